This design comes from an exercise in tuning for small area, a short achievable clock period and few clock cycles on the open sky130 flow, not from production work.
RTL that was checked went through simulation tests only; none was proved equivalent to the original.
Order is by start time. A run may have started before the one above it ended, and the first run may already hold edits.
Some runs may be left out. An edit can pass the tests and still lose a function that they never use.
Function not checked in runs 3, 4 and 7: the RTL went through the layout flow alone.

==> design.v <==
`default_nettype none
package gte_pkg;
   localparam int MAX_NODES = 32;
   localparam int NODE_W    = 5;
   localparam int CNT_W     = $clog2(MAX_NODES + 1);
   localparam int ROW_W     = 32;
   localparam int COUNT_W   = 6;
   localparam int CSR_ADDR_W = 3;
   localparam int CSR_DATA_W = 32;
   localparam logic [COUNT_W-1:0] NODE_COUNT_RESET = COUNT_W'(32);
   localparam logic [0:0] CSR_NODE_COUNT = 1'b0;
   typedef enum logic {
      KIND_LOAD  = 1'b0,
      KIND_FETCH = 1'b1
   } kind_type;
   typedef struct packed {
      logic load;
      logic start;
      logic read_u;
      logic latch_u;
      logic pick_v;
      logic step_u;
      logic take_hit;
      logic take_miss;
   } gte_cmd_type;
   typedef struct packed {
      logic u_done;
      logic cand_empty;
      logic hit;
   } gte_stat_type;
endpackage
`default_nettype wire
`default_nettype none
import gte_pkg::*;
module gte_ctrl (
   input  wire logic                  clock,
   input  wire logic                  reset,
   input  wire logic                  req_valid,
   output logic                       req_ready,
   input  wire logic                  req_kind,
   output logic                       rsp_valid,
   input  wire logic                  rsp_ready,
   input  wire gte_pkg::gte_stat_type stat,
   output gte_pkg::gte_cmd_type       cmd
);
   typedef enum logic [2:0] {
      S_IDLE,
      S_READ_U,
      S_LOAD_U,
      S_PICK_V,
      S_EVAL
   } state_type;
   state_type state_ff;
   state_type state_in;
   logic      rsp_valid_ff;
   logic      fin_ok;
   assign fin_ok    = !rsp_valid_ff || rsp_ready;
   assign req_ready = (state_ff == S_IDLE);
   assign rsp_valid = rsp_valid_ff;
   always_comb begin
      cmd      = '0;
      state_in = state_ff;
      case (state_ff)
         S_IDLE: begin
            if (req_valid) begin
               if (req_kind == KIND_LOAD) begin
                  cmd.load = 1'b1;
               end else begin
                  cmd.start = 1'b1;
                  state_in  = S_READ_U;
               end
            end
         end
         S_READ_U: begin
            if (stat.u_done) begin
               if (fin_ok) begin
                  cmd.take_miss = 1'b1;
                  state_in      = S_IDLE;
               end
            end else begin
               cmd.read_u = 1'b1;
               state_in   = S_LOAD_U;
            end
         end
         S_LOAD_U: begin
            cmd.latch_u = 1'b1;
            state_in    = S_PICK_V;
         end
         S_PICK_V: begin
            if (stat.cand_empty) begin
               cmd.step_u = 1'b1;
               state_in   = S_READ_U;
            end else begin
               cmd.pick_v = 1'b1;
               state_in   = S_EVAL;
            end
         end
         S_EVAL: begin
            if (stat.hit) begin
               if (fin_ok) begin
                  cmd.take_hit = 1'b1;
                  state_in     = S_IDLE;
               end
            end else begin
               state_in = S_PICK_V;
            end
         end
         default: begin
            state_in = S_IDLE;
         end
      endcase
   end
   always_ff @(posedge clock) begin
      if (reset) begin
         state_ff     <= S_IDLE;
         rsp_valid_ff <= 1'b0;
      end else begin
         state_ff <= state_in;
         if (cmd.take_hit || cmd.take_miss) begin
            rsp_valid_ff <= 1'b1;
         end else if (rsp_ready) begin
            rsp_valid_ff <= 1'b0;
         end
      end
   end
endmodule
`default_nettype wire
`default_nettype none
import gte_pkg::*;
module gte_dp (
   input  wire logic                          clock,
   input  wire logic                          reset,
   input  wire gte_pkg::gte_cmd_type          cmd,
   output gte_pkg::gte_stat_type              stat,
   input  wire logic [gte_pkg::NODE_W-1:0]    req_row_index,
   input  wire logic [gte_pkg::ROW_W-1:0]     req_row_bits,
   input  wire logic [gte_pkg::COUNT_W-1:0]   node_count,
   output logic      [gte_pkg::NODE_W-1:0]    rsp_first_node,
   output logic      [gte_pkg::NODE_W-1:0]    rsp_second_node,
   output logic      [gte_pkg::NODE_W-1:0]    rsp_third_node,
   output logic                               rsp_found
);
   function automatic logic [NODE_W-1:0] low_index(input logic [ROW_W-1:0] x);
      integer j;
      low_index = '0;
      for (j = ROW_W - 1; j >= 0; j = j - 1) begin
         if (x[j]) begin
            low_index = j[NODE_W-1:0];
         end
      end
   endfunction
   function automatic logic [ROW_W-1:0] mask_from(input logic [CNT_W-1:0] lo);
      integer j;
      for (j = 0; j < ROW_W; j = j + 1) begin
         mask_from[j] = (j >= lo);
      end
   endfunction
   function automatic logic [ROW_W-1:0] mask_below(input logic [CNT_W-1:0] hi);
      integer j;
      for (j = 0; j < ROW_W; j = j + 1) begin
         mask_below[j] = (j < hi);
      end
   endfunction
   logic [ROW_W-1:0]     mem [0:MAX_NODES-1];
   logic [MAX_NODES-1:0] vld_ff;
   logic [ROW_W-1:0]     rd_row_ff;
   logic                 rd_vld_ff;
   logic [ROW_W-1:0]     rd_row;
   logic [NODE_W-1:0]    rd_addr;
   logic [CNT_W-1:0]     cur_low_ff;
   logic [CNT_W-1:0]     cur_mid_ff;
   logic [CNT_W-1:0]     cur_high_ff;
   logic [CNT_W-1:0]     u_ff;
   logic                 first_ff;
   logic [ROW_W-1:0]     rowu_ff;
   logic [ROW_W-1:0]     cand_ff;
   logic [NODE_W-1:0]    v_ff;
   logic [NODE_W-1:0]    first_node_ff;
   logic [NODE_W-1:0]    second_node_ff;
   logic [NODE_W-1:0]    third_node_ff;
   logic                 found_ff;
   logic [CNT_W-1:0]     n_eff;
   logic [ROW_W-1:0]     rowu_in;
   logic [CNT_W-1:0]     u_next;
   logic [CNT_W-1:0]     v_start;
   logic [CNT_W-1:0]     v_ext;
   logic [CNT_W-1:0]     v_next;
   logic [CNT_W-1:0]     w_start;
   logic [ROW_W-1:0]     hit_mask;
   logic [NODE_W-1:0]    w_sel;
   logic [NODE_W-1:0]    v_sel;
   assign n_eff = (CNT_W'(node_count) > CNT_W'(MAX_NODES)) ? CNT_W'(MAX_NODES)
                                                          : CNT_W'(node_count);
   assign rd_row  = rd_vld_ff ? rd_row_ff : '0;
   assign v_sel   = low_index(cand_ff);
   assign rd_addr = cmd.pick_v ? v_sel : u_ff[NODE_W-1:0];
   assign rowu_in = rd_row & mask_below(n_eff);
   assign u_next  = u_ff + CNT_W'(1);
   assign v_start = (first_ff && (cur_mid_ff > u_next)) ? cur_mid_ff : u_next;
   assign v_ext   = CNT_W'(v_ff);
   assign v_next  = v_ext + CNT_W'(1);
   assign w_start = (first_ff && (v_ext == cur_mid_ff) && (cur_high_ff > v_next))
                    ? cur_high_ff : v_next;
   assign hit_mask = rd_row & rowu_ff & mask_from(w_start);
   assign w_sel    = low_index(hit_mask);
   assign stat.u_done     = (u_ff >= n_eff);
   assign stat.cand_empty = (cand_ff == '0);
   assign stat.hit        = (hit_mask != '0);
   always_ff @(posedge clock) begin
      if (cmd.load && (CNT_W'(req_row_index) < CNT_W'(MAX_NODES))) begin
         mem[req_row_index] <= req_row_bits;
      end
      if (cmd.read_u || cmd.pick_v) begin
         rd_row_ff <= mem[rd_addr];
         rd_vld_ff <= vld_ff[rd_addr];
      end
   end
   always_ff @(posedge clock) begin
      if (reset) begin
         vld_ff      <= '0;
         cur_low_ff  <= '0;
         cur_mid_ff  <= '0;
         cur_high_ff <= '0;
      end else begin
         if (cmd.load) begin
            if (CNT_W'(req_row_index) < CNT_W'(MAX_NODES)) begin
               vld_ff[req_row_index] <= 1'b1;
            end
            cur_low_ff  <= '0;
            cur_mid_ff  <= '0;
            cur_high_ff <= '0;
         end else if (cmd.take_hit) begin
            cur_low_ff  <= u_ff;
            cur_mid_ff  <= v_ext;
            cur_high_ff <= CNT_W'(w_sel) + CNT_W'(1);
         end
      end
   end
   always_ff @(posedge clock) begin
      if (cmd.start) begin
         u_ff     <= cur_low_ff;
         first_ff <= 1'b1;
      end else if (cmd.step_u) begin
         u_ff     <= u_next;
         first_ff <= 1'b0;
      end
      if (cmd.latch_u) begin
         rowu_ff <= rowu_in;
         cand_ff <= rowu_in & mask_from(v_start);
      end else if (cmd.pick_v) begin
         v_ff    <= v_sel;
         cand_ff <= cand_ff & (cand_ff - ROW_W'(1));
      end
      if (cmd.take_hit) begin
         first_node_ff  <= u_ff[NODE_W-1:0];
         second_node_ff <= v_ff;
         third_node_ff  <= w_sel;
         found_ff       <= 1'b1;
      end else if (cmd.take_miss) begin
         first_node_ff  <= '0;
         second_node_ff <= '0;
         third_node_ff  <= '0;
         found_ff       <= 1'b0;
      end
   end
   assign rsp_first_node  = first_node_ff;
   assign rsp_second_node = second_node_ff;
   assign rsp_third_node  = third_node_ff;
   assign rsp_found       = found_ff;
endmodule
`default_nettype wire
`default_nettype none
import gte_pkg::*;
module graph_triangle_enumerator (
   input  wire logic                              clock,
   input  wire logic                              reset,
   input  wire logic                              req_valid,
   output logic                                   req_ready,
   input  wire logic                              req_kind,
   input  wire logic [gte_pkg::NODE_W-1:0]        req_row_index,
   input  wire logic [gte_pkg::ROW_W-1:0]         req_row_bits,
   output logic                                   rsp_valid,
   input  wire logic                              rsp_ready,
   output logic      [gte_pkg::NODE_W-1:0]        rsp_first_node,
   output logic      [gte_pkg::NODE_W-1:0]        rsp_second_node,
   output logic      [gte_pkg::NODE_W-1:0]        rsp_third_node,
   output logic                                   rsp_found,
   input  wire logic                              psel,
   input  wire logic                              penable,
   input  wire logic                              pwrite,
   input  wire logic [gte_pkg::CSR_ADDR_W-1:0]    paddr,
   input  wire logic [gte_pkg::CSR_DATA_W-1:0]    pwdata,
   output logic      [gte_pkg::CSR_DATA_W-1:0]    prdata,
   output logic                                   pready
);
   logic [COUNT_W-1:0] node_count_ff;
   gte_pkg::gte_cmd_type  cmd;
   gte_pkg::gte_stat_type stat;
   logic               csr_sel;
   assign pready  = 1'b1;
   assign csr_sel = (paddr[CSR_ADDR_W-1] == CSR_NODE_COUNT);
   assign prdata  = csr_sel ? CSR_DATA_W'(node_count_ff) : '0;
   always_ff @(posedge clock) begin
      if (reset) begin
         node_count_ff <= NODE_COUNT_RESET;
      end else if (psel && penable && pwrite && pready && csr_sel) begin
         node_count_ff <= pwdata[COUNT_W-1:0];
      end
   end
   gte_ctrl u_ctrl (
      .clock     (clock),
      .reset     (reset),
      .req_valid (req_valid),
      .req_ready (req_ready),
      .req_kind  (req_kind),
      .rsp_valid (rsp_valid),
      .rsp_ready (rsp_ready),
      .stat      (stat),
      .cmd       (cmd)
   );
   gte_dp u_dp (
      .clock           (clock),
      .reset           (reset),
      .cmd             (cmd),
      .stat            (stat),
      .req_row_index   (req_row_index),
      .req_row_bits    (req_row_bits),
      .node_count      (node_count_ff),
      .rsp_first_node  (rsp_first_node),
      .rsp_second_node (rsp_second_node),
      .rsp_third_node  (rsp_third_node),
      .rsp_found       (rsp_found)
   );
endmodule
`default_nettype wire
==> run.sh <==
#!/bin/bash
# synth_recipe.tcl (not shown) runs the flow's synth.tcl, then flattens the netlist and writes it again
# the make line also repeats each setting of config.mk as NAME=value (left out here)
make -C /OpenROAD-flow-scripts/flow DESIGN_CONFIG=/design/flow/config.mk WORK_HOME=/design/flow/orfs CLKGATE_MAP_FILE= SYNTH_SCRIPT=/design/flow/synth_recipe.tcl finish
==> config.mk <==
export PLATFORM = sky130hd
export DESIGN_NAME = graph_triangle_enumerator
export DESIGN_NICKNAME = graph_triangle_enumerator
export VERILOG_FILES = /design/flow/design.v
export SDC_FILE = /design/flow/constraint.sdc
export NUM_CORES = 4
export LEC_CHECK = 0
export CAP_MARGIN = 20
export CORE_MARGIN = 2
export CORE_UTILIZATION = 40
export PLACE_DENSITY = 0.6
export SLEW_MARGIN = 20
==> constraint.sdc <==
create_clock -name core_clock -period 7.0 [get_ports {clock}]
set_input_delay 1.4000 -clock core_clock [delete_from_list [all_inputs] [get_ports {clock}]]
set_output_delay 1.4000 -clock core_clock [all_outputs]
set_load 0.01 [all_outputs]
==> flow_metrics.tcl, run 1 <==
set metrics [dict create \
    viasPerCell 5.68 \
    ys.flop_type "edfxtp_1" \
    path_buf_inv 3 \
    placed_cell_area_mm2 0.0544 \
    antenna_found_initial 6 \
    drtIter0Drc 3724 \
    final-hold-violation-count 0 \
    setup_viol 0 \
    dieHeight_um 363 \
    htreeDepth 4 \
    async_flop_share_pct 0 \
    drt_pass1_iterations 8 \
    route.detailed.drc 0 \
    cts_tree "done" \
    maxSlewHeadroom_pct 5.81 \
    grt_remaining_overflow 0 \
    cts_buffer_depth 3 \
    start_kind "register" \
    synth_edf_count 1147 \
    cpPeakStageDelay_ns 0.69 \
    clkTransAtPathRegs_ns 0.06 \
    grt_pass1_vias 32200 \
    coreArea_mm2 0.128 \
    fillCellCount 11300 \
    vias 34400 \
    cts_buffers 131 \
    cp_slowest_cell "edfxtp_1" \
    syn_area_per_cell_um2 12.2 \
    fin_area_mm2 0.0584 \
    syn-instance-count 4228 \
    area_growth_pct 13.2 \
    yosys_warnings 3 \
    rsz0062_at_grt "no" \
    cts.sinks 1208 \
    crit_chain "ha_1 -> xor2_1 -> inv_1 -> ha_1 -> and4_4 -> a311o_1 -> a311oi_4 -> buf_12 -> mux2_2 -> a211oi_1 -> a21boi_0 -> nand4b_2 -> o2111ai_4 -> buf_4 -> nor2_1 -> a21oi_1 -> nor2_1" \
    worst_hold_path_type "register to register" \
    final_min_period_over_clock_period_pct 92.1 \
    status "timing/DRC/antenna clean" \
    dieWidth_um 363 \
    place.detailed.hpwl_um 87500 \
    cp-end-kind "register" \
    rows 131 \
    antenna_left 0 \
    portBuffers 75 \
    io_pins 131 \
    synth.ff_latch_count 1208 \
    nets 4387 \
    synth_top_cell_area_share_pct 66.8 \
    gp_congestion 0.931 \
    required_ns 7.63 \
    worst_pin_slew_ns 1.41 \
    ys_seq_area_share_pct 69.1 \
    synth_cell_types 99 \
    synth_top_cell_by_area "edfxtp_1" \
    path_delay_family "compound AO/OA/AOI/OAI gates" \
    initial_core_util_pct 40.4 \
    cp.arrival_ns 7.08 \
    grt_max_degree 184 \
    crit_type "register to register" \
    grt_usage_pct 22.2 \
    synth.cell_area_mm2 0.0516 \
    routedWlPerCell_um 24.5 \
    synthTopCellsByArea "edfxtp_1, nand2_1, nand3_1, dfxtp_1, nor2_1" \
    period_needed_ns 6.45 \
    fin_tns_setup_ns 0 \
    dieArea_mm2 0.132 \
    fin_skew_ns 0.0359 \
    finalMaxSlewViolations 0 \
    cts_setup_buffers 0 \
    clk_latency_ns 0.76 \
    clock.fmax_mhz 155 \
    wl_um 149000 \
    layout-drive-gt1-share_pct 9.09 \
    cts_hold_buf 0 \
    path_max_fanout 55 \
    drv_cap 0 \
    root_buffer "clkbuf_16" \
    cts_resized 0 \
    grt_pass1_wl_um 217000 \
]
-- worst register-to-register path: cells and delay by family, from the launching register on --
kind                     cells  cell delay (ns)
multiplexers                 1             0.45
AO/OA/AOI/OAI                6             2.09
buffers and inverters        3             0.91
XOR/XNOR                     1             0.66
flip-flops                   1             0.69
AND/OR/NAND/NOR              4             0.60
adder cells (fa/ha/maj)      2             0.94
-- routing by layer --
metal	track usage [%]	vias up	share of wire [%]
met5	0	-	0.023
met4	6.58	6	2.7
met1	30.6	17200	43
met2	36.2	1303	48
met3	3.81	236	7.0
li1	-	15600	-
-- state kept, by name (all words and copies together) (netlist names) --
register,cells
u_dp.first_node_ff,5
u_dp.rowu_ff,32
u_ctrl.rsp_valid_ff,1
u_dp.rd_row_ff,32
node_count_ff,6
u_dp.cur_low_ff,6
u_dp.first_ff,1
u_dp.cand_ff,32
u_dp.mem,1024
u_dp.third_node_ff,5
u_dp.v_ff,5
u_dp.cur_mid_ff,5
u_dp.found_ff,1
u_dp.rd_vld_ff,1
u_dp.cur_high_ff,6
u_dp.vld_ff,32
u_dp.u_ff,6
u_ctrl.state_ff,3
u_dp.second_node_ff,5
-- kinds of logic (layout without fill, tap and decap cells) --
family | count (synthesis) | in the layout | share of synthesized area, %
xor+xnor | 19 | 19 | 0.337
fa+ha+maj | 25 | 25 | 0.602
compound gates | 643 | 643 | 8.78
mux | 75 | 75 | 1.94
flops | 1208 | 1208 | 69.1
simple gates | 1938 | 1938 | 16.3
buf+inv | 318 | 453 | 2.90
other cells | 2 | 29 | 0.0146
-- stage by stage --
stage	util (%)	worst slack, ns	cells	hold WS [ns]
after floorplan	-	2.03	4253	0.422
after global placement	42.6	0.792	5809	0.434
after detailed placement	42.6	0.671	5810	0.438
after CTS	45.8	0.589	6048	0.446
after global routing	45.7	0.0634	6051	0.457
final	45.7	0.554	6052	0.445
-- final cells by class --
cell class	instances	area [um^2]	share of cell area [%]
inverter	41	156	0.268
antenna	2	5.00	0.00857
sequential	1208	35700	61.1
timing repair buffer	174	1600	2.74
clock inverter	54	520	0.891
multi-input combinational	2727	14900	25.4
tap	1662	2080	3.56
clock buffer	184	3520	6.03
-- worst paths after layout --
| path | start | end | slack, ns | cells after the start |
|---|---|---|---|---|
| max | u_dp.v_ff[1]$_DFFE_PP_ | u_dp.cur_low_ff[0]$_SDFFE_PP0P_ | 0.55 | 17 |
| min | u_dp.first_ff$_SDFFE_PP1P_ | u_dp.first_ff$_SDFFE_PP1P_ | 0.44 | 2 |
| max reg2reg | u_dp.v_ff[1]$_DFFE_PP_ | u_dp.cur_low_ff[0]$_SDFFE_PP0P_ | 0.55 | 17 |
| min reg2reg | u_dp.first_ff$_SDFFE_PP1P_ | u_dp.first_ff$_SDFFE_PP1P_ | 0.44 | 2 |
-- cells in the mapped netlist, types with 24 or more instances --
cell type and number:
o22ai_1 40, a21oi_1 150, clkbuf_1 159, dfxtp_1 61, o21ai_0 50, a31oi_1 77, edfxtp_1 1147, o211ai_1 70
inv_1 40, a221oi_1 55, buf_4 37, ha_1 24, nor2b_1 26, nand2_1 1147, nand3_1 340, a211oi_1 70
and3_1 31, and2_1 67, buf_2 65, mux2i_1 37, nor2_1 202
-- cells in the final DEF, fill, tap and decap left out, types with 11 or more instances in the layout --
master / instances
clkinv_1: 23
o21ai_0: 50
mux4_2: 16
clkinv_2: 11
nor4_1: 22
edfxtp_1: 1147
nand2_1: 1145
buf_4: 84
o211ai_1: 70
a311oi_1: 13
a31oi_1: 77
nor2_1: 169
clkbuf_16: 133
and2_1: 67
nor3_1: 21
conb_1: 27
ha_1: 24
inv_1: 40
nand3_1: 340
a211oi_1: 70
dfxtp_1: 61
and3_1: 31
nor2b_1: 26
xnor2_1: 11
buf_2: 12
clkbuf_1: 51
nor2_4: 35
a21oi_1: 150
nand2b_1: 19
buf_12: 12
mux2i_1: 37
o22ai_1: 40
a221oi_1: 55
clkdlybuf4s50_1: 63
mux2_2: 14
Testbench counts, summed over its fixed seeds: cycles 152,277.
Power of run 1 is not shown: the default activity estimate is doubtful for this run.
==> run 2, diff against run 1 <==
==> design.v (replaced) <==
`default_nettype none
package gte_pkg;
   localparam int MAX_NODES  = 32;
   localparam int NODE_W     = 5;
   localparam int ROW_W      = 32;
   localparam int COUNT_W    = 6;
   localparam int CSR_ADDR_W = 3;
   localparam int CSR_DATA_W = 32;
   localparam logic [COUNT_W-1:0] NODE_COUNT_RESET = 6'd32;
endpackage
`default_nettype wire
`default_nettype none
import gte_pkg::*;
module gte_ctrl (
   input  wire logic                   clock,
   input  wire logic                   reset,
   input  wire logic                   req_valid,
   output logic                        req_ready,
   input  wire logic                   req_kind,
   output logic                        rsp_valid,
   input  wire logic                   rsp_ready,
   output logic      [NODE_W-1:0]      rsp_first_node,
   output logic      [NODE_W-1:0]      rsp_second_node,
   output logic      [NODE_W-1:0]      rsp_third_node,
   output logic                        rsp_found,
   input  wire logic [COUNT_W-1:0]     node_count,
   input  wire logic                   count_write,
   output logic                        load_acc,
   output logic      [MAX_NODES-1:0]   rd_sel,
   input  wire logic [ROW_W-1:0]       rd_row
);
   function automatic logic [31:0] pre_or(input logic [31:0] x);
      logic [31:0] p;
      integer k;
      p = {x[30:0], 1'b0};
      for (k = 1; k < 32; k = k * 2) begin
         p = p | (p << k);
      end
      pre_or = p;
   endfunction
   function automatic logic [31:0] low_bit(input logic [31:0] x);
      low_bit = x & ~pre_or(x);
   endfunction
   function automatic logic [4:0] enc(input logic [31:0] x);
      integer i;
      enc = '0;
      for (i = 0; i < 32; i = i + 1) begin
         if (x[i]) begin
            enc = enc | i[4:0];
         end
      end
   endfunction
   function automatic logic [31:0] dec(input logic [4:0] k);
      integer i;
      for (i = 0; i < 32; i = i + 1) begin
         dec[i] = (k == i[4:0]);
      end
   endfunction
   function automatic logic [31:0] above(input logic [4:0] k);
      integer i;
      for (i = 0; i < 32; i = i + 1) begin
         above[i] = (i[4:0] > k);
      end
   endfunction
   function automatic logic [31:0] below(input logic [5:0] k);
      integer i;
      for (i = 0; i < 32; i = i + 1) begin
         below[i] = (i[5:0] < k);
      end
   endfunction
   localparam logic [1:0] S_RSTU = 2'd0;
   localparam logic [1:0] S_RSTV = 2'd1;
   localparam logic [1:0] S_SCAN = 2'd2;
   localparam logic [1:0] S_DONE = 2'd3;
   logic              pend_ff;
   logic              rsp_valid_ff;
   logic              out_found_ff;
   logic [NODE_W-1:0] out_a_ff;
   logic [NODE_W-1:0] out_b_ff;
   logic [NODE_W-1:0] out_c_ff;
   logic              cur_ff;         
   logic [1:0]        st_ff;
   logic [NODE_W-1:0] au_ff;
   logic [ROW_W-1:0]  vset_ff;
   logic              eflag_ff;
   logic              c_valid_ff;
   logic              c_last_ff;
   logic [NODE_W-1:0] c_u_ff;
   logic [NODE_W-1:0] c_v_ff;
   logic [ROW_W-1:0]  c_w_ff;
   logic              fetch_acc;
   logic              nx_valid;
   logic              out_space;
   logic              pop;
   logic              restart;
   logic [ROW_W-1:0]  mask_n;
   logic [NODE_W-1:0] cu;
   logic [NODE_W-1:0] cv;
   logic [ROW_W-1:0]  v_sel;
   logic [ROW_W-1:0]  v_rest;
   logic [NODE_W-1:0] v_idx;
   logic [ROW_W-1:0]  w_scan;
   logic [ROW_W-1:0]  w_rstv;
   logic              w_any;
   logic              c_free;
   logic              c_load;
   logic [ROW_W-1:0]  c_w_sel;
   logic [ROW_W-1:0]  c_w_rest;
   logic [NODE_W-1:0] c_w_idx;
   logic [5:0]        n_eff;
   assign n_eff  = (node_count > 6'd32) ? 6'd32 : node_count;
   assign mask_n = below(n_eff);
   assign nx_valid  = c_valid_ff || (st_ff == S_DONE);
   assign out_space = !rsp_valid_ff || rsp_ready;
   assign pop       = pend_ff && nx_valid && out_space;
   assign req_ready = !pend_ff || (nx_valid && out_space);
   assign fetch_acc = req_valid && req_ready && req_kind;
   assign load_acc  = req_valid && req_ready && !req_kind;
   assign restart   = load_acc || count_write;
   assign cu = cur_ff ? out_a_ff : '0;
   assign cv = cur_ff ? out_b_ff : '0;
   assign v_sel  = low_bit(vset_ff);
   assign v_rest = vset_ff & ~v_sel;
   assign v_idx  = enc(v_sel);
   assign w_scan = rd_row & v_rest;
   assign w_rstv = rd_row & vset_ff & above(out_c_ff);
   always_comb begin
      case (st_ff)
         S_RSTU:  rd_sel = dec(cu);
         S_RSTV:  rd_sel = dec(out_b_ff);
         default: rd_sel = (vset_ff == '0) ? dec(au_ff + 5'd1) : v_sel;
      endcase
   end
   assign c_free   = !c_valid_ff || (pop && c_last_ff);
   assign w_any    = (w_scan != '0);
   assign c_load   = (st_ff == S_SCAN) && (vset_ff != '0) && w_any && c_free;
   assign c_w_sel  = low_bit(c_w_ff);
   assign c_w_rest = c_w_ff & ~c_w_sel;
   assign c_w_idx  = enc(c_w_sel);
   always_ff @(posedge clock) begin
      if (reset) begin
         pend_ff      <= 1'b0;
         rsp_valid_ff <= 1'b0;
         cur_ff       <= 1'b0;
      end else begin
         if (fetch_acc) begin
            pend_ff <= 1'b1;
         end else if (pop) begin
            pend_ff <= 1'b0;
         end
         if (pop) begin
            rsp_valid_ff <= 1'b1;
         end else if (rsp_ready) begin
            rsp_valid_ff <= 1'b0;
         end
         if (load_acc) begin
            cur_ff <= 1'b0;
         end else if (pop && c_valid_ff) begin
            cur_ff <= 1'b1;
         end
      end
   end
   always_ff @(posedge clock) begin
      if (pop) begin
         out_found_ff <= c_valid_ff;
         if (c_valid_ff) begin
            out_a_ff <= c_u_ff;
            out_b_ff <= c_v_ff;
            out_c_ff <= c_w_idx;
         end
      end
   end
   assign rsp_valid       = rsp_valid_ff;
   assign rsp_found       = out_found_ff;
   assign rsp_first_node  = out_found_ff ? out_a_ff : '0;
   assign rsp_second_node = out_found_ff ? out_b_ff : '0;
   assign rsp_third_node  = out_found_ff ? out_c_ff : '0;
   always_ff @(posedge clock) begin
      if (reset || restart) begin
         st_ff <= S_RSTU;
      end else begin
         case (st_ff)
            S_RSTU: st_ff <= S_RSTV;
            S_RSTV: st_ff <= S_SCAN;
            S_SCAN: begin
               if ((vset_ff == '0) && ({1'b0, au_ff} + 6'd3 >= n_eff)) begin
                  st_ff <= S_DONE;
               end
            end
            default: st_ff <= st_ff;
         endcase
      end
   end
   always_ff @(posedge clock) begin
      case (st_ff)
         S_RSTU: begin
            au_ff    <= cu;
            vset_ff  <= rd_row & mask_n & above(cv);
            eflag_ff <= cur_ff && ((rd_row & mask_n & dec(cv)) != '0);
         end
         S_SCAN: begin
            if (vset_ff == '0) begin
               au_ff   <= au_ff + 5'd1;
               vset_ff <= rd_row & mask_n;
            end else if (!w_any || c_free) begin
               vset_ff <= v_rest;
            end
         end
         default: begin
         end
      endcase
   end
   always_ff @(posedge clock) begin
      if (reset || restart) begin
         c_valid_ff <= 1'b0;
      end else if ((st_ff == S_RSTV) && eflag_ff && (w_rstv != '0)) begin
         c_valid_ff <= 1'b1;
      end else if (c_load) begin
         c_valid_ff <= 1'b1;
      end else if (pop && c_valid_ff && c_last_ff) begin
         c_valid_ff <= 1'b0;
      end
   end
   always_ff @(posedge clock) begin
      if (st_ff == S_RSTV) begin
         c_u_ff    <= au_ff;
         c_v_ff    <= out_b_ff;
         c_w_ff    <= w_rstv;
         c_last_ff <= ((w_rstv & pre_or(w_rstv)) == '0);
      end else if (c_load) begin
         c_u_ff    <= au_ff;
         c_v_ff    <= v_idx;
         c_w_ff    <= w_scan;
         c_last_ff <= ((w_scan & pre_or(w_scan)) == '0);
      end else if (pop && c_valid_ff) begin
         c_w_ff    <= c_w_rest;
         c_last_ff <= ((c_w_rest & pre_or(c_w_rest)) == '0);
      end
   end
endmodule
`default_nettype wire
`default_nettype none
import gte_pkg::*;
module gte_dp (
   input  wire logic                        clock,
   input  wire logic                        reset,
   input  wire logic                        wr_en,
   input  wire logic [NODE_W-1:0]           wr_row,
   input  wire logic [ROW_W-1:0]            wr_bits,
   input  wire logic [MAX_NODES-1:0]        rd_sel,
   output logic      [ROW_W-1:0]            rd_row
);
   logic [MAX_NODES-1:0] vld_ff;
   logic [MAX_NODES-1:0] sel_v;
   logic [(MAX_NODES-1)*ROW_W-1:0] mem_q;
   always_ff @(posedge clock) begin
      if (reset) begin
         vld_ff <= '0;
      end else if (wr_en) begin
         vld_ff[wr_row] <= 1'b1;
      end
   end
   assign sel_v = rd_sel & vld_ff;
   genvar r, c;
   generate
      for (r = 0; r < MAX_NODES - 1; r = r + 1) begin : g_row
         for (c = 0; c < ROW_W; c = c + 1) begin : g_col
            if (c > r) begin : g_bit
               always_ff @(posedge clock) begin
                  if (wr_en && (wr_row == r)) begin
                     mem_q[r*ROW_W+c] <= wr_bits[c];
                  end
               end
            end
         end
      end
   endgenerate
   always_comb begin
      integer v, w;
      rd_row = '0;
      for (w = 1; w < ROW_W; w = w + 1) begin
         for (v = 0; v < w; v = v + 1) begin
            rd_row[w] = rd_row[w] | (sel_v[v] & mem_q[v*ROW_W+w]);
         end
      end
   end
endmodule
`default_nettype wire
`default_nettype none
import gte_pkg::*;
module graph_triangle_enumerator (
   input  wire logic                              clock,
   input  wire logic                              reset,
   input  wire logic                              req_valid,
   output logic                                   req_ready,
   input  wire logic                              req_kind,
   input  wire logic [gte_pkg::NODE_W-1:0]        req_row_index,
   input  wire logic [gte_pkg::ROW_W-1:0]         req_row_bits,
   output logic                                   rsp_valid,
   input  wire logic                              rsp_ready,
   output logic      [gte_pkg::NODE_W-1:0]        rsp_first_node,
   output logic      [gte_pkg::NODE_W-1:0]        rsp_second_node,
   output logic      [gte_pkg::NODE_W-1:0]        rsp_third_node,
   output logic                                   rsp_found,
   input  wire logic                              psel,
   input  wire logic                              penable,
   input  wire logic                              pwrite,
   input  wire logic [gte_pkg::CSR_ADDR_W-1:0]    paddr,
   input  wire logic [gte_pkg::CSR_DATA_W-1:0]    pwdata,
   output logic      [gte_pkg::CSR_DATA_W-1:0]    prdata,
   output logic                                   pready
);
   logic [COUNT_W-1:0]   node_count_ff;
   logic                 count_write;
   logic                 load_acc;
   logic [MAX_NODES-1:0] rd_sel;
   logic [ROW_W-1:0]     rd_row;
   assign pready      = 1'b1;
   assign prdata      = paddr[2] ? '0 : {26'd0, node_count_ff};
   assign count_write = psel && penable && pwrite && !paddr[2];
   always_ff @(posedge clock) begin
      if (reset) begin
         node_count_ff <= NODE_COUNT_RESET;
      end else if (count_write) begin
         node_count_ff <= pwdata[COUNT_W-1:0];
      end
   end
   gte_ctrl u_ctrl (
      .clock           (clock),
      .reset           (reset),
      .req_valid       (req_valid),
      .req_ready       (req_ready),
      .req_kind        (req_kind),
      .rsp_valid       (rsp_valid),
      .rsp_ready       (rsp_ready),
      .rsp_first_node  (rsp_first_node),
      .rsp_second_node (rsp_second_node),
      .rsp_third_node  (rsp_third_node),
      .rsp_found       (rsp_found),
      .node_count      (node_count_ff),
      .count_write     (count_write),
      .load_acc        (load_acc),
      .rd_sel          (rd_sel),
      .rd_row          (rd_row)
   );
   gte_dp u_dp (
      .clock   (clock),
      .reset   (reset),
      .wr_en   (load_acc),
      .wr_row  (req_row_index),
      .wr_bits (req_row_bits),
      .rd_sel  (rd_sel),
      .rd_row  (rd_row)
   );
endmodule
`default_nettype wire
==> flow_metrics.tcl, run 2 <==
set metrics [dict create \
    status "timing/DRC/antenna clean" \
    route.detailed.drc 0 \
    portBuffers 74 \
    dieWidth_um 289 \
    async_flop_share_pct 0 \
    viasPerCell 6.83 \
    routedWlPerCell_um 35.3 \
    yosys.area_share.adder_pct 1.44 \
    yosys.area_share.simple_pct 18.3 \
    synthMuxAreaShare_pct 0.950 \
    fin_tns_setup_ns 0 \
    final_common_cell "edfxtp_1" \
    drv_cap 0 \
    synth_compound_area_share_pct 18.6 \
    crit_type "register to register" \
    htreeDepth 3 \
    grt_max_degree 66 \
    mostFrequentLayoutCells "edfxtp_1, nand2_1, nor2_1" \
    vias 29100 \
    synthTopCellsByArea "edfxtp_1, nand2_1, nor2_1, dfxtp_1, a21oi_1" \
    required_ns 7.31 \
    synth_comb_area_leader "compound AO/OA/AOI/OAI gates" \
    area_growth_pct 17.3 \
    gp_congestion 1.02 \
    rows 104 \
    grt_usage_pct 35.2 \
    drt_pass1_iterations 6 \
    layout-drive-gt1-share_pct 13.4 \
    synth_edf_count 591 \
    start_kind "register" \
    post-place-ws_ns 0.591 \
    cts_hold_buf 0 \
    synth_most_common_cell "edfxtp_1" \
    drtIter0Drc 4502 \
    cts_buffers 73 \
    finalMaxSlewViolations 0 \
    ys.flop_type "edfxtp_1" \
    fin_skew_ns 0.0502 \
    clock.fmax_mhz 153 \
    synth_cell_types 103 \
    ys_seq_area_share_pct 57.2 \
    wl_um 150000 \
    regMostFlops "u_dp.mem_q" \
    yosys_warnings 3 \
    final_min_period_over_clock_period_pct 93.4 \
    cts_tree "done" \
    timing.final.ws_setup_ns 0.460 \
    syn-instance-count 2937 \
    fillCellCount 7334 \
    synth_top_cell_area_share_pct 54.6 \
    antenna_found_initial 4 \
    rsz0062_at_grt "no" \
    syn_area_per_cell_um2 11.1 \
    initial_core_util_pct 40.4 \
    cts_buffer_depth 3 \
    coreArea_mm2 0.0805 \
    final-hold-violation-count 0 \
    synth_commonest_cells "edfxtp_1, nand2_1, nor2_1, a21oi_1, o21ai_0" \
    maxSlewHeadroom_pct 18.6 \
    cp.arrival_ns 6.85 \
    root_buffer "clkbuf_16" \
    setup_viol 0 \
    synth_top_cell_by_area "edfxtp_1" \
    period_needed_ns 6.54 \
    path_max_fanout 31 \
    synth.cell_area_mm2 0.0325 \
    cts_setup_buffers 0 \
    dieArea_mm2 0.0836 \
    antenna_left 0 \
    clk_latency_ns 0.67 \
    cts.sinks 634 \
    cp-end-kind "register" \
    grt_remaining_overflow 0 \
    grt_pass1_vias 27500 \
    grt_pass1_wl_um 206000 \
    worst_pin_slew_ns 1.21 \
    nets 3240 \
    place.detailed.hpwl_um 107000 \
    largest_reg_flops 496 \
    io_pins 131 \
    synth.ff_latch_count 634 \
    timing.hold.ws_ns 0.412 \
    dieHeight_um 289 \
    clkTransAtPathRegs_ns 0.06 \
    worst_hold_path_type "register to register" \
    synth-xor-area-share_pct 0.185 \
    cts_resized 0 \
]
==> run 2: metrics by stage <==
step,std cells,util (%),area [um^2]
4_1_cts,4251,47.4,38200
3_3_place_gp,4121,44.4,35800
2_1_floorplan,2962,-,32600
5_1_grt,4252,47.4,38200
6_report,4254,47.4,38200
3_5_place_dp,4121,44.4,35800
==> run 2: area by class of cell <==
class	count	area [um^2]	share of cell area (%)
Sequential cell	634	18600	48.7
Multi-Input combinational cell	2090	13200	34.5
Timing Repair Buffer	295	2530	6.63
Clock buffer	83	1860	4.88
Tap cell	1060	1330	3.47
Clock inverter	47	494	1.29
Inverter	43	161	0.423
Antenna cell	2	5.00	0.0131
==> run 2: final timing paths <==
check,to,slack [ns],start,cells past startpoint
max reg2reg,u_ctrl.vset_ff[5]$_DFFE_PP_,0.46,u_ctrl.st_ff[0]$_SDFFE_PP0P_,19
min reg2reg,u_ctrl.out_a_ff[1]$_DFFE_PP_,0.41,u_ctrl.c_u_ff[1]$_DFFE_PP_,0
min,u_ctrl.out_a_ff[1]$_DFFE_PP_,0.41,u_ctrl.c_u_ff[1]$_DFFE_PP_,0
max,u_ctrl.vset_ff[5]$_DFFE_PP_,0.46,u_ctrl.st_ff[0]$_SDFFE_PP0P_,19
==> run 2: metal layers <==
layer	up-vias	wire length, um	share of wire (%)	GRT usage (%)
met5	-	11	0.0073	0
met2	2234	65200	43	52.9
li1	12000	-	-	-
met4	2	10200	6.8	20.9
met3	477	17900	12	9.15
met1	14400	56700	38	45.7
==> run 2: logic make-up (layout without fill, tap and decap cells) <==
kind of cell / Yosys count / count (layout)
other cells: 2 / 29
xor+xnor: 6 / 6
mux: 30 / 30
flops: 634 / 634
simple gates: 1154 / 1154
compound gates: 832 / 832
fa+ha+maj: 41 / 41
buf+inv: 238 / 468
==> run 2: critical path, stage by stage, from the launching register on <==
cell and delay (ns):
dfxtp_1 0.45, inv_1 0.11, ha_1 0.35, or2_1 0.28
buf_4 0.26, o211a_1 0.16, o2bb2ai_1 0.23, buf_4 0.26
a32o_1 0.27, a221o_1 0.25, a2111oi_0 1.01, buf_4 0.24
and4_1 0.41, a21o_1 0.19, o211ai_1 0.13, nor4_2 0.46
nand3_1 0.24, o211a_1 0.38, a21oi_2 0.23, buf_12 0.25
Testbench counts for the RTL of run 2, summed over its fixed seeds: cycles 33,335.
Power of run 2 is not shown: the default activity estimate is doubtful for this run.
==> run 3, diff against run 2 <==
--- a/design.v
+++ b/design.v
@@ -69,9 +69,8 @@
       end
    endfunction
    localparam logic [1:0] S_RSTU = 2'd0;
-   localparam logic [1:0] S_RSTV = 2'd1;
-   localparam logic [1:0] S_SCAN = 2'd2;
-   localparam logic [1:0] S_DONE = 2'd3;
+   localparam logic [1:0] S_SCAN = 2'd1;
+   localparam logic [1:0] S_DONE = 2'd2;
    logic              pend_ff;
    logic              rsp_valid_ff;
    logic              out_found_ff;
@@ -82,9 +81,8 @@
    logic [1:0]        st_ff;
    logic [NODE_W-1:0] au_ff;
    logic [ROW_W-1:0]  vset_ff;
-   logic              eflag_ff;
+   logic              floor_ff;       
    logic              c_valid_ff;
-   logic              c_last_ff;
    logic [NODE_W-1:0] c_u_ff;
    logic [NODE_W-1:0] c_v_ff;
    logic [ROW_W-1:0]  c_w_ff;
@@ -100,7 +98,8 @@
    logic [ROW_W-1:0]  v_rest;
    logic [NODE_W-1:0] v_idx;
    logic [ROW_W-1:0]  w_scan;
-   logic [ROW_W-1:0]  w_rstv;
+   logic [ROW_W-1:0]  w_floor;
+   logic              c_multi;
    logic              w_any;
    logic              c_free;
    logic              c_load;
@@ -122,21 +121,18 @@
    assign v_sel  = low_bit(vset_ff);
    assign v_rest = vset_ff & ~v_sel;
    assign v_idx  = enc(v_sel);
-   assign w_scan = rd_row & v_rest;
-   assign w_rstv = rd_row & vset_ff & above(out_c_ff);
-   always_comb begin
-      case (st_ff)
-         S_RSTU:  rd_sel = dec(cu);
-         S_RSTV:  rd_sel = dec(out_b_ff);
-         default: rd_sel = (vset_ff == '0) ? dec(au_ff + 5'd1) : v_sel;
-      endcase
-   end
-   assign c_free   = !c_valid_ff || (pop && c_last_ff);
+   assign w_floor = floor_ff ? above(out_c_ff) : '1;
+   assign w_scan = rd_row & v_rest & w_floor;
+   assign rd_sel = v_sel
+                 | (((st_ff == S_SCAN) && (vset_ff == '0)) ? dec(au_ff + 5'd1) : '0)
+                 | ((st_ff == S_RSTU) ? dec(cu) : '0);
+   assign c_free   = !c_valid_ff || (pop && !c_multi);
    assign w_any    = (w_scan != '0);
    assign c_load   = (st_ff == S_SCAN) && (vset_ff != '0) && w_any && c_free;
    assign c_w_sel  = low_bit(c_w_ff);
    assign c_w_rest = c_w_ff & ~c_w_sel;
    assign c_w_idx  = enc(c_w_sel);
+   assign c_multi  = (c_w_rest != '0);
    always_ff @(posedge clock) begin
       if (reset) begin
          pend_ff      <= 1'b0;
@@ -180,8 +176,7 @@
          st_ff <= S_RSTU;
       end else begin
          case (st_ff)
-            S_RSTU: st_ff <= S_RSTV;
-            S_RSTV: st_ff <= S_SCAN;
+            S_RSTU: st_ff <= S_SCAN;
             S_SCAN: begin
                if ((vset_ff == '0) && ({1'b0, au_ff} + 6'd3 >= n_eff)) begin
                   st_ff <= S_DONE;
@@ -192,49 +187,46 @@
       end
    end
    always_ff @(posedge clock) begin
-      case (st_ff)
-         S_RSTU: begin
-            au_ff    <= cu;
-            vset_ff  <= rd_row & mask_n & above(cv);
-            eflag_ff <= cur_ff && ((rd_row & mask_n & dec(cv)) != '0);
-         end
-         S_SCAN: begin
-            if (vset_ff == '0) begin
-               au_ff   <= au_ff + 5'd1;
-               vset_ff <= rd_row & mask_n;
-            end else if (!w_any || c_free) begin
-               vset_ff <= v_rest;
+      if (reset || restart) begin
+         vset_ff  <= '0;
+         floor_ff <= 1'b0;
+      end else begin
+         case (st_ff)
+            S_RSTU: begin
+               au_ff    <= cu;
+               vset_ff  <= rd_row & mask_n & (above(cv) | dec(cv));
+               floor_ff <= cur_ff && ((rd_row & mask_n & dec(cv)) != '0);
             end
-         end
-         default: begin
-         end
-      endcase
+            S_SCAN: begin
+               if (vset_ff == '0) begin
+                  au_ff   <= au_ff + 5'd1;
+                  vset_ff <= rd_row & mask_n;
+               end else if (!w_any || c_free) begin
+                  vset_ff  <= v_rest;
+                  floor_ff <= 1'b0;
+               end
+            end
+            default: begin
+            end
+         endcase
+      end
    end
    always_ff @(posedge clock) begin
       if (reset || restart) begin
          c_valid_ff <= 1'b0;
-      end else if ((st_ff == S_RSTV) && eflag_ff && (w_rstv != '0)) begin
-         c_valid_ff <= 1'b1;
       end else if (c_load) begin
          c_valid_ff <= 1'b1;
-      end else if (pop && c_valid_ff && c_last_ff) begin
+      end else if (pop && !c_multi) begin
          c_valid_ff <= 1'b0;
       end
    end
    always_ff @(posedge clock) begin
-      if (st_ff == S_RSTV) begin
-         c_u_ff    <= au_ff;
-         c_v_ff    <= out_b_ff;
-         c_w_ff    <= w_rstv;
-         c_last_ff <= ((w_rstv & pre_or(w_rstv)) == '0);
-      end else if (c_load) begin
-         c_u_ff    <= au_ff;
-         c_v_ff    <= v_idx;
-         c_w_ff    <= w_scan;
-         c_last_ff <= ((w_scan & pre_or(w_scan)) == '0);
+      if (c_load) begin
+         c_u_ff <= au_ff;
+         c_v_ff <= v_idx;
+         c_w_ff <= w_scan;
       end else if (pop && c_valid_ff) begin
-         c_w_ff    <= c_w_rest;
-         c_last_ff <= ((c_w_rest & pre_or(c_w_rest)) == '0);
+         c_w_ff <= c_w_rest;
       end
    end
 endmodule
--- a/config.mk
+++ b/config.mk
@@ -9,4 +9,5 @@
 export CORE_MARGIN = 2
 export CORE_UTILIZATION = 40
 export PLACE_DENSITY = 0.6
+export SETUP_SLACK_MARGIN = 3.0
 export SLEW_MARGIN = 20
==> flow_metrics.tcl, run 3 <==
set metrics [dict create \
    synth_top_cell_area_share_pct 48.2 \
    status "timing/DRC/antenna clean" \
    coreArea_mm2 0.0855 \
    worst_hold_path_type "register to register" \
    rows 107 \
    antenna_found_initial 19 \
    path_delay_family "simple AND/OR/NAND/NOR gates" \
    synth_most_common_cell "edfxtp_1" \
    crit_top_cell "buf_4" \
    dieWidth_um 298 \
    synth_commonest_cells "edfxtp_1, nand2_1, nor2_1, nand3_1, clkbuf_1" \
    yosys_warnings 3 \
    wl_um 241000 \
    final-hold-violation-count 0 \
    cts.sinks 632 \
    start_kind "register" \
    grt_pass1_wl_um 316000 \
    synth_cell_types 103 \
    drv_cap 0 \
    cts_buffer_depth 3 \
    antenna_left 0 \
    synth_edf_count 557 \
    grt_pass1_vias 34900 \
    cp.arrival_ns 5.42 \
    syn-instance-count 3530 \
    viasPerCell 7.37 \
    synthTopCellsByArea "edfxtp_1, nand2_1, dfxtp_1, nand3_1, nor2_1" \
    area_growth_pct 32.1 \
    path_max_fanout 13 \
    fin_tns_setup_ns 0 \
    ys_seq_area_share_pct 52.6 \
    cpPeakStageDelay_ns 0.60 \
    clock.fmax_mhz 199 \
    ys.flop_type "edfxtp_1" \
    rsz0062_at_grt "yes" \
    synth_top_cell_by_area "edfxtp_1" \
    regMostFlops "u_dp.mem_q" \
    grt_remaining_overflow 0 \
    grt_usage_pct 52.8 \
    maxSlewHeadroom_pct 12.6 \
    vias 38700 \
    portBuffers 74 \
    cp-end-kind "register" \
    crit_type "register to register" \
    dieHeight_um 298 \
    grt_max_degree 42 \
    dieArea_mm2 0.0890 \
    gp_congestion 1.12 \
    crit_chain "buf_4 -> nor3_1 -> nand4_1 -> or3_1 -> and2_1 -> o221ai_1 -> nor4_1 -> nand4_1 -> o31ai_2 -> buf_4 -> o211ai_1 -> nor4_2 -> buf_4 -> and2_4 -> or3_4 -> buf_12 -> nand2b_4 -> clkbuf_16" \
    top_regs "u_dp.mem_q x496, u_ctrl.vset_ff x31, u_dp.vld_ff x31" \
    synth.ff_latch_count 632 \
    clkTransAtPathRegs_ns 0.07 \
    worst_pin_slew_ns 1.31 \
    layout-drive-gt1-share_pct 26.6 \
    place.detailed.hpwl_um 166000 \
    io_pins 131 \
    fin_skew_ns 0.0486 \
    synth.cell_area_mm2 0.0347 \
    cp_slowest_cell "or3_1" \
    route.detailed.drc 0 \
    root_buffer "clkbuf_16" \
    htreeDepth 3 \
    initial_core_util_pct 40.5 \
    syn_area_per_cell_um2 9.82 \
    setup_viol 0 \
    required_ns 7.39 \
    routedWlPerCell_um 46.0 \
    final_common_cell "edfxtp_1" \
    drtIter0Drc 8121 \
    clk_latency_ns 0.71 \
    drt_pass1_iterations 9 \
    mostFrequentLayoutCells "edfxtp_1, buf_4, nand2_1" \
    nets 4129 \
    async_flop_share_pct 0 \
    final_min_period_over_clock_period_pct 71.9 \
    finalMaxSlewViolations 0 \
    largest_reg_flops 496 \
    cts_tree "done" \
    cts_buffers 72 \
    path_buf_inv 5 \
    period_needed_ns 5.03 \
]
## run 3: what timing repair did
action                                  4_1_cts  5_1_grt
endpoints found under the hold margin         0        0
endpoints found under the setup margin      139      108
pin swaps                                    78       38
gates resized for setup                     373       72
cloned                                        7        2
hold buffers                                  0        0
setup buffers                               244       20
## run 3: logic make-up (layout without fill, tap and decap cells)
family / count (synthesis) / after routing / share of synthesized area [%]
AO/OA/AOI/OAI: 894 / 894 / 17.9
XOR/XNOR: 11 / 11 / 0.278
adder cells (fa/ha/maj): 24 / 24 / 0.823
buffers and inverters: 335 / 867 / 4.15
flip-flops: 632 / 632 / 52.6
multiplexers: 45 / 45 / 1.39
other: 2 / 40 / 0.0217
AND/OR/NAND/NOR: 1587 / 1587 / 22.9
## run 3: per-layer routing
layer	up-vias	global-route usage, %	part of all wire, %	wire (um)
met5	-	1.01	0.13	309
met4	24	38.2	9.9	23900
met3	1163	29.1	17	41100
met2	3964	69.8	38	90800
met1	18800	64.2	35	84900
li1	14700	-	-	-
## run 3: through the flow
stage / instances / instance area, um^2 / hold WS (ns) / util [%] / worst slack (ns)
after floorplan: 3555 / 35000 / 0.400 / - / 2.79
after global placement: 4827 / 38900 / 0.401 / 45.4 / 1.08
after detailed placement: 4827 / 38900 / 0.406 / 45.4 / 1.12
after CTS: 5208 / 45200 / 0.402 / 52.8 / 2.19
after global routing: 5232 / 45800 / 0.420 / 53.5 / 1.96
final: 5244 / 45800 / 0.398 / 53.5 / 1.97
## run 3: layout make-up
class / instances / area, um^2
repair buffers: 700 / 6580
well taps: 1144 / 1430
flip-flops and latches: 632 / 18300
inverters: 37 / 151
clock buffers: 83 / 1850
fillers: 7689 / 39700
diodes: 13 / 32.5
clock inverters: 47 / 556
multi-input cells: 2588 / 16900
## run 3: final timing paths
kind,from,endpoint,slack (ns),cells past startpoint
min,u_ctrl.c_v_ff[0]$_SDFFCE_PP1P_,u_ctrl.out_b_ff[0]$_DFFE_PP_,0.40,0
min reg2reg,u_ctrl.c_v_ff[0]$_SDFFCE_PP1P_,u_ctrl.out_b_ff[0]$_DFFE_PP_,0.40,0
max,u_ctrl.vset_ff[24]$_SDFFE_PP0P_,u_ctrl.c_w_ff[8]$_DFFE_PP_,1.97,18
max reg2reg,u_ctrl.vset_ff[24]$_SDFFE_PP0P_,u_ctrl.c_w_ff[8]$_DFFE_PP_,1.97,18
Power of run 3 is not shown: the default activity estimate is doubtful for this run.
==> run 4, diff against run 3 <==
--- a/design.v
+++ b/design.v
@@ -82,6 +82,10 @@
    logic [NODE_W-1:0] au_ff;
    logic [ROW_W-1:0]  vset_ff;
    logic              floor_ff;       
+   logic              b_valid_ff;
+   logic [NODE_W-1:0] b_u_ff;
+   logic [NODE_W-1:0] b_v_ff;
+   logic [ROW_W-1:0]  b_w_ff;
    logic              c_valid_ff;
    logic [NODE_W-1:0] c_u_ff;
    logic [NODE_W-1:0] c_v_ff;
@@ -91,25 +95,26 @@
    logic              out_space;
    logic              pop;
    logic              restart;
+   logic [5:0]        n_eff;
    logic [ROW_W-1:0]  mask_n;
    logic [NODE_W-1:0] cu;
    logic [NODE_W-1:0] cv;
+   logic [NODE_W-1:0] au_next;
+   logic              scan_row;
+   logic              scan_edge;
+   logic [ROW_W-1:0]  row_in;
    logic [ROW_W-1:0]  v_sel;
    logic [ROW_W-1:0]  v_rest;
-   logic [NODE_W-1:0] v_idx;
-   logic [ROW_W-1:0]  w_scan;
    logic [ROW_W-1:0]  w_floor;
+   logic [ROW_W-1:0]  w_scan;
    logic              c_multi;
-   logic              w_any;
    logic              c_free;
-   logic              c_load;
+   logic              b_free;
    logic [ROW_W-1:0]  c_w_sel;
    logic [ROW_W-1:0]  c_w_rest;
-   logic [NODE_W-1:0] c_w_idx;
-   logic [5:0]        n_eff;
-   assign n_eff  = (node_count > 6'd32) ? 6'd32 : node_count;
-   assign mask_n = below(n_eff);
-   assign nx_valid  = c_valid_ff || (st_ff == S_DONE);
+   assign n_eff   = (node_count > 6'd32) ? 6'd32 : node_count;
+   assign mask_n  = below(n_eff);
+   assign nx_valid  = c_valid_ff || ((st_ff == S_DONE) && !b_valid_ff);
    assign out_space = !rsp_valid_ff || rsp_ready;
    assign pop       = pend_ff && nx_valid && out_space;
    assign req_ready = !pend_ff || (nx_valid && out_space);
@@ -118,21 +123,82 @@
    assign restart   = load_acc || count_write;
    assign cu = cur_ff ? out_a_ff : '0;
    assign cv = cur_ff ? out_b_ff : '0;
+   assign au_next   = au_ff + 5'd1;
+   assign scan_row  = (st_ff == S_SCAN) && (vset_ff == '0);
+   assign scan_edge = (st_ff == S_SCAN) && (vset_ff != '0) && b_free;
    assign v_sel  = low_bit(vset_ff);
    assign v_rest = vset_ff & ~v_sel;
-   assign v_idx  = enc(v_sel);
-   assign w_floor = floor_ff ? above(out_c_ff) : '1;
-   assign w_scan = rd_row & v_rest & w_floor;
    assign rd_sel = v_sel
-                 | (((st_ff == S_SCAN) && (vset_ff == '0)) ? dec(au_ff + 5'd1) : '0)
+                 | (scan_row ? dec(au_next) : '0)
                  | ((st_ff == S_RSTU) ? dec(cu) : '0);
-   assign c_free   = !c_valid_ff || (pop && !c_multi);
-   assign w_any    = (w_scan != '0);
-   assign c_load   = (st_ff == S_SCAN) && (vset_ff != '0) && w_any && c_free;
+   assign w_floor = floor_ff ? above(out_c_ff) : '1;
+   assign w_scan  = rd_row & v_rest & w_floor;
+   assign row_in  = rd_row & mask_n;
+   always_ff @(posedge clock) begin
+      if (reset || restart) begin
+         st_ff <= S_RSTU;
+      end else begin
+         case (st_ff)
+            S_RSTU: st_ff <= S_SCAN;
+            S_SCAN: begin
+               if (scan_row && ({1'b0, au_ff} + 6'd3 >= n_eff)) begin
+                  st_ff <= S_DONE;
+               end
+            end
+            default: st_ff <= st_ff;
+         endcase
+      end
+   end
+   always_ff @(posedge clock) begin
+      if (reset || restart) begin
+         vset_ff  <= '0;
+         floor_ff <= 1'b0;
+      end else if (st_ff == S_RSTU) begin
+         au_ff    <= cu;
+         vset_ff  <= row_in & (above(cv) | dec(cv));
+         floor_ff <= cur_ff && ((row_in & dec(cv)) != '0);
+      end else if (scan_row) begin
+         au_ff    <= au_next;
+         vset_ff  <= row_in;
+      end else if (scan_edge) begin
+         vset_ff  <= v_rest;
+         floor_ff <= 1'b0;
+      end
+   end
    assign c_w_sel  = low_bit(c_w_ff);
    assign c_w_rest = c_w_ff & ~c_w_sel;
-   assign c_w_idx  = enc(c_w_sel);
    assign c_multi  = (c_w_rest != '0);
+   assign c_free   = !c_valid_ff || (pop && !c_multi);
+   assign b_free   = !b_valid_ff || c_free;
+   always_ff @(posedge clock) begin
+      if (reset || restart) begin
+         b_valid_ff <= 1'b0;
+         c_valid_ff <= 1'b0;
+      end else begin
+         if (scan_edge) begin
+            b_valid_ff <= (w_scan != '0);
+         end else if (c_free) begin
+            b_valid_ff <= 1'b0;
+         end
+         if (c_free) begin
+            c_valid_ff <= b_valid_ff;
+         end
+      end
+   end
+   always_ff @(posedge clock) begin
+      if (scan_edge) begin
+         b_u_ff <= au_ff;
+         b_v_ff <= enc(v_sel);
+         b_w_ff <= w_scan;
+      end
+      if (c_free) begin
+         c_u_ff <= b_u_ff;
+         c_v_ff <= b_v_ff;
+         c_w_ff <= b_w_ff;
+      end else if (pop && c_valid_ff) begin
+         c_w_ff <= c_w_rest;
+      end
+   end
    always_ff @(posedge clock) begin
       if (reset) begin
          pend_ff      <= 1'b0;
@@ -162,7 +228,7 @@
          if (c_valid_ff) begin
             out_a_ff <= c_u_ff;
             out_b_ff <= c_v_ff;
-            out_c_ff <= c_w_idx;
+            out_c_ff <= enc(c_w_sel);
          end
       end
    end
@@ -171,64 +237,6 @@
    assign rsp_first_node  = out_found_ff ? out_a_ff : '0;
    assign rsp_second_node = out_found_ff ? out_b_ff : '0;
    assign rsp_third_node  = out_found_ff ? out_c_ff : '0;
-   always_ff @(posedge clock) begin
-      if (reset || restart) begin
-         st_ff <= S_RSTU;
-      end else begin
-         case (st_ff)
-            S_RSTU: st_ff <= S_SCAN;
-            S_SCAN: begin
-               if ((vset_ff == '0) && ({1'b0, au_ff} + 6'd3 >= n_eff)) begin
-                  st_ff <= S_DONE;
-               end
-            end
-            default: st_ff <= st_ff;
-         endcase
-      end
-   end
-   always_ff @(posedge clock) begin
-      if (reset || restart) begin
-         vset_ff  <= '0;
-         floor_ff <= 1'b0;
-      end else begin
-         case (st_ff)
-            S_RSTU: begin
-               au_ff    <= cu;
-               vset_ff  <= rd_row & mask_n & (above(cv) | dec(cv));
-               floor_ff <= cur_ff && ((rd_row & mask_n & dec(cv)) != '0);
-            end
-            S_SCAN: begin
-               if (vset_ff == '0) begin
-                  au_ff   <= au_ff + 5'd1;
-                  vset_ff <= rd_row & mask_n;
-               end else if (!w_any || c_free) begin
-                  vset_ff  <= v_rest;
-                  floor_ff <= 1'b0;
-               end
-            end
-            default: begin
-            end
-         endcase
-      end
-   end
-   always_ff @(posedge clock) begin
-      if (reset || restart) begin
-         c_valid_ff <= 1'b0;
-      end else if (c_load) begin
-         c_valid_ff <= 1'b1;
-      end else if (pop && !c_multi) begin
-         c_valid_ff <= 1'b0;
-      end
-   end
-   always_ff @(posedge clock) begin
-      if (c_load) begin
-         c_u_ff <= au_ff;
-         c_v_ff <= v_idx;
-         c_w_ff <= w_scan;
-      end else if (pop && c_valid_ff) begin
-         c_w_ff <= c_w_rest;
-      end
-   end
 endmodule
 `default_nettype wire
 `default_nettype none
==> flow_metrics.tcl, run 4 <==
set metrics [dict create \
    status "timing/DRC/antenna clean" \
    dieWidth_um 306 \
    cts_buffer_depth 3 \
    drt_pass1_iterations 8 \
    r2r-end "u_ctrl.b_valid_ff$_SDFFE_PN0P_" \
    route.detailed.drc 0 \
    cp.arrival_ns 4.88 \
    grt_usage_pct 48.9 \
    rr_worst_depth 13 \
    required_ns 7.58 \
    htreeDepth 3 \
    vias 39300 \
    area_growth_pct 27.0 \
    portBuffers 74 \
    period_needed_ns 4.30 \
    clock.fmax_mhz 233 \
    worst_pin_slew_ns 1.21 \
    rows 110 \
    mostFrequentLayoutCells "edfxtp_1, nand2_1, buf_4" \
    final_common_cell "edfxtp_1" \
    synth_top_cell_area_share_pct 49.1 \
    crit_type "register to register" \
    cts.sinks 673 \
    cp-end-kind "register" \
    worst_hold_path_type "register to register" \
    r2r_start "u_ctrl.au_ff[0]$_DFFE_PP_" \
    regMostFlops "u_dp.mem_q" \
    syn-instance-count 3667 \
    top_regs "u_dp.mem_q x496, u_ctrl.vset_ff x31, u_dp.vld_ff x31" \
    largest_reg_flops 496 \
    coreArea_mm2 0.0903 \
    drtIter0Drc 7964 \
    fin_area_mm2 0.0464 \
    viasPerCell 7.43 \
    dieHeight_um 306 \
    syn_area_per_cell_um2 9.96 \
    rsz0062_at_grt "yes" \
    initial_core_util_pct 40.4 \
    fin_util_pct 51.4 \
    yosys_warnings 3 \
    placed_cell_area_mm2 0.0397 \
    grt_max_degree 45 \
    root_buffer "clkbuf_16" \
    grt_remaining_overflow 0 \
    antenna_found_initial 15 \
    wl_met3_um 38100 \
    path_max_fanout 8 \
    timing.hold.ws_ns 0.418 \
    setup_viol 0 \
    met2_length_um 91100 \
    synth_top_cell_by_area "edfxtp_1" \
    maxSlewHeadroom_pct 18.8 \
    antenna_left 0 \
    min_from "u_ctrl.b_v_ff[2]$_SDFFCE_PP1P_" \
    start_kind "register" \
    clkTransAtPathRegs_ns 0.06 \
    synth.ff_latch_count 673 \
    hold_path_depth 0 \
    wl_met1_um 84000 \
    top_layer_used "met5" \
    dieArea_mm2 0.0937 \
    fin_tns_setup_ns 0 \
    nets 4143 \
    finalMaxSlewViolations 0 \
    cts_tree "done" \
    grt_pass1_vias 35400 \
    io_pins 131 \
    place.detailed.hpwl_um 161000 \
    async_flop_share_pct 0 \
    cts_buffers 79 \
    synth_commonest_cells "edfxtp_1, nand2_1, nor2_1, nand3_1, a21oi_1" \
    gp_congestion 1.10 \
    layout-drive-gt1-share_pct 23.2 \
    rrSetupSlack_ns 2.70 \
    clk_latency_ns 0.74 \
    synth_cell_types 114 \
    ys_seq_area_share_pct 53.3 \
    drv_cap 0 \
    synthTopCellsByArea "edfxtp_1, nand2_1, dfxtp_1, nand3_1, nor2_1" \
    ys.flop_type "edfxtp_1" \
    grt_pass1_wl_um 309000 \
    final-hold-violation-count 0 \
    final_min_period_over_clock_period_pct 61.4 \
    fin_skew_ns 0.0605 \
    routedWlPerCell_um 44.6 \
    wl_um 236000 \
    synth_most_common_cell "edfxtp_1" \
    synth.cell_area_mm2 0.0365 \
    worstHoldEndpoint "u_ctrl.c_v_ff[2]$_DFFE_PP_" \
    synth_edf_count 597 \
]
-- run 4: cell types whose count changed in the layout (fill, tap and decap cells not counted), sizes merged, moves of 19 or more --
cell | previous run | this run
a21oi | 147 | 185
buf | 625 | 491
edfxtp | 557 | 597
mux2i | 37 | 12
nand2 | 460 | 440
nand3 | 243 | 286
nand4 | 103 | 158
o21ai | 136 | 177
o22ai | 124 | 85
or3 | 47 | 28
-- run 4: worst max path at each step --
| stage | startpoint | to | slack, ns | depth (start not counted) |
|---|---|---|---|---|
| 3_3_place_gp | u_ctrl.au_ff[3]$_DFFE_PP_ | u_ctrl.b_valid_ff$_SDFFE_PN0P_ | 1.48 | 12 |
| 4_1_cts | u_ctrl.au_ff[1]$_DFFE_PP_ | u_ctrl.b_valid_ff$_SDFFE_PN0P_ | 2.61 | 17 |
| 2_1_floorplan | rsp_ready | u_ctrl.vset_ff[18]$_SDFFE_PN0P_ | 2.93 | 12 |
| 3_5_place_dp | u_ctrl.au_ff[3]$_DFFE_PP_ | u_ctrl.b_valid_ff$_SDFFE_PN0P_ | 1.40 | 13 |
| 5_1_grt | u_ctrl.au_ff[0]$_DFFE_PP_ | u_ctrl.b_valid_ff$_SDFFE_PN0P_ | 2.71 | 16 |
| 6_report | u_ctrl.au_ff[0]$_DFFE_PP_ | u_ctrl.b_valid_ff$_SDFFE_PN0P_ | 2.70 | 13 |
-- run 4: what timing repair did --
action / CTS / global route
gates cloned: 4 / 0
setup buffers: 132 / 99
endpoints found under the setup margin: 314 / 127
hold buffers: 0 / 0
gates resized for setup: 232 / 190
pin swaps: 67 / 76
-- run 4: cell families (layout without fill, tap and decap cells) --
kind of cell / Yosys count / in the layout / synth area share, %
flip-flops: 673 / 673 / 53.3
buffers and inverters: 339 / 751 / 4.23
adder cells (fa/ha/maj): 21 / 21 / 0.699
multiplexers: 15 / 15 / 0.421
other: 2 / 39 / 0.0206
XOR/XNOR: 12 / 12 / 0.411
AND/OR/NAND/NOR: 1674 / 1675 / 23.4
AO/OA/AOI/OAI: 931 / 932 / 17.6
-- run 4: per-stage QoR --
stage                     setup WS [ns]  cells
after floorplan                    2.93   3692
after global placement             1.48   4905
after detailed placement           1.40   4905
after CTS                          2.61   5183
after global routing               2.71   5282
final                              2.70   5294
-- run 4: metal layers --
layer / GRT usage, % / up-vias
met2: 66.4 / 4055
met1: 59.7 / 19000
li1: - / 15000
met5: 0.258 / -
met4: 34.1 / 22
met3: 25.0 / 1198
-- run 4: cell type report --
type	count	area, um^2
inverter	45	184
multi-input combinational	2682	17400
antenna	12	30.0
fill	8261	43900
clock inverter	48	573
clock buffer	94	2110
sequential	673	19500
tap	1176	1470
timing repair buffer	564	5140
-- run 4: worst max-delay path, cell delays in order (launching register included) --
cell and delay (ns):
edfxtp_1 0.50, ha_4 0.33, nand3_4 0.13, xnor2_4 0.50
buf_12 0.18, nor4_2 0.05, buf_4 0.22, nand2_1 0.28
nand4_1 0.18, nor4_2 0.44, nand2_2 0.25, and3_1 0.30
or4_1 0.52, o31a_1 0.30
Power of run 4 is not shown: the default activity estimate is doubtful for this run.
==> run 5, diff against run 4 <==
--- a/design.v
+++ b/design.v
@@ -41,6 +41,21 @@
    function automatic logic [31:0] low_bit(input logic [31:0] x);
       low_bit = x & ~pre_or(x);
    endfunction
+   function automatic logic [2:0] cnt3(input logic [31:0] x);
+      logic [2:0] c [0:31];
+      integer i, k;
+      for (i = 0; i < 32; i = i + 1) begin
+         c[i] = {2'b00, x[i]};
+      end
+      for (k = 1; k < 32; k = k * 2) begin
+         for (i = 0; i + k < 32; i = i + 2 * k) begin
+            c[i] = {c[i][2] | c[i+k][2] | (c[i][1] & c[i+k][0]) | (c[i][0] & c[i+k][1]),
+                    c[i][1] | c[i+k][1] | (c[i][0] & c[i+k][0]),
+                    c[i][0] | c[i+k][0]};
+         end
+      end
+      cnt3 = c[0];
+   endfunction
    function automatic logic [4:0] enc(input logic [31:0] x);
       integer i;
       enc = '0;
@@ -87,6 +102,7 @@
    logic [NODE_W-1:0] b_v_ff;
    logic [ROW_W-1:0]  b_w_ff;
    logic              c_valid_ff;
+   logic              c_last_ff;      
    logic [NODE_W-1:0] c_u_ff;
    logic [NODE_W-1:0] c_v_ff;
    logic [ROW_W-1:0]  c_w_ff;
@@ -107,9 +123,11 @@
    logic [ROW_W-1:0]  v_rest;
    logic [ROW_W-1:0]  w_floor;
    logic [ROW_W-1:0]  w_scan;
-   logic              c_multi;
+   logic [2:0]        b_cnt;
+   logic [2:0]        c_cnt;
    logic              c_free;
    logic              b_free;
+   logic              b_any;
    logic [ROW_W-1:0]  c_w_sel;
    logic [ROW_W-1:0]  c_w_rest;
    assign n_eff   = (node_count > 6'd32) ? 6'd32 : node_count;
@@ -117,7 +135,7 @@
    assign nx_valid  = c_valid_ff || ((st_ff == S_DONE) && !b_valid_ff);
    assign out_space = !rsp_valid_ff || rsp_ready;
    assign pop       = pend_ff && nx_valid && out_space;
-   assign req_ready = !pend_ff || (nx_valid && out_space);
+   assign req_ready = !pend_ff || (nx_valid && !rsp_valid_ff) || (nx_valid && rsp_ready);
    assign fetch_acc = req_valid && req_ready && req_kind;
    assign load_acc  = req_valid && req_ready && !req_kind;
    assign restart   = load_acc || count_write;
@@ -131,7 +149,7 @@
    assign rd_sel = v_sel
                  | (scan_row ? dec(au_next) : '0)
                  | ((st_ff == S_RSTU) ? dec(cu) : '0);
-   assign w_floor = floor_ff ? above(out_c_ff) : '1;
+   assign w_floor = (floor_ff && vset_ff[cv]) ? above(out_c_ff) : '1;
    assign w_scan  = rd_row & v_rest & w_floor;
    assign row_in  = rd_row & mask_n;
    always_ff @(posedge clock) begin
@@ -156,10 +174,11 @@
       end else if (st_ff == S_RSTU) begin
          au_ff    <= cu;
          vset_ff  <= row_in & (above(cv) | dec(cv));
-         floor_ff <= cur_ff && ((row_in & dec(cv)) != '0);
+         floor_ff <= cur_ff;
       end else if (scan_row) begin
          au_ff    <= au_next;
          vset_ff  <= row_in;
+         floor_ff <= 1'b0;
       end else if (scan_edge) begin
          vset_ff  <= v_rest;
          floor_ff <= 1'b0;
@@ -167,21 +186,23 @@
    end
    assign c_w_sel  = low_bit(c_w_ff);
    assign c_w_rest = c_w_ff & ~c_w_sel;
-   assign c_multi  = (c_w_rest != '0);
-   assign c_free   = !c_valid_ff || (pop && !c_multi);
-   assign b_free   = !b_valid_ff || c_free;
+   assign b_cnt    = cnt3(b_w_ff);
+   assign c_cnt    = cnt3(c_w_ff);
+   assign c_free   = !c_valid_ff || (pop && c_last_ff);
+   assign b_any    = b_valid_ff && b_cnt[0];
+   assign b_free   = !b_any || c_free;
    always_ff @(posedge clock) begin
       if (reset || restart) begin
          b_valid_ff <= 1'b0;
          c_valid_ff <= 1'b0;
       end else begin
          if (scan_edge) begin
-            b_valid_ff <= (w_scan != '0);
+            b_valid_ff <= 1'b1;
          end else if (c_free) begin
             b_valid_ff <= 1'b0;
          end
          if (c_free) begin
-            c_valid_ff <= b_valid_ff;
+            c_valid_ff <= b_any;
          end
       end
    end
@@ -192,11 +213,13 @@
          b_w_ff <= w_scan;
       end
       if (c_free) begin
-         c_u_ff <= b_u_ff;
-         c_v_ff <= b_v_ff;
-         c_w_ff <= b_w_ff;
+         c_u_ff    <= b_u_ff;
+         c_v_ff    <= b_v_ff;
+         c_w_ff    <= b_w_ff;
+         c_last_ff <= !b_cnt[1];
       end else if (pop && c_valid_ff) begin
-         c_w_ff <= c_w_rest;
+         c_w_ff    <= c_w_rest;
+         c_last_ff <= !c_cnt[2];
       end
    end
    always_ff @(posedge clock) begin
--- a/config.mk
+++ b/config.mk
@@ -5,9 +5,10 @@
 export SDC_FILE = /design/flow/constraint.sdc
 export NUM_CORES = 4
 export LEC_CHECK = 0
+export ABC_AREA = 1
 export CAP_MARGIN = 20
 export CORE_MARGIN = 2
 export CORE_UTILIZATION = 40
-export PLACE_DENSITY = 0.6
-export SETUP_SLACK_MARGIN = 3.0
+export PLACE_DENSITY = 0.5
+export SETUP_SLACK_MARGIN = 3.4
 export SLEW_MARGIN = 20
==> flow_metrics.tcl, run 5 <==
set metrics [dict create \
    status "timing/DRC/antenna clean" \
    maxSlewHeadroom_pct 23.1 \
    drv_cap 0 \
    ys.flop_type "edfxtp_1" \
    synth_top_cell_area_share_pct 57.8 \
    setup_viol 0 \
    crit_chain "nor2_2 -> nand2_1 -> nor2_2 -> nand2_4 -> nor2_8 -> buf_4 -> nand3_1 -> nand2_1 -> nand2_1 -> inv_1 -> buf_6 -> nand2_1 -> nand2_1 -> nor2_1 -> nand2_1 -> nor2_1 -> nand2_1 -> nand3_1 -> nor2_1" \
    gp_congestion 0.924 \
    final_cells 4507 \
    period_needed_ns 3.52 \
    drtIter0Drc 2344 \
    htreeDepth 3 \
    fin_area_mm2 0.0364 \
    worst_pin_slew_ns 1.15 \
    coreArea_mm2 0.0772 \
    synth_compound_area_share_pct 7.93 \
    grt_remaining_overflow 0 \
    synth.ff_latch_count 674 \
    synthTopCellsByArea "edfxtp_1, nand2_1, nor2_1, dfxtp_1, inv_1" \
    synth-xor-area-share_pct 0.113 \
    route.detailed.drc 0 \
    synth_most_common_cell "nand2_1" \
    grt_pass1_wl_um 164000 \
    rsz0062_at_grt "no" \
    start_kind "register" \
    fin_tns_setup_ns 0 \
    yosys.area_share.simple_pct 22.5 \
    cts_hold_buf 0 \
    async_flop_share_pct 0 \
    synth_cell_types 64 \
    largest_reg_flops 496 \
    fin_skew_ns 0.0305 \
    place.detailed.hpwl_um 77500 \
    area_growth_pct 17.2 \
    grt_max_degree 41 \
    antenna_found_initial 3 \
    cp-end-kind "register" \
    layout-drive-gt1-share_pct 9.09 \
    clkTransAtPathRegs_ns 0.06 \
    path_max_fanout 22 \
    syn-instance-count 3257 \
    cp.arrival_ns 4.01 \
    routedWlPerCell_um 25.6 \
    grt_usage_pct 28.8 \
    ys_seq_area_share_pct 62.7 \
    path_buf_inv 3 \
    dieWidth_um 283 \
    io_pins 131 \
    synthMuxAreaShare_pct 0 \
    portBuffers 74 \
    cts_buffers 77 \
    cts_buffer_depth 3 \
    antenna_left 0 \
    place_inst 4328 \
    mostFrequentLayoutCells "nand2_1, edfxtp_1, nor2_1" \
    dieArea_mm2 0.0799 \
    regMostFlops "u_dp.mem_q" \
    final-hold-violation-count 0 \
    finalMaxSlewViolations 0 \
    initial_core_util_pct 40.2 \
    crit_top_cell "nand2_1" \
    vias 24500 \
    synth_commonest_cells "nand2_1, edfxtp_1, nor2_1, inv_1, nand3_1" \
    clock.fmax_mhz 284 \
    wl_um 115000 \
    cp_slowest_cell "dfxtp_1" \
    synth_top_cell_by_area "edfxtp_1" \
    root_buffer "clkbuf_16" \
    dieHeight_um 283 \
    path_delay_family "simple AND/OR/NAND/NOR gates" \
    cts_tree "done" \
    yosys.area_share.adder_pct 0.725 \
    viasPerCell 5.43 \
    syn_area_per_cell_um2 9.54 \
    yosys_warnings 5 \
    final_min_period_over_clock_period_pct 50.3 \
    timing.hold.ws_ns 0.416 \
    drt_pass1_iterations 8 \
    nets 3512 \
    synth.cell_area_mm2 0.0311 \
    antenna_cells 0 \
    required_ns 7.49 \
    crit_type "register to register" \
    final_common_cell "nand2_1" \
    clk_latency_ns 0.65 \
    worst_hold_path_type "register to register" \
    placed_cell_area_mm2 0.0330 \
    synth_comb_area_leader "simple AND/OR/NAND/NOR gates" \
    cpPeakStageDelay_ns 0.38 \
    grt_pass1_vias 23400 \
    rows 102 \
    synth_edf_count 598 \
    cts.sinks 674 \
    top_regs "u_dp.mem_q x496, u_ctrl.vset_ff x31, u_dp.vld_ff x31" \
]
[run 5: changes by cell type after synthesis, sizes merged, moves of 52 or more]
cell,before,now
clkbuf,173,40
a31oi,82,10
nor4,69,8
and2,76,2
nand4,158,52
o22ai,85,19
nand2,440,916
nor2,308,430
nor3,109,44
inv,45,324
nand3,285,224
buf,121,69
[run 5: metal layers]
| metal | vias to the layer above | routed length, um | global-route usage, % |
|---|---|---|---|
| li1 | 11300 | - | - |
| met1 | 11900 | 48500 | 38.5 |
| met2 | 1005 | 54300 | 47.7 |
| met3 | 233 | 7310 | 3.45 |
| met4 | 4 | 5070 | 11.8 |
| met5 | - | 32 | 0 |
[run 5: worst paths after layout]
path                                                      start                            to  slack (ns)  cells past startpoint
worst max register to register  u_ctrl.vset_ff[13]$_SDFFE_PN0P_   u_ctrl.b_w_ff[23]$_DFFE_PP_        3.48                     19
worst min-delay path                 u_ctrl.c_u_ff[4]$_DFFE_PP_  u_ctrl.out_a_ff[4]$_DFFE_PP_        0.42                      0
worst min register to register       u_ctrl.c_u_ff[4]$_DFFE_PP_  u_ctrl.out_a_ff[4]$_DFFE_PP_        0.42                      0
worst max-delay path            u_ctrl.vset_ff[13]$_SDFFE_PN0P_   u_ctrl.b_w_ff[23]$_DFFE_PP_        3.48                     19
[run 5: layout make-up]
class,instances,area [um^2]
repair buffers,159,1590
flip-flops and latches,674,19500
fillers,7322,40800
inverters,330,1350
multi-input cells,2171,10100
well taps,1040,1300
clock buffers,96,2050
repair inverters,1,7.51
clock inverters,36,497
[run 5: stage by stage]
stage	utilization (%)	setup slack [ns]
global placement	42.8	1.79
detailed placement	42.8	1.75
finish	47.2	3.48
CTS	46.9	3.38
floorplan	-	3.10
global route	47.2	3.40
[run 5: what timing repair did]
action	4_1_cts	5_1_grt
resized for setup	79	40
cloned	3	0
pin swaps	12	3
setup buffers	37	7
setup endpoints to repair	489	121
[run 5: kinds of logic (layout without fill, tap and decap cells)]
| kind of cell | count (synthesis) | after routing |
|---|---|---|
| compound gates | 432 | 433 |
| xor+xnor | 4 | 4 |
| simple gates | 1688 | 1689 |
| other cells | 2 | 27 |
| fa+ha+maj | 18 | 18 |
| flops | 674 | 674 |
| buf+inv | 439 | 622 |
[run 5: worst register-to-register path, delay by kind of cell, from the launching register on]
family | cells | cell delay (ns)
simple gates | 16 | 2.41
buf+inv | 3 | 0.58
flops | 1 | 0.38
Testbench counts for the RTL of run 5, summed over its fixed seeds: cycles 33,239.
Power of run 5 is not shown: the default activity estimate is doubtful for this run.
==> run 6, diff against run 5 <==
--- a/design.v
+++ b/design.v
@@ -25,6 +25,7 @@
    output logic                        rsp_found,
    input  wire logic [COUNT_W-1:0]     node_count,
    input  wire logic                   count_write,
+   input  wire logic                   write_busy,
    output logic                        load_acc,
    output logic      [MAX_NODES-1:0]   rd_sel,
    input  wire logic [ROW_W-1:0]       rd_row
@@ -138,7 +139,7 @@
    assign req_ready = !pend_ff || (nx_valid && !rsp_valid_ff) || (nx_valid && rsp_ready);
    assign fetch_acc = req_valid && req_ready && req_kind;
    assign load_acc  = req_valid && req_ready && !req_kind;
-   assign restart   = load_acc || count_write;
+   assign restart   = load_acc || count_write || write_busy;
    assign cu = cur_ff ? out_a_ff : '0;
    assign cv = cur_ff ? out_b_ff : '0;
    assign au_next   = au_ff + 5'd1;
@@ -336,6 +337,9 @@
    logic [COUNT_W-1:0]   node_count_ff;
    logic                 count_write;
    logic                 load_acc;
+   logic                 wr_en_ff;
+   logic [NODE_W-1:0]    wr_row_ff;
+   logic [ROW_W-1:0]     wr_bits_ff;
    logic [MAX_NODES-1:0] rd_sel;
    logic [ROW_W-1:0]     rd_row;
    assign pready      = 1'b1;
@@ -348,6 +352,15 @@
          node_count_ff <= pwdata[COUNT_W-1:0];
       end
    end
+   always_ff @(posedge clock) begin
+      if (reset) begin
+         wr_en_ff <= 1'b0;
+      end else begin
+         wr_en_ff <= load_acc;
+      end
+      wr_row_ff  <= req_row_index;
+      wr_bits_ff <= req_row_bits;
+   end
    gte_ctrl u_ctrl (
       .clock           (clock),
       .reset           (reset),
@@ -362,6 +375,7 @@
       .rsp_found       (rsp_found),
       .node_count      (node_count_ff),
       .count_write     (count_write),
+      .write_busy      (wr_en_ff),
       .load_acc        (load_acc),
       .rd_sel          (rd_sel),
       .rd_row          (rd_row)
@@ -369,9 +383,9 @@
    gte_dp u_dp (
       .clock   (clock),
       .reset   (reset),
-      .wr_en   (load_acc),
-      .wr_row  (req_row_index),
-      .wr_bits (req_row_bits),
+      .wr_en   (wr_en_ff),
+      .wr_row  (wr_row_ff),
+      .wr_bits (wr_bits_ff),
       .rd_sel  (rd_sel),
       .rd_row  (rd_row)
    );
--- a/config.mk
+++ b/config.mk
@@ -10,5 +10,5 @@
 export CORE_MARGIN = 2
 export CORE_UTILIZATION = 40
 export PLACE_DENSITY = 0.5
-export SETUP_SLACK_MARGIN = 3.4
+export SETUP_SLACK_MARGIN = 3.8
 export SLEW_MARGIN = 20
==> flow_metrics.tcl, run 6 <==
set metrics [dict create \
    status "timing/DRC/antenna clean" \
    largest_reg_flops 496 \
    final_min_period_over_clock_period_pct 46.0 \
    worstSetupEndpoint "req_ready" \
    rsz0062_at_grt "yes" \
    synth_edf_count 598 \
    area_growth_pct 18.4 \
    root_buffer "clkbuf_16" \
    grt_usage_pct 26.8 \
    mostFrequentLayoutCells "nand2_1, edfxtp_1, nor2_1" \
    synth_commonest_cells "nand2_1, edfxtp_1, nor2_1, inv_1, nand3_1" \
    async_flop_share_pct 0 \
    io_pins 131 \
    required_ns 5.60 \
    maxSlewHeadroom_pct 24.9 \
    finalMaxSlewViolations 0 \
    fillCellCount 7423 \
    cts_hold_buf 0 \
    syn_area_per_cell_um2 9.75 \
    antenna_found_initial 1 \
    worst_pin_slew_ns 1.13 \
    antenna_cells 0 \
    coreArea_mm2 0.0790 \
    syn-instance-count 3272 \
    timing.hold.ws_ns 0.414 \
    setup_viol 0 \
    place.detailed.hpwl_um 75000 \
    worst_hold_path_type "register to register" \
    grt_pass1_wl_um 159000 \
    htreeDepth 3 \
    final_common_cell "nand2_1" \
    cts_tree "done" \
    dieWidth_um 286 \
    placed_cell_area_mm2 0.0337 \
    gp_congestion 0.945 \
    synth_most_common_cell "nand2_1" \
    drt_pass1_iterations 6 \
    fin_tns_setup_ns 0 \
    crit_type "input port to primary output" \
    yosys_warnings 5 \
    grt_max_degree 43 \
    clkTransAtPathRegs_ns 0.06 \
    synth_cell_types 60 \
    synth.cell_area_mm2 0.0319 \
    cts_buffer_depth 3 \
    clock.fmax_mhz 310 \
    viasPerCell 5.35 \
    ys_seq_area_share_pct 63.4 \
    synth_top_cell_by_area "edfxtp_1" \
    synth_top_cell_area_share_pct 56.3 \
    nets 3551 \
    setup.worst_path.start "rsp_ready" \
    synthTopCellsByArea "edfxtp_1, nand2_1, dfxtp_1, nor2_1, inv_1" \
    synth.ff_latch_count 711 \
    period_needed_ns 3.22 \
    fin_util_pct 47.8 \
    cp.arrival_ns 1.82 \
    r2r_start "u_ctrl.vset_ff[12]$_SDFFE_PN0P_" \
    regMostFlops "u_dp.mem_q" \
    portBuffers 74 \
    grt_pass1_vias 23400 \
    fin_area_mm2 0.0378 \
    r2r-end "u_ctrl.vset_ff[29]$_SDFFE_PN0P_" \
    fin_skew_ns 0.0361 \
    clk_latency_ns 0.65 \
    grt_remaining_overflow 0 \
    path_max_fanout 2 \
    dieHeight_um 286 \
    cp-end-kind "primary output" \
    dieArea_mm2 0.0821 \
    final-hold-violation-count 0 \
    drv_cap 0 \
    wl_um 111000 \
    route.detailed.drc 0 \
    start_kind "input port" \
    vias 24400 \
    ys.flop_type "edfxtp_1" \
    drtIter0Drc 2387 \
    antenna_left 0 \
    rows 103 \
    rrSetupSlack_ns 3.85 \
    cts.sinks 711 \
    initial_core_util_pct 40.4 \
    rr_worst_depth 15 \
    layout-drive-gt1-share_pct 11.8 \
    routedWlPerCell_um 24.4 \
    cts_buffers 78 \
]
run 6: metrics by stage:
step	setup slack, ns	cells
floorplan	3.86	3297
global placement	2.20	4339
detailed placement	2.17	4340
CTS	3.77	4555
global route	3.76	4569
finish	3.78	4569
run 6: layout make-up:
class	instances	area, um^2	share of cell area (%)
flip-flops and latches	711	20200	53.5
clock inverters	38	490	1.30
repair inverters	5	40.0	0.106
repair buffers	172	1580	4.17
inverters	354	1500	3.97
clock buffers	108	2200	5.81
well taps	1050	1310	3.48
multi-input cells	2131	10400	27.6
run 6: cell families (layout without fill, tap and decap cells):
group	Yosys count	in the layout	synth area share [%]
other cells	2	27	0.0235
flops	711	711	63.4
simple gates	1679	1683	22.2
fa+ha+maj	18	18	0.706
buf+inv	459	677	6.22
compound gates	400	400	7.39
xor+xnor	3	3	0.0823
run 6: critical path: stages:
cell and delay [ns]:
buf_6 0.09, inv_2 0.04, nand2_2 0.05, nand2_2 0.07
nand2_2 0.06, buf_6 0.12
run 6: worst min-delay path by stage:
stage	startpoint	endpoint	slack, ns	cells past startpoint
floorplan	wr_bits_ff[1]$_DFF_P_	u_dp.mem_q[1]$_DFFE_PP_	0.39	0
global placement	u_ctrl.c_u_ff[0]$_DFFE_PP_	u_ctrl.out_a_ff[0]$_DFFE_PP_	0.40	0
detailed placement	u_ctrl.b_v_ff[0]$_SDFFCE_PP1P_	u_ctrl.c_v_ff[0]$_DFFE_PP_	0.40	0
CTS	u_ctrl.c_v_ff[4]$_DFFE_PP_	u_ctrl.out_b_ff[4]$_DFFE_PP_	0.42	0
global route	u_ctrl.c_u_ff[3]$_DFFE_PP_	u_ctrl.out_a_ff[3]$_DFFE_PP_	0.42	0
finish	u_ctrl.c_v_ff[4]$_DFFE_PP_	u_ctrl.out_b_ff[4]$_DFFE_PP_	0.41	0
run 6: routing by layer:
metal  up-vias  share of wire, %  wire length (um)  GRT usage, %
met5         -                 0                 0             0
met3       185               5.2              5800          2.68
met2       887                49             54200          45.5
li1      11500                 -                 -             -
met1     11900                43             47700          36.2
met4         0               3.3              3680          8.69
run 6: what timing repair did:
action	CTS	global route
setup buffers	62	11
gates cloned	7	2
setup endpoints to repair	139	80
pin swaps	15	15
gates resized for setup	180	80
Testbench counts for the RTL of run 6, summed over its fixed seeds: cycles 33,239.
Power of run 6 is not shown: the default activity estimate is doubtful for this run.
==> run 7, diff against run 6 <==
--- a/design.v
+++ b/design.v
@@ -103,7 +103,6 @@
    logic [NODE_W-1:0] b_v_ff;
    logic [ROW_W-1:0]  b_w_ff;
    logic              c_valid_ff;
-   logic              c_last_ff;      
    logic [NODE_W-1:0] c_u_ff;
    logic [NODE_W-1:0] c_v_ff;
    logic [ROW_W-1:0]  c_w_ff;
@@ -129,11 +128,13 @@
    logic              c_free;
    logic              b_free;
    logic              b_any;
+   logic              c_any;
+   logic              scan_c;
    logic [ROW_W-1:0]  c_w_sel;
    logic [ROW_W-1:0]  c_w_rest;
    assign n_eff   = (node_count > 6'd32) ? 6'd32 : node_count;
    assign mask_n  = below(n_eff);
-   assign nx_valid  = c_valid_ff || ((st_ff == S_DONE) && !b_valid_ff);
+   assign nx_valid  = c_any || ((st_ff == S_DONE) && !b_valid_ff);
    assign out_space = !rsp_valid_ff || rsp_ready;
    assign pop       = pend_ff && nx_valid && out_space;
    assign req_ready = !pend_ff || (nx_valid && !rsp_valid_ff) || (nx_valid && rsp_ready);
@@ -189,21 +190,23 @@
    assign c_w_rest = c_w_ff & ~c_w_sel;
    assign b_cnt    = cnt3(b_w_ff);
    assign c_cnt    = cnt3(c_w_ff);
-   assign c_free   = !c_valid_ff || (pop && c_last_ff);
    assign b_any    = b_valid_ff && b_cnt[0];
+   assign c_any    = c_valid_ff && c_cnt[0];
+   assign c_free   = !c_any || (pop && !c_cnt[1]);
    assign b_free   = !b_any || c_free;
+   assign scan_c   = scan_edge && !b_any && c_free;
    always_ff @(posedge clock) begin
       if (reset || restart) begin
          b_valid_ff <= 1'b0;
          c_valid_ff <= 1'b0;
       end else begin
-         if (scan_edge) begin
+         if (scan_edge && !scan_c) begin
             b_valid_ff <= 1'b1;
          end else if (c_free) begin
             b_valid_ff <= 1'b0;
          end
          if (c_free) begin
-            c_valid_ff <= b_any;
+            c_valid_ff <= b_any || scan_c;
          end
       end
    end
@@ -214,13 +217,17 @@
          b_w_ff <= w_scan;
       end
       if (c_free) begin
-         c_u_ff    <= b_u_ff;
-         c_v_ff    <= b_v_ff;
-         c_w_ff    <= b_w_ff;
-         c_last_ff <= !b_cnt[1];
-      end else if (pop && c_valid_ff) begin
-         c_w_ff    <= c_w_rest;
-         c_last_ff <= !c_cnt[2];
+         if (b_any) begin
+            c_u_ff <= b_u_ff;
+            c_v_ff <= b_v_ff;
+            c_w_ff <= b_w_ff;
+         end else begin
+            c_u_ff <= au_ff;
+            c_v_ff <= enc(v_sel);
+            c_w_ff <= w_scan;
+         end
+      end else if (pop && c_any) begin
+         c_w_ff <= c_w_rest;
       end
    end
    always_ff @(posedge clock) begin
@@ -241,15 +248,15 @@
          end
          if (load_acc) begin
             cur_ff <= 1'b0;
-         end else if (pop && c_valid_ff) begin
+         end else if (pop && c_any) begin
             cur_ff <= 1'b1;
          end
       end
    end
    always_ff @(posedge clock) begin
       if (pop) begin
-         out_found_ff <= c_valid_ff;
-         if (c_valid_ff) begin
+         out_found_ff <= c_any;
+         if (c_any) begin
             out_a_ff <= c_u_ff;
             out_b_ff <= c_v_ff;
             out_c_ff <= enc(c_w_sel);
@@ -274,25 +281,17 @@
    input  wire logic [MAX_NODES-1:0]        rd_sel,
    output logic      [ROW_W-1:0]            rd_row
 );
-   logic [MAX_NODES-1:0] vld_ff;
-   logic [MAX_NODES-1:0] sel_v;
    logic [(MAX_NODES-1)*ROW_W-1:0] mem_q;
-   always_ff @(posedge clock) begin
-      if (reset) begin
-         vld_ff <= '0;
-      end else if (wr_en) begin
-         vld_ff[wr_row] <= 1'b1;
-      end
-   end
-   assign sel_v = rd_sel & vld_ff;
+   logic [ROW_W-1:0]               wdata;
+   assign wdata = reset ? '0 : wr_bits;
    genvar r, c;
    generate
       for (r = 0; r < MAX_NODES - 1; r = r + 1) begin : g_row
          for (c = 0; c < ROW_W; c = c + 1) begin : g_col
             if (c > r) begin : g_bit
                always_ff @(posedge clock) begin
-                  if (wr_en && (wr_row == r)) begin
-                     mem_q[r*ROW_W+c] <= wr_bits[c];
+                  if (reset || (wr_en && (wr_row == r))) begin
+                     mem_q[r*ROW_W+c] <= wdata[c];
                   end
                end
             end
@@ -304,7 +303,7 @@
       rd_row = '0;
       for (w = 1; w < ROW_W; w = w + 1) begin
          for (v = 0; v < w; v = v + 1) begin
-            rd_row[w] = rd_row[w] | (sel_v[v] & mem_q[v*ROW_W+w]);
+            rd_row[w] = rd_row[w] | (rd_sel[v] & mem_q[v*ROW_W+w]);
          end
       end
    end
--- a/config.mk
+++ b/config.mk
@@ -9,6 +9,8 @@
 export CAP_MARGIN = 20
 export CORE_MARGIN = 2
 export CORE_UTILIZATION = 40
+export CTS_CLUSTER_DIAMETER = 100
+export CTS_CLUSTER_SIZE = 30
 export PLACE_DENSITY = 0.5
 export SETUP_SLACK_MARGIN = 3.8
 export SLEW_MARGIN = 20
==> flow_metrics.tcl, run 7 <==
set metrics [dict create \
    mostFrequentLayoutCells "nand2_1, edfxtp_1, nor2_1" \
    clkTransAtPathRegs_ns 0.11 \
    period_needed_ns 3.70 \
    root_buffer "clkbuf_16" \
    cts_buffer_depth 3 \
    path_max_fanout 3 \
    gp_congestion 0.982 \
    synth_most_common_cell "nand2_1" \
    syn_area_per_cell_um2 9.57 \
    clk_latency_ns 0.69 \
    synth.ff_latch_count 679 \
    htreeDepth 1 \
    synth_commonest_cells "nand2_1, edfxtp_1, nor2_1, inv_1, o21ai_0" \
    vias 23900 \
    nets 3538 \
    place.detailed.hpwl_um 72700 \
    required_ns 5.60 \
    clock.fmax_mhz 270 \
    cp-end-kind "primary output" \
    crit_type "register to primary output" \
    coreArea_mm2 0.0761 \
    grt_remaining_overflow 0 \
    final_min_period_over_clock_period_pct 52.9 \
    rows 101 \
    synth.cell_area_mm2 0.0308 \
    route.detailed.drc 0 \
    ys.flop_type "edfxtp_1" \
    final-hold-violation-count 0 \
    regMostFlops "u_dp.mem_q" \
    setup_viol 0 \
    synth_cell_types 62 \
    antenna_cells 0 \
    final_common_cell "nand2_1" \
    largest_reg_flops 496 \
    cp.arrival_ns 2.30 \
    syn-instance-count 3217 \
    rsz0062_at_grt "yes" \
    fillCellCount 7249 \
    worst_hold_path_type "register to register" \
    grt_max_degree 46 \
    synthTopCellsByArea "edfxtp_1, nand2_1, dfxtp_1, nor2_1, inv_1" \
    wl_um 110000 \
    top_regs "u_dp.mem_q x496, u_ctrl.vset_ff x31, wr_bits_ff x31" \
    dieHeight_um 281 \
    drtIter0Drc 2289 \
    initial_core_util_pct 40.5 \
    area_growth_pct 18.1 \
    maxSlewHeadroom_pct 22.9 \
    synth_edf_count 597 \
    dieArea_mm2 0.0792 \
    dieWidth_um 281 \
    cts_tree "done" \
    routedWlPerCell_um 24.5 \
    grt_pass1_wl_um 155000 \
    cts_buffers 31 \
    io_pins 131 \
    antenna_left 0 \
    async_flop_share_pct 0 \
    worst_pin_slew_ns 1.16 \
    drv_cap 0 \
    grt_usage_pct 27.1 \
    start_kind "register" \
    grt_pass1_vias 22400 \
    synth_top_cell_by_area "edfxtp_1" \
    antenna_found_initial 3 \
    cts.sinks 679 \
    portBuffers 74 \
    status "timing/DRC/antenna clean" \
    drt_pass1_iterations 6 \
    finalMaxSlewViolations 0 \
    cts_hold_buf 0 \
    fin_tns_setup_ns 0 \
    viasPerCell 5.31 \
    yosys_warnings 5 \
    layout-drive-gt1-share_pct 15.5 \
    ys_seq_area_share_pct 63.5 \
    fin_skew_ns 0.0438 \
    synth_top_cell_area_share_pct 58.2 \
]
-- run 7: kinds of logic after synthesis --
kind of cell	Yosys count	synth area share [%]
and+or+nand+nor	1700	22.8
DFF	679	63.5
buffers and inverters	452	6.16
AOI/OAI and AO/OA	368	6.90
adders and majority gates	12	0.487
xor gates and xnor gates	3	0.110
other	2	0.0244
muxes	1	0.0325
-- run 7: final timing paths --
path	from	to	slack, ns	cells after the start
max	u_ctrl.c_w_ff[16]$_DFFE_PP_	req_ready	3.30	9
min	u_ctrl.c_u_ff[1]$_DFFE_PN_	u_ctrl.out_a_ff[1]$_DFFE_PP_	0.43	0
max reg2reg	u_ctrl.au_ff[1]$_DFFE_PP_	u_ctrl.c_w_ff[17]$_DFFE_PP_	3.87	20
min reg2reg	u_ctrl.c_u_ff[1]$_DFFE_PN_	u_ctrl.out_a_ff[1]$_DFFE_PP_	0.43	0
-- run 7: area by class of cell --
class                           count  area [um^2]  area share (%)
Timing Repair inverter              1         7.51          0.0206
Inverter                          332         1270            3.51
Sequential cell                   679        19600            53.9
Clock buffer                       46          875            2.41
Multi-Input combinational cell   2117        10500            28.8
Clock inverter                     12          196           0.540
Timing Repair Buffer              284         2650            7.29
Tap cell                         1030         1290            3.54
-- run 7: repair_timing --
item,in CTS,in global routing
setup buffers,94,53
endpoints found under the setup margin,174,127
pin swaps,32,63
gates resized for setup,215,158
gates cloned,5,5
-- run 7: stage by stage --
stage	utilization (%)	hold WS, ns	instances	cell area (um^2)	setup slack [ns]
3_5_place_dp	43.3	0.410	4286	33000	2.44
4_1_cts	46.5	0.429	4443	35400	3.30
6_report	47.8	0.429	4501	36400	3.30
3_3_place_gp	43.3	0.402	4286	33000	2.48
5_1_grt	47.8	0.440	4501	36400	3.21
2_1_floorplan	-	0.400	3242	30900	3.55
-- run 7: critical path: stages (launching register included) --
cell	delay (ns)
edfxtp_1	0.45
nor2_1	0.16
nand2_1	0.14
nor2_2	0.20
nand2_4	0.10
o21ai_4	0.19
o31ai_4	0.10
nand2_2	0.10
nand2_4	0.06
buf_6	0.13
-- run 7: per-layer routing --
layer  share of wire [%]  up-vias  global-route usage, %
met5                   0        -                      0
met3                 5.6      143                   2.24
met4                 3.7        0                   8.51
met1                  44    11800                   37.3
met2                  47      822                   45.7
li1                    -    11200                      -
Power of run 7 is not shown: the default activity estimate is doubtful for this run.
==> run 8, diff against run 7 <==
--- a/design.v
+++ b/design.v
@@ -27,6 +27,7 @@
    input  wire logic                   count_write,
    input  wire logic                   write_busy,
    output logic                        load_acc,
+   output logic                        write_now,
    output logic      [MAX_NODES-1:0]   rd_sel,
    input  wire logic [ROW_W-1:0]       rd_row
 );
@@ -87,7 +88,7 @@
    localparam logic [1:0] S_RSTU = 2'd0;
    localparam logic [1:0] S_SCAN = 2'd1;
    localparam logic [1:0] S_DONE = 2'd2;
-   logic              pend_ff;
+   logic [1:0]        pend_ff;        
    logic              rsp_valid_ff;
    logic              out_found_ff;
    logic [NODE_W-1:0] out_a_ff;
@@ -136,11 +137,12 @@
    assign mask_n  = below(n_eff);
    assign nx_valid  = c_any || ((st_ff == S_DONE) && !b_valid_ff);
    assign out_space = !rsp_valid_ff || rsp_ready;
-   assign pop       = pend_ff && nx_valid && out_space;
-   assign req_ready = !pend_ff || (nx_valid && !rsp_valid_ff) || (nx_valid && rsp_ready);
+   assign pop       = (pend_ff != 2'd0) && nx_valid && out_space;
+   assign write_now = write_busy && (pend_ff == 2'd0);
+   assign req_ready = (pend_ff != 2'd2) && !(write_busy && (pend_ff != 2'd0));
    assign fetch_acc = req_valid && req_ready && req_kind;
    assign load_acc  = req_valid && req_ready && !req_kind;
-   assign restart   = load_acc || count_write || write_busy;
+   assign restart   = write_now || count_write;
    assign cu = cur_ff ? out_a_ff : '0;
    assign cv = cur_ff ? out_b_ff : '0;
    assign au_next   = au_ff + 5'd1;
@@ -232,21 +234,17 @@
    end
    always_ff @(posedge clock) begin
       if (reset) begin
-         pend_ff      <= 1'b0;
+         pend_ff      <= 2'd0;
          rsp_valid_ff <= 1'b0;
          cur_ff       <= 1'b0;
       end else begin
-         if (fetch_acc) begin
-            pend_ff <= 1'b1;
-         end else if (pop) begin
-            pend_ff <= 1'b0;
-         end
+         pend_ff <= pend_ff + {1'b0, fetch_acc} - {1'b0, pop};
          if (pop) begin
             rsp_valid_ff <= 1'b1;
          end else if (rsp_ready) begin
             rsp_valid_ff <= 1'b0;
          end
-         if (load_acc) begin
+         if (write_now) begin
             cur_ff <= 1'b0;
          end else if (pop && c_any) begin
             cur_ff <= 1'b1;
@@ -336,6 +334,7 @@
    logic [COUNT_W-1:0]   node_count_ff;
    logic                 count_write;
    logic                 load_acc;
+   logic                 write_now;
    logic                 wr_en_ff;
    logic [NODE_W-1:0]    wr_row_ff;
    logic [ROW_W-1:0]     wr_bits_ff;
@@ -354,11 +353,15 @@
    always_ff @(posedge clock) begin
       if (reset) begin
          wr_en_ff <= 1'b0;
-      end else begin
-         wr_en_ff <= load_acc;
+      end else if (load_acc) begin
+         wr_en_ff <= 1'b1;
+      end else if (write_now) begin
+         wr_en_ff <= 1'b0;
+      end
+      if (load_acc) begin
+         wr_row_ff  <= req_row_index;
+         wr_bits_ff <= req_row_bits;
       end
-      wr_row_ff  <= req_row_index;
-      wr_bits_ff <= req_row_bits;
    end
    gte_ctrl u_ctrl (
       .clock           (clock),
@@ -376,13 +379,14 @@
       .count_write     (count_write),
       .write_busy      (wr_en_ff),
       .load_acc        (load_acc),
+      .write_now       (write_now),
       .rd_sel          (rd_sel),
       .rd_row          (rd_row)
    );
    gte_dp u_dp (
       .clock   (clock),
       .reset   (reset),
-      .wr_en   (wr_en_ff),
+      .wr_en   (write_now),
       .wr_row  (wr_row_ff),
       .wr_bits (wr_bits_ff),
       .rd_sel  (rd_sel),
--- a/config.mk
+++ b/config.mk
@@ -12,5 +12,5 @@
 export CTS_CLUSTER_DIAMETER = 100
 export CTS_CLUSTER_SIZE = 30
 export PLACE_DENSITY = 0.5
-export SETUP_SLACK_MARGIN = 3.8
+export SETUP_SLACK_MARGIN = 3.9
 export SLEW_MARGIN = 20
==> flow_metrics.tcl, run 8 <==
set metrics [dict create \
    synth.cell_area_mm2 0.0314 \
    worstHoldEndpoint "u_ctrl.out_a_ff[3]$_DFFE_PP_" \
    regMostFlops "u_dp.mem_q" \
    synth_cell_types 59 \
    synth_most_common_cell "nand2_1" \
    grt_max_degree 51 \
    period_needed_ns 3.12 \
    grt_pass1_vias 22700 \
    cp-end-kind "primary output" \
    r2r_start "u_ctrl.au_ff[1]$_DFFE_PP_" \
    dieHeight_um 284 \
    rrSetupSlack_ns 3.95 \
    async_flop_share_pct 0 \
    routedWlPerCell_um 24.3 \
    final_common_cell "nand2_1" \
    path_buf_inv 2 \
    final_min_period_over_clock_period_pct 44.6 \
    setup_viol 0 \
    clock.fmax_mhz 321 \
    start_kind "input port" \
    drtIter0Drc 2143 \
    cts_buffers 35 \
    yosys_warnings 5 \
    dieArea_mm2 0.0808 \
    gp_congestion 0.974 \
    wl_um 110000 \
    io_pins 131 \
    required_ns 5.60 \
    grt_remaining_overflow 0 \
    vias 23800 \
    fillCellCount 7393 \
    largest_reg_flops 496 \
    synth_compound_area_share_pct 6.66 \
    dieWidth_um 284 \
    hold_path_depth 0 \
    grt_usage_pct 26.5 \
    status "timing/DRC/antenna clean" \
    synth-xor-area-share_pct 0.191 \
    rr_worst_depth 17 \
    yosys.area_share.simple_pct 23.0 \
    drt_pass1_iterations 5 \
    synth.ff_latch_count 680 \
    rsz0062_at_grt "yes" \
    ys_seq_area_share_pct 63.5 \
    cp.arrival_ns 1.72 \
    cp_slowest_cell "buf_12" \
    layout-drive-gt1-share_pct 13.1 \
    syn_area_per_cell_um2 9.58 \
    crit_chain "buf_12 -> nor2_4 -> buf_6" \
    final-hold-violation-count 0 \
    rows 102 \
    drv_cap 0 \
    cts_tree "done" \
    place.detailed.hpwl_um 71200 \
    cpPeakStageDelay_ns 0.13 \
    maxSlewHeadroom_pct 24.7 \
    synth_top_cell_by_area "edfxtp_1" \
    area_growth_pct 16.9 \
    root_buffer "clkbuf_16" \
    grt_pass1_wl_um 156000 \
    clkTransAtPathRegs_ns 0.10 \
    antenna_found_initial 3 \
    finalMaxSlewViolations 0 \
    initial_core_util_pct 40.5 \
    ys.flop_type "edfxtp_1" \
    synth_comb_area_leader "simple AND/OR/NAND/NOR gates" \
    worst_hold_path_type "register to register" \
    mostFrequentLayoutCells "nand2_1, edfxtp_1, nor2_1" \
    cts_hold_buf 0 \
    top_regs "u_dp.mem_q x496, u_ctrl.vset_ff x31, wr_bits_ff x31" \
    synth_commonest_cells "nand2_1, edfxtp_1, nor2_1, inv_1, o21ai_0" \
    portBuffers 74 \
    path_max_fanout 7 \
    crit_type "input port to primary output" \
    syn-instance-count 3280 \
    cts_buffer_depth 3 \
    synthMuxAreaShare_pct 0 \
    viasPerCell 5.28 \
    min_from "u_ctrl.c_u_ff[3]$_DFFE_PN_" \
    cts.sinks 680 \
    fin_tns_setup_ns 0 \
    route.detailed.drc 0 \
    synth_top_cell_area_share_pct 60.5 \
    htreeDepth 2 \
    antenna_left 0 \
    clk_latency_ns 0.62 \
    fin_skew_ns 0.0447 \
    synthTopCellsByArea "edfxtp_1, nand2_1, nor2_1, inv_1, dfxtp_1" \
    coreArea_mm2 0.0776 \
    yosys.area_share.adder_pct 0.557 \
    synth_edf_count 633 \
    worst_pin_slew_ns 1.13 \
    path_delay_family "buffers and inverters" \
    nets 3549 \
    r2r-end "u_ctrl.c_w_ff[28]$_DFFE_PP_" \
]
## run 8: cell count changes after synthesis, moves of 7 or more
cell      previous run  this run
nor2_1             380       430
edfxtp_1           597       633
dfxtp_1             82        47
nand2_1           1008      1037
o21ai_0            150       177
nand4_1             70        53
a21oi_1            120       109
inv_1              323       312
clkbuf_1            47        38
nand3_1            143       151
a221oi_1             7         0
buf_6                4        11
## run 8: worst max-delay path by stage
| stage | start | to | slack, ns | depth (start not counted) |
|---|---|---|---|---|
| floorplan | reset | u_dp.mem_q[10]$_DFFE_PP_ | 3.53 | 5 |
| global placement | u_ctrl.au_ff[0]$_DFFE_PP_ | u_ctrl.c_w_ff[19]$_DFFE_PP_ | 2.42 | 15 |
| detailed placement | u_ctrl.au_ff[0]$_DFFE_PP_ | u_ctrl.c_w_ff[19]$_DFFE_PP_ | 2.26 | 15 |
| CTS | u_ctrl.out_found_ff$_DFFE_PP_ | rsp_first_node[0] | 3.77 | 4 |
| global route | u_ctrl.out_found_ff$_DFFE_PP_ | rsp_third_node[3] | 3.81 | 5 |
| finish | paddr[2] | prdata[1] | 3.88 | 3 |
## run 8: cell type report
class,count,area (um^2),share of cell area [%]
multi-input cells,2186,10700,29.1
well taps,1040,1300,3.54
diodes,4,10.0,0.0272
flip-flops and latches,680,20000,54.3
clock inverters,13,240,0.654
repair buffers,229,2320,6.30
clock buffers,39,933,2.54
repair inverters,1,5.00,0.0136
inverters,322,1270,3.46
## run 8: timing repair
item	CTS	global route
endpoints found under the hold margin	0	0
setup endpoints to repair	169	138
setup buffers	55	46
pin swaps	22	34
gates resized for setup	194	135
gates cloned	5	5
## run 8: cell families (layout without fill, tap and decap cells)
logic type,Yosys count,in the layout
flip-flops,680,680
buffers and inverters,443,604
other,2,31
AO/OA/AOI/OAI,370,370
AND/OR/NAND/NOR,1765,1767
adder cells (fa/ha/maj),14,14
XOR/XNOR,6,8
## run 8: worst reg2reg max path, stage by stage (launching register included)
cell and delay (ns):
edfxtp_1 0.47, ha_4 0.22, nand3_4 0.11, xor2_4 0.25, buf_4 0.16, nor2_1 0.05
nand3_1 0.18, nand2_8 0.21, nand2_1 0.14, nand2_1 0.06, nor2_1 0.16, nand2_2 0.14
nor2_4 0.14, nand2_2 0.14, nand2_2 0.13, nand2_1 0.06, nand2_1 0.13, nand2_1 0.06
## run 8: per-stage QoR
| stage | hold WS (ns) | utilization [%] | std cells | cell area [um^2] | setup slack, ns |
|---|---|---|---|---|---|
| 3_3_place_gp | 0.403 | 43.1 | 4345 | 33400 | 2.42 |
| 3_5_place_dp | 0.405 | 43.1 | 4345 | 33400 | 2.26 |
| 2_1_floorplan | 0.400 | - | 3305 | 31500 | 3.53 |
| 5_1_grt | 0.411 | 47.3 | 4510 | 36700 | 3.81 |
| 6_report | 0.409 | 47.3 | 4514 | 36700 | 3.88 |
| 4_1_cts | 0.408 | 46.1 | 4457 | 35700 | 3.77 |
## run 8: per-layer routing
| metal | global-route usage, % | vias up | share of wire, % |
|---|---|---|---|
| li1 | - | 11200 | - |
| met1 | 35.0 | 11600 | 42 |
| met2 | 45.4 | 813 | 49 |
| met3 | 3.43 | 165 | 5.6 |
| met4 | 8.30 | 2 | 3.5 |
| met5 | 0 | - | 0.012 |
Testbench counts for the RTL of run 8, summed over its fixed seeds: cycles 32,210.
Power of run 8 is not shown: the default activity estimate is doubtful for this run.
==> run 9, diff against run 8 <==
--- a/config.mk
+++ b/config.mk
@@ -9,8 +9,8 @@
 export CAP_MARGIN = 20
 export CORE_MARGIN = 2
 export CORE_UTILIZATION = 40
-export CTS_CLUSTER_DIAMETER = 100
-export CTS_CLUSTER_SIZE = 30
+export CTS_CLUSTER_DIAMETER = 80
+export CTS_CLUSTER_SIZE = 20
 export PLACE_DENSITY = 0.5
 export SETUP_SLACK_MARGIN = 3.9
 export SLEW_MARGIN = 20
==> flow_metrics.tcl, run 9 <==
set metrics [dict create \
    fillCellCount 7335 \
    drt_pass1_iterations 6 \
    cts_buffers 46 \
    wl_um 112000 \
    initial_core_util_pct 40.5 \
    ys_seq_area_share_pct 63.5 \
    synth.cell_area_mm2 0.0314 \
    mostFrequentLayoutCells "nand2_1, edfxtp_1, nor2_1" \
    grt_pass1_wl_um 156000 \
    cts_tree "done" \
    fin_util_pct 48.2 \
    synth-xor-area-share_pct 0.191 \
    final_min_period_over_clock_period_pct 44.7 \
    gp_congestion 0.974 \
    final-hold-violation-count 0 \
    synth_most_common_cell "nand2_1" \
    final_common_cell "nand2_1" \
    place.detailed.hpwl_um 71200 \
    dieWidth_um 284 \
    grt_remaining_overflow 0 \
    yosys.area_share.adder_pct 0.557 \
    drv_cap 0 \
    cts.sinks 680 \
    synthMuxAreaShare_pct 0 \
    largest_reg_flops 496 \
    maxSlewHeadroom_pct 22.8 \
    finalMaxSlewViolations 0 \
    syn-instance-count 3280 \
    route.detailed.drc 0 \
    regMostFlops "u_dp.mem_q" \
    synth_comb_area_leader "simple AND/OR/NAND/NOR gates" \
    cts_buffer_depth 3 \
    synth_cell_types 59 \
    antenna_left 0 \
    crit_type "register to register" \
    synth_commonest_cells "nand2_1, edfxtp_1, nor2_1, inv_1, o21ai_0" \
    antenna_found_initial 2 \
    grt_pass1_vias 23000 \
    ys.flop_type "edfxtp_1" \
    antenna_cells 0 \
    synth_edf_count 633 \
    area_growth_pct 19.0 \
    timing.hold.ws_ns 0.418 \
    clkTransAtPathRegs_ns 0.08 \
    coreArea_mm2 0.0776 \
    clk_latency_ns 0.63 \
    drtIter0Drc 2060 \
    path_max_fanout 7 \
    status "timing/DRC/antenna clean" \
    timing.final.ws_setup_ns 3.87 \
    required_ns 7.36 \
    async_flop_share_pct 0 \
    portBuffers 74 \
    routedWlPerCell_um 24.7 \
    top_regs "u_dp.mem_q x496, u_ctrl.vset_ff x31, wr_bits_ff x31" \
    cp.arrival_ns 3.49 \
    vias 24200 \
    nets 3581 \
    fin_skew_ns 0.0350 \
    synth_top_cell_by_area "edfxtp_1" \
    fin_tns_setup_ns 0 \
    grt_usage_pct 26.5 \
    worst_hold_path_type "register to register" \
    layout-drive-gt1-share_pct 14.9 \
    period_needed_ns 3.13 \
    start_kind "register" \
    rsz0062_at_grt "yes" \
    htreeDepth 2 \
    synthTopCellsByArea "edfxtp_1, nand2_1, nor2_1, inv_1, dfxtp_1" \
    dieArea_mm2 0.0808 \
    synth_top_cell_area_share_pct 60.5 \
    yosys.area_share.simple_pct 23.0 \
    cp-end-kind "register" \
    post-place-ws_ns 2.26 \
    clock.fmax_mhz 320 \
    synth.ff_latch_count 680 \
    grt_max_degree 51 \
    io_pins 131 \
    setup_viol 0 \
    synth_compound_area_share_pct 6.66 \
    worst_pin_slew_ns 1.15 \
    dieHeight_um 284 \
    syn_area_per_cell_um2 9.58 \
    viasPerCell 5.31 \
    root_buffer "clkbuf_16" \
    yosys_warnings 5 \
    rows 102 \
]
-- run 9: final cells by class --
| cell class | instances | area (um^2) | area share, % |
|---|---|---|---|
| clock buffers | 58 | 1220 | 3.25 |
| well taps | 1040 | 1300 | 3.48 |
| repair buffers | 251 | 2560 | 6.85 |
| clock inverters | 16 | 250 | 0.669 |
| multi-input cells | 2186 | 10900 | 29.0 |
| flip-flops and latches | 680 | 20000 | 53.4 |
| inverters | 322 | 1260 | 3.36 |
-- run 9: cells by family (layout without fill, tap and decap cells) --
| group | after synthesis | count (layout) |
|---|---|---|
| AND/OR/NAND/NOR | 1765 | 1768 |
| flip-flops | 680 | 680 |
| buffers and inverters | 443 | 647 |
| AO/OA/AOI/OAI | 370 | 370 |
| adder cells (fa/ha/maj) | 14 | 14 |
| XOR/XNOR | 6 | 7 |
| other | 2 | 27 |
-- run 9: critical path, stage by stage, from the launching register on --
cell        delay (ns)
edfxtp_1          0.43
ha_4              0.20
nand3_4           0.11
xor2_4            0.19
buf_4             0.15
buf_6             0.11
clkinvlp_4        0.11
buf_4             0.12
nor2_1            0.03
nand2_1           0.10
nand2_4           0.13
buf_4             0.19
nand2_1           0.05
nand2_1           0.05
nor2_1            0.13
nand2_2           0.13
nor2_4            0.15
nand2_4           0.11
nand2_2           0.11
nand2_1           0.07
nand2_2           0.11
nand2_1           0.05
-- run 9: worst paths after layout --
path | depth (start not counted) | from | slack, ns | end
worst max-delay path | 21 | u_ctrl.au_ff[0]$_DFFE_PP_ | 3.87 | u_ctrl.c_w_ff[28]$_DFFE_PP_
worst min-delay path | 0 | u_ctrl.c_u_ff[3]$_DFFE_PN_ | 0.42 | u_ctrl.out_a_ff[3]$_DFFE_PP_
worst max register to register | 21 | u_ctrl.au_ff[0]$_DFFE_PP_ | 3.87 | u_ctrl.c_w_ff[28]$_DFFE_PP_
worst min register to register | 0 | u_ctrl.c_u_ff[3]$_DFFE_PN_ | 0.42 | u_ctrl.out_a_ff[3]$_DFFE_PP_
-- run 9: layer usage --
layer / share of wire, % / GRT usage, % / up-vias
met2: 48 / 45.2 / 826
met4: 3.8 / 8.28 / 0
met1: 42 / 35.1 / 11900
met5: 0 / 0 / -
met3: 5.7 / 3.58 / 210
li1: - / - / 11300
-- run 9: metrics by stage --
stage               area [um^2]  instances
finish                    37400       4553
CTS                       36200       4494
global route              37400       4553
detailed placement        33400       4345
global placement          33400       4345
floorplan                 31500       3305
-- run 9: timing repair --
action | in CTS | in global routing
hold buffers | 0 | 0
cloned | 4 | 8
endpoints found under the setup margin | 169 | 151
setup buffers | 71 | 50
gates resized for setup | 193 | 195
pin swaps | 28 | 61
Power of run 9 is not shown: the default activity estimate is doubtful for this run.
==> run 10, diff against run 9 <==
--- a/design.v
+++ b/design.v
@@ -122,6 +122,7 @@
    logic [ROW_W-1:0]  row_in;
    logic [ROW_W-1:0]  v_sel;
    logic [ROW_W-1:0]  v_rest;
+   logic [2:0]        v_cnt;
    logic [ROW_W-1:0]  w_floor;
    logic [ROW_W-1:0]  w_scan;
    logic [2:0]        b_cnt;
@@ -150,6 +151,7 @@
    assign scan_edge = (st_ff == S_SCAN) && (vset_ff != '0) && b_free;
    assign v_sel  = low_bit(vset_ff);
    assign v_rest = vset_ff & ~v_sel;
+   assign v_cnt  = cnt3(vset_ff);
    assign rd_sel = v_sel
                  | (scan_row ? dec(au_next) : '0)
                  | ((st_ff == S_RSTU) ? dec(cu) : '0);
@@ -184,7 +186,7 @@
          vset_ff  <= row_in;
          floor_ff <= 1'b0;
       end else if (scan_edge) begin
-         vset_ff  <= v_rest;
+         vset_ff  <= v_cnt[2] ? v_rest : '0;
          floor_ff <= 1'b0;
       end
    end
--- a/config.mk
+++ b/config.mk
@@ -9,8 +9,8 @@
 export CAP_MARGIN = 20
 export CORE_MARGIN = 2
 export CORE_UTILIZATION = 40
-export CTS_CLUSTER_DIAMETER = 80
-export CTS_CLUSTER_SIZE = 20
+export CTS_CLUSTER_DIAMETER = 100
+export CTS_CLUSTER_SIZE = 30
 export PLACE_DENSITY = 0.5
 export SETUP_SLACK_MARGIN = 3.9
 export SLEW_MARGIN = 20
==> flow_metrics.tcl, run 10 <==
set metrics [dict create \
    status "timing/DRC/antenna clean" \
    synth_top_cell_area_share_pct 58.8 \
    viasPerCell 5.32 \
    coreArea_mm2 0.0803 \
    drtIter0Drc 2161 \
    gr-usage-met2_pct 46.4 \
    grt_util_met3_pct 2.83 \
    gp_congestion 0.973 \
    fin_skew_ns 0.0525 \
    fin_tns_setup_ns 0 \
    cts_buffer_depth 3 \
    cts.sinks 680 \
    yosys_warnings 6 \
    drv_cap 0 \
    grt_usage_pct 26.8 \
    cp-end-kind "primary output" \
    crit_type "register to primary output" \
    portBuffers 74 \
    start_kind "register" \
    cp_slowest_cell "edfxtp_1" \
    vias 24800 \
    synth.ff_latch_count 680 \
    path_max_fanout 8 \
    clkTransAtPathRegs_ns 0.11 \
    mostFrequentLayoutCells "nand2_1, edfxtp_1, nor2_1" \
    root_buffer "clkbuf_16" \
    wl_um 116000 \
    route.detailed.drc 0 \
    dieArea_mm2 0.0831 \
    required_ns 5.60 \
    cts_tree "done" \
    grt_max_degree 62 \
    htreeDepth 2 \
    grt_pass1_vias 23200 \
    ys.flop_type "edfxtp_1" \
    maxSlewHeadroom_pct 22.0 \
    drt_pass1_iterations 6 \
    largest_reg_flops 496 \
    grt_pass1_wl_um 160000 \
    cpPeakStageDelay_ns 0.44 \
    antenna_found_initial 1 \
    initial_core_util_pct 40.2 \
    syn-instance-count 3443 \
    synth.cell_area_mm2 0.0323 \
    final_min_period_over_clock_period_pct 45.7 \
    cp.arrival_ns 1.80 \
    worst_pin_slew_ns 1.16 \
    setup_viol 0 \
    grt_remaining_overflow 0 \
    crit_chain "buf_4 -> clkbuf_16 -> nand2_1 -> inv_1 -> dlygate4sd2_1" \
    regMostFlops "u_dp.mem_q" \
    grtUsageMet1_pct 35.4 \
    worst_hold_path_type "register to register" \
    cts_buffers 34 \
    async_flop_share_pct 0 \
    dieWidth_um 288 \
    syn_area_per_cell_um2 9.38 \
    period_needed_ns 3.20 \
    synth_cell_types 51 \
    dieHeight_um 288 \
    clock.fmax_mhz 313 \
    cts_hold_buf 0 \
    rows 104 \
    final_common_cell "nand2_1" \
    routedWlPerCell_um 25.0 \
    synth_top_cell_by_area "edfxtp_1" \
    antenna_left 0 \
    nets 3687 \
    synth_commonest_cells "nand2_1, edfxtp_1, nor2_1, inv_1, nand3_1" \
    top_regs "u_dp.mem_q x496, u_ctrl.vset_ff x31, wr_bits_ff x31" \
    io_pins 131 \
    synth_edf_count 633 \
    final-hold-violation-count 0 \
    antenna_cells 0 \
    area_growth_pct 15.6 \
    synthTopCellsByArea "edfxtp_1, nand2_1, nor2_1, inv_1, dfxtp_1" \
    synth_most_common_cell "nand2_1" \
    finalMaxSlewViolations 0 \
    clk_latency_ns 0.62 \
    top_usage_layer "met2" \
    layout-drive-gt1-share_pct 12.8 \
    place.detailed.hpwl_um 76900 \
    rsz0062_at_grt "yes" \
    ys_seq_area_share_pct 61.7 \
]
==> run 10: cell types whose count changed in the layout (fill, tap and decap cells not counted), sizes merged, moves of 32 or more <==
cell	delta
inv	+36
nor2	+38
o21ai	-57
nand2	+91
clkbuf	-32
buf	-42
==> run 10: repair_timing <==
item | 4_1_cts | 5_1_grt
endpoints found under the setup margin | 193 | 133
setup buffers | 44 | 33
resized for setup | 186 | 141
gates cloned | 2 | 9
pin swaps | 26 | 17
==> run 10: final timing paths <==
path         slack [ns]                              end                       startpoint  cells after the start
max reg2reg        3.92  u_ctrl.vset_ff[24]$_SDFFE_PN0P_  u_ctrl.vset_ff[24]$_SDFFE_PN0P_                     16
min reg2reg        0.43     u_ctrl.out_a_ff[3]$_DFFE_PP_       u_ctrl.c_u_ff[3]$_DFFE_PN_                      0
min                0.43     u_ctrl.out_a_ff[3]$_DFFE_PP_       u_ctrl.c_u_ff[3]$_DFFE_PN_                      0
max                3.80                rsp_third_node[2]    u_ctrl.out_found_ff$_DFFE_PP_                      5
==> run 10: cells by family (layout without fill, tap and decap cells) <==
family	count (synthesis)	in the layout	synth area share, %
DFF	680	680	61.7
adders and majority gates	14	14	0.542
AOI/OAI and AO/OA	340	340	5.92
other	2	27	0.0232
buffers and inverters	475	608	6.66
xor gates and xnor gates	5	5	0.136
and+or+nand+nor	1927	1933	25.0
==> run 10: metrics by stage <==
step / cells / instance area, um^2 / setup WS (ns) / hold WS, ns / utilization, %
floorplan: 3468 / 32400 / 3.53 / 0.400 / -
global placement: 4527 / 34200 / 2.76 / 0.404 / 42.6
detailed placement: 4529 / 34300 / 2.75 / 0.406 / 42.7
CTS: 4625 / 36300 / 3.75 / 0.430 / 45.3
global route: 4667 / 37400 / 3.73 / 0.436 / 46.5
finish: 4667 / 37400 / 3.80 / 0.431 / 46.5
==> run 10: area by class of cell <==
| class | count | area (um^2) |
|---|---|---|
| timing repair buffer | 207 | 2180 |
| fill | 7590 | 42900 |
| inverter | 351 | 1340 |
| multi-input combinational | 2319 | 11500 |
| clock buffer | 35 | 876 |
| tap | 1060 | 1330 |
| clock inverter | 15 | 206 |
| sequential | 680 | 20000 |
==> run 10: worst max-delay path: cells and delay by family, from the launching register on <==
family / cells / cell delay, ns
AND/OR/NAND/NOR: 1 / 0.07
buffers and inverters: 4 / 0.67
flip-flops: 1 / 0.44
==> run 10: metal layers <==
| metal | share of wire (%) | vias up | wire length, um |
|---|---|---|---|
| li1 | - | 11700 | - |
| met1 | 42 | 12100 | 48900 |
| met2 | 49 | 863 | 56800 |
| met3 | 5.4 | 175 | 6240 |
| met4 | 3.9 | 0 | 4530 |
| met5 | 0 | - | 0 |
Testbench counts for the RTL of run 10, summed over its fixed seeds: cycles 30,140.
Power of run 10 is not shown: the default activity estimate is doubtful for this run.
==> run 11, diff against run 10 <==
--- a/design.v
+++ b/design.v
@@ -147,12 +147,12 @@
    assign cu = cur_ff ? out_a_ff : '0;
    assign cv = cur_ff ? out_b_ff : '0;
    assign au_next   = au_ff + 5'd1;
-   assign scan_row  = (st_ff == S_SCAN) && (vset_ff == '0);
-   assign scan_edge = (st_ff == S_SCAN) && (vset_ff != '0) && b_free;
+   assign scan_row  = (st_ff == S_SCAN) && !v_cnt[1];
+   assign scan_edge = (st_ff == S_SCAN) && v_cnt[1] && b_free;
    assign v_sel  = low_bit(vset_ff);
    assign v_rest = vset_ff & ~v_sel;
    assign v_cnt  = cnt3(vset_ff);
-   assign rd_sel = v_sel
+   assign rd_sel = (v_cnt[1] ? v_sel : '0)
                  | (scan_row ? dec(au_next) : '0)
                  | ((st_ff == S_RSTU) ? dec(cu) : '0);
    assign w_floor = (floor_ff && vset_ff[cv]) ? above(out_c_ff) : '1;
==> flow_metrics.tcl, run 11 <==
set metrics [dict create \
    gp_congestion 0.939 \
    final-hold-violation-count 0 \
    grt_usage_pct 29.8 \
    antenna_found_initial 1 \
    worst_pin_slew_ns 1.16 \
    final_min_period_over_clock_period_pct 47.5 \
    grt_pass1_vias 23700 \
    synth.ff_latch_count 680 \
    dieArea_mm2 0.0820 \
    fin_tns_setup_ns 0 \
    clk_latency_ns 0.68 \
    start_kind "register" \
    fin_skew_ns 0.0280 \
    maxSlewHeadroom_pct 22.1 \
    htreeDepth 1 \
    synth_top_cell_by_area "edfxtp_1" \
    cpPeakStageDelay_ns 0.36 \
    portBuffers 74 \
    clock.fmax_mhz 301 \
    ys.flop_type "edfxtp_1" \
    place.detailed.hpwl_um 75800 \
    grt_pass1_wl_um 173000 \
    regMostFlops "u_dp.mem_q" \
    ys_seq_area_share_pct 62.5 \
    initial_core_util_pct 40.4 \
    final_common_cell "nand2_1" \
    drt_pass1_iterations 8 \
    fillCellCount 7337 \
    syn-instance-count 3367 \
    synth_commonest_cells "nand2_1, edfxtp_1, nor2_1, inv_1, o21ai_0" \
    drv_cap 0 \
    period_needed_ns 3.33 \
    synth_top_cell_area_share_pct 59.6 \
    synth_edf_count 633 \
    path_max_fanout 5 \
    antenna_left 0 \
    routedWlPerCell_um 26.6 \
    clkTransAtPathRegs_ns 0.10 \
    cp_slowest_cell "dfxtp_1" \
    crit_type "register to register" \
    vias 25800 \
    viasPerCell 5.44 \
    finalMaxSlewViolations 0 \
    area_growth_pct 25.8 \
    nets 3775 \
    root_buffer "clkbuf_16" \
    crit_top_cell "nand2_2" \
    largest_reg_flops 496 \
    dieWidth_um 286 \
    synth_cell_types 59 \
    layout-drive-gt1-share_pct 24.3 \
    cts_buffer_depth 3 \
    wl_um 126000 \
    coreArea_mm2 0.0790 \
    io_pins 131 \
    status "timing/DRC/antenna clean" \
    top_regs "u_dp.mem_q x496, u_ctrl.vset_ff x31, wr_bits_ff x31" \
    syn_area_per_cell_um2 9.48 \
    mostFrequentLayoutCells "nand2_1, edfxtp_1, nor2_1" \
    grt_max_degree 61 \
    cts_buffers 31 \
    cts.sinks 680 \
    rows 103 \
    drtIter0Drc 2981 \
    antenna_cells 0 \
    cts_hold_buf 0 \
    synthTopCellsByArea "edfxtp_1, nand2_1, nor2_1, inv_1, dfxtp_1" \
    grt_remaining_overflow 0 \
    setup_viol 0 \
    rsz0062_at_grt "yes" \
    cts_tree "done" \
    async_flop_share_pct 0 \
    crit_chain "inv_2 -> o21ai_1 -> nor2_2 -> nand3_2 -> nor2_4 -> nand3_4 -> buf_12 -> buf_16 -> a21oi_4 -> buf_12 -> nand2_8 -> buf_12 -> nand2_2 -> nand2_1 -> nor2_1 -> nand2_1 -> nor2_1 -> nand2_2 -> nand3_4 -> nand2_2 -> nand2_2 -> nand2_1" \
    synth_most_common_cell "nand2_1" \
    route.detailed.drc 0 \
    cp-end-kind "register" \
    synth.cell_area_mm2 0.0319 \
    cp.arrival_ns 3.76 \
    required_ns 7.43 \
    fin_util_pct 50.8 \
    dieHeight_um 286 \
    yosys_warnings 6 \
    worst_hold_path_type "register to register" \
]
[run 11: what timing repair did]
action / 4_1_cts / 5_1_grt
gates cloned: 30 / 5
pin swaps: 168 / 156
gates resized for setup: 565 / 274
endpoints found under the setup margin: 192 / 186
setup buffers: 144 / 80
hold endpoints to repair: 0 / 0
[run 11: critical path, delay by kind of cell, from the launching register on]
family,cells,cell delay (ns)
buffers and inverters,5,0.75
DFF,1,0.36
and+or+nand+nor,15,1.67
AOI/OAI and AO/OA,2,0.26
[run 11: layer usage]
| layer | share of wire, % | vias to the layer above | track usage, % |
|---|---|---|---|
| li1 | - | 11900 | - |
| met5 | 0 | - | 0 |
| met4 | 3.9 | 0 | 9.62 |
| met1 | 41 | 12800 | 39.4 |
| met3 | 6.4 | 190 | 3.51 |
| met2 | 48 | 1009 | 51.1 |
[run 11: area by class of cell]
class / instances / area [um^2] / area share [%]
flip-flops and latches: 680 / 20000 / 49.9
multi-input cells: 2279 / 12800 / 31.9
repair buffers: 351 / 3670 / 9.15
well taps: 1050 / 1310 / 3.27
inverters: 332 / 1290 / 3.21
clock buffers: 31 / 776 / 1.93
clock inverters: 14 / 210 / 0.524
repair inverters: 6 / 45.0 / 0.112
[run 11: cell families (layout without fill, tap and decap cells)]
group                      after synthesis  after routing  synth area share (%)
AOI/OAI and AO/OA                      369            369                  6.78
xor gates and xnor gates                 7              7                 0.192
adders and majority gates               14             14                 0.549
buffers and inverters                  457            734                  6.24
DFF                                    680            680                  62.5
other                                    2             27                0.0235
and+or+nand+nor                       1838           1862                  23.7
[run 11: worst paths after layout]
path | startpoint | to | slack (ns) | cells after the start
worst max-delay path | u_ctrl.vset_ff[28]$_SDFFE_PN0P_ | u_ctrl.c_w_ff[23]$_DFFE_PP_ | 3.67 | 22
worst min register to register | u_ctrl.c_v_ff[3]$_DFFE_PN_ | u_ctrl.out_b_ff[3]$_DFFE_PP_ | 0.43 | 0
worst min-delay path | u_ctrl.c_v_ff[3]$_DFFE_PN_ | u_ctrl.out_b_ff[3]$_DFFE_PP_ | 0.43 | 0
worst max register to register | u_ctrl.vset_ff[28]$_SDFFE_PN0P_ | u_ctrl.c_w_ff[23]$_DFFE_PP_ | 3.67 | 22
[run 11: stage by stage]
step | setup WS [ns] | std cells | hold slack (ns) | instance area, um^2
2_1_floorplan | 3.53 | 3392 | 0.400 | 32000
3_3_place_gp | 2.30 | 4439 | 0.404 | 33900
3_5_place_dp | 2.27 | 4439 | 0.413 | 33900
4_1_cts | 3.63 | 4658 | 0.432 | 38300
5_1_grt | 3.54 | 4743 | 0.438 | 40100
6_report | 3.67 | 4743 | 0.431 | 40100
Testbench counts for the RTL of run 11, summed over its fixed seeds: cycles 29,790.
Power of run 11 is not shown: the default activity estimate is doubtful for this run.
==> run 12, diff against run 11 <==
--- a/design.v
+++ b/design.v
@@ -147,12 +147,12 @@
    assign cu = cur_ff ? out_a_ff : '0;
    assign cv = cur_ff ? out_b_ff : '0;
    assign au_next   = au_ff + 5'd1;
-   assign scan_row  = (st_ff == S_SCAN) && !v_cnt[1];
-   assign scan_edge = (st_ff == S_SCAN) && v_cnt[1] && b_free;
+   assign scan_row  = (st_ff == S_SCAN) && (vset_ff == '0);
+   assign scan_edge = (st_ff == S_SCAN) && (vset_ff != '0) && b_free;
    assign v_sel  = low_bit(vset_ff);
    assign v_rest = vset_ff & ~v_sel;
    assign v_cnt  = cnt3(vset_ff);
-   assign rd_sel = (v_cnt[1] ? v_sel : '0)
+   assign rd_sel = v_sel
                  | (scan_row ? dec(au_next) : '0)
                  | ((st_ff == S_RSTU) ? dec(cu) : '0);
    assign w_floor = (floor_ff && vset_ff[cv]) ? above(out_c_ff) : '1;
--- a/config.mk
+++ b/config.mk
@@ -8,9 +8,9 @@
 export ABC_AREA = 1
 export CAP_MARGIN = 20
 export CORE_MARGIN = 2
-export CORE_UTILIZATION = 40
+export CORE_UTILIZATION = 55
 export CTS_CLUSTER_DIAMETER = 100
 export CTS_CLUSTER_SIZE = 30
-export PLACE_DENSITY = 0.5
+export PLACE_DENSITY = 0.65
 export SETUP_SLACK_MARGIN = 3.9
 export SLEW_MARGIN = 20
==> flow_metrics.tcl, run 12 <==
set metrics [dict create \
    synth_commonest_cells "nand2_1, edfxtp_1, nor2_1, inv_1, nand3_1" \
    dieWidth_um 246 \
    synth_comb_area_leader "simple AND/OR/NAND/NOR gates" \
    fin_skew_ns 0.0321 \
    synth_cell_types 51 \
    drv_cap 0 \
    syn-instance-count 3443 \
    htreeDepth 1 \
    required_ns 5.60 \
    drt_pass1_iterations 6 \
    synthMuxAreaShare_pct 0 \
    top_regs "u_dp.mem_q x496, u_ctrl.vset_ff x31, wr_bits_ff x31" \
    grt_remaining_overflow 0 \
    nets 3683 \
    syn_area_per_cell_um2 9.38 \
    yosys.area_share.simple_pct 25.0 \
    start_kind "register" \
    setup_viol 0 \
    grt_usage_pct 34.5 \
    dieHeight_um 246 \
    clock.fmax_mhz 316 \
    wl_um 111000 \
    worst_hold_path_type "register to register" \
    crit_type "register to primary output" \
    placed_cell_area_mm2 0.0337 \
    cts_tree "done" \
    rows 88 \
    clkTransAtPathRegs_ns 0.10 \
    gp_congestion 1.02 \
    place.detailed.hpwl_um 69500 \
    maxSlewHeadroom_pct 22.9 \
    area_growth_pct 13.5 \
    cts_buffers 30 \
    rsz0062_at_grt "yes" \
    grt_pass1_vias 23700 \
    ys.flop_type "edfxtp_1" \
    fin_tns_setup_ns 0 \
    final_common_cell "nand2_1" \
    layout-drive-gt1-share_pct 12.2 \
    crit_chain "buf_12 -> buf_4 -> nand2_1 -> inv_1 -> dlygate4sd2_1" \
    mostFrequentLayoutCells "nand2_1, edfxtp_1, nor2_1" \
    synth.ff_latch_count 680 \
    cts.sinks 680 \
    final-hold-violation-count 0 \
    yosys.area_share.adder_pct 0.542 \
    dieArea_mm2 0.0607 \
    vias 25700 \
    cp-end-kind "primary output" \
    multi_input_area_mm2 0.0116 \
    initial_core_util_pct 55.8 \
    final_min_period_over_clock_period_pct 45.2 \
    synth_top_cell_by_area "edfxtp_1" \
    path_max_fanout 12 \
    portBuffers 74 \
    async_flop_share_pct 0 \
    regArea_mm2 0.0200 \
    synth_top_cell_area_share_pct 58.8 \
    worst_pin_slew_ns 1.16 \
    viasPerCell 5.88 \
    antenna_found_initial 0 \
    cp_slowest_cell "edfxtp_1" \
    status "timing/DRC/antenna clean" \
    cpPeakStageDelay_ns 0.42 \
    finalMaxSlewViolations 0 \
    fin_area_mm2 0.0367 \
    regMostFlops "u_dp.mem_q" \
    synth-xor-area-share_pct 0.136 \
    synth_edf_count 633 \
    period_needed_ns 3.16 \
    root_buffer "clkbuf_16" \
    fillCellCount 4796 \
    largest_reg_flops 496 \
    routedWlPerCell_um 25.3 \
    cp.arrival_ns 1.76 \
    io_pins 131 \
    synth_compound_area_share_pct 5.92 \
    clk_latency_ns 0.66 \
    grt_pass1_wl_um 152000 \
    drtIter0Drc 3236 \
    ys_seq_area_share_pct 61.7 \
    route.detailed.drc 0 \
    synth_most_common_cell "nand2_1" \
    cts_hold_buf 0 \
    yosys_warnings 6 \
    synth.cell_area_mm2 0.0323 \
    coreArea_mm2 0.0579 \
    synthTopCellsByArea "edfxtp_1, nand2_1, nor2_1, inv_1, dfxtp_1" \
    cts_buffer_depth 3 \
    grt_max_degree 62 \
    antenna_left 0 \
]
-- run 12: cell count changes after synthesis, moves of 17 or more --
cell	change
nand2_1	+63
clkbuf_1	-17
inv_1	+23
nand3_1	+41
nor2_1	-20
o21ai_0	-21
-- run 12: final timing paths --
path,cells past startpoint,slack (ns),startpoint,end
setup / recovery,5,3.84,u_ctrl.out_found_ff$_DFFE_PP_,rsp_first_node[1]
hold / removal,0,0.43,u_ctrl.c_v_ff[1]$_DFFE_PN_,u_ctrl.out_b_ff[1]$_DFFE_PP_
setup reg to reg,17,3.92,u_ctrl.au_ff[0]$_DFFE_PP_,u_ctrl.c_w_ff[17]$_DFFE_PP_
hold reg to reg,0,0.43,u_ctrl.c_v_ff[1]$_DFFE_PN_,u_ctrl.out_b_ff[1]$_DFFE_PP_
-- run 12: worst max-delay path, delay by kind of cell (launching register included) --
| kind | cells | cell delay [ns] |
|---|---|---|
| buffers and inverters | 4 | 0.63 |
| DFF | 1 | 0.42 |
| and+or+nand+nor | 1 | 0.06 |
-- run 12: per-stage QoR --
step	hold slack (ns)	util, %	instances	setup WS [ns]
finish	0.431	63.3	4372	3.84
global route	0.438	63.3	4371	3.79
CTS	0.432	61.3	4309	3.73
detailed placement	0.406	58.3	4222	2.77
global placement	0.402	58.3	4222	2.79
floorplan	0.400	-	3468	3.53
-- run 12: cell families (layout without fill, tap and decap cells) --
kind of cell,Yosys count,in the layout
AOI/OAI and AO/OA,340,340
other,2,28
and+or+nand+nor,1927,1942
buffers and inverters,475,598
xor gates and xnor gates,5,5
adders and majority gates,14,14
DFF,680,680
-- run 12: routing by layer --
metal	vias to the layer above	GRT usage, %	part of all wire [%]
li1	11700	-	-
met1	12300	46.1	38
met2	1453	56.3	46
met3	310	3.67	9.3
met4	0	17.3	6.8
met5	-	0	0
-- run 12: timing repair --
action | 4_1_cts | 5_1_grt
gates resized for setup | 151 | 152
hold endpoints to repair | 0 | 0
endpoints found under the setup margin | 193 | 134
pin swaps | 21 | 27
gates cloned | 5 | 12
setup buffers | 33 | 48
-- run 12: final cells by class --
class / instances / share of cell area, %
Sequential cell: 680 / 54.5
Multi-Input combinational cell: 2328 / 31.5
Clock buffer: 38 / 2.13
Antenna cell: 1 / 0.00682
Tap cell: 765 / 2.61
Clock inverter: 11 / 0.498
Timing Repair inverter: 1 / 0.0205
Inverter: 351 / 3.64
Timing Repair Buffer: 197 / 5.13
Testbench counts for the RTL of run 12, summed over its fixed seeds: cycles 30,140.
Power of run 12 is not shown: the default activity estimate is doubtful for this run.
==> run 13, diff against run 12 <==
--- a/config.mk
+++ b/config.mk
@@ -8,9 +8,9 @@
 export ABC_AREA = 1
 export CAP_MARGIN = 20
 export CORE_MARGIN = 2
-export CORE_UTILIZATION = 55
+export CORE_UTILIZATION = 65
 export CTS_CLUSTER_DIAMETER = 100
 export CTS_CLUSTER_SIZE = 30
-export PLACE_DENSITY = 0.65
+export PLACE_DENSITY = 0.72
 export SETUP_SLACK_MARGIN = 3.9
 export SLEW_MARGIN = 20
==> flow_metrics.tcl, run 13 <==
set metrics [dict create \
    status "timing/DRC/antenna clean" \
    finalMaxSlewViolations 0 \
    syn-instance-count 3443 \
    synth_edf_count 633 \
    cp.arrival_ns 1.81 \
    setup_viol 0 \
    synth-xor-area-share_pct 0.136 \
    synth_top_cell_area_share_pct 58.8 \
    r2r-end "u_ctrl.c_w_ff[29]$_DFFE_PP_" \
    clk_latency_ns 0.65 \
    mostFrequentLayoutCells "nand2_1, edfxtp_1, nor2_1" \
    dieArea_mm2 0.0515 \
    vias 27700 \
    antenna_found_initial 1 \
    layout-drive-gt1-share_pct 13.0 \
    worst-path-stages 5 \
    io_pins 131 \
    path_buf_inv 4 \
    cpPeakStageDelay_ns 0.45 \
    wl_um 115000 \
    portBuffers 74 \
    htreeDepth 1 \
    final_common_cell "nand2_1" \
    syn_area_per_cell_um2 9.38 \
    antenna_left 0 \
    viasPerCell 6.49 \
    grt_max_degree 61 \
    routedWlPerCell_um 26.9 \
    cts_buffers 27 \
    rr_worst_depth 18 \
    largest_reg_flops 496 \
    synthTopCellsByArea "edfxtp_1, nand2_1, nor2_1, inv_1, dfxtp_1" \
    synth.ff_latch_count 680 \
    required_ns 5.60 \
    clkTransAtPathRegs_ns 0.11 \
    path_max_fanout 6 \
    rsz0062_at_grt "yes" \
    coreArea_mm2 0.0491 \
    yosys.area_share.simple_pct 25.0 \
    place.detailed.hpwl_um 71200 \
    initial_core_util_pct 65.9 \
    top_regs "u_dp.mem_q x496, u_ctrl.vset_ff x31, wr_bits_ff x31" \
    maxSlewHeadroom_pct 11.2 \
    yosys.area_share.adder_pct 0.542 \
    drtIter0Drc 4795 \
    gp_congestion 1.01 \
    dieHeight_um 227 \
    synthMuxAreaShare_pct 0 \
    nets 3699 \
    cp-end-kind "primary output" \
    ys.flop_type "edfxtp_1" \
    cp_slowest_cell "edfxtp_1" \
    rows 81 \
    crit_chain "buf_4 -> clkbuf_16 -> nand2_1 -> inv_1 -> dlygate4sd2_1" \
    start_kind "register" \
    cts_buffer_depth 3 \
    synth.cell_area_mm2 0.0323 \
    cts.sinks 680 \
    regMostFlops "u_dp.mem_q" \
    synth_top_cell_by_area "edfxtp_1" \
    grt_remaining_overflow 0 \
    final-hold-violation-count 0 \
    synth_comb_area_leader "simple AND/OR/NAND/NOR gates" \
    min_from "u_ctrl.c_u_ff[1]$_DFFE_PN_" \
    ys_seq_area_share_pct 61.7 \
    fin_tns_setup_ns 0 \
    area_growth_pct 13.3 \
    period_needed_ns 3.21 \
    drt_pass1_iterations 6 \
    grt_pass1_wl_um 158000 \
    r2r_start "u_ctrl.cur_ff$_SDFFE_PP0P_" \
    final_min_period_over_clock_period_pct 45.9 \
    crit_type "register to primary output" \
    rrSetupSlack_ns 3.80 \
    synth_cell_types 51 \
    grt_usage_pct 42.3 \
    synth_commonest_cells "nand2_1, edfxtp_1, nor2_1, inv_1, nand3_1" \
    route.detailed.drc 0 \
    clock.fmax_mhz 312 \
    fin_skew_ns 0.0330 \
    hold_path_depth 0 \
    worstHoldEndpoint "u_ctrl.out_a_ff[1]$_DFFE_PP_" \
    yosys_warnings 6 \
    path_delay_family "buffers and inverters" \
    root_buffer "clkbuf_16" \
    synth_compound_area_share_pct 5.92 \
    async_flop_share_pct 0 \
    dieWidth_um 227 \
    grt_pass1_vias 25900 \
    synth_most_common_cell "nand2_1" \
    worst_pin_slew_ns 1.33 \
    worst_hold_path_type "register to register" \
    drv_cap 0 \
    antenna_cells 0 \
    cts_tree "done" \
]
## run 13: changes by cell type in the layout (fill, tap and decap cells not counted), moves of 7 or more
cell,delta
buf_4,+14
nor2_1,-13
nand2_4,+12
nand2_1,-8
dlymetal6s2s_1,-7
nand2_8,-7
nor2_2,+7
## run 13: logic make-up (layout without fill, tap and decap cells)
logic type,count (synthesis),after routing
flip-flops,680,680
AO/OA/AOI/OAI,340,340
other,2,27
XOR/XNOR,5,5
AND/OR/NAND/NOR,1927,1940
adder cells (fa/ha/maj),14,14
buffers and inverters,475,607
## run 13: cell type report
| cell class | count | area [um^2] |
|---|---|---|
| clock buffer | 33 | 698 |
| clock inverter | 4 | 65.1 |
| fill | 3199 | 12500 |
| inverter | 351 | 1330 |
| multi-input combinational | 2326 | 11600 |
| sequential | 680 | 20000 |
| tap | 664 | 831 |
| timing repair buffer | 218 | 2120 |
| timing repair inverter | 1 | 7.51 |
## run 13: what timing repair did
item                                    in CTS  in global routing
hold buffers                                 0                  0
endpoints found under the setup margin     162                135
gates resized for setup                    161                185
gates cloned                                 7                 13
pin swaps                                   16                 39
setup buffers                               40                 55
## run 13: stage by stage
| stage | cell area (um^2) | setup slack (ns) | utilization [%] | hold WS, ns | instances |
|---|---|---|---|---|---|
| 3_3_place_gp | 33600 | 2.67 | 68.5 | 0.402 | 4125 |
| 5_1_grt | 36600 | 3.72 | 74.6 | 0.442 | 4277 |
| 4_1_cts | 35200 | 3.77 | 71.8 | 0.433 | 4209 |
| 3_5_place_dp | 33600 | 2.64 | 68.5 | 0.409 | 4125 |
| 6_report | 36600 | 3.79 | 74.6 | 0.430 | 4277 |
| 2_1_floorplan | 32400 | 3.53 | - | 0.400 | 3468 |
## run 13: how the worst max path moves through the flow
| stage | startpoint | slack [ns] | end |
|---|---|---|---|
| after detailed placement | rsp_ready | 2.64 | u_ctrl.b_valid_ff$_SDFFE_PN0P_ |
| final | u_ctrl.out_found_ff$_DFFE_PP_ | 3.79 | rsp_second_node[0] |
| after CTS | u_ctrl.out_found_ff$_DFFE_PP_ | 3.77 | rsp_second_node[1] |
| after global placement | rsp_ready | 2.67 | u_ctrl.b_valid_ff$_SDFFE_PN0P_ |
| after floorplan | reset | 3.53 | u_dp.mem_q[10]$_DFFE_PP_ |
| after global routing | u_ctrl.out_found_ff$_DFFE_PP_ | 3.72 | rsp_second_node[0] |
## run 13: routing by layer
| metal | part of all wire [%] | GRT usage (%) | vias to the layer above |
|---|---|---|---|
| met2 | 46 | 68.1 | 2541 |
| met1 | 33 | 51.9 | 12900 |
| met5 | 0 | 0 | - |
| met3 | 13 | 8.09 | 592 |
| met4 | 8.3 | 29.8 | 0 |
| li1 | - | - | 11700 |
Power of run 13 is not shown: the default activity estimate is doubtful for this run.
==> run 14, diff against run 13 <==
--- a/design.v
+++ b/design.v
@@ -100,7 +100,6 @@
    logic [ROW_W-1:0]  vset_ff;
    logic              floor_ff;       
    logic              b_valid_ff;
-   logic [NODE_W-1:0] b_u_ff;
    logic [NODE_W-1:0] b_v_ff;
    logic [ROW_W-1:0]  b_w_ff;
    logic              c_valid_ff;
@@ -147,7 +146,7 @@
    assign cu = cur_ff ? out_a_ff : '0;
    assign cv = cur_ff ? out_b_ff : '0;
    assign au_next   = au_ff + 5'd1;
-   assign scan_row  = (st_ff == S_SCAN) && (vset_ff == '0);
+   assign scan_row  = (st_ff == S_SCAN) && (vset_ff == '0) && b_free;
    assign scan_edge = (st_ff == S_SCAN) && (vset_ff != '0) && b_free;
    assign v_sel  = low_bit(vset_ff);
    assign v_rest = vset_ff & ~v_sel;
@@ -216,13 +215,12 @@
    end
    always_ff @(posedge clock) begin
       if (scan_edge) begin
-         b_u_ff <= au_ff;
          b_v_ff <= enc(v_sel);
          b_w_ff <= w_scan;
       end
       if (c_free) begin
          if (b_any) begin
-            c_u_ff <= b_u_ff;
+            c_u_ff <= au_ff;
             c_v_ff <= b_v_ff;
             c_w_ff <= b_w_ff;
          end else begin
--- a/config.mk
+++ b/config.mk
@@ -8,9 +8,9 @@
 export ABC_AREA = 1
 export CAP_MARGIN = 20
 export CORE_MARGIN = 2
-export CORE_UTILIZATION = 65
+export CORE_UTILIZATION = 55
 export CTS_CLUSTER_DIAMETER = 100
 export CTS_CLUSTER_SIZE = 30
-export PLACE_DENSITY = 0.72
+export PLACE_DENSITY = 0.65
 export SETUP_SLACK_MARGIN = 3.9
 export SLEW_MARGIN = 20
==> flow_metrics.tcl, run 14 <==
set metrics [dict create \
    cts_hold_buf 0 \
    grt_usage_pct 38.5 \
    grt_pass1_vias 24800 \
    grt_pass1_wl_um 163000 \
    rrSetupSlack_ns 3.46 \
    place_inst 4078 \
    synth_commonest_cells "nand2_1, edfxtp_1, nor2_1, inv_1, o21ai_0" \
    antenna_found_initial 0 \
    worst_pin_slew_ns 1.19 \
    mostFrequentLayoutCells "nand2_1, edfxtp_1, nor2_1" \
    crit_chain "nor2_1 -> nand2_2 -> nor2_4 -> nand2_4 -> o21ai_4 -> nand2_2 -> nand4_4 -> nand3_4 -> buf_12 -> buf_6 -> nand4_1 -> nand2_4 -> buf_12 -> buf_12 -> nand2_1 -> nand2_2 -> nor2_2 -> nand3_1 -> nor2_2 -> nand2_4 -> nand2_4 -> nand2_1 -> nand2_1 -> nand2_1" \
    cts_buffers 29 \
    synth_cell_types 62 \
    routedWlPerCell_um 26.7 \
    htreeDepth 1 \
    regMostFlops "u_dp.mem_q" \
    clock.fmax_mhz 283 \
    largest_reg_flops 496 \
    antenna_cells 0 \
    gp_congestion 0.983 \
    nets 3733 \
    cp-end-kind "register" \
    r2r-end "u_ctrl.c_w_ff[29]$_DFFE_PP_" \
    root_buffer "clkbuf_16" \
    wl_um 118000 \
    r2r_start "u_ctrl.c_w_ff[15]$_DFFE_PP_" \
    grt_max_degree 49 \
    io_pins 131 \
    drtIter0Drc 3439 \
    ys.flop_type "edfxtp_1" \
    synth_top_cell_area_share_pct 60.2 \
    dieHeight_um 243 \
    cp_slowest_cell "edfxtp_1" \
    viasPerCell 5.99 \
    min_from "u_ctrl.c_u_ff[4]$_DFFE_PN_" \
    cts_tree "done" \
    ys_seq_area_share_pct 63.2 \
    cpPeakStageDelay_ns 0.50 \
    fin_util_pct 70.4 \
    synth_edf_count 628 \
    final_cells 4406 \
    dieWidth_um 243 \
    rows 87 \
    final_min_period_over_clock_period_pct 50.5 \
    required_ns 7.44 \
    worstHoldEndpoint "u_ctrl.out_a_ff[4]$_DFFE_PP_" \
    final-hold-violation-count 0 \
    placed_cell_area_mm2 0.0331 \
    clkTransAtPathRegs_ns 0.11 \
    cts_buffer_depth 3 \
    cts.sinks 675 \
    hold_path_depth 0 \
    path_max_fanout 6 \
    start_kind "register" \
    vias 26400 \
    synth_top_cell_by_area "edfxtp_1" \
    async_flop_share_pct 0 \
    top_regs "u_dp.mem_q x496, u_ctrl.vset_ff x31, wr_bits_ff x31" \
    synth.ff_latch_count 675 \
    worst_hold_path_type "register to register" \
    cp.arrival_ns 3.97 \
    crit_type "register to register" \
    yosys_warnings 6 \
    antenna_left 0 \
    dieArea_mm2 0.0589 \
    drt_pass1_iterations 6 \
    clk_latency_ns 0.67 \
    fin_area_mm2 0.0397 \
    fin_skew_ns 0.0264 \
    final_common_cell "nand2_1" \
    drv_cap 0 \
    route.detailed.drc 0 \
    layout-drive-gt1-share_pct 25.2 \
    coreArea_mm2 0.0564 \
    rr_worst_depth 24 \
    maxSlewHeadroom_pct 21.0 \
    finalMaxSlewViolations 0 \
    synth_most_common_cell "nand2_1" \
    syn-instance-count 3281 \
    portBuffers 74 \
    synthTopCellsByArea "edfxtp_1, nand2_1, nor2_1, inv_1, dfxtp_1" \
    period_needed_ns 3.54 \
    grt_remaining_overflow 0 \
    place.detailed.hpwl_um 71300 \
    rsz0062_at_grt "yes" \
    syn_area_per_cell_um2 9.54 \
    setup_viol 0 \
    status "timing/DRC/antenna clean" \
    initial_core_util_pct 55.5 \
    area_growth_pct 26.8 \
    synth.cell_area_mm2 0.0313 \
    fin_tns_setup_ns 0 \
]
[run 14: changes by cell type after synthesis, moves of 12 or more]
cell and change:
buf_6 -18, nand2_1 -97, nand3_1 -57, nand2_2 -13, a21oi_1 -24, nor3_1 +21
o21ai_0 +36, nor2_1 -12, nand4_1 -31
[run 14: through the flow]
stage / hold slack [ns] / worst slack, ns
after floorplan: 0.400 / 3.54
after global placement: 0.403 / 1.88
after detailed placement: 0.412 / 1.76
after CTS: 0.435 / 3.55
after global routing: 0.448 / 3.34
final: 0.435 / 3.46
[run 14: cell type report]
cell class | instances | area, um^2
clock buffers | 32 | 737
clock inverters | 10 | 151
fillers | 4114 | 16700
inverters | 355 | 1420
multi-input cells | 2172 | 12100
flip-flops and latches | 675 | 19800
well taps | 756 | 946
repair buffers | 401 | 4400
repair inverters | 5 | 63.8
[run 14: how the worst max path moves through the flow]
stage,startpoint,endpoint,cells past startpoint
global placement,rsp_ready,u_ctrl.c_w_ff[24]$_DFFE_PP_,18
CTS,u_ctrl.c_w_ff[15]$_DFFE_PP_,u_ctrl.c_w_ff[24]$_DFFE_PP_,22
detailed placement,rsp_ready,u_ctrl.c_w_ff[24]$_DFFE_PP_,18
global route,u_ctrl.c_w_ff[15]$_DFFE_PP_,u_ctrl.c_w_ff[12]$_DFFE_PP_,23
finish,u_ctrl.c_w_ff[15]$_DFFE_PP_,u_ctrl.c_w_ff[29]$_DFFE_PP_,24
floorplan,reset,u_dp.mem_q[34]$_DFFE_PP_,5
[run 14: timing repair]
action	in CTS	in global routing
resized for setup	616	260
setup endpoints to repair	319	175
pin swaps	130	132
cloned	19	8
setup buffers	208	50
[run 14: kinds of logic after synthesis]
| group | count (synthesis) | share of synthesized area [%] |
|---|---|---|
| simple gates | 1726 | 22.5 |
| flops | 675 | 63.2 |
| buf+inv | 466 | 6.29 |
| compound gates | 390 | 7.17 |
| fa+ha+maj | 14 | 0.559 |
| xor+xnor | 7 | 0.196 |
| other cells | 2 | 0.0240 |
| mux | 1 | 0.0320 |
[run 14: critical path: cells and delay by family (launching register included)]
| family | cells | cell delay [ns] |
|---|---|---|
| buffers and inverters | 4 | 0.61 |
| DFF | 1 | 0.50 |
| AOI/OAI and AO/OA | 1 | 0.17 |
| and+or+nand+nor | 19 | 2.00 |
[run 14: routing by layer]
| metal | part of all wire (%) | global-route usage (%) | wire length, um | vias up |
|---|---|---|---|---|
| met5 | 0 | 0 | 0 | - |
| met4 | 7.3 | 23.7 | 8630 | 0 |
| met3 | 10 | 6.92 | 12100 | 395 |
| met2 | 47 | 62.1 | 54800 | 1691 |
| met1 | 36 | 48.6 | 42100 | 12700 |
| li1 | - | - | - | 11600 |
Testbench counts for the RTL of run 14, summed over its fixed seeds: cycles 30,154.
Power of run 14 is not shown: the default activity estimate is doubtful for this run.

[afterwards: timing with drivers on the ports]
The flow's constraints put no driver on any port. The routed layouts listed below were extracted and timed again, unchanged, in two steps. Step 1 assumes that a clkbuf_16 drives the clock port and a buf_2 every other input. Step 2 adds t to the input delays and takes it off the output delays; t is the mean of the earliest and latest rising clock arrival at the registers after step 1. Input paths then give back, and output paths get back, about the clock's delay inside the block. Three values: ideal ports, drivers, drivers and shift; two values: the first two.
run	t (ns)	slack for setup (ns)	worst slew at a driven data input, ns
run 1	0.823	0.554 / 0.554 / 0.554	0.14
run 2	0.710	0.460 / 0.460 / 0.460	0.12
run 3	0.758	1.968 / 1.968 / 1.968	0.08
run 4	0.782	2.704 / 2.704 / 2.336	0.10
run 5	0.706	3.479 / 3.464 / 2.899	0.12
run 6	0.700	3.779 / 3.746 / 3.280	0.04
run 7	0.741	3.296 / 3.224 / 3.428	0.05
run 8	0.668	3.880 / 3.822 / 3.370	0.06
run 9	0.682	3.871 / 3.833 / 3.357	0.06
run 10	0.664	3.804 / 3.733 / 3.400	0.06
run 11	0.742	3.673 / 3.673 / 3.274	0.06
run 12	0.712	3.837 / 3.771 / 3.364	0.06
run 13	0.703	3.790 / 3.725 / 3.422	0.06
run 14	0.724	3.462 / 3.462 / 2.839	0.07
After both steps every run listed still meets setup and hold. For run 14, which loses most, drivers alone change the setup slack by 0.000 ns; drivers and shift together by -0.623 ns.
